This is an optimization exercise on Yosys and OpenROAD, whose aim is small area, a short achievable clock period and few clock cycles per item, not a production implementation.
At most, simulation tests tie the RTL to the original design; equivalence was not proved.
Order is by start time. A run may have started before the one above it ended, and the first run may already hold edits.
Some runs may be left out. An edit can pass the tests and still lose a function that they never use.
For runs 2 to 5, 22, 24 and 25, only the layout was checked, not whether the RTL still works.

## design/flow/design.v

```verilog
package aes_pkg;
	localparam int KeyWordsMax = 60;
	localparam int KeyWordsIdxW = 6;
	localparam logic [1:0] KEY_SIZE_128 = 2'd0;
	localparam logic [1:0] KEY_SIZE_192 = 2'd1;
	localparam logic [1:0] KEY_SIZE_256 = 2'd2;
	localparam logic [2:0] CFG_KEY_SIZE = 3'd0;
	localparam logic [2:0] CFG_KEY_PART0 = 3'd1;
	localparam logic [2:0] CFG_KEY_PART1 = 3'd2;
	localparam logic [2:0] CFG_KEY_PART2 = 3'd3;
	localparam logic [2:0] CFG_KEY_PART3 = 3'd4;
	function automatic logic [7:0] sbox(input logic [7:0] x);
		logic [7:0] y;
		case (x)
			8'h00: y = 8'h63;
			8'h01: y = 8'h7c;
			8'h02: y = 8'h77;
			8'h03: y = 8'h7b;
			8'h04: y = 8'hf2;
			8'h05: y = 8'h6b;
			8'h06: y = 8'h6f;
			8'h07: y = 8'hc5;
			8'h08: y = 8'h30;
			8'h09: y = 8'h01;
			8'h0a: y = 8'h67;
			8'h0b: y = 8'h2b;
			8'h0c: y = 8'hfe;
			8'h0d: y = 8'hd7;
			8'h0e: y = 8'hab;
			8'h0f: y = 8'h76;
			8'h10: y = 8'hca;
			8'h11: y = 8'h82;
			8'h12: y = 8'hc9;
			8'h13: y = 8'h7d;
			8'h14: y = 8'hfa;
			8'h15: y = 8'h59;
			8'h16: y = 8'h47;
			8'h17: y = 8'hf0;
			8'h18: y = 8'had;
			8'h19: y = 8'hd4;
			8'h1a: y = 8'ha2;
			8'h1b: y = 8'haf;
			8'h1c: y = 8'h9c;
			8'h1d: y = 8'ha4;
			8'h1e: y = 8'h72;
			8'h1f: y = 8'hc0;
			8'h20: y = 8'hb7;
			8'h21: y = 8'hfd;
			8'h22: y = 8'h93;
			8'h23: y = 8'h26;
			8'h24: y = 8'h36;
			8'h25: y = 8'h3f;
			8'h26: y = 8'hf7;
			8'h27: y = 8'hcc;
			8'h28: y = 8'h34;
			8'h29: y = 8'ha5;
			8'h2a: y = 8'he5;
			8'h2b: y = 8'hf1;
			8'h2c: y = 8'h71;
			8'h2d: y = 8'hd8;
			8'h2e: y = 8'h31;
			8'h2f: y = 8'h15;
			8'h30: y = 8'h04;
			8'h31: y = 8'hc7;
			8'h32: y = 8'h23;
			8'h33: y = 8'hc3;
			8'h34: y = 8'h18;
			8'h35: y = 8'h96;
			8'h36: y = 8'h05;
			8'h37: y = 8'h9a;
			8'h38: y = 8'h07;
			8'h39: y = 8'h12;
			8'h3a: y = 8'h80;
			8'h3b: y = 8'he2;
			8'h3c: y = 8'heb;
			8'h3d: y = 8'h27;
			8'h3e: y = 8'hb2;
			8'h3f: y = 8'h75;
			8'h40: y = 8'h09;
			8'h41: y = 8'h83;
			8'h42: y = 8'h2c;
			8'h43: y = 8'h1a;
			8'h44: y = 8'h1b;
			8'h45: y = 8'h6e;
			8'h46: y = 8'h5a;
			8'h47: y = 8'ha0;
			8'h48: y = 8'h52;
			8'h49: y = 8'h3b;
			8'h4a: y = 8'hd6;
			8'h4b: y = 8'hb3;
			8'h4c: y = 8'h29;
			8'h4d: y = 8'he3;
			8'h4e: y = 8'h2f;
			8'h4f: y = 8'h84;
			8'h50: y = 8'h53;
			8'h51: y = 8'hd1;
			8'h52: y = 8'h00;
			8'h53: y = 8'hed;
			8'h54: y = 8'h20;
			8'h55: y = 8'hfc;
			8'h56: y = 8'hb1;
			8'h57: y = 8'h5b;
			8'h58: y = 8'h6a;
			8'h59: y = 8'hcb;
			8'h5a: y = 8'hbe;
			8'h5b: y = 8'h39;
			8'h5c: y = 8'h4a;
			8'h5d: y = 8'h4c;
			8'h5e: y = 8'h58;
			8'h5f: y = 8'hcf;
			8'h60: y = 8'hd0;
			8'h61: y = 8'hef;
			8'h62: y = 8'haa;
			8'h63: y = 8'hfb;
			8'h64: y = 8'h43;
			8'h65: y = 8'h4d;
			8'h66: y = 8'h33;
			8'h67: y = 8'h85;
			8'h68: y = 8'h45;
			8'h69: y = 8'hf9;
			8'h6a: y = 8'h02;
			8'h6b: y = 8'h7f;
			8'h6c: y = 8'h50;
			8'h6d: y = 8'h3c;
			8'h6e: y = 8'h9f;
			8'h6f: y = 8'ha8;
			8'h70: y = 8'h51;
			8'h71: y = 8'ha3;
			8'h72: y = 8'h40;
			8'h73: y = 8'h8f;
			8'h74: y = 8'h92;
			8'h75: y = 8'h9d;
			8'h76: y = 8'h38;
			8'h77: y = 8'hf5;
			8'h78: y = 8'hbc;
			8'h79: y = 8'hb6;
			8'h7a: y = 8'hda;
			8'h7b: y = 8'h21;
			8'h7c: y = 8'h10;
			8'h7d: y = 8'hff;
			8'h7e: y = 8'hf3;
			8'h7f: y = 8'hd2;
			8'h80: y = 8'hcd;
			8'h81: y = 8'h0c;
			8'h82: y = 8'h13;
			8'h83: y = 8'hec;
			8'h84: y = 8'h5f;
			8'h85: y = 8'h97;
			8'h86: y = 8'h44;
			8'h87: y = 8'h17;
			8'h88: y = 8'hc4;
			8'h89: y = 8'ha7;
			8'h8a: y = 8'h7e;
			8'h8b: y = 8'h3d;
			8'h8c: y = 8'h64;
			8'h8d: y = 8'h5d;
			8'h8e: y = 8'h19;
			8'h8f: y = 8'h73;
			8'h90: y = 8'h60;
			8'h91: y = 8'h81;
			8'h92: y = 8'h4f;
			8'h93: y = 8'hdc;
			8'h94: y = 8'h22;
			8'h95: y = 8'h2a;
			8'h96: y = 8'h90;
			8'h97: y = 8'h88;
			8'h98: y = 8'h46;
			8'h99: y = 8'hee;
			8'h9a: y = 8'hb8;
			8'h9b: y = 8'h14;
			8'h9c: y = 8'hde;
			8'h9d: y = 8'h5e;
			8'h9e: y = 8'h0b;
			8'h9f: y = 8'hdb;
			8'ha0: y = 8'he0;
			8'ha1: y = 8'h32;
			8'ha2: y = 8'h3a;
			8'ha3: y = 8'h0a;
			8'ha4: y = 8'h49;
			8'ha5: y = 8'h06;
			8'ha6: y = 8'h24;
			8'ha7: y = 8'h5c;
			8'ha8: y = 8'hc2;
			8'ha9: y = 8'hd3;
			8'haa: y = 8'hac;
			8'hab: y = 8'h62;
			8'hac: y = 8'h91;
			8'had: y = 8'h95;
			8'hae: y = 8'he4;
			8'haf: y = 8'h79;
			8'hb0: y = 8'he7;
			8'hb1: y = 8'hc8;
			8'hb2: y = 8'h37;
			8'hb3: y = 8'h6d;
			8'hb4: y = 8'h8d;
			8'hb5: y = 8'hd5;
			8'hb6: y = 8'h4e;
			8'hb7: y = 8'ha9;
			8'hb8: y = 8'h6c;
			8'hb9: y = 8'h56;
			8'hba: y = 8'hf4;
			8'hbb: y = 8'hea;
			8'hbc: y = 8'h65;
			8'hbd: y = 8'h7a;
			8'hbe: y = 8'hae;
			8'hbf: y = 8'h08;
			8'hc0: y = 8'hba;
			8'hc1: y = 8'h78;
			8'hc2: y = 8'h25;
			8'hc3: y = 8'h2e;
			8'hc4: y = 8'h1c;
			8'hc5: y = 8'ha6;
			8'hc6: y = 8'hb4;
			8'hc7: y = 8'hc6;
			8'hc8: y = 8'he8;
			8'hc9: y = 8'hdd;
			8'hca: y = 8'h74;
			8'hcb: y = 8'h1f;
			8'hcc: y = 8'h4b;
			8'hcd: y = 8'hbd;
			8'hce: y = 8'h8b;
			8'hcf: y = 8'h8a;
			8'hd0: y = 8'h70;
			8'hd1: y = 8'h3e;
			8'hd2: y = 8'hb5;
			8'hd3: y = 8'h66;
			8'hd4: y = 8'h48;
			8'hd5: y = 8'h03;
			8'hd6: y = 8'hf6;
			8'hd7: y = 8'h0e;
			8'hd8: y = 8'h61;
			8'hd9: y = 8'h35;
			8'hda: y = 8'h57;
			8'hdb: y = 8'hb9;
			8'hdc: y = 8'h86;
			8'hdd: y = 8'hc1;
			8'hde: y = 8'h1d;
			8'hdf: y = 8'h9e;
			8'he0: y = 8'he1;
			8'he1: y = 8'hf8;
			8'he2: y = 8'h98;
			8'he3: y = 8'h11;
			8'he4: y = 8'h69;
			8'he5: y = 8'hd9;
			8'he6: y = 8'h8e;
			8'he7: y = 8'h94;
			8'he8: y = 8'h9b;
			8'he9: y = 8'h1e;
			8'hea: y = 8'h87;
			8'heb: y = 8'he9;
			8'hec: y = 8'hce;
			8'hed: y = 8'h55;
			8'hee: y = 8'h28;
			8'hef: y = 8'hdf;
			8'hf0: y = 8'h8c;
			8'hf1: y = 8'ha1;
			8'hf2: y = 8'h89;
			8'hf3: y = 8'h0d;
			8'hf4: y = 8'hbf;
			8'hf5: y = 8'he6;
			8'hf6: y = 8'h42;
			8'hf7: y = 8'h68;
			8'hf8: y = 8'h41;
			8'hf9: y = 8'h99;
			8'hfa: y = 8'h2d;
			8'hfb: y = 8'h0f;
			8'hfc: y = 8'hb0;
			8'hfd: y = 8'h54;
			8'hfe: y = 8'hbb;
			8'hff: y = 8'h16;
			default: y = 8'h00;
		endcase
		sbox = y;
	endfunction
	function automatic logic [31:0] sub_word(input logic [31:0] w);
		sub_word = {sbox(w[31:24]), sbox(w[23:16]), sbox(w[15:8]), sbox(w[7:0])};
	endfunction
	function automatic logic [7:0] xtime(input logic [7:0] x);
		xtime = {x[6:0], 1'b0} ^ (x[7] ? 8'h1b : 8'h00);
	endfunction
	function automatic logic [3:0] key_nk(input logic [1:0] ks);
		logic [3:0] r;
		case (ks)
			2'd0: r = 4'd4;
			2'd1: r = 4'd6;
			default: r = 4'd8;
		endcase
		key_nk = r;
	endfunction
	function automatic logic [3:0] key_nr(input logic [1:0] ks);
		logic [3:0] r;
		case (ks)
			2'd0: r = 4'd10;
			2'd1: r = 4'd12;
			default: r = 4'd14;
		endcase
		key_nr = r;
	endfunction
endpackage
import aes_pkg::*;
module aes_round (
	input  logic [127:0] state_in,
	input  logic [127:0] round_key,
	input  logic         last,
	output logic [127:0] state_out
);
	logic [7:0] s [0:15];
	logic [7:0] t [0:15];
	logic [7:0] m [0:15];
	logic [7:0] a0, a1, a2, a3, all;
	always_comb begin
		for (int i = 0; i < 16; i++) s[i] = state_in[127 - 8*i -: 8];
		for (int c = 0; c < 4; c++)
			for (int r = 0; r < 4; r++)
				t[c*4 + r] = aes_pkg::sbox(s[((c + r) % 4)*4 + r]);
		for (int c = 0; c < 4; c++) begin
			a0 = t[c*4]; a1 = t[c*4+1]; a2 = t[c*4+2]; a3 = t[c*4+3];
			all = a0 ^ a1 ^ a2 ^ a3;
			m[c*4]   = last ? a0 : a0 ^ all ^ aes_pkg::xtime(a0 ^ a1);
			m[c*4+1] = last ? a1 : a1 ^ all ^ aes_pkg::xtime(a1 ^ a2);
			m[c*4+2] = last ? a2 : a2 ^ all ^ aes_pkg::xtime(a2 ^ a3);
			m[c*4+3] = last ? a3 : a3 ^ all ^ aes_pkg::xtime(a3 ^ a0);
		end
		for (int i = 0; i < 16; i++) state_out[127 - 8*i -: 8] = m[i] ^ round_key[127 - 8*i -: 8];
	end
endmodule
import aes_pkg::*;
module aes_key_expand (
	input  logic                                clk,
	input  logic                                arst_n,
	input  logic                                go,
	input  logic [1:0]                          key_size,
	input  logic [255:0]                        key,
	output logic                                done,
	output logic                                wr_en,
	output logic [KeyWordsIdxW-1:0]    wr_addr,
	output logic [31:0]                         wr_data
);
	logic [3:0] g_nk, g_nr;
	logic busy_q;
	logic [KeyWordsIdxW-1:0] idx_q;
	logic [3:0] mod_q;         
	logic [7:0] rcon_q;
	logic [31:0] win_q [0:7];  
	logic [31:0] t, nw, prev, back;
	logic [5:0] total;
	assign g_nk = aes_pkg::key_nk(key_size);
	assign g_nr = aes_pkg::key_nr(key_size);
	assign total = {g_nr, 2'b00} + 6'd4;
	assign prev = win_q[g_nk[3:0] == 4'd4 ? 3 : (g_nk == 4'd6 ? 5 : 7)];
	assign back = win_q[0];
	always_comb begin
		t = prev;
		if (mod_q == 4'd0)
			t = aes_pkg::sub_word({prev[23:0], prev[31:24]}) ^ {rcon_q, 24'h0};
		else if (g_nk == 4'd8 && mod_q == 4'd4)
			t = aes_pkg::sub_word(prev);
		nw = back ^ t;
	end
	assign wr_en = busy_q;
	assign wr_addr = idx_q;
	assign wr_data = (idx_q < {2'b00, g_nk}) ? key[255 - 32*idx_q[2:0] -: 32] : nw;
	assign done = busy_q && ({1'b0, idx_q} == {1'b0, total} - 7'd1);
	always_ff @(posedge clk or negedge arst_n) begin
		if (!arst_n) begin
			busy_q <= 1'b0;
			idx_q <= '0;
			mod_q <= '0;
			rcon_q <= 8'h01;
		end else if (go) begin
			busy_q <= 1'b1;
			idx_q <= '0;
			mod_q <= '0;
			rcon_q <= 8'h01;
		end else if (busy_q) begin
			idx_q <= idx_q + 1'b1;
			if (done) busy_q <= 1'b0;
			if (mod_q == g_nk - 4'd1) begin
				mod_q <= '0;
			end else begin
				mod_q <= mod_q + 4'd1;
			end
			if (idx_q >= {2'b00, g_nk} && mod_q == 4'd0)
				rcon_q <= aes_pkg::xtime(rcon_q);
		end
	end
	always_ff @(posedge clk) begin
		if (busy_q) begin
			for (int i = 0; i < 7; i++) begin
				if (i == g_nk - 1) win_q[i] <= wr_data;
				else win_q[i] <= win_q[i+1];
			end
			if (g_nk == 4'd8) win_q[7] <= wr_data;
		end
	end
endmodule
import aes_pkg::*;
module aes_block_encrypt_unit (
	input  logic        clk,
	input  logic        arst_n,
	input  logic        start,
	output logic        busy,
	input  logic [63:0] plaintext_high,
	input  logic [63:0] plaintext_low,
	output logic        done,
	output logic [63:0] ciphertext_high,
	output logic [63:0] ciphertext_low,
	input  logic        cfg_we,
	input  logic [2:0]  cfg_index,
	input  logic [63:0] cfg_data
);
	localparam logic [2:0] ST_IDLE = 3'd0;
	localparam logic [2:0] ST_KEYS = 3'd1;
	localparam logic [2:0] ST_RD0  = 3'd2;  
	localparam logic [2:0] ST_RUN  = 3'd3;
	logic [2:0] state_q;
	logic [1:0] key_size_q;
	logic [63:0] key_part_q [0:3];
	logic keys_ready_q;
	logic [127:0] pt_q, st_q;
	logic [3:0] rnd_q;
	logic [3:0] g_nk, g_nr;
	logic [127:0] rk_mem [0:14];
	logic [127:0] rk_q;
	logic [3:0] rd_row;
	logic kx_go, kx_done, kx_we;
	logic [KeyWordsIdxW-1:0] kx_addr;
	logic [31:0] kx_data;
	logic [95:0] row_acc_q;
	logic [127:0] rnd_out;
	assign g_nk = aes_pkg::key_nk(key_size_q);
	assign g_nr = aes_pkg::key_nr(key_size_q);
	assign busy = (state_q != ST_IDLE);
	assign kx_go = (state_q == ST_IDLE) && start && !keys_ready_q;
	aes_key_expand u_kx (
		.clk(clk), .arst_n(arst_n), .go(kx_go), .key_size(key_size_q),
		.key({key_part_q[0], key_part_q[1], key_part_q[2], key_part_q[3]}),
		.done(kx_done), .wr_en(kx_we), .wr_addr(kx_addr), .wr_data(kx_data)
	);
	aes_round u_round (
		.state_in(st_q), .round_key(rk_q), .last(rnd_q == g_nr + 4'd1), .state_out(rnd_out)
	);
	always_ff @(posedge clk) begin
		if (kx_we) begin
			case (kx_addr[1:0])
				2'd0: row_acc_q[95:64] <= kx_data;
				2'd1: row_acc_q[63:32] <= kx_data;
				2'd2: row_acc_q[31:0] <= kx_data;
				default: rk_mem[kx_addr[5:2]] <= {row_acc_q, kx_data};
			endcase
		end
	end
	assign rd_row = (state_q == ST_RUN) ? rnd_q : 4'd0;
	always_ff @(posedge clk) rk_q <= rk_mem[rd_row];
	always_ff @(posedge clk or negedge arst_n) begin
		if (!arst_n) begin
			state_q <= ST_IDLE;
			key_size_q <= KEY_SIZE_128;
			for (int i = 0; i < 4; i++) key_part_q[i] <= '0;
			keys_ready_q <= 1'b0;
			rnd_q <= '0;
			done <= 1'b0;
		end else begin
			done <= 1'b0;
			if (cfg_we) begin
				case (cfg_index)
					CFG_KEY_SIZE: begin key_size_q <= cfg_data[1:0]; keys_ready_q <= 1'b0; end
					CFG_KEY_PART0: begin key_part_q[0] <= cfg_data; keys_ready_q <= 1'b0; end
					CFG_KEY_PART1: begin key_part_q[1] <= cfg_data; keys_ready_q <= 1'b0; end
					CFG_KEY_PART2: begin key_part_q[2] <= cfg_data; keys_ready_q <= 1'b0; end
					CFG_KEY_PART3: begin key_part_q[3] <= cfg_data; keys_ready_q <= 1'b0; end
					default: ;
				endcase
			end
			case (state_q)
				ST_IDLE: begin
					if (start) state_q <= keys_ready_q ? ST_RD0 : ST_KEYS;
				end
				ST_KEYS: begin
					if (kx_done) begin
						keys_ready_q <= 1'b1;
						state_q <= ST_RD0;
					end
				end
				ST_RD0: begin
					rnd_q <= 4'd1;
					state_q <= ST_RUN;
				end
				ST_RUN: begin
					if (rnd_q == g_nr + 4'd1) begin
						done <= 1'b1;
						state_q <= ST_IDLE;
					end else begin
						rnd_q <= rnd_q + 4'd1;
					end
				end
				default: state_q <= ST_IDLE;
			endcase
		end
	end
	always_ff @(posedge clk) begin
		if (state_q == ST_IDLE && start) pt_q <= {plaintext_high, plaintext_low};
		if (state_q == ST_RUN) begin
			if (rnd_q == 4'd1) st_q <= pt_q ^ rk_q;
			else st_q <= rnd_out;
		end
	end
	assign ciphertext_high = st_q[127:64];
	assign ciphertext_low = st_q[63:0];
endmodule
```

## design/flow/run.sh

```bash
#!/bin/bash
# synth_recipe.tcl (not shown) runs the flow's synth.tcl, then flattens the netlist and writes it again
# the make line also repeats each setting of config.mk as NAME=value (left out here)
make -C /OpenROAD-flow-scripts/flow DESIGN_CONFIG=/design/flow/config.mk WORK_HOME=/design/flow/orfs CLKGATE_MAP_FILE= SYNTH_SCRIPT=/design/flow/synth_recipe.tcl finish
```

## design/flow/config.mk

```make
export PLATFORM = sky130hd
export DESIGN_NAME = aes_block_encrypt_unit
export DESIGN_NICKNAME = aes_block_encrypt_unit
export VERILOG_FILES = /design/flow/design.v
export SDC_FILE = /design/flow/constraint.sdc
export NUM_CORES = 8
export LEC_CHECK = 0
export CAP_MARGIN = 20
export CORE_MARGIN = 2
export CORE_UTILIZATION = 40
export SLEW_MARGIN = 20
```

## design/flow/constraint.sdc

```tcl
create_clock -name core_clock -period 7.0 [get_ports {clk}]
set_input_delay 1.4000 -clock core_clock [delete_from_list [all_inputs] [get_ports {clk}]]
set_output_delay 1.4000 -clock core_clock [all_outputs]
set_load 0.01 [all_outputs]
```

==> run_results.csv, run 1 <==
group,metric,value,unit
synth,avgSynthCellArea,9.95,µm²
grt,grt_max_degree,119,
synth,synth_area,192000,µm²
synth,synthFlopType,"edfxtp_1",
die,core_area,479000,µm²
detailed_routing,drtPass1Iterations,12,
detailed_routing,ant_nets,0,
die,die_area,487000,µm²
die,die_w,698,µm
grt,antenna_found_initial,67,
placed_design,portBuffers,328,
synth,ys_seq_area_share,45.8,%
sta,slew-limit-headroom,11.8,%
worst_setup_path,cpPeakStageDelay,0.79,ns
sta,drv_slew,0,
final_layout,area_growth,12.9,%
clocking,cts.sinks,3069,
worst_setup_path,cp_cell_sequence,"or4b_2 > a31oi_4 > buf_4 > o21ai_1 > a31oi_2 > buf_4 > xnor2_1 > a21o_1 > ha_1 > buf_4 > nor2_1 > buf_4 > o21ai_0 > o311ai_0 > o211ai_1 > a21oi_1 > a311o_1",
placed_design,hpwl,617000,µm
synth,yosysTopAreaCell,"edfxtp_1",
grt,track_usage,35.8,%
clocking,insertion_delay,1.01,ns
sta,setup_ws,0.346,ns
clocking,post_cts_buffers,0,
clocking,cts_max_level,5,
worst_setup_path,critPathArrivalTime,7.58,ns
sta,rsz0062_at_grt,"false",
synth,synth_edf_count,2528,
detailed_routing,wirelength,916000,µm
final_layout,fin_util,45.4,%
placed_design,place.gp.congestion,1.04,
worst_setup_path,worstSetupEndpointType,"flop",
sta,fin_skew,0.0885,ns
worst_setup_path,crit_top_cell,"buf_4",
synth,syn-instance-count,19300,
final_layout,layout-drive-gt1-share,14.0,%
placed_design,dp_slack,0.606,ns
worst_setup_path,timing.critical_path.buf_inv,4,
worst_setup_path,crit_type,"reg -> reg",
worst_setup_path,crit_required,7.93,ns
min_path,hold_class,"reg -> reg",
sta,finalWorstPathRequiredPeriod,6.65,ns
clocking,cts_buffers,337,
die,io-pin-count,329,
die,die_height,698,µm
sta,setup_viol,0,
worst_setup_path,cp-start-kind,"flop",
sta,worstMarginPinSlew,1.31,ns
worst_setup_path,critPathTopFamily,"compound AO/OA/AOI/OAI gates",
synth,synth_cell_types,124,
synth,ys.warnings.count,8,
sta,fin_setup_tns,0,ns
run_status,status,"timing/DRC/antenna clean",
grt,grt_pass1_wl,1290000,µm
grt,grt_overflow,0,
clocking,clock-root-buffer,"clkbuf_16",
synth,ys_async_sr_fraction,9.29,%
synth,synthTopCellsByArea,"edfxtp_1 (39%), o21ai_0 (4.6%), dfrtp_1 (3.7%)",
sta,timing.fmax,150,MHz
clocking,clk_path_buf_depth,4,
clocking,tritoncts,"done",
synth,synth_seq_cells,3069,
synth,synthTopCellsByCount,"edfxtp_1 (2528), o21ai_0 (1761), nand2_1 (1738), nor2_1 (1387), a21oi_1 (1372)",
detailed_routing,wl_per_cell,35.4,µm
synth,syn_nets,19800,
worst_setup_path,slowest_stage,"or4b_2",
clocking,clkTransAtPathRegs,0.07,ns
synth,synth_top_area_share,39.4,%
grt,grt_pass1_vias,167000,
clocking,cts_hold_buf,0,
die,row_count,254,
job,max_cap_violations,0,
sta,hold_viol,0,
synth,yosysMostFrequentCell,"edfxtp_1",
detailed_routing,vias_per_cell,6.97,
worst_setup_path,cp_max_fo,31,
sta,final.period_utilization,95.1,%
detailed_routing,drtIter0Drc,29700,
final_layout,nets,19600,
final_layout,n_fill_cell,45100,
detailed_routing,drcViolationCount,0,
die,initial_utilization,40.2,%
detailed_routing,vias,180000,
-- state kept, by name, indices dropped and copies added, names as in the netlist --
signal / count
u_kx.idx_q: 6
rnd_q: 4
key_part_q: 256
pt_q: 128
u_round.a3: 8
st_q: 128
done: 1
rk_q: 128
keys_ready_q: 1
u_kx.rcon_q: 8
state_q: 2
key_size_q: 2
u_kx.mod_q: 4
u_round.t: 96
u_round.a0: 8
u_kx.busy_q: 1
row_acc_q: 96
u_kx.win_q: 256
u_round.a1: 8
u_round.a2: 8
rk_mem: 1920
-- cells by family (layout without fill, tap and decap cells) --
family                   count (synthesis)  in the layout  synth area share (%)
buffers and inverters                 2165           2215                  4.67
AND/OR/NAND/NOR                       5121           5121                  12.0
AO/OA/AOI/OAI                         6841           6841                  23.7
multiplexers                          1339           1339                  8.64
other                                    0             31                     0
adder cells (fa/ha/maj)                282            282                  1.83
XOR/XNOR                               532            532                  3.29
flip-flops                            3069           3069                  45.8
-- placed cells by master, fill, tap and decap left out, drive strengths merged, types with 279 or more instances in the layout --
master and n:
a211oi 425, a21oi 1374, a221oi 279, a31oi 373
buf 1069, clkbuf 451, clkdlybuf4s50 327, dfrtp 284
edfxtp 2528, ha 281, mux2 555, mux2i 583
nand2 1742, nand3 648, nor2 1397, nor3 479
o211ai 454, o21ai 1819, xnor2 288
-- final timing paths --
check	from	endpoint	slack (ns)	depth (start not counted)
max in group asynchronous	arst_n	key_part_q[2][28]$_DFFE_PN0P_	5.22	2
min reg2reg	u_kx.win_q[1][11]$_DFFE_PP_	u_kx.win_q[0][11]$_DFFE_PP_	0.39	0
min in group asynchronous	arst_n	key_part_q[0][31]$_DFFE_PN0P_	0.46	1
max	key_size_q[1]$_DFFE_PN0P_	u_round.t[5][2]$_DFF_P_	0.35	17
max reg2reg	key_size_q[1]$_DFFE_PN0P_	u_round.t[5][2]$_DFF_P_	0.35	17
min	u_kx.win_q[1][11]$_DFFE_PP_	u_kx.win_q[0][11]$_DFFE_PP_	0.39	0
-- cell type report --
type	instances	area [µm²]	share of cell area, %
Sequential cell	3069	88200	40.6
Clock inverter	170	1930	0.890
Timing Repair Buffer	1396	12400	5.70
Clock buffer	451	9190	4.23
Antenna cell	31	77.6	0.0357
Tap cell	6400	8010	3.68
Multi-Input combinational cell	14100	96800	44.5
Inverter	198	761	0.350
-- layer usage --
metal	routed length (µm)	part of all wire, %	track usage [%]	up-vias
met5	276	0.030	0	-
met4	61500	6.7	19.1	42
met3	112000	12	10.0	2778
met2	389000	42	53.1	13200
met1	353000	39	47.5	89000
li1	-	-	-	74800
-- per-stage QoR --
| stage | instances | hold slack, ns | cell area (µm²) |
|---|---|---|---|
| after CTS | 25800 | 0.404 | 217000 |
| after global placement | 25200 | 0.401 | 206000 |
| after detailed placement | 25200 | 0.405 | 206000 |
| after global routing | 25800 | 0.411 | 217000 |
| after floorplan | 19300 | 0.400 | 193000 |
| final | 25800 | 0.394 | 217000 |
-- what timing repair did --
action | in CTS | in global routing
gates resized for setup | 0 | 1
endpoints found under the hold margin | 0 | 0
setup endpoints to repair | 0 | 1
Testbench counts, summed over its fixed seeds: cycles 39,872, blocks 2,304.
Power of run 1 is left out: the tool's default activity adds up to more than one toggle a clock period on the data nets, which glitch-free logic cannot reach.
==> inputs of run 2 (changes only) <==
==> design/flow/design.v (replaced) <==
package aes_pkg;
	localparam int KeyWordsMax = 60;
	localparam int KeyWordsIdxW = 6;
	localparam logic [1:0] KEY_SIZE_128 = 2'd0;
	localparam logic [1:0] KEY_SIZE_192 = 2'd1;
	localparam logic [1:0] KEY_SIZE_256 = 2'd2;
	localparam logic [2:0] CFG_KEY_SIZE = 3'd0;
	localparam logic [2:0] CFG_KEY_PART0 = 3'd1;
	localparam logic [2:0] CFG_KEY_PART1 = 3'd2;
	localparam logic [2:0] CFG_KEY_PART2 = 3'd3;
	localparam logic [2:0] CFG_KEY_PART3 = 3'd4;
	function automatic logic [7:0] sbox(input logic [7:0] x);
		logic U0, U1, U2, U3, U4, U5, U6, U7;
		logic T1, T2, T3, T4, T5, T6, T7, T8, T9, T10, T11, T12, T13, T14, T15, T16;
		logic T17, T18, T19, T20, T21, T22, T23, T24, T25, T26, T27, M1, M2, M3, M4, M5;
		logic M6, M7, M8, M9, M10, M11, M12, M13, M14, M15, M16, M17, M18, M19, M20, M21;
		logic M22, M23, M24, M25, M26, M27, M28, M29, M30, M31, M32, M33, M34, M35, M36, M37;
		logic M38, M39, M40, M41, M42, M43, M44, M45, M46, M47, M48, M49, M50, M51, M52, M53;
		logic M54, M55, M56, M57, M58, M59, M60, M61, M62, M63, L0, L1, L2, L3, L4, L5;
		logic L6, L7, L8, L9, L10, L11, L12, L13, L14, L15, L16, L17, L18, L19, L20, L21;
		logic L22, L23, L24, L25, L26, L27, L28, L29, S0, S1, S2, S3, S4, S5, S6, S7;
		{U0, U1, U2, U3, U4, U5, U6, U7} = x;
		T1 = U0 ^ U3;
		T2 = U0 ^ U5;
		T3 = U0 ^ U6;
		T4 = U3 ^ U5;
		T5 = U4 ^ U6;
		T6 = T1 ^ T5;
		T7 = U1 ^ U2;
		T8 = U7 ^ T6;
		T9 = U7 ^ T7;
		T10 = T6 ^ T7;
		T11 = U1 ^ U5;
		T12 = U2 ^ U5;
		T13 = T3 ^ T4;
		T14 = T6 ^ T11;
		T15 = T5 ^ T11;
		T16 = T5 ^ T12;
		T17 = T9 ^ T16;
		T18 = U3 ^ U7;
		T19 = T7 ^ T18;
		T20 = T1 ^ T19;
		T21 = U6 ^ U7;
		T22 = T7 ^ T21;
		T23 = T2 ^ T22;
		T24 = T2 ^ T10;
		T25 = T20 ^ T17;
		T26 = T3 ^ T16;
		T27 = T1 ^ T12;
		M1 = T13 & T6;
		M2 = T23 & T8;
		M3 = T14 ^ M1;
		M4 = T19 & U7;
		M5 = M4 ^ M1;
		M6 = T3 & T16;
		M7 = T22 & T9;
		M8 = T26 ^ M6;
		M9 = T20 & T17;
		M10 = M9 ^ M6;
		M11 = T1 & T15;
		M12 = T4 & T27;
		M13 = M12 ^ M11;
		M14 = T2 & T10;
		M15 = M14 ^ M11;
		M16 = M3 ^ M2;
		M17 = M5 ^ T24;
		M18 = M8 ^ M7;
		M19 = M10 ^ M15;
		M20 = M16 ^ M13;
		M21 = M17 ^ M15;
		M22 = M18 ^ M13;
		M23 = M19 ^ T25;
		M24 = M22 ^ M23;
		M25 = M22 & M20;
		M26 = M21 ^ M25;
		M27 = M20 ^ M21;
		M28 = M23 ^ M25;
		M29 = M28 & M27;
		M30 = M26 & M24;
		M31 = M20 & M23;
		M32 = M27 & M31;
		M33 = M27 ^ M25;
		M34 = M21 & M22;
		M35 = M24 & M34;
		M36 = M24 ^ M25;
		M37 = M21 ^ M29;
		M38 = M32 ^ M33;
		M39 = M23 ^ M30;
		M40 = M35 ^ M36;
		M41 = M38 ^ M40;
		M42 = M37 ^ M39;
		M43 = M37 ^ M38;
		M44 = M39 ^ M40;
		M45 = M42 ^ M41;
		M46 = M44 & T6;
		M47 = M40 & T8;
		M48 = M39 & U7;
		M49 = M43 & T16;
		M50 = M38 & T9;
		M51 = M37 & T17;
		M52 = M42 & T15;
		M53 = M45 & T27;
		M54 = M41 & T10;
		M55 = M44 & T13;
		M56 = M40 & T23;
		M57 = M39 & T19;
		M58 = M43 & T3;
		M59 = M38 & T22;
		M60 = M37 & T20;
		M61 = M42 & T1;
		M62 = M45 & T4;
		M63 = M41 & T2;
		L0 = M61 ^ M62;
		L1 = M50 ^ M56;
		L2 = M46 ^ M48;
		L3 = M47 ^ M55;
		L4 = M54 ^ M58;
		L5 = M49 ^ M61;
		L6 = M62 ^ L5;
		L7 = M46 ^ L3;
		L8 = M51 ^ M59;
		L9 = M52 ^ M53;
		L10 = M53 ^ L4;
		L11 = M60 ^ L2;
		L12 = M48 ^ M51;
		L13 = M50 ^ L0;
		L14 = M52 ^ M61;
		L15 = M55 ^ L1;
		L16 = M56 ^ L0;
		L17 = M57 ^ L1;
		L18 = M58 ^ L8;
		L19 = M63 ^ L4;
		L20 = L0 ^ L1;
		L21 = L1 ^ L7;
		L22 = L3 ^ L12;
		L23 = L18 ^ L2;
		L24 = L15 ^ L9;
		L25 = L6 ^ L10;
		L26 = L7 ^ L9;
		L27 = L8 ^ L10;
		L28 = L11 ^ L14;
		L29 = L11 ^ L17;
		S0 = L6 ^ L24;
		S1 = ~(L16 ^ L26);
		S2 = ~(L19 ^ L28);
		S3 = L6 ^ L21;
		S4 = L20 ^ L22;
		S5 = L25 ^ L29;
		S6 = ~(L13 ^ L27);
		S7 = ~(L6 ^ L23);
		sbox = {S0, S1, S2, S3, S4, S5, S6, S7};
	endfunction
	function automatic logic [31:0] sub_word(input logic [31:0] w);
		sub_word = {sbox(w[31:24]), sbox(w[23:16]), sbox(w[15:8]), sbox(w[7:0])};
	endfunction
	function automatic logic [7:0] xtime(input logic [7:0] x);
		xtime = {x[6:0], 1'b0} ^ (x[7] ? 8'h1b : 8'h00);
	endfunction
	function automatic logic [3:0] key_nk(input logic [1:0] ks);
		logic [3:0] r;
		case (ks)
			2'd0: r = 4'd4;
			2'd1: r = 4'd6;
			default: r = 4'd8;
		endcase
		key_nk = r;
	endfunction
	function automatic logic [3:0] key_nr(input logic [1:0] ks);
		logic [3:0] r;
		case (ks)
			2'd0: r = 4'd10;
			2'd1: r = 4'd12;
			default: r = 4'd14;
		endcase
		key_nr = r;
	endfunction
endpackage
import aes_pkg::*;
module aes_round (
	input  logic [127:0] state_in,
	input  logic [127:0] round_key,
	input  logic [127:0] load_data,
	input  logic         load,
	input  logic         last,
	output logic [127:0] state_out
);
	logic [7:0] s [0:15];
	logic [7:0] ta [0:15];  
	logic [7:0] tg [0:15];  
	logic [7:0] all;
	logic keep, mix;
	always_comb begin
		keep = !load;
		mix = !load && !last;
		for (int i = 0; i < 16; i++) s[i] = state_in[127 - 8*i -: 8];
		for (int c = 0; c < 4; c++)
			for (int r = 0; r < 4; r++) begin
				ta[c*4 + r] = aes_pkg::sbox(s[((c + r) % 4)*4 + r]);
				tg[c*4 + r] = ta[c*4 + r] & {8{mix}};
				ta[c*4 + r] = ta[c*4 + r] & {8{keep}};
			end
		for (int c = 0; c < 4; c++) begin
			all = tg[c*4] ^ tg[c*4+1] ^ tg[c*4+2] ^ tg[c*4+3];
			for (int r = 0; r < 4; r++)
				state_out[127 - 8*(c*4+r) -: 8] = ta[c*4+r] ^ all
					^ aes_pkg::xtime(tg[c*4+r] ^ tg[c*4+(r+1)%4])
					^ round_key[127 - 8*(c*4+r) -: 8]
					^ (load_data[127 - 8*(c*4+r) -: 8] & {8{load}});
		end
	end
endmodule
import aes_pkg::*;
module aes_key_expand (
	input  logic [255:0] win,
	input  logic [31:0]  sin,
	input  logic         m128,
	input  logic         m192,
	input  logic         ph1,       
	input  logic         ph2,       
	input  logic         odd,       
	input  logic [7:0]   rcon,
	output logic [255:0] wout,
	output logic [31:0]  sout
);
	logic [31:0] w [0:7];
	logic [31:0] q [0:7];
	logic [7:0] g;
	logic [31:0] sb, rc, p0, p1, p2, p3, a0, a1, qs;
	logic m256, gs, rot_next;
	always_comb begin
		for (int i = 0; i < 8; i++) w[i] = win[255 - 32*i -: 32];
		m256 = !m128 && !m192;
		sb = aes_pkg::sub_word(sin);
		rc = (m256 && odd) ? 32'h0 : {rcon, 24'h0};
		p0 = w[0] ^ rc;
		p1 = p0 ^ w[1];
		p2 = p1 ^ w[2];
		p3 = p2 ^ w[3];
		a0 = w[0] ^ w[5];
		a1 = a0 ^ w[1];
		if (m128) begin
			q[0] = p0; q[1] = p1; q[2] = p2; q[3] = p3;
			q[4] = p0; q[5] = p1; q[6] = p2; q[7] = p3;
			g = 8'hff;
		end else if (m192) begin
			q[0] = w[4]; q[1] = w[5];
			if (ph1) begin
				q[2] = a0; q[3] = a1; q[4] = w[2] ^ rc; q[5] = w[2] ^ w[3] ^ rc;
				g = 8'b00001100;
			end else if (ph2) begin
				q[2] = a0; q[3] = a1; q[4] = a1 ^ w[2]; q[5] = a1 ^ w[2] ^ w[3];
				g = 8'b00000000;
			end else begin
				q[2] = p0; q[3] = p1; q[4] = p2; q[5] = p3;
				g = 8'b00111100;
			end
			q[6] = p2; q[7] = p3;
		end else begin
			q[0] = w[4]; q[1] = w[5]; q[2] = w[6]; q[3] = w[7];
			q[4] = p0; q[5] = p1; q[6] = p2; q[7] = p3;
			g = 8'b00001111;
		end
		for (int i = 0; i < 8; i++) wout[255 - 32*i -: 32] = q[i] ^ (sb & {32{g[7-i]}});
		if (m192 && !ph1 && !ph2) begin
			qs = w[4] ^ w[5] ^ p3; gs = 1'b1;
		end else if (m192) begin
			qs = a1 ^ w[2] ^ w[3]; gs = 1'b0;
		end else begin
			qs = p3; gs = 1'b1;
		end
		rot_next = !(m256 && !odd);
		sout = qs ^ (sb & {32{gs}});
		if (rot_next) sout = {sout[23:0], sout[31:24]};
	end
endmodule
import aes_pkg::*;
module aes_block_encrypt_unit (
	input  logic        clk,
	input  logic        arst_n,
	input  logic        start,
	output logic        busy,
	input  logic [63:0] plaintext_high,
	input  logic [63:0] plaintext_low,
	output logic        done,
	output logic [63:0] ciphertext_high,
	output logic [63:0] ciphertext_low,
	input  logic        cfg_we,
	input  logic [2:0]  cfg_index,
	input  logic [63:0] cfg_data
);
	logic [1:0] key_size_q, key_size_d;
	logic [63:0] key_part_q [0:3];
	logic [63:0] key_part_d [0:3];
	logic busy_q, done_q;
	logic [3:0] rnd_q, g_nr;
	logic [7:0] rcon_q;
	logic ph1_q, ph2_q, odd_q;
	logic [255:0] win_q, win_step;
	logic [31:0] sin_q, sin_step, sin_load;
	logic [127:0] st_q, rnd_out;
	logic accept, last, stepping, m128, m192, rot_used;
	assign g_nr = aes_pkg::key_nr(key_size_q);
	assign m128 = (key_size_q == 2'd0);
	assign m192 = (key_size_q == 2'd1);
	assign accept = start && !busy_q;
	assign last = busy_q && (rnd_q == g_nr);
	assign stepping = accept || (busy_q && !last);
	assign rot_used = m128 || (m192 ? !ph2_q : !odd_q);
	assign busy = busy_q;
	assign done = done_q;
	aes_key_expand u_kx (
		.win(win_q), .sin(sin_q), .m128(m128), .m192(m192), .ph1(ph1_q), .ph2(ph2_q),
		.odd(odd_q), .rcon(rcon_q), .wout(win_step), .sout(sin_step)
	);
	aes_round u_round (
		.state_in(st_q), .round_key(win_q[255:128]), .load_data({plaintext_high, plaintext_low}),
		.load(accept), .last(last), .state_out(rnd_out)
	);
	always_comb begin
		for (int i = 0; i < 4; i++)
			key_part_d[i] = (cfg_we && cfg_index == 3'(i + 1)) ? cfg_data : key_part_q[i];
		key_size_d = (cfg_we && cfg_index == CFG_KEY_SIZE) ? cfg_data[1:0] : key_size_q;
		case (key_size_d)
			2'd0: sin_load = key_part_d[1][31:0];
			2'd1: sin_load = key_part_d[2][31:0];
			default: sin_load = key_part_d[3][31:0];
		endcase
		sin_load = {sin_load[23:0], sin_load[31:24]};
	end
	always_ff @(posedge clk or negedge arst_n) begin
		if (!arst_n) begin
			key_size_q <= KEY_SIZE_128;
			for (int i = 0; i < 4; i++) key_part_q[i] <= '0;
			busy_q <= 1'b0;
			done_q <= 1'b0;
			rnd_q <= '0;
			rcon_q <= 8'h01;
			ph1_q <= 1'b0;
			ph2_q <= 1'b0;
			odd_q <= 1'b0;
			win_q <= '0;
			sin_q <= '0;
		end else begin
			key_size_q <= key_size_d;
			for (int i = 0; i < 4; i++) key_part_q[i] <= key_part_d[i];
			done_q <= last;
			if (accept) begin
				busy_q <= 1'b1;
				rnd_q <= 4'd1;
			end else if (last) begin
				busy_q <= 1'b0;
				rnd_q <= 4'd0;
			end else if (busy_q) begin
				rnd_q <= rnd_q + 4'd1;
			end
			if (stepping) begin
				win_q <= win_step;
				sin_q <= sin_step;
				if (rot_used) rcon_q <= aes_pkg::xtime(rcon_q);
				ph1_q <= !ph1_q && !ph2_q;
				ph2_q <= ph1_q;
				odd_q <= !odd_q;
			end else begin
				win_q <= {key_part_d[0], key_part_d[1], key_part_d[2], key_part_d[3]};
				sin_q <= sin_load;
				rcon_q <= 8'h01;
				ph1_q <= 1'b0;
				ph2_q <= 1'b0;
				odd_q <= 1'b0;
			end
		end
	end
	always_ff @(posedge clk) st_q <= rnd_out;
	assign ciphertext_high = st_q[127:64];
	assign ciphertext_low = st_q[63:0];
endmodule
==> run 2 against run 1 <==
Net effect: sequential share of layout area decreased by 23 points; design area decreased by 56%; via count decreased by 54%; synthesized area decreased by 56%; critical path type unchanged; clock-buffer cell count decreased by 336; die area decreased by 56%; worst setup slack got worse by 0.24 ns; wire length decreased by 60%; synthesized cell count decreased by 46%; largest cell class unchanged.
==> run_results.csv, run 2 <==
group,metric,value,unit
clocking,cts.sinks,691,
synth,synth_edf_count,0,
die,core_area,210000,µm²
synth,synth_area,84600,µm²
synth,syn_nets,10600,
placed_design,portBuffers,328,
sta,final.period_utilization,98.4,%
placed_design,hpwl,275000,µm
sta,setup_viol,0,
final_layout,layout-drive-gt1-share,12.2,%
clocking,cts_max_level,3,
clocking,clock-root-buffer,"clkbuf_16",
final_layout,area_growth,13.1,%
sta,drv_slew,0,
die,io-pin-count,329,
clocking,tritoncts,"done",
synth,ys.warnings.count,10,
clocking,insertion_delay,0.72,ns
sta,worstMarginPinSlew,1.13,ns
worst_setup_path,cpPeakStageDelay,0.61,ns
grt,antenna_found_initial,34,
final_layout,seq_area,16700,µm²
grt,grt_max_degree,160,
synth,synthTopCellsByArea,"dfrtp_1 (17%), xnor2_1 (15%), xor2_1 (6.9%)",
worst_setup_path,cp_max_fo,6,
detailed_routing,vias_per_cell,6.13,
worst_setup_path,cp-start-kind,"flop",
grt,grt_overflow,0,
worst_setup_path,timing.critical_path.buf_inv,0,
die,row_count,168,
synth,avgSynthCellArea,8.16,µm²
die,die_area,215000,µm²
final_layout,nets,10800,
run_status,status,"timing/DRC/antenna clean",
sta,hold_viol,0,
sta,fin_setup_tns,0,ns
detailed_routing,drtIter0Drc,9439,
synth,syn-instance-count,10400,
detailed_routing,drtPass1Iterations,6,
synth,synth_cell_types,131,
sta,finalWorstPathRequiredPeriod,6.89,ns
job,max_cap_violations,0,
sta,slew-limit-headroom,24.3,%
worst_setup_path,critPathTopFamily,"XOR/XNOR gates",
worst_setup_path,critPathArrivalTime,7.43,ns
worst_setup_path,crit_top_cell,"xnor2_1",
synth,yosysMostFrequentCell,"xnor2_1",
synth,ys_async_sr_fraction,81.5,%
synth,synthFlopType,"dfrtp_1",
synth,synth_top_area_share,16.6,%
die,die_w,464,µm
sta,timing.fmax,145,MHz
die,initial_utilization,40.3,%
worst_setup_path,slowest_stage,"xor3_2",
detailed_routing,wirelength,364000,µm
sta,fin_skew,0.0260,ns
final_layout,multi_input_area,64100,µm²
worst_setup_path,cp_cell_sequence,"xnor3_2 > xnor2_1 > xnor2_1 > ha_1 > xnor3_1 > xnor3_1 > nand2_1 > o211a_1 > a32oi_1 > a221oi_2 > xor3_2 > xor2_1 > xnor2_1 > xnor2_1 > o211ai_1 > xnor2_2",
sta,rsz0062_at_grt,"false",
clocking,clk_path_buf_depth,3,
synth,ys_seq_area_share,19.7,%
final_layout,final_common_cell,"xnor2_1",
worst_setup_path,crit_required,7.54,ns
min_path,hold_class,"reg -> reg",
grt,grt_pass1_vias,76700,
final_layout,n_fill_cell,20700,
clocking,post_cts_buffers,0,
final_layout,mostFrequentLayoutCells,"xnor2_1 (1428), nand2_1 (1018), nor2_1 (897)",
synth,synthTopCellsByCount,"xnor2_1 (1438), nand2_1 (1023), nor2_1 (907), a21oi_1 (702), xor2_1 (667)",
detailed_routing,ant_nets,0,
detailed_routing,drcViolationCount,0,
die,die_height,464,µm
clocking,clkTransAtPathRegs,0.06,ns
detailed_routing,wl_per_cell,27.1,µm
clocking,cts_buffers,85,
worst_setup_path,crit_type,"reg -> reg",
detailed_routing,vias,82300,
placed_design,place.gp.congestion,1.00,
synth,yosysTopAreaCell,"dfrtp_1",
grt,grt_pass1_wl,528000,µm
synth,synth_seq_cells,691,
grt,track_usage,32.3,%
worst_setup_path,worstSetupEndpointType,"flop",
[run 2: cell families (layout without fill, tap and decap cells)]
| kind of cell | Yosys count | after routing | synth area share, % |
|---|---|---|---|
| simple gates | 2963 | 2963 | 15.8 |
| other cells | 0 | 21 | 0 |
| flops | 691 | 691 | 19.7 |
| buf+inv | 959 | 1202 | 4.74 |
| xor+xnor | 2478 | 2478 | 31.1 |
| fa+ha+maj | 61 | 61 | 0.849 |
| mux | 557 | 557 | 7.15 |
| compound gates | 2658 | 2658 | 20.6 |
[run 2: final cells by class]
class	count	area share, %
Multi-Input combinational cell	8717	67.1
Clock inverter	43	0.740
Tap cell	2805	3.67
Inverter	176	0.699
Antenna cell	21	0.0549
Sequential cell	691	17.4
Timing Repair Buffer	868	7.85
Clock buffer	115	2.51
[run 2: repair_timing]
item / in CTS / in global routing
cloned: 0 / 0
gates resized for setup: 4 / 17
hold buffers: 0 / 0
endpoints found under the setup margin: 3 / 21
[run 2: final timing paths]
path | slack [ns] | from | depth (start not counted) | to
min | 0.49 | odd_q$_DFF_PN0_ | 1 | odd_q$_DFF_PN0_
min reg2reg | 0.49 | odd_q$_DFF_PN0_ | 1 | odd_q$_DFF_PN0_
max reg2reg | 0.11 | st_q[17]$_DFF_P_ | 16 | st_q[39]$_DFF_P_
max | 0.11 | st_q[17]$_DFF_P_ | 16 | st_q[39]$_DFF_P_
min in group asynchronous | 0.71 | arst_n | 1 | key_part_q[3][30]$_DFF_PN0_
max in group asynchronous | 4.84 | arst_n | 2 | win_q[232]$_DFF_PN0_
[run 2: per-layer routing]
layer | share of wire, % | vias to the layer above | wire length (µm) | global-route usage, %
met5 | 0.046 | - | 166 | 0
li1 | - | 37000 | - | -
met2 | 43 | 4209 | 155000 | 48.1
met4 | 6.2 | 28 | 22600 | 17.5
met1 | 41 | 40300 | 151000 | 43.1
met3 | 9.8 | 786 | 35700 | 7.57
[run 2: stage by stage]
stage	std cells	instance area [µm²]	util [%]	setup WS (ns)	hold slack, ns
after floorplan	10400	84600	-	1.01	0.440
after global placement	13300	92400	44.0	-0.156	0.474
after detailed placement	13300	92400	44.0	-0.188	0.479
after CTS	13400	95500	45.5	0.0392	0.487
after global routing	13400	95600	45.6	0.00961	0.505
final	13400	95700	45.6	0.109	0.487
Power of run 2 is left out for the same reason.
==> inputs of run 3 (changes only) <==
--- a/design/flow/config.mk
+++ b/design/flow/config.mk
@@ -5,6 +5,7 @@
 export SDC_FILE = /design/flow/constraint.sdc
 export NUM_CORES = 8
 export LEC_CHECK = 0
+export ABC_AREA = 1
 export CAP_MARGIN = 20
 export CORE_MARGIN = 2
 export CORE_UTILIZATION = 40
==> run 3 against run 2 <==
Net effect: highest routed layer unchanged; first-iteration DRC count rose by 6.8%; synthesized area fell by 4.0%; maximum frequency rose by 9.0%; still clean; synthesized cell count rose by 40%; non-clock buffer count fell by 446; wire length fell by 0.26%; register-to-register slack improved by 0.57 ns; clock skew rose by 0.018 ns; design area fell by 5.6%; sequential share of layout area rose by 1.0 points.
==> run_results.csv, run 3 <==
group,metric,value,unit
synth,synth_cell_types,63,
clocking,cts.sinks,691,
synth,avgSynthCellArea,5.58,µm²
detailed_routing,drtPass1Iterations,6,
final_layout,nets,14900,
worst_setup_path,timing.critical_path.buf_inv,5,
worst_setup_path,cp-start-kind,"flop",
worst_setup_path,critPathTopFamily,"simple AND/OR/NAND/NOR gates",
synth,synth_seq_cells,691,
clocking,cts_resized,0,
grt,grt_max_degree,170,
synth,syn_nets,14800,
sta,final.period_utilization,90.3,%
final_layout,multi_input_area,57400,µm²
final_layout,layout-drive-gt1-share,4.60,%
synth,ys_seq_area_share,20.5,%
sta,setup_viol,0,
clocking,clock-root-buffer,"clkbuf_16",
synth,ys_async_sr_fraction,81.5,%
worst_setup_path,cp_num_cells,32,
detailed_routing,drtIter0Drc,10100,
synth,ys.warnings.count,10,
synth,synth_top_area_share,30.7,%
clocking,cts_max_level,3,
synth,synthFlopType,"dfrtp_1",
clocking,cts_buffers,87,
final_layout,area_growth,11.2,%
grt,top_usage_layer,"met2",
sta,slew-limit-headroom,22.3,%
synth,yosysMostFrequentCell,"nand2_1",
worst_setup_path,crit_required,7.56,ns
sta,drv_slew,0,
placed_design,place.gp.congestion,1.02,
run_status,status,"timing/DRC/antenna clean",
placed_design,hpwl,289000,µm
detailed_routing,wl_per_cell,20.8,µm
grt,grt_pass1_wl,531000,µm
worst_setup_path,crit_type,"reg -> reg",
synth,synthTopCellsByArea,"nand2_1 (31%), dfrtp_1 (17%), nand3_1 (12%)",
synth,syn-instance-count,14500,
min_path,worstHoldPathCells,1,
clocking,cts_hold_buf,0,
grt,use_met3,5.03,%
detailed_routing,ant_nets,0,
worst_setup_path,cpPeakStageDelay,0.77,ns
final_layout,seq_area,16700,µm²
min_path,hold_class,"reg -> reg",
sta,worstMarginPinSlew,1.16,ns
detailed_routing,wirelength,363000,µm
placed_design,portBuffers,328,
sta,timing.fmax,158,MHz
die,die_w,454,µm
clocking,post_cts_buffers,0,
synth,yosysTopAreaCell,"nand2_1",
grt,track_usage,34.0,%
sta,fin_skew,0.0445,ns
die,die_area,207000,µm²
worst_setup_path,crit_top_cell,"nand2_1",
detailed_routing,vias,93600,
sta,hold_viol,0,
grt,grtUsageMet1,45.0,%
grt,grt_overflow,0,
clocking,clk_path_buf_depth,3,
die,die_height,454,µm
clocking,clkTransAtPathRegs,0.06,ns
synth,synth_edf_count,0,
worst_setup_path,rr_worst_depth,32,
worst_setup_path,cp_max_fo,9,
detailed_routing,drcViolationCount,0,
final_layout,mostFrequentLayoutCells,"nand2_1 (6635), nand3_1 (1938), inv_1 (1434)",
die,initial_utilization,40.2,%
sta,fin_setup_tns,0,ns
final_layout,final_common_cell,"nand2_1",
grt,grt_util_met2,53.0,%
grt,antenna_found_initial,26,
grt,grt_pass1_vias,83100,
worst_setup_path,worstSetupEndpointType,"flop",
sta,rsz0062_at_grt,"false",
synth,synth_area,81200,µm²
synth,synthTopCellsByCount,"nand2_1 (6635), nand3_1 (1940), inv_1 (1442), o21ai_0 (654), xor2_1 (607)",
worst_setup_path,critPathArrivalTime,6.88,ns
detailed_routing,vias_per_cell,5.37,
clocking,tritoncts,"done",
worst_setup_path,slowest_stage,"dfxtp_1",
sta,finalWorstPathRequiredPeriod,6.32,ns
die,row_count,165,
die,core_area,202000,µm²
final_layout,n_fill_cell,22100,
clocking,insertion_delay,0.76,ns
die,io-pin-count,329,
job,max_cap_violations,0,
-- run 3: worst paths after layout --
kind / start / endpoint / slack [ns]
setup / recovery: st_q[50]$_DFF_P_ / st_q[93]$_DFF_P_ / 0.68
min in group asynchronous: arst_n / sin_q[17]$_DFF_PN0_ / 0.63
hold / removal: odd_q$_DFF_PN0_ / odd_q$_DFF_PN0_ / 0.49
hold reg to reg: odd_q$_DFF_PN0_ / odd_q$_DFF_PN0_ / 0.49
max in group asynchronous: arst_n / key_part_q[1][57]$_DFF_PN0_ / 4.99
setup reg to reg: st_q[50]$_DFF_P_ / st_q[93]$_DFF_P_ / 0.68
-- run 3: kinds of logic after synthesis --
group                      synth area share, %
xor gates and xnor gates                  11.4
DFF                                       20.5
and+or+nand+nor                           50.0
buffers and inverters                     8.95
adders and majority gates                0.632
AOI/OAI and AO/OA                         8.45
-- run 3: through the flow --
stage	setup slack (ns)	cell area, µm²	hold WS (ns)	instances	utilization [%]
after floorplan	2.86	81200	0.427	14500	-
after global placement	0.347	87100	0.466	17200	43.2
after detailed placement	0.465	87100	0.471	17200	43.2
after CTS	0.415	90200	0.481	17400	44.7
after global routing	0.147	90300	0.505	17400	44.7
final	0.677	90300	0.489	17400	44.7
-- run 3: layout make-up --
type	instances	area share [%]
multi-input combinational	12000	63.6
sequential	691	18.4
inverter	1490	6.22
timing repair buffer	422	4.60
tap	2672	3.70
clock buffer	122	2.80
clock inverter	37	0.585
antenna	35	0.0970
-- run 3: layer usage --
metal	routed length, µm	part of all wire, %
met5	127	0.035
met3	29000	8.0
met1	153000	42
met4	22700	6.2
met2	158000	43
Power of run 3 is left out for the same reason.
==> inputs of run 4 (changes only) <==
--- a/design/flow/config.mk
+++ b/design/flow/config.mk
@@ -8,5 +8,7 @@
 export ABC_AREA = 1
 export CAP_MARGIN = 20
 export CORE_MARGIN = 2
-export CORE_UTILIZATION = 40
+export CORE_UTILIZATION = 65
+export PLACE_DENSITY = 0.75
+export SETUP_SLACK_MARGIN = 1.5
 export SLEW_MARGIN = 20
==> run 4 against run 3 <==
Net effect: critical path type unchanged; cell count fell by 5.9%; sequential cell count did not move; worst setup slack improved by 0.87 ns; global-route usage rose by 20 points; clock-buffer cell count fell by 7; synthesized cell count did not move; first-iteration DRC count rose by 65%; sequential share of layout area rose by 0.31 points; maximum frequency rose by 16%; wire length fell by 0.70%; synthesized area did not move; clock skew rose by 0.032 ns.
==> run_results.csv, run 4 <==
group,metric,value,unit
placed_design,portBuffers,328,
sta,slew-limit-headroom,12.1,%
synth,syn_nets,14800,
synth,ys.warnings.count,10,
synth,ys_seq_area_share,20.5,%
sta,fin_skew,0.0768,ns
clocking,cts_max_level,3,
final_layout,layout-drive-gt1-share,5.84,%
synth,synthTopCellsByCount,"nand2_1 (6635), nand3_1 (1940), inv_1 (1442), o21ai_0 (654), xor2_1 (607)",
sta,setup_viol,0,
synth,avgSynthCellArea,5.58,µm²
placed_design,hpwl,270000,µm
synth,yosysTopAreaCell,"nand2_1",
job,max_cap_violations,0,
min_path,hold_class,"reg -> reg",
sta,fin_setup_tns,0,ns
placed_design,dp.cells,16200,
grt,track_usage,54.0,%
synth,synth_top_area_share,30.7,%
detailed_routing,ant_nets,0,
synth,ys_async_sr_fraction,81.5,%
die,die_height,357,µm
worst_setup_path,slowest_stage,"a21oi_1",
detailed_routing,vias_per_cell,6.32,
detailed_routing,drtPass1Iterations,21,
clocking,cts_hold_buf,0,
sta,timing.fmax,183,MHz
sta,hold_viol,0,
worst_setup_path,cpPeakStageDelay,0.61,ns
worst_setup_path,worstSetupEndpointType,"flop",
detailed_routing,wl_per_cell,21.9,µm
worst_setup_path,crit_top_cell,"nand2_1",
synth,synth_cell_types,63,
final_layout,mostFrequentLayoutCells,"nand2_1 (6599), nand3_1 (1928), inv_1 (1434)",
final_layout,finalNonFillerCells,16400,
grt,grt_overflow,0,
die,initial_utilization,65.6,%
die,row_count,129,
synth,synth_edf_count,0,
grt,grt_max_degree,182,
grt,grt_pass1_wl,530000,µm
synth,synthTopCellsByArea,"nand2_1 (31%), dfrtp_1 (17%), nand3_1 (12%)",
clocking,cts_buffers,82,
sta,worstMarginPinSlew,1.31,ns
sta,rsz0062_at_grt,"true",
detailed_routing,drtIter0Drc,16700,
final_layout,n_fill_cell,10300,
detailed_routing,drcViolationCount,0,
worst_setup_path,critPathArrivalTime,6.08,ns
worst_setup_path,cp-start-kind,"flop",
die,core_area,124000,µm²
clocking,clkTransAtPathRegs,0.06,ns
synth,syn-instance-count,14500,
clocking,insertion_delay,0.81,ns
detailed_routing,wirelength,360000,µm
die,io-pin-count,329,
synth,synth_seq_cells,691,
grt,grt_pass1_vias,93900,
run_status,status,"timing/DRC/antenna clean",
synth,yosysMostFrequentCell,"nand2_1",
clocking,cts.sinks,691,
worst_setup_path,crit_type,"reg -> reg",
synth,synthFlopType,"dfrtp_1",
clocking,clk_path_buf_depth,3,
sta,final.period_utilization,77.9,%
final_layout,nets,14900,
detailed_routing,vias,104000,
final_layout,final_common_cell,"nand2_1",
grt,antenna_found_initial,49,
sta,finalWorstPathRequiredPeriod,5.45,ns
die,die_area,128000,µm²
final_layout,area_growth,10.4,%
worst_setup_path,crit_required,7.63,ns
worst_setup_path,cp_max_fo,6,
clocking,clock-root-buffer,"clkbuf_16",
placed_design,place.gp.congestion,1.15,
die,die_w,357,µm
synth,synth_area,81200,µm²
clocking,tritoncts,"done",
sta,drv_slew,0,
-- run 4: cell count changes in the layout (fill, tap and decap cells not counted), sizes merged --
cell | previous run | this run
buf | 95 | 83
clkbuf | 122 | 115
clkinvlp | 6 | 8
bufinv | 7 | 5
diode | 35 | 62
-- run 4: cells by family (layout without fill, tap and decap cells) --
family                     after synthesis  in the layout  synth area share (%)
AOI/OAI and AO/OA                     1207           1207                  8.45
xor gates and xnor gates              1000           1000                  11.4
adders and majority gates               41             41                 0.632
buffers and inverters                 1879           2052                  8.95
DFF                                    691            691                  20.5
other                                    0             62                     0
and+or+nand+nor                       9723           9723                  50.0
-- run 4: worst max-delay path: cells and delay by family, from the launching register on --
| family | cells | cell delay, ns |
|---|---|---|
| xor+xnor | 6 | 1.64 |
| buf+inv | 2 | 0.38 |
| flops | 1 | 0.46 |
| fa+ha+maj | 1 | 0.30 |
| compound gates | 1 | 0.61 |
| simple gates | 15 | 1.86 |
-- run 4: stage by stage --
stage / worst slack, ns / util [%] / hold slack [ns] / cell area [µm²]
CTS: 1.50 / 71.6 / 0.485 / 88600
floorplan: 2.86 / - / 0.427 / 81200
global placement: 1.56 / 69.2 / 0.463 / 85700
detailed placement: 1.52 / 69.2 / 0.470 / 85700
global route: 1.31 / 72.3 / 0.522 / 89500
finish: 1.55 / 72.4 / 0.498 / 89600
-- run 4: layout make-up --
class / instances / area, µm² / share of cell area [%]
multi-input combinational: 12000 / 58000 / 64.8
sequential: 691 / 16800 / 18.8
inverter: 1490 / 5620 / 6.26
timing repair buffer: 410 / 4070 / 4.54
clock buffer: 115 / 2400 / 2.67
tap: 1637 / 2050 / 2.28
clock inverter: 37 / 504 / 0.563
antenna: 62 / 155 / 0.173
-- run 4: worst paths after layout --
| path | start | to | slack [ns] | cells after the start |
|---|---|---|---|---|
| hold / removal | key_part_q[0][44]$_DFF_PN0_ | key_part_q[0][44]$_DFF_PN0_ | 0.50 | 2 |
| max in group asynchronous | arst_n | key_part_q[3][34]$_DFF_PN0_ | 4.70 | 2 |
| hold reg to reg | key_part_q[0][44]$_DFF_PN0_ | key_part_q[0][44]$_DFF_PN0_ | 0.50 | 2 |
| min in group asynchronous | arst_n | win_q[172]$_DFF_PN0_ | 0.66 | 1 |
| setup / recovery | sin_q[9]$_DFF_PN0_ | sin_q[12]$_DFF_PN0_ | 1.55 | 25 |
| setup reg to reg | sin_q[9]$_DFF_PN0_ | sin_q[12]$_DFF_PN0_ | 1.55 | 25 |
-- run 4: repair_timing --
action,in CTS,in global routing
gates resized for setup,2,241
endpoints found under the setup margin,3,153
setup buffers,0,5
pin swaps,0,7
-- run 4: layer usage --
| metal | global-route usage (%) | wire length [µm] |
|---|---|---|
| met5 | 2.30 | 491 |
| met4 | 48.1 | 40900 |
| met3 | 24.1 | 60000 |
| met2 | 76.4 | 140000 |
| met1 | 61.0 | 119000 |
Power of run 4 is left out for the same reason.
==> inputs of run 5 (changes only) <==
--- a/design/flow/config.mk
+++ b/design/flow/config.mk
@@ -10,5 +10,4 @@
 export CORE_MARGIN = 2
 export CORE_UTILIZATION = 65
 export PLACE_DENSITY = 0.75
-export SETUP_SLACK_MARGIN = 1.5
 export SLEW_MARGIN = 20
==> run 5 against run 4 <==
Net effect: clock skew down 0.0022 ns; sequential cell count unchanged; critical path depth unchanged; global-route usage unchanged; non-clock buffer count down 5; synthesized cell count unchanged; maximum frequency down 9.3%; design area down 1.0%; register-to-register slack worse by 0.56 ns; critical path type unchanged.
==> run_results.csv, run 5 <==
group,metric,value,unit
worst_setup_path,timing.critical_path.buf_inv,3,
detailed_routing,drtPass1Iterations,17,
sta,fin_skew,0.0746,ns
worst_setup_path,r2r-start,"sin_q[28]$_DFF_PN0_",
detailed_routing,vias,103000,
final_layout,area_growth,9.30,%
die,die_w,357,µm
sta,drv_slew,0,
clocking,clock-root-buffer,"clkbuf_16",
die,row_count,129,
worst_setup_path,cp_max_fo,10,
synth,muxShareOfSynthArea,0,%
detailed_routing,wirelength,359000,µm
grt,grt_max_degree,182,
final_layout,multi_input_area,57300,µm²
clocking,post_cts_buffers,0,
sta,fin_setup_tns,0,ns
worst_setup_path,crit_required,7.47,ns
clocking,cts_resized,0,
detailed_routing,ant_nets,0,
detailed_routing,drtIter0Drc,16900,
worst_setup_path,crit_top_cell,"nand2_1",
worst_setup_path,cp_num_cells,25,
synth,yosysTopAreaCell,"nand2_1",
synth,synth-simple-area-share,50.0,%
min_path,hold_class,"reg -> reg",
worst_setup_path,rr_worst_depth,25,
grt,grt_overflow,0,
sta,timing.fmax,166,MHz
detailed_routing,drcViolationCount,0,
worst_setup_path,slowest_stage,"dfrtp_1",
detailed_routing,vias_per_cell,6.31,
clocking,cts_max_level,3,
synth,synth_compound_area_share,8.45,%
die,core_area,124000,µm²
sta,worstMarginPinSlew,1.31,ns
grt,track_usage,54.0,%
min_path,hold_path_end,"key_part_q[0][44]$_DFF_PN0_",
worst_setup_path,cp-start-kind,"flop",
synth,synth_comb_area_leader,"simple AND/OR/NAND/NOR gates",
synth,synth_edf_count,0,
clocking,clkTransAtPathRegs,0.07,ns
synth,synth_seq_cells,691,
final_layout,seq_area,16700,µm²
final_layout,n_fill_cell,10500,
worst_setup_path,reg2reg_setup_slack,0.99,ns
run_status,status,"timing/DRC/antenna clean",
synth,synth_xor_area_share,11.4,%
worst_setup_path,crit-reg2reg-capture,"sin_q[24]$_DFF_PN0_",
synth,synthTopCellsByArea,"nand2_1 (31%), dfrtp_1 (17%), nand3_1 (12%)",
synth,ys_seq_area_share,20.5,%
synth,avgSynthCellArea,5.58,µm²
synth,ys_async_sr_fraction,81.5,%
worst_setup_path,critPathArrivalTime,6.48,ns
clocking,clk_path_buf_depth,3,
final_layout,final_common_cell,"nand2_1",
worst_setup_path,cpPeakStageDelay,0.57,ns
worst_setup_path,crit_type,"reg -> reg",
die,io-pin-count,329,
clocking,cts.sinks,691,
worst_setup_path,worstSetupEndpointType,"flop",
synth,yosysMostFrequentCell,"nand2_1",
min_path,hp-start,"key_part_q[0][44]$_DFF_PN0_",
grt,antenna_found_initial,49,
sta,finalWorstPathRequiredPeriod,6.01,ns
sta,hold_viol,0,
grt,grt_pass1_wl,530000,µm
clocking,insertion_delay,0.81,ns
synth,syn_nets,14800,
detailed_routing,wl_per_cell,21.9,µm
die,die_height,357,µm
placed_design,portBuffers,328,
min_path,worstHoldPathCells,2,
synth,synthAdderAreaFrac,0.632,%
sta,slew-limit-headroom,12.5,%
job,max_cap_violations,0,
worst_setup_path,critPathLaunch,"sin_q[28]$_DFF_PN0_",
sta,setup_viol,0,
synth,synth_top_area_share,30.7,%
clocking,tritoncts,"done",
placed_design,hpwl,270000,µm
worst_setup_path,critPathTopFamily,"simple AND/OR/NAND/NOR gates",
final_layout,layout-drive-gt1-share,4.39,%
final_layout,mostFrequentLayoutCells,"nand2_1 (6635), nand3_1 (1938), inv_1 (1438)",
clocking,cts_hold_buf,0,
sta,rsz0062_at_grt,"false",
final_layout,nets,14900,
synth,syn-instance-count,14500,
die,die_area,128000,µm²
synth,synth_area,81200,µm²
synth,synthFlopType,"dfrtp_1",
die,initial_utilization,65.6,%
sta,final.period_utilization,85.9,%
clocking,cts_buffers,82,
placed_design,place.gp.congestion,1.15,
synth,synth_cell_types,63,
synth,synthTopCellsByCount,"nand2_1 (6635), nand3_1 (1940), inv_1 (1442), o21ai_0 (654), xor2_1 (607)",
grt,grt_pass1_vias,93900,
synth,ys.warnings.count,10,
[run 5: cell types whose count changed in the layout (fill, tap and decap cells not counted), sizes merged]
| cell | change |
|---|---|
| clkinvlp | -2 |
| buf | -5 |
| inv | +2 |
| diode | -7 |
[run 5: worst max-delay path by stage]
stage,to
6_report,sin_q[24]$_DFF_PN0_
5_1_grt,st_q[34]$_DFF_P_
4_1_cts,st_q[34]$_DFF_P_
3_5_place_dp,st_q[47]$_DFF_P_
3_3_place_gp,st_q[85]$_DFF_P_
2_1_floorplan,st_q[92]$_DFF_P_
[run 5: worst min-delay path, cell delays in order (launching register included)]
cell and delay (ns):
dfrtp_1 0.32, a21oi_1 0.06, inv_1 0.08
[run 5: stage by stage]
| step | hold WS (ns) | setup slack, ns | cells | utilization, % | instance area (µm²) |
|---|---|---|---|---|---|
| floorplan | 0.427 | 2.86 | 14500 | - | 81200 |
| global placement | 0.463 | 1.56 | 16200 | 69.2 | 85700 |
| detailed placement | 0.470 | 1.52 | 16200 | 69.2 | 85700 |
| CTS | 0.485 | 1.45 | 16300 | 71.5 | 88600 |
| global route | 0.522 | 0.766 | 16400 | 71.6 | 88600 |
| finish | 0.494 | 0.990 | 16400 | 71.7 | 88700 |
[run 5: cell type report]
cell class	instances	area share, %
clock buffer	115	2.70
tap	1637	2.31
multi-input combinational	12000	64.6
timing repair buffer	405	4.54
clock inverter	37	0.568
sequential	691	18.8
inverter	1490	6.32
antenna	55	0.155
[run 5: metal layers]
metal	vias to the layer above	wire [µm]	global-route usage, %
met5	-	516	2.30
met4	24	41100	48.1
met3	2718	59500	24.1
met2	8284	139000	76.4
met1	46000	119000	61.0
li1	46400	-	-
[run 5: kinds of logic after synthesis]
group                    Yosys count
AND/OR/NAND/NOR                 9723
XOR/XNOR                        1000
adder cells (fa/ha/maj)           41
flip-flops                       691
buffers and inverters           1879
AO/OA/AOI/OAI                   1207
Power of run 5 is left out for the same reason.
==> inputs of run 6 (changes only) <==
--- a/design/flow/design.v
+++ b/design/flow/design.v
@@ -219,13 +219,16 @@
 	input  logic         ph2,       
 	input  logic         odd,       
 	input  logic [7:0]   rcon,
+	input  logic         step,      
+	input  logic [255:0] kload,
+	input  logic [31:0]  sload,
 	output logic [255:0] wout,
 	output logic [31:0]  sout
 );
 	logic [31:0] w [0:7];
 	logic [31:0] q [0:7];
 	logic [7:0] g;
-	logic [31:0] sb, rc, p0, p1, p2, p3, a0, a1, qs;
+	logic [31:0] sb, sbr, rc, p0, p1, p2, p3, a0, a1, qs;
 	logic m256, gs, rot_next;
 	always_comb begin
 		for (int i = 0; i < 8; i++) w[i] = win[255 - 32*i -: 32];
@@ -260,6 +263,10 @@
 			q[4] = p0; q[5] = p1; q[6] = p2; q[7] = p3;
 			g = 8'b00001111;
 		end
+		if (!step) begin
+			for (int i = 0; i < 8; i++) q[i] = kload[255 - 32*i -: 32];
+			g = 8'h00;
+		end
 		for (int i = 0; i < 8; i++) wout[255 - 32*i -: 32] = q[i] ^ (sb & {32{g[7-i]}});
 		if (m192 && !ph1 && !ph2) begin
 			qs = w[4] ^ w[5] ^ p3; gs = 1'b1;
@@ -269,8 +276,16 @@
 			qs = p3; gs = 1'b1;
 		end
 		rot_next = !(m256 && !odd);
-		sout = qs ^ (sb & {32{gs}});
-		if (rot_next) sout = {sout[23:0], sout[31:24]};
+		if (rot_next) begin
+			qs = {qs[23:0], qs[31:24]};
+			sbr = {sb[23:0], sb[31:24]};
+		end else begin
+			sbr = sb;
+		end
+		if (!step) begin
+			qs = sload; gs = 1'b0;
+		end
+		sout = qs ^ (sbr & {32{gs}});
 	end
 endmodule
 import aes_pkg::*;
@@ -310,7 +325,9 @@
 	assign done = done_q;
 	aes_key_expand u_kx (
 		.win(win_q), .sin(sin_q), .m128(m128), .m192(m192), .ph1(ph1_q), .ph2(ph2_q),
-		.odd(odd_q), .rcon(rcon_q), .wout(win_step), .sout(sin_step)
+		.odd(odd_q), .rcon(rcon_q), .step(stepping),
+		.kload({key_part_d[0], key_part_d[1], key_part_d[2], key_part_d[3]}), .sload(sin_load),
+		.wout(win_step), .sout(sin_step)
 	);
 	aes_round u_round (
 		.state_in(st_q), .round_key(win_q[255:128]), .load_data({plaintext_high, plaintext_low}),
@@ -353,16 +370,14 @@
 			end else if (busy_q) begin
 				rnd_q <= rnd_q + 4'd1;
 			end
+			win_q <= win_step;
+			sin_q <= sin_step;
 			if (stepping) begin
-				win_q <= win_step;
-				sin_q <= sin_step;
 				if (rot_used) rcon_q <= aes_pkg::xtime(rcon_q);
 				ph1_q <= !ph1_q && !ph2_q;
 				ph2_q <= ph1_q;
 				odd_q <= !odd_q;
 			end else begin
-				win_q <= {key_part_d[0], key_part_d[1], key_part_d[2], key_part_d[3]};
-				sin_q <= sin_load;
 				rcon_q <= 8'h01;
 				ph1_q <= 1'b0;
 				ph2_q <= 1'b0;
--- a/design/flow/config.mk
+++ b/design/flow/config.mk
@@ -8,6 +8,7 @@
 export ABC_AREA = 1
 export CAP_MARGIN = 20
 export CORE_MARGIN = 2
-export CORE_UTILIZATION = 65
-export PLACE_DENSITY = 0.75
+export CORE_UTILIZATION = 50
+export PLACE_DENSITY = 0.65
+export SETUP_SLACK_MARGIN = 2.5
 export SLEW_MARGIN = 20
==> run 6 against run 5 <==
Net effect: still clean; design area up 20%; highest routed layer unchanged; maximum frequency is 26% higher; clock-buffer cell count down 1; via count decreased by 5.3%; largest cell class unchanged.
==> run_results.csv, run 6 <==
group,metric,value,unit
synth,yosysMostFrequentCell,"nand2_1",
synth,synth_top_area_share,28.1,%
sta,worstMarginPinSlew,1.38,ns
detailed_routing,vias_per_cell,5.96,
clocking,clock-root-buffer,"clkbuf_16",
die,io-pin-count,329,
placed_design,portBuffers,328,
synth,synth_area,79300,µm²
worst_setup_path,critPathArrivalTime,5.37,ns
worst_setup_path,crit_type,"reg -> reg",
worst_setup_path,crit_required,7.61,ns
synth,ys_async_sr_fraction,81.5,%
placed_design,dp.cells,15700,
worst_setup_path,crit_top_cell,"nand2_1",
placed_design,dpl_cell_area,84400,µm²
clocking,cts_hold_buf,0,
final_layout,nets,14500,
worst_setup_path,rr_worst_depth,32,
worst_setup_path,reg2reg_setup_slack,2.24,ns
sta,fin_skew,0.0611,ns
final_layout,final_area,106000,µm²
synth,synthTopCellsByArea,"nand2_1 (28%), dfrtp_1 (18%), nand3_1 (10%)",
die,die_w,402,µm
final_layout,final_common_cell,"nand2_1",
worst_setup_path,r2r-start,"st_q[61]$_DFF_P_",
synth,synthTopCellsByCount,"nand2_1 (5933), nand3_1 (1659), inv_1 (1361), xor2_1 (773), dfrtp_1 (562)",
worst_setup_path,worstSetupEndpointType,"flop",
synth,synth_cell_types,71,
grt,grt_overflow,0,
synth,synth_edf_count,0,
grt,grt_pass1_wl,537000,µm
sta,final.period_utilization,68.0,%
grt,grt_max_degree,152,
worst_setup_path,crit-reg2reg-capture,"st_q[61]$_DFF_P_",
placed_design,hpwl,288000,µm
synth,syn-instance-count,13600,
min_path,hold_class,"reg -> reg",
job,max_cap_violations,0,
grt,antenna_found_initial,19,
grt,track_usage,43.9,%
detailed_routing,vias,98000,
sta,finalWorstPathRequiredPeriod,4.76,ns
grt,grt_pass1_vias,86800,
worst_setup_path,cp-start-kind,"flop",
clocking,clk_path_buf_depth,3,
clocking,tritoncts,"done",
detailed_routing,wirelength,388000,µm
clocking,clkTransAtPathRegs,0.06,ns
sta,timing.fmax,210,MHz
die,die_height,402,µm
min_path,hp-start,"key_part_q[0][46]$_DFF_PN0_",
synth,yosysTopAreaCell,"nand2_1",
sta,hold_viol,0,
synth,synth_seq_cells,691,
worst_setup_path,cp_max_fo,7,
final_layout,finalNonFillerCells,16400,
placed_design,place.gp.congestion,1.07,
die,die_area,162000,µm²
sta,rsz0062_at_grt,"true",
synth,syn_nets,13800,
clocking,cts_max_level,3,
detailed_routing,ant_nets,0,
sta,drv_slew,0,
worst_setup_path,crit_path_end,"st_q[61]$_DFF_P_",
worst_setup_path,cpPeakStageDelay,0.42,ns
detailed_routing,drtIter0Drc,11500,
die,row_count,146,
run_status,status,"timing/DRC/antenna clean",
die,core_area,158000,µm²
detailed_routing,drtPass1Iterations,7,
min_path,worstHoldPathCells,2,
worst_setup_path,slowest_stage,"dfxtp_4",
worst_setup_path,critPathLaunch,"st_q[61]$_DFF_P_",
detailed_routing,drcViolationCount,0,
sta,setup_viol,0,
final_layout,mostFrequentLayoutCells,"nand2_1 (4796), inv_1 (1209), nand3_1 (1171)",
clocking,cts_buffers,84,
synth,ys.warnings.count,10,
clocking,cts.sinks,691,
detailed_routing,wl_per_cell,23.6,µm
final_layout,layout-drive-gt1-share,25.5,%
sta,fin_setup_tns,0,ns
final_layout,area_growth,34.2,%
sta,slew-limit-headroom,7.56,%
clocking,insertion_delay,0.76,ns
synth,ys_seq_area_share,21.0,%
die,initial_utilization,50.2,%
synth,avgSynthCellArea,5.83,µm²
synth,synthFlopType,"dfrtp_1",
final_layout,n_fill_cell,13700,
-- run 6: cell types whose count changed after synthesis, moves of 38 or more --
| cell | change |
|---|---|
| a21oi_1 | -38 |
| inv_1 | -81 |
| nand2_1 | -702 |
| nand2_2 | -42 |
| nand3_1 | -281 |
| o21ai_0 | -160 |
| o21ai_1 | -72 |
| o221ai_1 | +63 |
| xnor2_1 | +171 |
| xor2_1 | +166 |
-- run 6: cell families after synthesis --
group	Yosys count	synth area share (%)
simple gates	8658	45.6
mux	11	0.139
fa+ha+maj	41	0.647
flops	691	21.0
buf+inv	1811	8.96
xor+xnor	1344	15.6
compound gates	1048	8.07
-- run 6: cell type report --
type	instances	area (µm²)	share of cell area (%)
multi-input cells	11100	69600	65.4
repair buffers	971	8580	8.06
inverters	1428	5510	5.18
diodes	26	65.1	0.0612
flip-flops and latches	691	17100	16.1
clock inverters	40	598	0.562
clock buffers	114	2320	2.18
well taps	2072	2590	2.44
-- run 6: through the flow --
stage	worst slack (ns)	utilization, %	hold WS, ns
2_1_floorplan	2.78	-	0.427
3_3_place_gp	0.974	53.5	0.454
3_5_place_dp	0.923	53.5	0.458
4_1_cts	2.39	58.9	0.475
5_1_grt	2.12	67.4	0.508
6_report	2.24	67.4	0.478
-- run 6: what timing repair did --
item	in CTS	in global routing
resized for setup	1114	2400
endpoints found under the setup margin	414	416
setup buffers	133	413
cloned	0	2
pin swaps	154	764
-- run 6: worst min-delay path by stage --
stage,slack [ns],end
global placement,0.45,key_part_q[0][40]$_DFF_PN0_
floorplan,0.43,odd_q$_DFF_PN0_
finish,0.48,key_part_q[0][46]$_DFF_PN0_
global route,0.51,key_part_q[0][46]$_DFF_PN0_
CTS,0.47,key_part_q[0][40]$_DFF_PN0_
detailed placement,0.46,key_part_q[0][55]$_DFF_PN0_
-- run 6: routing by layer --
metal	global-route usage, %	part of all wire (%)	vias up
met5	0	0.038	-
met4	32.2	9.2	18
met3	11.4	12	1605
met2	66.9	43	6043
met1	53.5	36	45900
li1	-	-	44500
-- run 6: critical path, delay by kind of cell (launching register included) --
family,cells,cell delay (ns)
simple gates,23,2.61
xor+xnor,4,1.00
buf+inv,4,0.31
flops,1,0.42
fa+ha+maj,1,0.26
Testbench counts for the RTL of run 6, summed over its fixed seeds: cycles 30,296, blocks 2,304.
Power of run 6 is left out for the same reason.
==> inputs of run 7 (changes only) <==
--- a/design/flow/config.mk
+++ b/design/flow/config.mk
@@ -10,5 +10,5 @@
 export CORE_MARGIN = 2
 export CORE_UTILIZATION = 50
 export PLACE_DENSITY = 0.65
-export SETUP_SLACK_MARGIN = 2.5
+export SETUP_SLACK_MARGIN = 1.5
 export SLEW_MARGIN = 20
==> run 7 against run 6 <==
Net effect: clock skew fell by 0.00072 ns; global-route usage fell by 0.76 points; largest cell class unchanged; synthesized area unchanged; still clean on timing, DRC and antenna.
==> run_results.csv, run 7 <==
group,metric,value,unit
die,initial_utilization,50.2,%
die,io-pin-count,329,
job,max_cap_violations,0,
detailed_routing,wirelength,364000,µm
worst_setup_path,crit_required,7.56,ns
worst_setup_path,critPathArrivalTime,5.81,ns
die,die_area,162000,µm²
synth,yosysMostFrequentCell,"nand2_1",
clocking,tritoncts,"done",
sta,finalWorstPathRequiredPeriod,5.25,ns
detailed_routing,vias_per_cell,5.82,
detailed_routing,drtIter0Drc,11100,
grt,grt_overflow,0,
grt,top_usage_layer,"met2",
worst_setup_path,worstSetupEndpointType,"flop",
worst_setup_path,timing.critical_path.buf_inv,3,
final_layout,area_growth,12.3,%
sta,fin_skew,0.0604,ns
final_layout,mostFrequentLayoutCells,"nand2_1 (5867), nand3_1 (1632), inv_1 (1352)",
die,row_count,146,
detailed_routing,drcViolationCount,0,
worst_setup_path,critPathTopFamily,"simple AND/OR/NAND/NOR gates",
sta,rsz0062_at_grt,"true",
sta,setup_viol,0,
grt,use_met3,11.4,%
sta,slew-limit-headroom,16.3,%
synth,ys.warnings.count,10,
detailed_routing,drtPass1Iterations,9,
grt,grt_max_degree,152,
clocking,cts_max_level,3,
synth,synth_top_area_share,28.1,%
grt,grtUsageMet1,52.8,%
clocking,cts_hold_buf,0,
sta,worstMarginPinSlew,1.25,ns
synth,ys_async_sr_fraction,81.5,%
sta,drv_slew,0,
worst_setup_path,cp-start-kind,"flop",
synth,ys_seq_area_share,21.0,%
sta,timing.fmax,190,MHz
die,die_height,402,µm
clocking,cts_buffers,84,
placed_design,portBuffers,328,
placed_design,hpwl,288000,µm
sta,final.period_utilization,75.0,%
clocking,clock-root-buffer,"clkbuf_16",
synth,syn_nets,13800,
final_layout,layout-drive-gt1-share,7.07,%
placed_design,place.gp.congestion,1.07,
min_path,hold_class,"reg -> reg",
clocking,clkTransAtPathRegs,0.07,ns
worst_setup_path,cp_max_fo,6,
final_layout,nets,14000,
synth,synthFlopType,"dfrtp_1",
grt,grt_pass1_vias,84800,
die,core_area,158000,µm²
synth,synth_edf_count,0,
worst_setup_path,crit_top_cell,"nand2_1",
synth,synthTopCellsByCount,"nand2_1 (5933), nand3_1 (1659), inv_1 (1361), xor2_1 (773), dfrtp_1 (562)",
grt,grt_pass1_wl,527000,µm
grt,antenna_found_initial,27,
grt,track_usage,43.2,%
grt,grt_util_met2,65.4,%
clocking,clk_path_buf_depth,3,
worst_setup_path,slowest_stage,"dfxtp_4",
detailed_routing,wl_per_cell,22.9,µm
synth,synth_seq_cells,691,
detailed_routing,ant_nets,0,
final_layout,final_common_cell,"nand2_1",
synth,avgSynthCellArea,5.83,µm²
synth,synth_cell_types,71,
clocking,cts.sinks,691,
clocking,insertion_delay,0.77,ns
worst_setup_path,crit_type,"reg -> reg",
synth,yosysTopAreaCell,"nand2_1",
synth,synth_area,79300,µm²
sta,hold_viol,0,
die,die_w,402,µm
synth,syn-instance-count,13600,
detailed_routing,vias,92800,
worst_setup_path,cpPeakStageDelay,0.39,ns
run_status,status,"timing/DRC/antenna clean",
sta,fin_setup_tns,0,ns
synth,synthTopCellsByArea,"nand2_1 (28%), dfrtp_1 (18%), nand3_1 (10%)",
[run 7: routing by layer]
metal	wire length, µm	up-vias
met5	116	-
met4	31300	18
met3	43200	1174
met2	154000	5212
met1	136000	43000
li1	-	43400
[run 7: tightest hold or removal path, delay by kind of cell (launching register included)]
kind / cells / cell delay [ns]
AOI/OAI and AO/OA: 1 / 0.07
buffers and inverters: 1 / 0.04
DFF: 1 / 0.33
[run 7: what timing repair did]
item / CTS / global route
endpoints found under the setup margin: 29 / 175
pin swaps: 0 / 16
setup buffers: 0 / 10
gates resized for setup: 51 / 327
[run 7: cell type report]
type,instances,area [µm²]
timing repair buffer,435,4250
sequential,691,16900
clock inverter,40,598
clock buffer,114,2320
fill,15800,68800
antenna,49,123
tap,2072,2590
multi-input combinational,11100,56800
inverter,1428,5370
[run 7: path summary, 6_finish.rpt]
check                           slack, ns  cells after the start                           to                   startpoint
worst max-delay path                 1.75                     31             st_q[41]$_DFF_P_            st_q[109]$_DFF_P_
worst min-delay path                 0.48                      2  key_part_q[0][46]$_DFF_PN0_  key_part_q[0][46]$_DFF_PN0_
worst max register to register       1.75                     31             st_q[41]$_DFF_P_            st_q[109]$_DFF_P_
worst min register to register       0.48                      2  key_part_q[0][46]$_DFF_PN0_  key_part_q[0][46]$_DFF_PN0_
max in group asynchronous            4.88                      2         rnd_q[3]$_DFFE_PN0P_                       arst_n
min in group asynchronous            0.63                      1          sin_q[15]$_DFF_PN0_                       arst_n
[run 7: stage by stage]
step                      instance area [µm²]  utilization, %  cells  setup WS, ns  hold WS, ns
final                                   89000            56.4  15900          1.75        0.476
after global routing                    89000            56.4  15900          1.42        0.508
after CTS                               87500            55.5  15900          1.50        0.475
after detailed placement                84400            53.5  15700         0.923        0.458
after global placement                  84400            53.5  15700         0.974        0.454
after floorplan                         79300               -  13600          2.78        0.427
[run 7: logic make-up after synthesis]
family,count (synthesis),share of synthesized area [%]
multiplexers,11,0.139
XOR/XNOR,1344,15.6
adder cells (fa/ha/maj),41,0.647
buffers and inverters,1811,8.96
AND/OR/NAND/NOR,8658,45.6
flip-flops,691,21.0
AO/OA/AOI/OAI,1048,8.07
Power of run 7 is left out for the same reason.
==> inputs of run 8 (changes only) <==
--- a/design/flow/config.mk
+++ b/design/flow/config.mk
@@ -10,5 +10,5 @@
 export CORE_MARGIN = 2
 export CORE_UTILIZATION = 50
 export PLACE_DENSITY = 0.65
-export SETUP_SLACK_MARGIN = 1.5
+export SETUP_SLACK_MARGIN = 2.0
 export SLEW_MARGIN = 20
==> run 8 against run 7 <==
Net effect: still clean; synthesized area unchanged; maximum frequency up 7.1%; wire length grew 1.3%; die area unchanged; via count increased by 0.95%; first-iteration DRC count rose by 1.1%; worst hold slack gained 0.0011 ns; utilization is 2.7 points higher.
==> run_results.csv, run 8 <==
group,metric,value,unit
run_status,status,"timing/DRC/antenna clean",
sta,setup_viol,0,
worst_setup_path,cpPeakStageDelay,0.69,ns
die,die_w,402,µm
placed_design,portBuffers,328,
detailed_routing,vias,93600,
clocking,clk_path_buf_depth,3,
sta,rsz0062_at_grt,"true",
detailed_routing,drcViolationCount,0,
clocking,cts_hold_buf,0,
die,io-pin-count,329,
die,row_count,146,
synth,synth_cell_types,71,
detailed_routing,ant_nets,0,
clocking,cts_max_level,3,
detailed_routing,drtIter0Drc,11200,
worst_setup_path,cp-start-kind,"flop",
clocking,cts_buffers,84,
synth,synthTopCellsByArea,"nand2_1 (28%), dfrtp_1 (18%), nand3_1 (10%)",
placed_design,hpwl,288000,µm
detailed_routing,drtPass1Iterations,9,
job,max_cap_violations,0,
worst_setup_path,crit_type,"reg -> reg",
min_path,hold_class,"reg -> reg",
sta,fin_skew,0.0659,ns
worst_setup_path,cp_cell_sequence,"nand2_1 > clkinv_1 > nor2_1 > xor2_1 > xor2_1 > nand2_1 > nand2_1 > nand2_1 > nand2_1 > inv_1 > o221ai_1 > nand2_1 > a32oi_1 > buf_4 > nand3b_1 > nand2_1",
synth,synth_edf_count,0,
final_layout,nets,14100,
synth,synth_top_area_share,28.1,%
sta,finalWorstPathRequiredPeriod,4.90,ns
synth,ys.warnings.count,10,
synth,yosysTopAreaCell,"nand2_1",
synth,synth_area,79300,µm²
sta,hold_viol,0,
sta,drv_slew,0,
detailed_routing,vias_per_cell,5.84,
detailed_routing,wl_per_cell,23.0,µm
synth,yosysMostFrequentCell,"nand2_1",
synth,synthTopCellsByCount,"nand2_1 (5933), nand3_1 (1659), inv_1 (1361), xor2_1 (773), dfrtp_1 (562)",
clocking,tritoncts,"done",
die,die_height,402,µm
die,initial_utilization,50.2,%
worst_setup_path,crit_required,7.64,ns
detailed_routing,wirelength,369000,µm
synth,avgSynthCellArea,5.83,µm²
worst_setup_path,worstSetupEndpointType,"flop",
worst_setup_path,critPathArrivalTime,5.55,ns
grt,antenna_found_initial,26,
final_layout,area_growth,17.7,%
grt,grt_pass1_wl,530000,µm
sta,final.period_utilization,70.1,%
placed_design,place.gp.congestion,1.07,
synth,ys_seq_area_share,21.0,%
sta,fin_setup_tns,0,ns
sta,worstMarginPinSlew,1.29,ns
synth,syn_nets,13800,
worst_setup_path,crit_top_cell,"nand2_1",
synth,syn-instance-count,13600,
sta,timing.fmax,204,MHz
synth,synthFlopType,"dfrtp_1",
clocking,cts.sinks,691,
final_layout,final_common_cell,"nand2_1",
synth,ys_async_sr_fraction,81.5,%
grt,grt_pass1_vias,85100,
final_layout,mostFrequentLayoutCells,"nand2_1 (5631), nand3_1 (1538), inv_1 (1327)",
grt,grt_max_degree,152,
sta,slew-limit-headroom,13.5,%
grt,track_usage,43.3,%
worst_setup_path,reg2reg_setup_slack,2.10,ns
synth,synth_seq_cells,691,
die,die_area,162000,µm²
clocking,clock-root-buffer,"clkbuf_16",
worst_setup_path,cp_max_fo,17,
clocking,clkTransAtPathRegs,0.06,ns
grt,grt_overflow,0,
die,core_area,158000,µm²
clocking,insertion_delay,0.77,ns
worst_setup_path,slowest_stage,"dfrtp_2",
final_layout,layout-drive-gt1-share,11.7,%
==> run 8: cell counts after synthesis <==
Identical to the previous run, type by type.
==> run 8: cells by family after synthesis <==
group / Yosys count / synth area share, %
xor gates and xnor gates: 1344 / 15.6
adders and majority gates: 41 / 0.647
DFF: 691 / 21.0
and+or+nand+nor: 8658 / 45.6
buffers and inverters: 1811 / 8.96
AOI/OAI and AO/OA: 1048 / 8.07
muxes: 11 / 0.139
==> run 8: critical path: cells and delay by family, from the launching register on <==
kind                      cells  cell delay [ns]
xor gates and xnor gates      2             0.76
DFF                           1             0.69
AOI/OAI and AO/OA             2             0.77
and+or+nand+nor               9             1.96
buffers and inverters         3             0.60
==> run 8: area by class of cell <==
| type | instances | area [µm²] |
|---|---|---|
| tap | 2072 | 2590 |
| multi-input combinational | 11100 | 60000 |
| timing repair buffer | 558 | 5210 |
| sequential | 691 | 17100 |
| clock inverter | 40 | 598 |
| fill | 15400 | 64600 |
| clock buffer | 114 | 2320 |
| antenna | 42 | 105 |
| inverter | 1428 | 5380 |
==> run 8: metrics by stage <==
stage                     instance area (µm²)  hold WS (ns)  setup slack (ns)  utilization [%]  std cells
after floorplan                         79300         0.427              2.78                -      13600
after global placement                  84400         0.454             0.974             53.5      15700
after detailed placement                84400         0.458             0.923             53.5      15700
after CTS                               88700         0.475              1.92             56.2      15900
after global routing                    93200         0.508              1.79             59.1      16000
final                                   93300         0.477              2.10             59.1      16000
==> run 8: routing by layer <==
layer | vias to the layer above | routed length, µm | global-route usage [%] | share of wire [%]
li1 | 43600 | - | - | -
met1 | 43500 | 138000 | 53.1 | 37
met2 | 5287 | 155000 | 65.8 | 42
met3 | 1281 | 42600 | 11.1 | 12
met4 | 12 | 32900 | 31.7 | 8.9
met5 | - | 208 | 0.565 | 0.056
==> run 8: repair_timing <==
item | CTS | global route
setup buffers | 19 | 114
pin swaps | 19 | 90
endpoints found under the hold margin | 0 | 0
setup endpoints to repair | 176 | 348
gates resized for setup | 331 | 801
==> run 8: path summary, 6_finish.rpt <==
path,depth (start not counted),start,endpoint
min reg2reg,2,key_part_q[0][35]$_DFF_PN0_,key_part_q[0][35]$_DFF_PN0_
min,2,key_part_q[0][35]$_DFF_PN0_,key_part_q[0][35]$_DFF_PN0_
max,16,key_size_q[1]$_DFF_PN0_,sin_q[27]$_DFF_PN0_
max in group asynchronous,2,arst_n,rnd_q[3]$_DFFE_PN0P_
min in group asynchronous,1,arst_n,sin_q[13]$_DFF_PN0_
max reg2reg,16,key_size_q[1]$_DFF_PN0_,sin_q[27]$_DFF_PN0_
Power of run 8 is left out for the same reason.
==> inputs of run 9 (changes only) <==
--- a/design/flow/design.v
+++ b/design/flow/design.v
@@ -228,53 +228,41 @@
 	logic [31:0] w [0:7];
 	logic [31:0] q [0:7];
 	logic [7:0] g;
-	logic [31:0] sb, sbr, rc, p0, p1, p2, p3, a0, a1, qs;
+	logic [31:0] sb, sbr, rc, e, p0, p1, p2, p3, b2, b3, qs;
 	logic m256, gs, rot_next;
 	always_comb begin
 		for (int i = 0; i < 8; i++) w[i] = win[255 - 32*i -: 32];
 		m256 = !m128 && !m192;
 		sb = aes_pkg::sub_word(sin);
 		rc = (m256 && odd) ? 32'h0 : {rcon, 24'h0};
-		p0 = w[0] ^ rc;
+		e = (m192 && (ph1 || ph2)) ? w[5] : rc;
+		p0 = w[0] ^ e;
 		p1 = p0 ^ w[1];
 		p2 = p1 ^ w[2];
 		p3 = p2 ^ w[3];
-		a0 = w[0] ^ w[5];
-		a1 = a0 ^ w[1];
+		b2 = w[2] ^ rc;
+		b3 = b2 ^ w[3];
 		if (m128) begin
 			q[0] = p0; q[1] = p1; q[2] = p2; q[3] = p3;
-			q[4] = p0; q[5] = p1; q[6] = p2; q[7] = p3;
+			q[4] = p0; q[5] = p1;
 			g = 8'hff;
 		end else if (m192) begin
-			q[0] = w[4]; q[1] = w[5];
-			if (ph1) begin
-				q[2] = a0; q[3] = a1; q[4] = w[2] ^ rc; q[5] = w[2] ^ w[3] ^ rc;
-				g = 8'b00001100;
-			end else if (ph2) begin
-				q[2] = a0; q[3] = a1; q[4] = a1 ^ w[2]; q[5] = a1 ^ w[2] ^ w[3];
-				g = 8'b00000000;
-			end else begin
-				q[2] = p0; q[3] = p1; q[4] = p2; q[5] = p3;
-				g = 8'b00111100;
-			end
-			q[6] = p2; q[7] = p3;
+			q[0] = w[4]; q[1] = w[5]; q[2] = p0; q[3] = p1;
+			q[4] = ph1 ? b2 : p2; q[5] = ph1 ? b3 : p3;
+			g = ph1 ? 8'b00001111 : (ph2 ? 8'b00000011 : 8'b00111111);
 		end else begin
 			q[0] = w[4]; q[1] = w[5]; q[2] = w[6]; q[3] = w[7];
-			q[4] = p0; q[5] = p1; q[6] = p2; q[7] = p3;
+			q[4] = p0; q[5] = p1;
 			g = 8'b00001111;
 		end
+		q[6] = p2; q[7] = p3;
 		if (!step) begin
 			for (int i = 0; i < 8; i++) q[i] = kload[255 - 32*i -: 32];
 			g = 8'h00;
 		end
 		for (int i = 0; i < 8; i++) wout[255 - 32*i -: 32] = q[i] ^ (sb & {32{g[7-i]}});
-		if (m192 && !ph1 && !ph2) begin
-			qs = w[4] ^ w[5] ^ p3; gs = 1'b1;
-		end else if (m192) begin
-			qs = a1 ^ w[2] ^ w[3]; gs = 1'b0;
-		end else begin
-			qs = p3; gs = 1'b1;
-		end
+		qs = p3 ^ ((m192 && !ph1 && !ph2) ? (w[4] ^ w[5]) : 32'h0);
+		gs = !(m192 && (ph1 || ph2));
 		rot_next = !(m256 && !odd);
 		if (rot_next) begin
 			qs = {qs[23:0], qs[31:24]};
==> run 9 against run 8 <==
Net effect: clock-buffer cell count down 6; critical path depth increased by 14; first-iteration DRC count fell by 12%; via count is 1.2% lower; worst setup slack improved by 0.018 ns; design area decreased by 0.32%; sequential share of layout area hardly changed; die area shrank 0.88%; critical endpoint is now st_q[16]$_DFF_P_; highest routed layer unchanged.
==> run_results.csv, run 9 <==
group,metric,value,unit
run_status,status,"timing/DRC/antenna clean",
synth,synth_cell_types,64,
detailed_routing,routed-wl-met3,35500,µm
synth,yosysMostFrequentCell,"nand2_1",
synth,synth_edf_count,0,
clocking,cts.sinks,691,
worst_setup_path,cp_max_fo,7,
worst_setup_path,worstSetupEndpointType,"flop",
min_path,hold_class,"reg -> reg",
final_layout,layout-drive-gt1-share,13.0,%
final_layout,final_common_cell,"nand2_1",
detailed_routing,drcViolationCount,0,
detailed_routing,drtIter0Drc,9882,
sta,finalWorstPathRequiredPeriod,4.89,ns
synth,syn-instance-count,13800,
final_layout,mostFrequentLayoutCells,"nand2_1 (5877), inv_1 (1411), nand3_1 (1395)",
worst_setup_path,crit_type,"reg -> reg",
grt,grt_max_degree,173,
sta,setup_viol,0,
sta,rsz0062_at_grt,"true",
die,die_w,400,µm
detailed_routing,wirelength,353000,µm
detailed_routing,wl_met1,134000,µm
clocking,cts_hold_buf,0,
die,core_area,156000,µm²
die,row_count,145,
synth,ys_async_sr_fraction,81.5,%
worst_setup_path,critPathArrivalTime,5.50,ns
synth,synth_area,78600,µm²
synth,synth_top_area_share,29.6,%
sta,timing.fmax,205,MHz
detailed_routing,vias,92500,
die,die_area,160000,µm²
sta,drv_slew,0,
sta,hold_viol,0,
grt,grt_overflow,0,
synth,ys.warnings.count,10,
synth,synthTopCellsByArea,"nand2_1 (30%), dfrtp_1 (18%), nand3_1 (9.6%)",
job,max_cap_violations,0,
clocking,insertion_delay,0.76,ns
sta,final.period_utilization,69.8,%
grt,grt_pass1_wl,507000,µm
grt,antenna_found_initial,36,
sta,slew-limit-headroom,12.4,%
synth,synthTopCellsByCount,"nand2_1 (6198), nand3_1 (1505), inv_1 (1464), o21ai_0 (653), xor2_1 (650)",
detailed_routing,maxUsedRoutingLayer,"met5",
grt,grt_pass1_vias,82500,
synth,synth_seq_cells,691,
clocking,clk_path_buf_depth,3,
sta,fin_setup_tns,0,ns
die,io-pin-count,329,
min_path,hp-start,"key_part_q[0][29]$_DFF_PN0_",
detailed_routing,drtPass1Iterations,10,
synth,yosysTopAreaCell,"nand2_1",
sta,fin_skew,0.0478,ns
placed_design,portBuffers,328,
detailed_routing,vias_per_cell,5.70,
clocking,cts_buffers,86,
placed_design,hpwl,278000,µm
detailed_routing,wl_per_cell,21.8,µm
worst_setup_path,crit_top_cell,"nand2_1",
sta,worstMarginPinSlew,1.31,ns
clocking,clkTransAtPathRegs,0.06,ns
grt,track_usage,41.7,%
worst_setup_path,timing.critical_path.buf_inv,2,
clocking,tritoncts,"done",
worst_setup_path,cp-start-kind,"flop",
clocking,clock-root-buffer,"clkbuf_16",
worst_setup_path,r2r-start,"st_q[77]$_DFF_P_",
worst_setup_path,slowest_stage,"dfxtp_4",
synth,syn_nets,14000,
final_layout,nets,14300,
final_layout,area_growth,18.3,%
detailed_routing,ant_nets,0,
die,die_height,400,µm
synth,avgSynthCellArea,5.70,µm²
die,initial_utilization,50.3,%
clocking,cts_max_level,3,
placed_design,place.gp.congestion,1.07,
synth,ys_seq_area_share,21.2,%
detailed_routing,routed-wl-met2,153000,µm
worst_setup_path,critPathLaunch,"st_q[77]$_DFF_P_",
worst_setup_path,crit_required,7.62,ns
worst_setup_path,cpPeakStageDelay,0.46,ns
worst_setup_path,critPathTopFamily,"simple AND/OR/NAND/NOR gates",
synth,synthFlopType,"dfrtp_1",
[run 9: cell types whose count changed after synthesis, sizes merged, moves of 37 or more]
cell    delta
xnor2    -109
nor2      +54
o221ai   -105
inv      +113
xor2     -121
nand2    +312
nand3    -146
o21ai    +187
clkbuf    -37
or2       +45
[run 9: per-layer routing]
metal	up-vias	GRT usage (%)
li1	43800	-
met1	43000	50.7
met2	4704	63.7
met3	1025	9.34
met4	16	32.6
met5	-	0
[run 9: kinds of logic (layout without fill, tap and decap cells)]
group | after synthesis | count (layout) | share of synthesized area (%)
DFF | 691 | 691 | 21.2
muxes | 20 | 20 | 0.276
AOI/OAI and AO/OA | 1076 | 1076 | 7.60
xor gates and xnor gates | 1113 | 1113 | 13.2
buffers and inverters | 1896 | 2250 | 9.43
adders and majority gates | 41 | 41 | 0.653
other | 0 | 37 | 0
and+or+nand+nor | 8944 | 8946 | 47.6
[run 9: repair_timing]
| item | 4_1_cts | 5_1_grt |
|---|---|---|
| endpoints found under the setup margin | 151 | 401 |
| setup buffers | 14 | 139 |
| pin swaps | 21 | 174 |
| gates resized for setup | 332 | 884 |
| cloned | 0 | 2 |
[run 9: worst paths after layout]
kind | slack (ns) | endpoint | cells past startpoint
setup / recovery | 2.11 | st_q[16]$_DFF_P_ | 30
hold / removal | 0.49 | key_part_q[0][29]$_DFF_PN0_ | 2
setup reg to reg | 2.11 | st_q[16]$_DFF_P_ | 30
hold reg to reg | 0.49 | key_part_q[0][29]$_DFF_PN0_ | 2
max in group asynchronous | 4.67 | odd_q$_DFF_PN0_ | 2
min in group asynchronous | 0.64 | key_part_q[0][7]$_DFF_PN0_ | 1
[run 9: layout make-up]
type	count	area, µm²
multi-input combinational	11200	59300
sequential	691	17000
clock buffer	108	2340
fill	15300	63300
tap	2058	2570
antenna	37	92.6
inverter	1543	5850
clock inverter	52	648
timing repair buffer	547	5130
[run 9: stage by stage]
step | area [µm²] | setup WS (ns) | hold slack, ns | util [%] | instances
floorplan | 78600 | 2.83 | 0.427 | - | 13800
global placement | 83500 | 0.750 | 0.460 | 53.5 | 15900
detailed placement | 83600 | 0.909 | 0.470 | 53.5 | 15900
CTS | 87900 | 1.89 | 0.484 | 56.3 | 16100
global route | 92900 | 1.86 | 0.510 | 59.5 | 16200
finish | 93000 | 2.11 | 0.493 | 59.5 | 16200
[run 9: worst reg2reg max path, delay by kind of cell, from the launching register on]
kind | cells | cell delay, ns
XOR/XNOR | 6 | 1.36
adder cells (fa/ha/maj) | 1 | 0.24
buffers and inverters | 2 | 0.16
flip-flops | 1 | 0.46
AND/OR/NAND/NOR | 21 | 2.49
Testbench counts for the RTL of run 9, summed over its fixed seeds: cycles 30,296, blocks 2,304.
Power of run 9 is left out for the same reason.
==> inputs of run 10 (changes only) <==
--- a/design/flow/config.mk
+++ b/design/flow/config.mk
@@ -8,7 +8,7 @@
 export ABC_AREA = 1
 export CAP_MARGIN = 20
 export CORE_MARGIN = 2
-export CORE_UTILIZATION = 50
-export PLACE_DENSITY = 0.65
+export CORE_UTILIZATION = 60
+export PLACE_DENSITY = 0.72
 export SETUP_SLACK_MARGIN = 2.0
 export SLEW_MARGIN = 20
==> run 10 against run 9 <==
Net effect: still clean on timing, DRC and antenna; sequential cell count did not move; die area fell by 17%; clock skew fell by 0.019 ns; critical path type is now in -> reg; largest cell class unchanged; highest routed layer unchanged.
==> run_results.csv, run 10 <==
group,metric,value,unit
clocking,clk_path_buf_depth,3,
detailed_routing,ant_nets,0,
worst_setup_path,worstSetupEndpointType,"flop",
grt,grtUsageMet1,55.7,%
die,initial_utilization,60.6,%
sta,setup_viol,0,
grt,grt_pass1_vias,89100,
synth,synthTopCellsByArea,"nand2_1 (30%), dfrtp_1 (18%), nand3_1 (9.6%)",
clocking,cts_max_level,3,
grt,track_usage,50.2,%
worst_setup_path,crit_top_cell,"nand2_1",
sta,rsz0062_at_grt,"true",
clocking,insertion_delay,0.74,ns
sta,final.period_utilization,71.3,%
synth,synth_seq_cells,691,
grt,grt_max_degree,258,
synth,syn-instance-count,13800,
sta,finalWorstPathRequiredPeriod,4.99,ns
final_layout,area_growth,18.1,%
min_path,hold_class,"reg -> reg",
worst_setup_path,cp-start-kind,"input port",
synth,synth_cell_types,64,
worst_setup_path,cp_max_fo,23,
detailed_routing,wirelength,361000,µm
die,row_count,132,
detailed_routing,drcViolationCount,0,
placed_design,hpwl,270000,µm
die,die_area,134000,µm²
synth,synth_area,78600,µm²
grt,grt_pass1_wl,519000,µm
grt,grt_util_met2,74.5,%
synth,yosysTopAreaCell,"nand2_1",
detailed_routing,drtIter0Drc,15300,
grt,use_met3,19.7,%
placed_design,portBuffers,328,
detailed_routing,wl_per_cell,22.7,µm
synth,ys_async_sr_fraction,81.5,%
sta,fin_setup_tns,0,ns
placed_design,place.gp.congestion,1.14,
detailed_routing,vias_per_cell,6.15,
sta,fin_skew,0.0292,ns
worst_setup_path,r2r-start,"st_q[22]$_DFF_P_",
sta,hold_viol,0,
die,io-pin-count,329,
synth,synth_edf_count,0,
detailed_routing,vias,97900,
job,max_cap_violations,0,
clocking,cts_buffers,80,
die,die_w,366,µm
worst_setup_path,critPathLaunch,"cfg_we",
grt,grt_overflow,0,
final_layout,mostFrequentLayoutCells,"nand2_1 (5847), inv_1 (1410), nand3_1 (1377)",
synth,ys_seq_area_share,21.2,%
clocking,clkTransAtPathRegs,0.06,ns
sta,drv_slew,0,
run_status,status,"timing/DRC/antenna clean",
final_layout,final_common_cell,"nand2_1",
synth,synth_top_area_share,29.6,%
final_layout,nets,14300,
worst_setup_path,cpPeakStageDelay,0.55,ns
synth,ys.warnings.count,10,
die,die_height,366,µm
detailed_routing,drtPass1Iterations,14,
clocking,tritoncts,"done",
synth,avgSynthCellArea,5.70,µm²
sta,fin_hold_ws,0.498,ns
min_path,hp-start,"key_part_q[0][59]$_DFF_PN0_",
sta,slew-limit-headroom,17.7,%
final_layout,layout-drive-gt1-share,13.3,%
synth,synthTopCellsByCount,"nand2_1 (6198), nand3_1 (1505), inv_1 (1464), o21ai_0 (653), xor2_1 (650)",
die,core_area,130000,µm²
worst_setup_path,crit_required,7.60,ns
sta,timing.fmax,200,MHz
grt,top_usage_layer,"met2",
grt,antenna_found_initial,36,
clocking,cts_hold_buf,0,
worst_setup_path,critPathArrivalTime,5.59,ns
synth,synthFlopType,"dfrtp_1",
clocking,clock-root-buffer,"clkbuf_16",
synth,syn_nets,14000,
synth,yosysMostFrequentCell,"nand2_1",
worst_setup_path,cp_cell_sequence,"clkdlybuf4s50_1 > inv_1 > nor2_2 > nand2_1 > nand2_1 > o21ai_1 > inv_1 > buf_4 > nor2_1 > buf_4 > clkinv_1 > buf_4 > o221ai_1 > o21ai_0 > inv_1 > nand2_1 > nand2_1",
sta,worstMarginPinSlew,1.24,ns
worst_setup_path,crit_type,"in -> reg",
clocking,cts.sinks,691,
worst_setup_path,slowest_stage,"o21ai_0",
==> run 10: logic make-up (layout without fill, tap and decap cells) <==
kind of cell             Yosys count  after routing  synth area share [%]
AO/OA/AOI/OAI                   1076           1076                  7.60
XOR/XNOR                        1113           1113                  13.2
adder cells (fa/ha/maj)           41             41                 0.653
buffers and inverters           1896           2258                  9.43
flip-flops                       691            691                  21.2
multiplexers                      20             20                 0.276
other                              0             25                     0
AND/OR/NAND/NOR                 8944           8945                  47.6
==> run 10: per-stage QoR <==
stage	setup WS [ns]	cells	cell area (µm²)	util, %
finish	2.01	15900	92800	71.6
global route	1.79	15900	92800	71.5
CTS	1.90	15700	87600	67.6
detailed placement	0.594	15600	83100	64.1
global placement	0.633	15600	83100	64.1
floorplan	2.83	13800	78600	-
==> run 10: layer usage <==
| layer | part of all wire [%] | routed length (µm) |
|---|---|---|
| met4 | 12 | 43100 |
| met3 | 15 | 53300 |
| met2 | 40 | 146000 |
| met5 | 0.093 | 335 |
| met1 | 33 | 119000 |
==> run 10: final timing paths <==
path	endpoint	slack, ns	cells after the start
setup / recovery	sin_q[25]$_DFF_PN0_	2.01	17
hold / removal	key_part_q[0][59]$_DFF_PN0_	0.50	2
setup reg to reg	st_q[63]$_DFF_P_	2.05	36
hold reg to reg	key_part_q[0][59]$_DFF_PN0_	0.50	2
max in group asynchronous	sin_q[31]$_DFF_PN0_	4.75	2
min in group asynchronous	key_part_q[3][47]$_DFF_PN0_	0.69	1
==> run 10: cell type report <==
class,count,area [µm²]
Antenna cell,25,62.6
Clock buffer,108,2280
Clock inverter,39,632
Fill cell,10600,36800
Inverter,1543,5860
Multi-Input combinational cell,11200,59500
Sequential cell,691,17000
Tap cell,1742,2180
Timing Repair Buffer,568,5290
==> run 10: worst max-delay path, delay by kind of cell <==
family / cells / cell delay (ns)
simple gates: 6 / 0.92
compound gates: 3 / 0.93
buf+inv: 8 / 2.31
==> run 10: what timing repair did <==
item                                   in CTS  in global routing
pin swaps                                  28                179
setup buffers                              28                148
endpoints found under the hold margin       0                  0
gates resized for setup                   337                945
cloned                                      0                  1
setup endpoints to repair                 169                365
Power of run 10 is left out for the same reason.
==> inputs of run 11 (changes only) <==
--- a/design/flow/config.mk
+++ b/design/flow/config.mk
@@ -8,7 +8,8 @@
 export ABC_AREA = 1
 export CAP_MARGIN = 20
 export CORE_MARGIN = 2
-export CORE_UTILIZATION = 60
-export PLACE_DENSITY = 0.72
+export CORE_UTILIZATION = 50
+export CTS_BUF_LIST = sky130_fd_sc_hd__clkbuf_4 sky130_fd_sc_hd__clkbuf_8
+export PLACE_DENSITY = 0.65
 export SETUP_SLACK_MARGIN = 2.0
 export SLEW_MARGIN = 20
==> run 11 against run 10 <==
Net effect: first-iteration DRC count down 37%; worst setup slack better by 0.047 ns; critical endpoint is now st_q[7]$_DFF_P_; critical path type is now reg -> reg; critical path depth up 19.
==> run_results.csv, run 11 <==
group,metric,value,unit
die,core_area,156000,µm²
synth,ys.warnings.count,10,
detailed_routing,vias,92500,
worst_setup_path,cp-start-kind,"flop",
clocking,insertion_delay,0.95,ns
sta,setup_viol,0,
die,die_area,160000,µm²
clocking,cts_hold_buf,0,
detailed_routing,wirelength,352000,µm
final_layout,layout-drive-gt1-share,13.6,%
detailed_routing,drcViolationCount,0,
sta,fin_skew,0.0711,ns
final_layout,n_fill_cell,15300,
final_layout,mostFrequentLayoutCells,"nand2_1 (5882), inv_1 (1416), nand3_1 (1397)",
synth,synth_area,78600,µm²
synth,ys_async_sr_fraction,81.5,%
worst_setup_path,cp_max_fo,7,
sta,hold_viol,0,
synth,synth_edf_count,0,
worst_setup_path,crit_top_cell,"nand2_1",
clocking,clock-root-buffer,"clkbuf_8",
clocking,clkTransAtPathRegs,0.06,ns
clocking,clk_path_buf_depth,3,
detailed_routing,vias_per_cell,5.67,
placed_design,portBuffers,328,
clocking,cts_buffers,135,
grt,grt_overflow,0,
grt,track_usage,41.6,%
sta,finalWorstPathRequiredPeriod,4.94,ns
grt,grt_pass1_wl,507000,µm
synth,syn-instance-count,13800,
clocking,cts.sinks,691,
synth,avgSynthCellArea,5.70,µm²
sta,rsz0062_at_grt,"true",
final_layout,final_common_cell,"nand2_1",
worst_setup_path,cpPeakStageDelay,0.47,ns
grt,grt_max_degree,173,
die,io-pin-count,329,
synth,synth_top_area_share,29.6,%
sta,timing.fmax,202,MHz
sta,drv_slew,0,
final_layout,area_growth,18.5,%
worst_setup_path,slowest_stage,"dfxtp_4",
run_status,status,"timing/DRC/antenna clean",
grt,antenna_found_initial,38,
detailed_routing,ant_nets,0,
worst_setup_path,worstSetupEndpointType,"flop",
synth,yosysTopAreaCell,"nand2_1",
die,initial_utilization,50.3,%
die,row_count,145,
detailed_routing,drtPass1Iterations,9,
synth,synthFlopType,"dfrtp_1",
clocking,cts_max_level,4,
worst_setup_path,critPathArrivalTime,5.62,ns
synth,synth_cell_types,64,
worst_setup_path,crit_required,7.68,ns
clocking,tritoncts,"done",
sta,fin_setup_tns,0,ns
detailed_routing,drtIter0Drc,9579,
job,max_cap_violations,0,
die,die_w,400,µm
final_layout,nets,14400,
die,die_height,400,µm
synth,ys_seq_area_share,21.2,%
sta,slew-limit-headroom,12.5,%
placed_design,place.gp.congestion,1.07,
sta,worstMarginPinSlew,1.30,ns
synth,yosysMostFrequentCell,"nand2_1",
min_path,hold_class,"in -> async",
synth,syn_nets,14000,
placed_design,hpwl,278000,µm
synth,synth_seq_cells,691,
detailed_routing,wl_per_cell,21.6,µm
synth,synthTopCellsByArea,"nand2_1 (30%), dfrtp_1 (18%), nand3_1 (9.6%)",
worst_setup_path,crit_type,"reg -> reg",
grt,grt_pass1_vias,82800,
synth,synthTopCellsByCount,"nand2_1 (6198), nand3_1 (1505), inv_1 (1464), o21ai_0 (653), xor2_1 (650)",
sta,final.period_utilization,70.6,%
[run 11: changes by cell type in the layout (fill, tap and decap cells not counted), sizes merged]
| cell | before | now |
|---|---|---|
| clkinv | 25 | 22 |
| clkbuf | 109 | 201 |
| inv | 1532 | 1540 |
| diode | 25 | 31 |
| bufinv | 12 | 8 |
[run 11: worst paths after layout]
check,from,endpoint,slack [ns],cells past startpoint
worst max-delay path,st_q[33]$_DFF_P_,st_q[7]$_DFF_P_,2.06,36
worst max register to register,st_q[33]$_DFF_P_,st_q[7]$_DFF_P_,2.06,36
worst min register to register,key_part_q[0][29]$_DFF_PN0_,key_part_q[0][29]$_DFF_PN0_,0.49,2
worst min-delay path,arst_n,key_part_q[0][7]$_DFF_PN0_,0.43,1
min in group core_clock,key_part_q[0][29]$_DFF_PN0_,key_part_q[0][29]$_DFF_PN0_,0.49,2
max in group asynchronous,arst_n,win_q[60]$_DFF_PN0_,4.86,2
[run 11: cell families after synthesis]
group                      synth area share, %
and+or+nand+nor                           47.6
xor gates and xnor gates                  13.2
buffers and inverters                     9.43
AOI/OAI and AO/OA                         7.60
adders and majority gates                0.653
muxes                                    0.276
DFF                                       21.2
[run 11: per-stage QoR]
step                      instances  utilization [%]  area [µm²]  hold WS (ns)  worst slack [ns]
after global routing          16300             59.6       93000         0.507              1.78
after detailed placement      15900             53.5       83600         0.470             0.909
final                         16300             59.6       93100         0.431              2.06
after global placement        15900             53.5       83500         0.460             0.750
after floorplan               13800                -       78600         0.427              2.83
after CTS                     16100             56.4       88200         0.441              1.98
[run 11: area by class of cell]
| cell class | instances | area, µm² | area share [%] |
|---|---|---|---|
| antenna | 31 | 77.6 | 0.0834 |
| clock buffer | 201 | 2550 | 2.74 |
| clock inverter | 40 | 582 | 0.625 |
| inverter | 1543 | 5860 | 6.29 |
| multi-input combinational | 11200 | 59100 | 63.5 |
| sequential | 691 | 17000 | 18.3 |
| tap | 2058 | 2570 | 2.77 |
| timing repair buffer | 567 | 5280 | 5.67 |
[run 11: critical path: cells and delay by family, from the launching register on]
kind	cells	cell delay, ns
AND/OR/NAND/NOR	24	2.21
buffers and inverters	6	0.83
XOR/XNOR	4	0.81
flip-flops	1	0.47
adder cells (fa/ha/maj)	1	0.25
AO/OA/AOI/OAI	1	0.11
[run 11: layer usage]
metal  routed length, µm  global-route usage [%]  share of wire (%)  vias to the layer above
li1                    -                       -                  -                    43900
met1              133000                    50.1                 38                    42800
met2              150000                    63.6                 43                     4700
met3               36300                    10.4                 10                     1116
met4               33100                    32.6                9.4                       20
met5                 123                       0              0.035                        -
[run 11: what timing repair did]
item                                    CTS  global route
hold endpoints to repair                  0             0
setup buffers                            17           157
cloned                                    0             1
gates resized for setup                 357           831
pin swaps                                20           131
endpoints found under the setup margin  148           387
Power of run 11 is left out for the same reason.
==> inputs of run 12 (changes only) <==
--- a/design/flow/config.mk
+++ b/design/flow/config.mk
@@ -9,7 +9,6 @@
 export CAP_MARGIN = 20
 export CORE_MARGIN = 2
 export CORE_UTILIZATION = 50
-export CTS_BUF_LIST = sky130_fd_sc_hd__clkbuf_4 sky130_fd_sc_hd__clkbuf_8
 export PLACE_DENSITY = 0.65
-export SETUP_SLACK_MARGIN = 2.0
+export SETUP_SLACK_MARGIN = 1.7
 export SLEW_MARGIN = 20
==> run 12 against run 11 <==
Net effect: sequential cell count stayed put; register-to-register slack worse by 0.18 ns; critical path depth down 3; synthesized area unchanged; still clean; worst setup slack got worse by 0.18 ns; cell count fell by 1.3%; non-clock buffer count is 132 lower; global-route usage decreased by 0.12 points; worst hold slack better by 0.064 ns; die area is the same.
==> run_results.csv, run 12 <==
group,metric,value,unit
job,max_cap_violations,0,
clocking,clock-root-buffer,"clkbuf_16",
placed_design,hpwl,278000,µm
final_layout,fin_util,57.3,%
worst_setup_path,worstSetupEndpointType,"flop",
worst_setup_path,crit_type,"reg -> reg",
synth,synth_cell_types,64,
detailed_routing,wirelength,349000,µm
synth,synth_top_area_share,29.6,%
synth,synth_area,78600,µm²
clocking,cts_buffers,86,
sta,finalWorstPathRequiredPeriod,5.13,ns
worst_setup_path,cpPeakStageDelay,0.44,ns
grt,grt_pass1_wl,506000,µm
synth,avgSynthCellArea,5.70,µm²
synth,ys.warnings.count,10,
synth,ys_seq_area_share,21.2,%
sta,timing.fmax,195,MHz
clocking,cts_max_level,3,
sta,hold_viol,0,
sta,slew-limit-headroom,19.5,%
grt,track_usage,41.5,%
grt,grt_overflow,0,
sta,fin_skew,0.0529,ns
synth,yosysTopAreaCell,"nand2_1",
final_layout,final_area,89500,µm²
synth,synthFlopType,"dfrtp_1",
final_layout,n_fill_cell,15600,
grt,grt_max_degree,173,
synth,syn_nets,14000,
die,die_height,400,µm
synth,synthTopCellsByCount,"nand2_1 (6198), nand3_1 (1505), inv_1 (1464), o21ai_0 (653), xor2_1 (650)",
final_layout,area_growth,13.9,%
final_layout,final_common_cell,"nand2_1",
clocking,cts.sinks,691,
detailed_routing,wl_met1,134000,µm
die,die_area,160000,µm²
final_layout,mostFrequentLayoutCells,"nand2_1 (6058), nand3_1 (1453), inv_1 (1445)",
grt,grt_pass1_vias,82100,
detailed_routing,drcViolationCount,0,
clocking,insertion_delay,0.76,ns
synth,ys_async_sr_fraction,81.5,%
die,die_w,400,µm
final_layout,finalNonFillerCells,16100,
detailed_routing,maxUsedRoutingLayer,"met5",
run_status,status,"timing/DRC/antenna clean",
detailed_routing,routed-wl-met3,34700,µm
clocking,tritoncts,"done",
detailed_routing,drtIter0Drc,9818,
placed_design,portBuffers,328,
worst_setup_path,crit_top_cell,"nand2_1",
die,io-pin-count,329,
worst_setup_path,slowest_stage,"dfxtp_4",
sta,fin_setup_tns,0,ns
placed_design,place.gp.congestion,1.07,
detailed_routing,routed-wl-met2,149000,µm
final_layout,nets,14200,
placed_design,dpl_cell_area,83600,µm²
detailed_routing,wl_per_cell,21.7,µm
final_layout,layout-drive-gt1-share,9.32,%
detailed_routing,ant_nets,0,
sta,drv_slew,0,
detailed_routing,vias,91600,
placed_design,dp.cells,15900,
synth,yosysMostFrequentCell,"nand2_1",
clocking,clkTransAtPathRegs,0.07,ns
sta,worstMarginPinSlew,1.20,ns
worst_setup_path,critPathArrivalTime,5.80,ns
detailed_routing,drtPass1Iterations,7,
worst_setup_path,cp-start-kind,"flop",
clocking,clk_path_buf_depth,3,
worst_setup_path,crit_required,7.68,ns
die,row_count,145,
sta,rsz0062_at_grt,"true",
detailed_routing,vias_per_cell,5.69,
synth,synth_edf_count,0,
worst_setup_path,cp_max_fo,6,
min_path,hold_class,"reg -> reg",
clocking,cts_hold_buf,0,
synth,synthTopCellsByArea,"nand2_1 (30%), dfrtp_1 (18%), nand3_1 (9.6%)",
die,core_area,156000,µm²
synth,syn-instance-count,13800,
synth,synth_seq_cells,691,
die,initial_utilization,50.3,%
sta,final.period_utilization,73.2,%
grt,antenna_found_initial,39,
sta,setup_viol,0,
## run 12: cell types whose count changed in the layout (fill, tap and decap cells not counted), moves of 29 or more
cell       before   now
buf_4         222    96
clkbuf_4       34     0
dfxtp_4        82    52
clkbuf_16       0    86
nand3_1      1397  1453
xor2_1        547   583
nand2_2       436   317
nor2_1        506   549
nand3_2       125    83
nand2_4        89    31
nand2_1      5882  6058
xnor2_1       309   340
inv_1        1416  1445
clkbuf_8      167    11
## run 12: layout make-up
type                    instances  area [µm²]  share of cell area, %
multi-input cells           11200       56900                   63.5
flip-flops and latches        691       16900                   18.9
inverters                    1543        5830                   6.51
repair buffers                435        4230                   4.73
well taps                    2058        2570                   2.88
clock buffers                 108        2340                   2.62
clock inverters                52         648                  0.724
diodes                         32        80.1                 0.0895
## run 12: repair_timing
item / in CTS / in global routing
gates resized for setup: 101 / 517
endpoints found under the hold margin: 0 / 0
pin swaps: 3 / 46
gates cloned: 0 / 0
setup buffers: 2 / 40
setup endpoints to repair: 90 / 226
## run 12: kinds of logic (layout without fill, tap and decap cells)
logic type | Yosys count | in the layout | share of synthesized area, %
simple gates | 8944 | 8944 | 47.6
compound gates | 1076 | 1076 | 7.60
mux | 20 | 20 | 0.276
flops | 691 | 691 | 21.2
other cells | 0 | 32 | 0
xor+xnor | 1113 | 1113 | 13.2
fa+ha+maj | 41 | 41 | 0.653
buf+inv | 1896 | 2138 | 9.43
## run 12: per-stage QoR
stage                     hold WS [ns]  setup slack (ns)
after floorplan                  0.427              2.83
after global placement           0.460             0.750
after detailed placement         0.470             0.909
after CTS                        0.484              1.60
after global routing             0.509              1.51
final                            0.494              1.87
## run 12: final timing paths
path | from | end | slack (ns) | cells after the start
max | st_q[53]$_DFF_P_ | st_q[74]$_DFF_P_ | 1.87 | 33
min | key_part_q[0][29]$_DFF_PN0_ | key_part_q[0][29]$_DFF_PN0_ | 0.49 | 2
max reg2reg | st_q[53]$_DFF_P_ | st_q[74]$_DFF_P_ | 1.87 | 33
min reg2reg | key_part_q[0][29]$_DFF_PN0_ | key_part_q[0][29]$_DFF_PN0_ | 0.49 | 2
max in group asynchronous | arst_n | key_part_q[2][56]$_DFF_PN0_ | 4.68 | 2
min in group asynchronous | arst_n | key_part_q[0][7]$_DFF_PN0_ | 0.66 | 1
## run 12: routing by layer
layer	track usage, %	vias up
met5	0	-
met4	31.9	20
met3	9.36	1003
met2	63.8	4641
met1	50.5	42500
li1	-	43500
## run 12: worst max-delay path: cells and delay by family (launching register included)
kind            cells  cell delay [ns]
compound gates      1             0.30
xor+xnor            4             0.87
fa+ha+maj           1             0.31
buf+inv             7             0.86
flops               1             0.44
simple gates       20             2.26
Power of run 12 is left out for the same reason.
==> inputs of run 13 (changes only) <==
--- a/design/flow/config.mk
+++ b/design/flow/config.mk
@@ -10,5 +10,5 @@
 export CORE_MARGIN = 2
 export CORE_UTILIZATION = 50
 export PLACE_DENSITY = 0.65
-export SETUP_SLACK_MARGIN = 1.7
+export SETUP_SLACK_MARGIN = 2.3
 export SLEW_MARGIN = 20
==> run 13 against run 12 <==
Net effect: still clean on timing, DRC and antenna; global-route usage up 0.61 points; sequential share of layout area down 1.9 points; synthesized area unchanged; highest routed layer unchanged.
==> run_results.csv, run 13 <==
group,metric,value,unit
sta,slew-limit-headroom,18.1,%
worst_setup_path,critPathArrivalTime,5.19,ns
detailed_routing,vias_per_cell,5.75,
grt,grt_pass1_wl,514000,µm
die,die_height,400,µm
die,core_area,156000,µm²
synth,synthTopCellsByCount,"nand2_1 (6198), nand3_1 (1505), inv_1 (1464), o21ai_0 (653), xor2_1 (650)",
synth,synth_seq_cells,691,
synth,syn-instance-count,13800,
clocking,clock-root-buffer,"clkbuf_16",
placed_design,dp.cells,15900,
sta,fin_skew,0.0541,ns
min_path,hold_class,"reg -> reg",
die,io-pin-count,329,
final_layout,nets,14600,
clocking,tritoncts,"done",
detailed_routing,ant_nets,0,
worst_setup_path,worstSetupEndpointType,"flop",
sta,finalWorstPathRequiredPeriod,4.71,ns
clocking,clk_path_buf_depth,3,
synth,synth_top_area_share,29.6,%
sta,drv_slew,0,
clocking,cts_buffers,86,
detailed_routing,wirelength,364000,µm
clocking,clkTransAtPathRegs,0.06,ns
synth,synth_area,78600,µm²
detailed_routing,drtPass1Iterations,9,
sta,fin_setup_tns,0,ns
grt,grt_max_degree,173,
placed_design,place.gp.congestion,1.07,
detailed_routing,drcViolationCount,0,
worst_setup_path,critPathTopFamily,"simple AND/OR/NAND/NOR gates",
grt,grt_overflow,0,
final_layout,final_common_cell,"nand2_1",
die,initial_utilization,50.3,%
final_layout,area_growth,27.8,%
detailed_routing,vias,94900,
final_layout,layout-drive-gt1-share,20.7,%
worst_setup_path,timing.critical_path.buf_inv,6,
synth,syn_nets,14000,
sta,final.period_utilization,67.2,%
sta,hold_viol,0,
clocking,cts.sinks,691,
synth,synthFlopType,"dfrtp_1",
job,max_cap_violations,0,
grt,track_usage,42.1,%
die,die_area,160000,µm²
worst_setup_path,cp_max_fo,6,
synth,avgSynthCellArea,5.70,µm²
clocking,cts_hold_buf,0,
synth,yosysTopAreaCell,"nand2_1",
detailed_routing,wl_per_cell,22.0,µm
clocking,insertion_delay,0.76,ns
run_status,status,"timing/DRC/antenna clean",
grt,antenna_found_initial,32,
synth,ys_seq_area_share,21.2,%
synth,synth_cell_types,64,
sta,setup_viol,0,
die,row_count,145,
clocking,cts_max_level,3,
die,die_w,400,µm
final_layout,finalNonFillerCells,16500,
synth,synthTopCellsByArea,"nand2_1 (30%), dfrtp_1 (18%), nand3_1 (9.6%)",
worst_setup_path,crit_required,7.48,ns
sta,worstMarginPinSlew,1.22,ns
placed_design,hpwl,278000,µm
final_layout,mostFrequentLayoutCells,"nand2_1 (5399), inv_1 (1348), nand3_1 (1226)",
placed_design,portBuffers,328,
worst_setup_path,crit_top_cell,"nand2_4",
worst_setup_path,crit_type,"reg -> reg",
synth,yosysMostFrequentCell,"nand2_1",
synth,ys.warnings.count,10,
detailed_routing,drtIter0Drc,9783,
sta,rsz0062_at_grt,"true",
worst_setup_path,cpPeakStageDelay,0.38,ns
worst_setup_path,cp-start-kind,"flop",
worst_setup_path,slowest_stage,"dfxtp_4",
grt,grt_pass1_vias,83800,
synth,synth_edf_count,0,
sta,timing.fmax,212,MHz
synth,ys_async_sr_fraction,81.5,%
[run 13: routing by layer]
layer / vias to the layer above / track usage (%) / wire length (µm)
li1: 44300 / - / -
met1: 44300 / 51.2 / 136000
met2: 4966 / 65.0 / 157000
met3: 1268 / 9.26 / 35700
met4: 14 / 32.5 / 34500
met5: - / 0 / 80
[run 13: final timing paths]
path / cells past startpoint / startpoint / endpoint / slack (ns)
min in group asynchronous: 1 / arst_n / key_part_q[0][7]$_DFF_PN0_ / 0.66
hold / removal: 2 / key_part_q[0][2]$_DFF_PN0_ / key_part_q[0][2]$_DFF_PN0_ / 0.49
setup reg to reg: 35 / st_q[29]$_DFF_P_ / st_q[7]$_DFF_P_ / 2.29
hold reg to reg: 2 / key_part_q[0][2]$_DFF_PN0_ / key_part_q[0][2]$_DFF_PN0_ / 0.49
setup / recovery: 35 / st_q[29]$_DFF_P_ / st_q[7]$_DFF_P_ / 2.29
max in group asynchronous: 2 / arst_n / key_part_q[3][26]$_DFF_PN0_ / 4.70
[run 13: worst min-delay path: stages, from the launching register on]
cell,delay [ns]
dfrtp_1,0.32
a21oi_1,0.05
inv_1,0.07
[run 13: layout make-up]
type	instances	area (µm²)
antenna	32	80.1
clock buffer	108	2340
clock inverter	52	648
fill	14400	55800
inverter	1543	5920
multi-input combinational	11200	64500
sequential	691	17100
tap	2058	2570
timing repair buffer	815	7230
timing repair inverter	1	7.51
[run 13: metrics by stage]
stage	setup WS [ns]	hold slack [ns]	util (%)	instance area, µm²
finish	2.29	0.490	64.3	100000
global route	2.06	0.509	64.2	100000
CTS	2.22	0.484	58.0	90600
detailed placement	0.909	0.470	53.5	83600
global placement	0.750	0.460	53.5	83500
floorplan	2.83	0.427	-	78600
[run 13: cell families after synthesis]
| family | after synthesis | share of synthesized area (%) |
|---|---|---|
| AOI/OAI and AO/OA | 1076 | 7.60 |
| xor gates and xnor gates | 1113 | 13.2 |
| and+or+nand+nor | 8944 | 47.6 |
| muxes | 20 | 0.276 |
| adders and majority gates | 41 | 0.653 |
| DFF | 691 | 21.2 |
| buffers and inverters | 1896 | 9.43 |
[run 13: timing repair]
action,4_1_cts,5_1_grt
resized for setup,815,1720
setup buffers,97,325
pin swaps,111,530
endpoints found under the setup margin,305,414
cloned,1,1
Power of run 13 is left out for the same reason.
==> inputs of run 14 (changes only) <==
--- a/design/flow/config.mk
+++ b/design/flow/config.mk
@@ -8,7 +8,7 @@
 export ABC_AREA = 1
 export CAP_MARGIN = 20
 export CORE_MARGIN = 2
-export CORE_UTILIZATION = 50
-export PLACE_DENSITY = 0.65
-export SETUP_SLACK_MARGIN = 2.3
+export CORE_UTILIZATION = 45
+export PLACE_DENSITY = 0.6
+export SETUP_SLACK_MARGIN = 2.0
 export SLEW_MARGIN = 20
==> run 14 against run 13 <==
Net effect: still clean; wire length hardly changed; non-clock buffer count is 229 lower; worst hold slack worse by 0.015 ns; global-route usage is 3.0 points lower; utilization is 10 points lower; worst setup slack worse by 0.25 ns; clock skew is 0.024 ns lower; synthesized area stayed put; design area is 6.6% lower; critical path depth is 15 lower; sequential cell count stayed put; critical endpoint is now sin_q[4]$_DFF_PN0_.
==> run_results.csv, run 14 <==
group,metric,value,unit
run_status,status,"timing/DRC/antenna clean",
worst_setup_path,critPathArrivalTime,5.54,ns
worst_setup_path,rr_worst_depth,20,
sta,slew-limit-headroom,16.2,%
die,io-pin-count,329,
detailed_routing,wl_met1,142000,µm
grt,track_usage,39.1,%
final_layout,seq_area,17000,µm²
synth,synth_area,78600,µm²
worst_setup_path,worstSetupEndpointType,"flop",
detailed_routing,drtPass1Iterations,6,
clocking,insertion_delay,0.74,ns
grt,grt_pass1_vias,82300,
job,max_cap_violations,0,
detailed_routing,drcViolationCount,0,
detailed_routing,routed-wl-met3,28500,µm
sta,finalWorstPathRequiredPeriod,4.96,ns
synth,yosysTopAreaCell,"nand2_1",
final_layout,area_growth,19.3,%
sta,hold_viol,0,
worst_setup_path,crit_type,"reg -> reg",
synth,ys_seq_area_share,21.2,%
grt,antenna_found_initial,33,
clocking,cts_max_level,3,
min_path,worstHoldPathCells,2,
clocking,cts_hold_buf,0,
grt,grt_overflow,0,
placed_design,hpwl,291000,µm
placed_design,portBuffers,328,
min_path,hold_class,"reg -> reg",
final_layout,final_common_cell,"nand2_1",
die,initial_utilization,45.2,%
die,die_area,178000,µm²
sta,worstMarginPinSlew,1.25,ns
final_layout,n_fill_cell,17800,
worst_setup_path,reg2reg_setup_slack,2.04,ns
min_path,hp-start,"key_part_q[2][51]$_DFF_PN0_",
sta,timing.fmax,202,MHz
final_layout,layout-drive-gt1-share,13.2,%
detailed_routing,ant_nets,0,
clocking,clk_path_buf_depth,3,
detailed_routing,routed-wl-met2,163000,µm
placed_design,place.gp.congestion,1.07,
sta,rsz0062_at_grt,"true",
detailed_routing,vias_per_cell,5.49,
detailed_routing,wirelength,364000,µm
synth,synthFlopType,"dfrtp_1",
clocking,tritoncts,"done",
grt,grt_max_degree,159,
synth,synth_edf_count,0,
die,row_count,153,
synth,ys.warnings.count,10,
sta,setup_viol,0,
worst_setup_path,crit_required,7.58,ns
synth,yosysMostFrequentCell,"nand2_1",
clocking,clkTransAtPathRegs,0.07,ns
synth,avgSynthCellArea,5.70,µm²
die,die_w,422,µm
die,core_area,174000,µm²
synth,ys_async_sr_fraction,81.5,%
sta,fin_skew,0.0304,ns
final_layout,mostFrequentLayoutCells,"nand2_1 (5881), inv_1 (1425), nand3_1 (1375)",
detailed_routing,wl_per_cell,22.0,µm
worst_setup_path,cp-start-kind,"flop",
die,die_height,422,µm
detailed_routing,maxUsedRoutingLayer,"met5",
worst_setup_path,cp_max_fo,23,
clocking,cts.sinks,691,
sta,final.period_utilization,70.8,%
final_layout,nets,14300,
final_layout,multi_input_area,59200,µm²
worst_setup_path,crit-reg2reg-capture,"sin_q[4]$_DFF_PN0_",
sta,drv_slew,0,
synth,syn_nets,14000,
min_path,hold_path_end,"key_part_q[2][51]$_DFF_PN0_",
synth,synth_top_area_share,29.6,%
synth,synth_cell_types,64,
detailed_routing,drtIter0Drc,9059,
synth,syn-instance-count,13800,
synth,synthTopCellsByCount,"nand2_1 (6198), nand3_1 (1505), inv_1 (1464), o21ai_0 (653), xor2_1 (650)",
sta,fin_setup_tns,0,ns
clocking,cts_buffers,89,
worst_setup_path,r2r-start,"key_size_q[0]$_DFF_PN0_",
detailed_routing,vias,90800,
synth,synthTopCellsByArea,"nand2_1 (30%), dfrtp_1 (18%), nand3_1 (9.6%)",
synth,synth_seq_cells,691,
grt,grt_pass1_wl,525000,µm
clocking,clock-root-buffer,"clkbuf_16",
## run 14: cell types whose count changed in the layout (fill, tap and decap cells not counted), sizes merged
| cell | delta |
|---|---|
| buf | -229 |
| bufinv | +6 |
| clkinv | -19 |
| clkinvlp | +3 |
| clkbuf | +15 |
| inv | +2 |
## run 14: kinds of logic (layout without fill, tap and decap cells)
family | after synthesis | count (layout) | share of synthesized area (%)
AO/OA/AOI/OAI | 1076 | 1076 | 7.60
XOR/XNOR | 1113 | 1113 | 13.2
flip-flops | 691 | 691 | 21.2
AND/OR/NAND/NOR | 8944 | 8945 | 47.6
buffers and inverters | 1896 | 2297 | 9.43
adder cells (fa/ha/maj) | 41 | 41 | 0.653
other | 0 | 32 | 0
multiplexers | 20 | 20 | 0.276
## run 14: what timing repair did
action                     4_1_cts  5_1_grt
pin swaps                       25      156
setup endpoints to repair      141      341
setup buffers                   35      139
gates resized for setup        383      827
cloned                           0        1
## run 14: layer usage
layer	GRT usage [%]	up-vias
met5	0	-
met2	62.9	3547
met4	27.6	20
li1	-	43900
met3	7.45	885
met1	46.9	42500
## run 14: cell type report
class	count	area share [%]
sequential	691	18.2
timing repair buffer	586	5.77
inverter	1543	6.25
antenna	32	0.0854
tap	2325	3.10
clock buffer	123	2.72
multi-input combinational	11200	63.1
clock inverter	45	0.782
## run 14: worst max path at each step
stage,slack [ns],start,cells past startpoint,endpoint
after floorplan,2.83,st_q[121]$_DFF_P_,34,st_q[96]$_DFF_P_
after detailed placement,0.30,st_q[34]$_DFF_P_,31,st_q[22]$_DFF_P_
after global placement,0.32,st_q[34]$_DFF_P_,31,st_q[22]$_DFF_P_
after global routing,1.82,st_q[37]$_DFF_P_,37,st_q[7]$_DFF_P_
final,2.04,key_size_q[0]$_DFF_PN0_,20,sin_q[4]$_DFF_PN0_
after CTS,1.93,st_q[37]$_DFF_P_,36,st_q[18]$_DFF_P_
## run 14: critical path: stages, from the launching register on
cell and delay [ns]:
dfrtp_1 0.52, inv_1 0.15, nor2_4 0.34, inv_2 0.20, nor2_4 0.22, buf_4 0.15, buf_12 0.22, nand2_1 0.10
xor2_1 0.19, or2_2 0.29, nand2_1 0.10, inv_1 0.09, nand2_1 0.06, nand2_1 0.11, xor2_1 0.23, xnor2_1 1.00
nand2_1 0.10, o211ai_1 0.12, o21ai_0 0.24, nand3_1 0.17, nand2_1 0.16
## run 14: per-stage QoR
stage	hold slack (ns)	std cells	area [µm²]	setup WS, ns	utilization, %
detailed placement	0.460	16200	84000	0.303	48.4
floorplan	0.427	13800	78600	2.83	-
global route	0.499	16500	93700	1.82	54.0
finish	0.475	16500	93800	2.04	54.0
CTS	0.474	16400	89000	1.93	51.3
global placement	0.455	16200	84000	0.317	48.4
Power of run 14 is left out for the same reason.
==> inputs of run 15 (changes only) <==
==> design/flow/flow/run.sh (new file) <==
#!/bin/bash
# Layout flow: the standard flow (standard synthesis, floorplan, placement, CTS, routing)
# with one change: the buffers that placement puts on every input and output port are
# sky130_fd_sc_hd__buf_1 instead of the buffer_ports default pick (clkdlybuf4s50_1).
# The make output goes to standard_flow.log; each ORFS step keeps its own log under orfs/logs.
set -euo pipefail
bash standard.sh "BUFFER_PORTS_ARGS=-buffer_cell sky130_fd_sc_hd__buf_1" finish > standard_flow.log 2>&1
==> design/flow/standard.sh (new file) <==
#!/bin/bash
# synth_recipe.tcl (not shown) runs the flow's synth.tcl, then flattens the netlist and writes it again
# the make line also repeats each setting of config.mk as NAME=value (left out here)
make -C /OpenROAD-flow-scripts/flow DESIGN_CONFIG=/design/flow/config.mk WORK_HOME=/design/flow/orfs CLKGATE_MAP_FILE= SYNTH_SCRIPT=/design/flow/synth_recipe.tcl "${@:-finish}"
--- a/design/flow/config.mk
+++ b/design/flow/config.mk
@@ -8,7 +8,7 @@
 export ABC_AREA = 1
 export CAP_MARGIN = 20
 export CORE_MARGIN = 2
-export CORE_UTILIZATION = 45
-export PLACE_DENSITY = 0.6
+export CORE_UTILIZATION = 50
+export PLACE_DENSITY = 0.65
 export SETUP_SLACK_MARGIN = 2.0
 export SLEW_MARGIN = 20
removed: design/flow/run.sh
==> run 15 against run 14 <==
Net effect: sequential share of layout area is 0.62 points higher; utilization rose by 3.9 points; non-clock buffer count fell by 56; die area shrank 9.9%; clock-buffer cell count rose by 4; maximum frequency hardly changed; cell count shrank 1.9%; highest routed layer unchanged; still clean.
==> run_results.csv, run 15 <==
group,metric,value,unit
clocking,clock-root-buffer,"clkbuf_16",
worst_setup_path,crit_type,"reg -> reg",
sta,fin_skew,0.0415,ns
detailed_routing,wirelength,350000,µm
clocking,tritoncts,"done",
grt,grt_max_degree,141,
grt,track_usage,41.3,%
detailed_routing,drcViolationCount,0,
synth,synthTopCellsByArea,"nand2_1 (30%), dfrtp_1 (18%), nand3_1 (9.6%)",
synth,avgSynthCellArea,5.70,µm²
sta,setup_viol,0,
final_layout,nets,14300,
job,max_cap_violations,0,
sta,finalWorstPathRequiredPeriod,4.96,ns
clocking,cts_hold_buf,0,
worst_setup_path,cp_max_fo,6,
synth,synthTopCellsByCount,"nand2_1 (6198), nand3_1 (1505), inv_1 (1464), o21ai_0 (653), xor2_1 (650)",
worst_setup_path,crit_top_cell,"nand2_1",
die,die_height,400,µm
synth,ys_seq_area_share,21.2,%
sta,rsz0062_at_grt,"true",
synth,syn_nets,14000,
synth,synth_cell_types,64,
die,io-pin-count,329,
synth,ys.warnings.count,10,
worst_setup_path,crit_required,7.46,ns
synth,yosysMostFrequentCell,"nand2_1",
sta,timing.fmax,202,MHz
synth,synth_top_area_share,29.6,%
clocking,cts.sinks,691,
grt,grt_pass1_wl,502000,µm
synth,synthFlopType,"dfrtp_1",
clocking,cts_max_level,3,
detailed_routing,vias_per_cell,5.65,
placed_design,hpwl,277000,µm
worst_setup_path,critPathArrivalTime,5.42,ns
die,row_count,145,
worst_setup_path,worstSetupEndpointType,"flop",
sta,worstMarginPinSlew,1.26,ns
clocking,insertion_delay,0.75,ns
min_path,hold_class,"reg -> reg",
detailed_routing,ant_nets,0,
die,die_area,160000,µm²
sta,drv_slew,0,
detailed_routing,drtIter0Drc,9584,
placed_design,place.gp.congestion,1.07,
grt,grt_overflow,0,
sta,fin_setup_tns,0,ns
sta,final.period_utilization,70.9,%
worst_setup_path,cpPeakStageDelay,0.38,ns
run_status,status,"timing/DRC/antenna clean",
die,die_w,400,µm
sta,fin_hold_ws,0.482,ns
die,core_area,156000,µm²
synth,synth_seq_cells,691,
synth,synth_area,78600,µm²
final_layout,mostFrequentLayoutCells,"nand2_1 (5885), inv_1 (1413), nand3_1 (1383)",
worst_setup_path,cp-start-kind,"flop",
clocking,cts_buffers,88,
synth,syn-instance-count,13800,
grt,grt_pass1_vias,81500,
final_layout,layout-drive-gt1-share,12.6,%
worst_setup_path,slowest_stage,"clkinvlp_4",
clocking,clkTransAtPathRegs,0.07,ns
placed_design,portBuffers,328,
sta,hold_viol,0,
clocking,clk_path_buf_depth,3,
synth,synth_edf_count,0,
synth,ys_async_sr_fraction,81.5,%
final_layout,final_common_cell,"nand2_1",
grt,antenna_found_initial,31,
detailed_routing,drtPass1Iterations,6,
die,initial_utilization,50.3,%
final_layout,area_growth,15.2,%
detailed_routing,wl_per_cell,21.6,µm
synth,yosysTopAreaCell,"nand2_1",
sta,slew-limit-headroom,15.4,%
detailed_routing,vias,91600,
run 15: cell types whose count changed in the layout (fill, tap and decap cells not counted), sizes merged, moves of 4 or more:
cell and change:
diode +10, clkdlybuf4s50 -327, clkbuf +4, bufinv -8
clkinv -4, buf +271
run 15: final timing paths:
path	cells after the start	slack, ns	from	end
max	30	2.04	st_q[29]$_DFF_P_	st_q[6]$_DFF_P_
min	2	0.48	key_part_q[2][51]$_DFF_PN0_	key_part_q[2][51]$_DFF_PN0_
max in group asynchronous	2	4.95	arst_n	key_size_q[1]$_DFF_PN0_
min reg2reg	2	0.48	key_part_q[2][51]$_DFF_PN0_	key_part_q[2][51]$_DFF_PN0_
min in group asynchronous	1	0.70	arst_n	win_q[104]$_DFF_PN0_
max reg2reg	30	2.04	st_q[29]$_DFF_P_	st_q[6]$_DFF_P_
run 15: worst max-delay path, delay by kind of cell, from the launching register on:
| kind | cells | cell delay [ns] |
|---|---|---|
| buffers and inverters | 5 | 0.78 |
| xor gates and xnor gates | 5 | 1.13 |
| and+or+nand+nor | 18 | 1.82 |
| adders and majority gates | 1 | 0.25 |
| AOI/OAI and AO/OA | 1 | 0.32 |
| DFF | 1 | 0.36 |
run 15: area by class of cell:
| class | count | area (µm²) |
|---|---|---|
| inverters | 1543 | 5840 |
| clock buffers | 127 | 2520 |
| repair buffers | 530 | 2870 |
| flip-flops and latches | 691 | 17000 |
| multi-input cells | 11200 | 59100 |
| well taps | 2058 | 2570 |
| fillers | 15800 | 65700 |
| clock inverters | 33 | 440 |
| diodes | 42 | 105 |
run 15: logic make-up (layout without fill, tap and decap cells):
| kind of cell | count (synthesis) | after routing | share of synthesized area [%] |
|---|---|---|---|
| buffers and inverters | 1896 | 2233 | 9.43 |
| AND/OR/NAND/NOR | 8944 | 8944 | 47.6 |
| multiplexers | 20 | 20 | 0.276 |
| adder cells (fa/ha/maj) | 41 | 41 | 0.653 |
| XOR/XNOR | 1113 | 1113 | 13.2 |
| AO/OA/AOI/OAI | 1076 | 1076 | 7.60 |
| other | 0 | 42 | 0 |
| flip-flops | 691 | 691 | 21.2 |
run 15: layer usage:
metal  part of all wire (%)  routed length [µm]  global-route usage [%]  vias to the layer above
met5                  0.033                 115                       0                        -
met4                    8.7               30300                    30.0                       18
met3                    9.9               34500                    8.52                      983
met2                     43              150000                    63.7                     4378
met1                     39              135000                    51.1                    42500
li1                       -                   -                       -                    43700
run 15: per-stage QoR:
step | util, % | instance area, µm² | worst slack, ns | std cells
after floorplan | - | 78600 | 2.83 | 13800
after global placement | 52.2 | 81500 | 0.703 | 15900
after detailed placement | 52.2 | 81500 | 0.713 | 15900
after CTS | 55.0 | 85900 | 1.97 | 16100
after global routing | 57.9 | 90400 | 1.84 | 16200
final | 57.9 | 90500 | 2.04 | 16200
run 15: repair_timing:
action	in CTS	in global routing
endpoints found under the hold margin	0	0
pin swaps	24	117
setup buffers	18	112
resized for setup	337	842
endpoints found under the setup margin	131	316
Power of run 15 is left out for the same reason.
==> inputs of run 16 (changes only) <==
--- a/design/flow/design.v
+++ b/design/flow/design.v
@@ -228,41 +228,53 @@
 	logic [31:0] w [0:7];
 	logic [31:0] q [0:7];
 	logic [7:0] g;
-	logic [31:0] sb, sbr, rc, e, p0, p1, p2, p3, b2, b3, qs;
+	logic [31:0] sb, sbr, rc, p0, p1, p2, p3, a0, a1, qs;
 	logic m256, gs, rot_next;
 	always_comb begin
 		for (int i = 0; i < 8; i++) w[i] = win[255 - 32*i -: 32];
 		m256 = !m128 && !m192;
 		sb = aes_pkg::sub_word(sin);
 		rc = (m256 && odd) ? 32'h0 : {rcon, 24'h0};
-		e = (m192 && (ph1 || ph2)) ? w[5] : rc;
-		p0 = w[0] ^ e;
+		p0 = w[0] ^ rc;
 		p1 = p0 ^ w[1];
 		p2 = p1 ^ w[2];
 		p3 = p2 ^ w[3];
-		b2 = w[2] ^ rc;
-		b3 = b2 ^ w[3];
+		a0 = w[0] ^ w[5];
+		a1 = a0 ^ w[1];
 		if (m128) begin
 			q[0] = p0; q[1] = p1; q[2] = p2; q[3] = p3;
-			q[4] = p0; q[5] = p1;
+			q[4] = p0; q[5] = p1; q[6] = p2; q[7] = p3;
 			g = 8'hff;
 		end else if (m192) begin
-			q[0] = w[4]; q[1] = w[5]; q[2] = p0; q[3] = p1;
-			q[4] = ph1 ? b2 : p2; q[5] = ph1 ? b3 : p3;
-			g = ph1 ? 8'b00001111 : (ph2 ? 8'b00000011 : 8'b00111111);
+			q[0] = w[4]; q[1] = w[5];
+			if (ph1) begin
+				q[2] = a0; q[3] = a1; q[4] = w[2] ^ rc; q[5] = w[2] ^ w[3] ^ rc;
+				g = 8'b00001100;
+			end else if (ph2) begin
+				q[2] = a0; q[3] = a1; q[4] = a1 ^ w[2]; q[5] = a1 ^ w[2] ^ w[3];
+				g = 8'b00000000;
+			end else begin
+				q[2] = p0; q[3] = p1; q[4] = p2; q[5] = p3;
+				g = 8'b00111100;
+			end
+			q[6] = p2; q[7] = p3;
 		end else begin
 			q[0] = w[4]; q[1] = w[5]; q[2] = w[6]; q[3] = w[7];
-			q[4] = p0; q[5] = p1;
+			q[4] = p0; q[5] = p1; q[6] = p2; q[7] = p3;
 			g = 8'b00001111;
 		end
-		q[6] = p2; q[7] = p3;
 		if (!step) begin
 			for (int i = 0; i < 8; i++) q[i] = kload[255 - 32*i -: 32];
 			g = 8'h00;
 		end
 		for (int i = 0; i < 8; i++) wout[255 - 32*i -: 32] = q[i] ^ (sb & {32{g[7-i]}});
-		qs = p3 ^ ((m192 && !ph1 && !ph2) ? (w[4] ^ w[5]) : 32'h0);
-		gs = !(m192 && (ph1 || ph2));
+		if (m192 && !ph1 && !ph2) begin
+			qs = w[4] ^ w[5] ^ p3; gs = 1'b1;
+		end else if (m192) begin
+			qs = a1 ^ w[2] ^ w[3]; gs = 1'b0;
+		end else begin
+			qs = p3; gs = 1'b1;
+		end
 		rot_next = !(m256 && !odd);
 		if (rot_next) begin
 			qs = {qs[23:0], qs[31:24]};
==> run 16 against run 15 <==
Net effect: synthesized cell count fell by 1.3%; largest cell class unchanged; global-route usage is 1.7 points higher; sequential cell count unchanged; clock skew increased by 0.023 ns; still clean; via count up 2.3%.
==> run_results.csv, run 16 <==
group,metric,value,unit
synth,syn_nets,13800,
grt,antenna_found_initial,40,
sta,final.period_utilization,73.2,%
detailed_routing,ant_nets,0,
detailed_routing,vias,93800,
worst_setup_path,cp_max_fo,27,
sta,finalWorstPathRequiredPeriod,5.12,ns
detailed_routing,vias_per_cell,5.85,
detailed_routing,wl_per_cell,22.9,µm
synth,syn-instance-count,13600,
grt,grt_overflow,0,
placed_design,place.gp.congestion,1.04,
grt,track_usage,43.0,%
worst_setup_path,reg2reg_setup_slack,1.88,ns
worst_setup_path,worstSetupEndpointType,"flop",
synth,synthTopCellsByArea,"nand2_1 (28%), dfrtp_1 (18%), nand3_1 (10%)",
clocking,tritoncts,"done",
clocking,cts_hold_buf,0,
job,max_cap_violations,0,
synth,synth-simple-area-share,45.6,%
die,io-pin-count,329,
placed_design,portBuffers,328,
clocking,clkTransAtPathRegs,0.06,ns
synth,synth_comb_area_leader,"simple AND/OR/NAND/NOR gates",
sta,hold_viol,0,
final_layout,nets,14100,
sta,rsz0062_at_grt,"true",
final_layout,n_fill_cell,15800,
clocking,insertion_delay,0.75,ns
final_layout,layout-drive-gt1-share,11.6,%
synth,ys_seq_area_share,21.0,%
synth,synth_xor_area_share,15.6,%
final_layout,mostFrequentLayoutCells,"nand2_1 (5631), nand3_1 (1540), inv_1 (1335)",
synth,synth_top_area_share,28.1,%
synth,yosysMostFrequentCell,"nand2_1",
sta,timing.fmax,195,MHz
synth,synth_compound_area_share,8.07,%
detailed_routing,drcViolationCount,0,
die,die_area,162000,µm²
synth,synth_edf_count,0,
synth,ys.warnings.count,10,
grt,grt_max_degree,155,
synth,synthAdderAreaFrac,0.647,%
synth,synth_area,79300,µm²
synth,synthTopCellsByCount,"nand2_1 (5933), nand3_1 (1659), inv_1 (1361), xor2_1 (773), dfrtp_1 (562)",
sta,fin_skew,0.0645,ns
clocking,clock-root-buffer,"clkbuf_16",
worst_setup_path,r2r-start,"key_size_q[1]$_DFF_PN0_",
sta,drv_slew,0,
final_layout,area_growth,15.0,%
worst_setup_path,cp-start-kind,"flop",
grt,grt_pass1_wl,525000,µm
synth,synthFlopType,"dfrtp_1",
die,die_height,402,µm
synth,avgSynthCellArea,5.83,µm²
die,die_w,402,µm
sta,slew-limit-headroom,12.3,%
final_layout,final_common_cell,"nand2_1",
clocking,cts.sinks,691,
worst_setup_path,crit_type,"reg -> reg",
detailed_routing,drtPass1Iterations,9,
die,row_count,146,
worst_setup_path,critPathLaunch,"key_size_q[1]$_DFF_PN0_",
worst_setup_path,critPathArrivalTime,5.65,ns
placed_design,hpwl,288000,µm
synth,yosysTopAreaCell,"nand2_1",
run_status,status,"timing/DRC/antenna clean",
worst_setup_path,crit_path_end,"st_q[115]$_DFF_P_",
sta,setup_viol,0,
clocking,clk_path_buf_depth,3,
detailed_routing,wirelength,367000,µm
die,initial_utilization,50.2,%
grt,grt_pass1_vias,84100,
clocking,cts_max_level,3,
sta,fin_hold_ws,0.479,ns
synth,synth_seq_cells,691,
min_path,hold_class,"reg -> reg",
clocking,cts_buffers,85,
die,core_area,158000,µm²
synth,muxShareOfSynthArea,0.139,%
worst_setup_path,rr_worst_depth,16,
worst_setup_path,crit_required,7.53,ns
synth,ys_async_sr_fraction,81.5,%
detailed_routing,drtIter0Drc,10800,
sta,fin_setup_tns,0,ns
worst_setup_path,crit-reg2reg-capture,"st_q[115]$_DFF_P_",
sta,worstMarginPinSlew,1.31,ns
synth,synth_cell_types,71,
[run 16: worst min path at each step]
stage | from | to | depth (start not counted)
6_report | key_part_q[0][55]$_DFF_PN0_ | key_part_q[0][55]$_DFF_PN0_ | 2
5_1_grt | key_part_q[0][55]$_DFF_PN0_ | key_part_q[0][55]$_DFF_PN0_ | 2
4_1_cts | key_part_q[0][55]$_DFF_PN0_ | key_part_q[0][55]$_DFF_PN0_ | 2
3_5_place_dp | key_part_q[0][52]$_DFF_PN0_ | key_part_q[0][52]$_DFF_PN0_ | 2
3_3_place_gp | key_part_q[0][52]$_DFF_PN0_ | key_part_q[0][52]$_DFF_PN0_ | 2
2_1_floorplan | odd_q$_DFF_PN0_ | odd_q$_DFF_PN0_ | 1
[run 16: timing repair]
item                                    in CTS  in global routing
pin swaps                                   12                106
resized for setup                          322                786
setup buffers                               11                113
endpoints found under the setup margin     145                300
[run 16: worst max-delay path, stage by stage (launching register included)]
cell      delay (ns)
dfrtp_2         0.66
buf_4           0.66
nor2_4          0.16
a211oi_1        0.28
o21a_1          0.69
nor2_4          0.10
inv_2           0.63
buf_4           0.46
nor2_1          0.11
nand2_2         0.11
nand3_1         0.13
nand2_1         0.12
nand2_1         0.05
nand2_1         0.09
nand2_1         0.07
nand2_2         0.11
xor2_4          0.44
[run 16: layer usage]
layer  vias up  track usage, %  part of all wire, %
li1      43600               -                    -
met1     43400            52.5                   37
met2      5402            65.5                   42
met3      1291            11.1                   12
met4        30            31.5                  9.0
met5         -               0                0.067
[run 16: cells by family (layout without fill, tap and decap cells)]
group	Yosys count	in the layout
muxes	11	11
DFF	691	691
other	0	32
AOI/OAI and AO/OA	1048	1048
xor gates and xnor gates	1344	1344
and+or+nand+nor	8658	8658
adders and majority gates	41	41
buffers and inverters	1811	2133
[run 16: layout make-up]
type / count / area [µm²] / share of cell area [%]
multi-input cells: 11100 / 59900 / 65.8
flip-flops and latches: 691 / 17000 / 18.7
inverters: 1428 / 5380 / 5.91
repair buffers: 551 / 3060 / 3.36
well taps: 2072 / 2590 / 2.84
clock buffers: 112 / 2370 / 2.60
clock inverters: 42 / 692 / 0.759
diodes: 32 / 80.1 / 0.0878
[run 16: per-stage QoR]
| step | utilization, % | std cells | instance area [µm²] | setup WS, ns |
|---|---|---|---|---|
| 2_1_floorplan | - | 13600 | 79300 | 2.78 |
| 3_3_place_gp | 52.2 | 15700 | 82400 | 0.898 |
| 3_5_place_dp | 52.2 | 15700 | 82400 | 0.896 |
| 4_1_cts | 55.0 | 15900 | 86800 | 1.89 |
| 5_1_grt | 57.7 | 16000 | 91100 | 1.81 |
| 6_report | 57.8 | 16000 | 91200 | 1.88 |
Testbench counts for the RTL of run 16, summed over its fixed seeds: cycles 30,296, blocks 2,304.
Power of run 16 is left out for the same reason.
==> inputs of run 17 (changes only) <==
==> design/flow/flow/run.sh (replaced) <==
#!/bin/bash
# Layout flow: the standard flow with two changes:
# - synthesis maps with ABC's area script using "dch -f" (full choice computation) instead of
#   "dch"; the rest of synthesis, and so every register, is unchanged;
# - the buffers placement puts on every input and output port are sky130_fd_sc_hd__buf_1.
# The make output goes to standard_flow.log; each ORFS step keeps its own log under orfs/logs.
set -euo pipefail
mkdir -p scripts_mod
cp -r "$FLOW_HOME"/scripts/. scripts_mod/
sed -i 's/^dch$/dch -f/' scripts_mod/abc_area.script
bash standard.sh "SCRIPTS_DIR=$PWD/scripts_mod" "BUFFER_PORTS_ARGS=-buffer_cell sky130_fd_sc_hd__buf_1" finish > standard_flow.log 2>&1
==> run 17 against run 16 <==
Net effect: via count is 5.0% lower; register-to-register slack better by 0.27 ns; die area is 1.2% lower; synthesized cell count is 4.0% lower; non-clock buffer count is 40 higher; global-route usage is 0.81 points lower; sequential cell count stayed put; utilization is 0.27 points higher; clock skew is 0.018 ns lower; critical endpoint is now st_q[43]$_DFF_P_; highest routed layer unchanged.
==> run_results.csv, run 17 <==
group,metric,value,unit
run_status,status,"timing/DRC/antenna clean",
clocking,clk_path_buf_depth,3,
synth,ys_async_sr_fraction,81.5,%
worst_setup_path,cpPeakStageDelay,0.36,ns
worst_setup_path,crit_type,"reg -> reg",
die,die_height,400,µm
synth,avgSynthCellArea,6.00,µm²
sta,slew-limit-headroom,20.1,%
synth,synth_area,78300,µm²
sta,rsz0062_at_grt,"true",
synth,synth_cell_types,67,
min_path,worstHoldPathCells,2,
grt,antenna_found_initial,32,
clocking,clkTransAtPathRegs,0.06,ns
sta,fin_skew,0.0468,ns
clocking,clock-root-buffer,"clkbuf_16",
detailed_routing,vias,89000,
placed_design,portBuffers,328,
worst_setup_path,crit_top_cell,"nand2_1",
placed_design,place.gp.congestion,1.05,
synth,synth_top_area_share,26.5,%
clocking,tritoncts,"done",
sta,worstMarginPinSlew,1.20,ns
worst_setup_path,reg2reg_setup_slack,2.15,ns
sta,fin_hold_ws,0.499,ns
grt,use_met3,10.7,%
synth,ys.warnings.count,10,
worst_setup_path,crit-reg2reg-capture,"st_q[43]$_DFF_P_",
final_layout,final_common_cell,"nand2_1",
synth,yosysTopAreaCell,"nand2_1",
worst_setup_path,slowest_stage,"dfxtp_1",
worst_setup_path,crit_required,7.66,ns
synth,syn_nets,13300,
clocking,cts_max_level,3,
detailed_routing,wirelength,352000,µm
sta,finalWorstPathRequiredPeriod,4.85,ns
worst_setup_path,cp-start-kind,"flop",
job,max_cap_violations,0,
detailed_routing,vias_per_cell,5.74,
min_path,hold_path_end,"key_part_q[1][57]$_DFF_PN0_",
synth,synthFlopType,"dfrtp_1",
die,core_area,156000,µm²
detailed_routing,wl_per_cell,22.7,µm
synth,synthTopCellsByArea,"nand2_1 (27%), dfrtp_1 (18%), xor2_1 (9.8%)",
sta,timing.fmax,206,MHz
die,initial_utilization,50.3,%
sta,setup_viol,0,
grt,grt_pass1_wl,505000,µm
clocking,cts.sinks,691,
detailed_routing,ant_nets,0,
final_layout,mostFrequentLayoutCells,"nand2_1 (5268), nand3_1 (1356), inv_1 (1140)",
grt,grtUsageMet1,53.6,%
grt,grt_max_degree,174,
synth,synth_seq_cells,691,
sta,hold_viol,0,
worst_setup_path,rr_worst_depth,33,
detailed_routing,drtIter0Drc,9382,
min_path,hp-start,"key_part_q[1][57]$_DFF_PN0_",
worst_setup_path,worstSetupEndpointType,"flop",
synth,synth_edf_count,0,
clocking,cts_hold_buf,0,
sta,drv_slew,0,
synth,syn-instance-count,13100,
final_layout,area_growth,15.5,%
final_layout,layout-drive-gt1-share,13.4,%
synth,ys_seq_area_share,21.3,%
worst_setup_path,critPathArrivalTime,5.51,ns
die,die_w,400,µm
grt,top_usage_layer,"met2",
sta,fin_setup_tns,0,ns
grt,track_usage,42.2,%
detailed_routing,drcViolationCount,0,
die,io-pin-count,329,
placed_design,hpwl,276000,µm
worst_setup_path,cp_max_fo,5,
clocking,cts_buffers,87,
grt,grt_overflow,0,
synth,synthTopCellsByCount,"nand2_1 (5531), nand3_1 (1468), inv_1 (1174), xor2_1 (879), dfrtp_1 (562)",
clocking,insertion_delay,0.75,ns
grt,grt_util_met2,63.6,%
min_path,hold_class,"reg -> reg",
worst_setup_path,r2r-start,"st_q[109]$_DFF_P_",
grt,grt_pass1_vias,80000,
sta,final.period_utilization,69.3,%
die,die_area,160000,µm²
detailed_routing,drtPass1Iterations,6,
synth,yosysMostFrequentCell,"nand2_1",
final_layout,nets,13600,
die,row_count,145,
## run 17: changes by cell type after synthesis, moves of 21 or more
| cell | before | now |
|---|---|---|
| nand2_1 | 5933 | 5531 |
| inv_2 | 62 | 94 |
| o22ai_1 | 66 | 20 |
| nand2_2 | 155 | 180 |
| xor2_1 | 773 | 879 |
| inv_1 | 1361 | 1174 |
| nand3_1 | 1659 | 1468 |
| a21oi_1 | 141 | 197 |
| nor2_1 | 549 | 515 |
| nand4_1 | 144 | 111 |
| xor2_2 | 29 | 50 |
| a22oi_1 | 20 | 53 |
## run 17: through the flow
step	worst slack (ns)	area (µm²)	cells	util (%)
after detailed placement	0.901	81500	15200	52.3
after CTS	1.91	85500	15400	54.9
final	2.15	90400	15500	58.0
after global placement	0.882	81500	15200	52.3
after floorplan	2.76	78300	13100	-
after global routing	1.87	90400	15500	58.0
## run 17: layout make-up
class / instances / area, µm²
fillers: 15400 / 65400
multi-input cells: 10700 / 59600
flip-flops and latches: 691 / 17000
inverters: 1282 / 4840
repair buffers: 591 / 3370
well taps: 2058 / 2570
clock buffers: 120 / 2510
clock inverters: 41 / 502
diodes: 15 / 37.5
## run 17: timing repair
action                     CTS  global route
pin swaps                   27           148
setup endpoints to repair  130           257
hold endpoints to repair     0             0
setup buffers               25           129
cloned                       0             0
resized for setup          202           882
## run 17: worst max path at each step
stage | from | endpoint | slack [ns]
2_1_floorplan | st_q[29]$_DFF_P_ | st_q[14]$_DFF_P_ | 2.76
3_3_place_gp | st_q[23]$_DFF_P_ | st_q[35]$_DFF_P_ | 0.88
3_5_place_dp | st_q[23]$_DFF_P_ | st_q[35]$_DFF_P_ | 0.90
4_1_cts | st_q[37]$_DFF_P_ | st_q[4]$_DFF_P_ | 1.91
5_1_grt | st_q[33]$_DFF_P_ | st_q[4]$_DFF_P_ | 1.87
6_report | st_q[109]$_DFF_P_ | st_q[43]$_DFF_P_ | 2.15
## run 17: kinds of logic (layout without fill, tap and decap cells)
kind of cell,Yosys count,after routing,share of synthesized area (%)
and+or+nand+nor,8068,8068,43.2
buffers and inverters,1658,2034,8.36
xor gates and xnor gates,1503,1503,18.0
AOI/OAI and AO/OA,1097,1097,8.53
DFF,691,691,21.3
adders and majority gates,41,41,0.655
muxes,3,3,0.0383
other,0,15,0
## run 17: layer usage
metal / share of wire [%] / wire, µm / vias up
met5: 0.032 / 114 / -
met4: 7.8 / 27500 / 20
met3: 11 / 38800 / 1009
met2: 42 / 148000 / 4422
met1: 39 / 137000 / 41700
li1: - / - / 41900
## run 17: worst max-delay path: cells and delay by family (launching register included)
kind | cells | cell delay [ns]
AND/OR/NAND/NOR | 20 | 2.25
XOR/XNOR | 5 | 1.12
buffers and inverters | 7 | 0.76
adder cells (fa/ha/maj) | 1 | 0.29
flip-flops | 1 | 0.36
Power of run 17 is left out for the same reason.
==> inputs of run 18 (changes only) <==
--- a/design/flow/design.v
+++ b/design/flow/design.v
@@ -228,53 +228,41 @@
 	logic [31:0] w [0:7];
 	logic [31:0] q [0:7];
 	logic [7:0] g;
-	logic [31:0] sb, sbr, rc, p0, p1, p2, p3, a0, a1, qs;
+	logic [31:0] sb, sbr, rc, e, p0, p1, p2, p3, b2, b3, qs;
 	logic m256, gs, rot_next;
 	always_comb begin
 		for (int i = 0; i < 8; i++) w[i] = win[255 - 32*i -: 32];
 		m256 = !m128 && !m192;
 		sb = aes_pkg::sub_word(sin);
 		rc = (m256 && odd) ? 32'h0 : {rcon, 24'h0};
-		p0 = w[0] ^ rc;
+		e = (m192 && (ph1 || ph2)) ? w[5] : rc;
+		p0 = w[0] ^ e;
 		p1 = p0 ^ w[1];
 		p2 = p1 ^ w[2];
 		p3 = p2 ^ w[3];
-		a0 = w[0] ^ w[5];
-		a1 = a0 ^ w[1];
+		b2 = w[2] ^ rc;
+		b3 = b2 ^ w[3];
 		if (m128) begin
 			q[0] = p0; q[1] = p1; q[2] = p2; q[3] = p3;
-			q[4] = p0; q[5] = p1; q[6] = p2; q[7] = p3;
+			q[4] = p0; q[5] = p1;
 			g = 8'hff;
 		end else if (m192) begin
-			q[0] = w[4]; q[1] = w[5];
-			if (ph1) begin
-				q[2] = a0; q[3] = a1; q[4] = w[2] ^ rc; q[5] = w[2] ^ w[3] ^ rc;
-				g = 8'b00001100;
-			end else if (ph2) begin
-				q[2] = a0; q[3] = a1; q[4] = a1 ^ w[2]; q[5] = a1 ^ w[2] ^ w[3];
-				g = 8'b00000000;
-			end else begin
-				q[2] = p0; q[3] = p1; q[4] = p2; q[5] = p3;
-				g = 8'b00111100;
-			end
-			q[6] = p2; q[7] = p3;
+			q[0] = w[4]; q[1] = w[5]; q[2] = p0; q[3] = p1;
+			q[4] = ph1 ? b2 : p2; q[5] = ph1 ? b3 : p3;
+			g = ph1 ? 8'b00001111 : (ph2 ? 8'b00000011 : 8'b00111111);
 		end else begin
 			q[0] = w[4]; q[1] = w[5]; q[2] = w[6]; q[3] = w[7];
-			q[4] = p0; q[5] = p1; q[6] = p2; q[7] = p3;
+			q[4] = p0; q[5] = p1;
 			g = 8'b00001111;
 		end
+		q[6] = p2; q[7] = p3;
 		if (!step) begin
 			for (int i = 0; i < 8; i++) q[i] = kload[255 - 32*i -: 32];
 			g = 8'h00;
 		end
 		for (int i = 0; i < 8; i++) wout[255 - 32*i -: 32] = q[i] ^ (sb & {32{g[7-i]}});
-		if (m192 && !ph1 && !ph2) begin
-			qs = w[4] ^ w[5] ^ p3; gs = 1'b1;
-		end else if (m192) begin
-			qs = a1 ^ w[2] ^ w[3]; gs = 1'b0;
-		end else begin
-			qs = p3; gs = 1'b1;
-		end
+		qs = p3 ^ ((m192 && !ph1 && !ph2) ? (w[4] ^ w[5]) : 32'h0);
+		gs = !(m192 && (ph1 || ph2));
 		rot_next = !(m256 && !odd);
 		if (rot_next) begin
 			qs = {qs[23:0], qs[31:24]};
==> run 18 against run 17 <==
Net effect: sequential share of layout area up 0.34 points; die area down 1.8%; maximum frequency down 1.3%.
==> run_results.csv, run 18 <==
group,metric,value,unit
detailed_routing,drtIter0Drc,9162,
synth,yosysTopAreaCell,"nand2_1",
detailed_routing,vias,88100,
sta,slew-limit-headroom,26.2,%
synth,synthTopCellsByArea,"nand2_1 (28%), dfrtp_1 (18%), nand3_1 (10%)",
worst_setup_path,reg2reg_setup_slack,2.08,ns
placed_design,portBuffers,328,
sta,hold_viol,0,
sta,final.period_utilization,70.2,%
synth,ys_seq_area_share,21.7,%
die,die_height,396,µm
detailed_routing,wirelength,335000,µm
worst_setup_path,cp-start-kind,"flop",
synth,syn-instance-count,13200,
clocking,insertion_delay,0.77,ns
placed_design,hpwl,265000,µm
clocking,cts.sinks,691,
sta,finalWorstPathRequiredPeriod,4.92,ns
worst_setup_path,critPathArrivalTime,5.58,ns
job,max_cap_violations,0,
synth,yosysMostFrequentCell,"nand2_1",
clocking,tritoncts,"done",
worst_setup_path,crit_required,7.67,ns
synth,synthTopCellsByCount,"nand2_1 (5807), nand3_1 (1569), inv_1 (1290), xor2_1 (728), o21ai_0 (708)",
clocking,cts_max_level,3,
placed_design,place.gp.congestion,1.06,
min_path,hold_class,"reg -> reg",
synth,synth_seq_cells,691,
grt,grt_max_degree,165,
detailed_routing,vias_per_cell,5.63,
worst_setup_path,worstSetupEndpointType,"flop",
detailed_routing,ant_nets,0,
final_layout,nets,13800,
die,row_count,143,
sta,rsz0062_at_grt,"true",
clocking,clock-root-buffer,"clkbuf_16",
grt,grt_overflow,0,
sta,drv_slew,0,
worst_setup_path,cp_max_fo,11,
sta,fin_setup_tns,0,ns
grt,grt_pass1_wl,486000,µm
die,die_w,396,µm
final_layout,layout-drive-gt1-share,13.2,%
die,io-pin-count,329,
synth,synth_area,76900,µm²
sta,timing.fmax,203,MHz
worst_setup_path,crit_type,"reg -> reg",
sta,setup_viol,0,
synth,avgSynthCellArea,5.81,µm²
grt,antenna_found_initial,24,
final_layout,area_growth,15.3,%
grt,track_usage,40.8,%
synth,synthFlopType,"dfrtp_1",
clocking,clk_path_buf_depth,3,
synth,synth_top_area_share,28.4,%
clocking,cts_buffers,86,
synth,ys.warnings.count,10,
final_layout,final_common_cell,"nand2_1",
grt,grt_pass1_vias,78700,
die,core_area,152000,µm²
synth,synth_edf_count,0,
detailed_routing,drtPass1Iterations,7,
detailed_routing,wl_per_cell,21.4,µm
synth,ys_async_sr_fraction,81.5,%
sta,fin_skew,0.0971,ns
detailed_routing,drcViolationCount,0,
final_layout,mostFrequentLayoutCells,"nand2_1 (5477), nand3_1 (1466), inv_1 (1238)",
die,initial_utilization,50.5,%
clocking,clkTransAtPathRegs,0.06,ns
sta,worstMarginPinSlew,1.10,ns
run_status,status,"timing/DRC/antenna clean",
die,die_area,157000,µm²
synth,synth_cell_types,56,
final_layout,fin_util,58.2,%
synth,syn_nets,13500,
==> run 18: kinds of logic after synthesis <==
group / share of synthesized area [%]
simple gates: 46.6
compound gates: 7.62
fa+ha+maj: 0.667
xor+xnor: 14.8
buf+inv: 8.66
flops: 21.7
mux: 0.0260
==> run 18: path summary, 6_finish.rpt <==
| kind | cells after the start | end | startpoint |
|---|---|---|---|
| worst min-delay path | 2 | key_part_q[2][38]$_DFF_PN0_ | key_part_q[2][38]$_DFF_PN0_ |
| worst max register to register | 19 | sin_q[7]$_DFF_PN0_ | key_size_q[0]$_DFF_PN0_ |
| worst max-delay path | 19 | sin_q[7]$_DFF_PN0_ | key_size_q[0]$_DFF_PN0_ |
| worst min register to register | 2 | key_part_q[2][38]$_DFF_PN0_ | key_part_q[2][38]$_DFF_PN0_ |
| max in group asynchronous | 3 | win_q[9]$_DFF_PN0_ | arst_n |
| min in group asynchronous | 1 | key_part_q[0][44]$_DFF_PN0_ | arst_n |
==> run 18: what timing repair did <==
action / CTS / global route
pin swaps: 34 / 161
setup buffers: 54 / 116
endpoints found under the setup margin: 132 / 331
hold endpoints to repair: 0 / 0
hold buffers: 0 / 0
gates resized for setup: 270 / 807
==> run 18: metrics by stage <==
| step | area (µm²) | std cells | hold slack (ns) | setup WS, ns |
|---|---|---|---|---|
| 2_1_floorplan | 76900 | 13200 | 0.427 | 2.79 |
| 3_3_place_gp | 80000 | 15300 | 0.476 | 0.711 |
| 3_5_place_dp | 80000 | 15300 | 0.477 | 0.667 |
| 4_1_cts | 84500 | 15500 | 0.492 | 1.93 |
| 5_1_grt | 88600 | 15600 | 0.520 | 1.82 |
| 6_report | 88700 | 15700 | 0.495 | 2.08 |
==> run 18: per-layer routing <==
metal | wire length, µm | GRT usage, %
met2 | 143000 | 62.3
met4 | 25800 | 25.6
met5 | 154 | 0
met3 | 33200 | 8.29
met1 | 133000 | 52.6
==> run 18: final cells by class <==
| type | instances | area [µm²] |
|---|---|---|
| tap | 2030 | 2540 |
| timing repair buffer | 574 | 3210 |
| sequential | 691 | 17000 |
| multi-input combinational | 10800 | 57700 |
| antenna | 15 | 37.5 |
| inverter | 1385 | 5240 |
| fill | 15300 | 63600 |
| clock inverter | 34 | 548 |
| clock buffer | 123 | 2440 |
==> run 18: critical path: stages, from the launching register on <==
cell,delay [ns]
dfrtp_1,0.41
inv_1,0.14
nor2_4,0.29
clkinv_2,0.26
nor2_2,0.18
inv_2,0.14
buf_4,0.27
nor2_1,0.15
xor2_1,0.32
xor2_1,0.34
inv_1,0.09
or2_2,0.29
nand2_1,0.14
xor2_1,0.30
xor2_1,0.73
nand2_1,0.09
o21ai_0,0.11
a32oi_1,0.14
nand3b_1,0.22
nand2_1,0.14
Testbench counts for the RTL of run 18, summed over its fixed seeds: cycles 30,296, blocks 2,304.
Power of run 18 is left out for the same reason.
==> inputs of run 19 (changes only) <==
--- a/design/flow/config.mk
+++ b/design/flow/config.mk
@@ -9,6 +9,7 @@
 export CAP_MARGIN = 20
 export CORE_MARGIN = 2
 export CORE_UTILIZATION = 50
+export GPL_ROUTABILITY_DRIVEN = 0
 export PLACE_DENSITY = 0.65
 export SETUP_SLACK_MARGIN = 2.0
 export SLEW_MARGIN = 20
==> run 19 against run 18 <==
Net effect: wire length shrank 3.2%; sequential share of layout area grew 0.18 points; critical endpoint is now st_q[36]$_DFF_P_; worst hold slack gained 0.0014 ns; still clean; critical path type unchanged.
==> run_results.csv, run 19 <==
group,metric,value,unit
run_status,status,"timing/DRC/antenna clean",
final_layout,mostFrequentLayoutCells,"nand2_1 (5527), nand3_1 (1485), inv_1 (1245)",
synth,synth_xor_area_share,14.8,%
worst_setup_path,critPathTopFamily,"simple AND/OR/NAND/NOR gates",
placed_design,dp.cells,15300,
final_layout,n_fill_cell,15100,
synth,synth-simple-area-share,46.6,%
worst_setup_path,crit_top_cell,"nand2_1",
die,io-pin-count,329,
detailed_routing,ant_nets,0,
die,die_w,396,µm
synth,synthTopCellsByArea,"nand2_1 (28%), dfrtp_1 (18%), nand3_1 (10%)",
synth,synthFlopType,"dfrtp_1",
sta,worstMarginPinSlew,1.19,ns
worst_setup_path,cp_max_fo,6,
clocking,cts.sinks,691,
job,max_cap_violations,0,
detailed_routing,vias,88500,
sta,fin_setup_tns,0,ns
grt,grt_overflow,0,
die,initial_utilization,50.5,%
grt,antenna_found_initial,21,
sta,slew-limit-headroom,20.4,%
synth,yosysMostFrequentCell,"nand2_1",
synth,ys_async_sr_fraction,81.5,%
synth,synth_area,76900,µm²
sta,fin_skew,0.0579,ns
synth,synth_compound_area_share,7.62,%
synth,synth_top_area_share,28.4,%
min_path,worstHoldPathCells,2,
synth,synth_cell_types,56,
worst_setup_path,cp_num_cells,32,
final_layout,nets,13700,
min_path,hold_class,"reg -> reg",
detailed_routing,drtIter0Drc,9279,
sta,setup_viol,0,
clocking,clock-root-buffer,"clkbuf_16",
clocking,cts_buffers,85,
sta,drv_slew,0,
synth,muxShareOfSynthArea,0.0260,%
synth,ys.warnings.count,10,
sta,rsz0062_at_grt,"true",
synth,synth_comb_area_leader,"simple AND/OR/NAND/NOR gates",
final_layout,layout-drive-gt1-share,12.1,%
final_layout,final_common_cell,"nand2_1",
die,row_count,143,
sta,hold_viol,0,
worst_setup_path,slowest_stage,"dfxtp_4",
grt,grt_max_degree,188,
sta,final.period_utilization,71.5,%
synth,syn_nets,13500,
worst_setup_path,timing.critical_path.buf_inv,5,
synth,syn-instance-count,13200,
detailed_routing,wl_per_cell,20.8,µm
clocking,clk_path_buf_depth,3,
placed_design,hpwl,253000,µm
placed_design,portBuffers,328,
detailed_routing,drcViolationCount,0,
worst_setup_path,cp-start-kind,"flop",
synth,synth_edf_count,0,
synth,avgSynthCellArea,5.81,µm²
clocking,insertion_delay,0.74,ns
final_layout,finalNonFillerCells,15600,
clocking,clkTransAtPathRegs,0.07,ns
die,core_area,152000,µm²
worst_setup_path,crit_type,"reg -> reg",
clocking,tritoncts,"done",
synth,ys_seq_area_share,21.7,%
detailed_routing,vias_per_cell,5.67,
grt,grt_pass1_wl,475000,µm
sta,finalWorstPathRequiredPeriod,5.00,ns
die,die_height,396,µm
clocking,cts_max_level,3,
worst_setup_path,cpPeakStageDelay,0.42,ns
sta,timing.fmax,200,MHz
worst_setup_path,worstSetupEndpointType,"flop",
grt,grt_pass1_vias,79200,
worst_setup_path,critPathArrivalTime,5.47,ns
final_layout,area_growth,14.2,%
detailed_routing,drtPass1Iterations,6,
final_layout,multi_input_area,57100,µm²
final_layout,seq_area,17000,µm²
synth,synthTopCellsByCount,"nand2_1 (5807), nand3_1 (1569), inv_1 (1290), xor2_1 (728), o21ai_0 (708)",
worst_setup_path,crit_required,7.47,ns
grt,track_usage,39.5,%
synth,synthAdderAreaFrac,0.667,%
synth,synth_seq_cells,691,
detailed_routing,wirelength,325000,µm
die,die_area,157000,µm²
synth,yosysTopAreaCell,"nand2_1",
worst_setup_path,rr_worst_depth,32,
run 19: changes by cell type in the layout (fill, tap and decap cells not counted), sizes merged:
cell	before	now
diode	15	26
inv	1377	1379
clkinvlp	7	6
buf	573	526
bufinv	7	11
clkbuf	124	118
clkinv	28	26
nand2	6004	6005
run 19: logic make-up after synthesis:
| kind of cell | count (synthesis) |
|---|---|
| xor gates and xnor gates | 1214 |
| DFF | 691 |
| adders and majority gates | 41 |
| buffers and inverters | 1731 |
| and+or+nand+nor | 8485 |
| muxes | 2 |
| AOI/OAI and AO/OA | 1057 |
run 19: routing by layer:
metal | GRT usage [%] | routed length, µm | vias up
met5 | 0 | 72 | -
met4 | 28.8 | 28600 | 12
met3 | 8.85 | 35600 | 1049
met2 | 59.2 | 135000 | 4471
met1 | 49.8 | 125000 | 40800
li1 | - | - | 42200
run 19: area by class of cell:
cell class | count | share of cell area [%]
clock inverter | 37 | 0.698
timing repair buffer | 527 | 3.27
multi-input combinational | 10800 | 65.1
inverter | 1385 | 5.96
clock buffer | 117 | 2.74
antenna | 26 | 0.0741
tap | 2030 | 2.89
sequential | 691 | 19.3
run 19: through the flow:
stage / util, % / cell area, µm² / hold WS, ns / setup WS (ns)
floorplan: - / 76900 / 0.427 / 2.79
global placement: 52.5 / 79900 / 0.470 / 1.20
detailed placement: 52.5 / 79900 / 0.478 / 1.12
CTS: 55.3 / 84200 / 0.492 / 1.99
global route: 57.6 / 87800 / 0.514 / 1.75
finish: 57.7 / 87800 / 0.496 / 2.00
run 19: repair_timing:
action,CTS,global route
pin swaps,25,115
setup endpoints to repair,115,320
setup buffers,30,106
cloned,0,1
hold buffers,0,0
resized for setup,241,697
run 19: final timing paths:
path	startpoint	to	slack [ns]
max in group asynchronous	arst_n	key_part_q[3][62]$_DFF_PN0_	4.83
worst max register to register	st_q[107]$_DFF_P_	st_q[36]$_DFF_P_	2.00
worst min register to register	key_part_q[2][42]$_DFF_PN0_	key_part_q[2][42]$_DFF_PN0_	0.50
worst min-delay path	key_part_q[2][42]$_DFF_PN0_	key_part_q[2][42]$_DFF_PN0_	0.50
worst max-delay path	st_q[107]$_DFF_P_	st_q[36]$_DFF_P_	2.00
min in group asynchronous	arst_n	key_part_q[0][15]$_DFF_PN0_	0.74
run 19: worst reg2reg max path: cells and delay by family, from the launching register on:
kind                     cells  cell delay, ns
XOR/XNOR                     6            1.23
adder cells (fa/ha/maj)      1            0.31
AO/OA/AOI/OAI                1            0.16
AND/OR/NAND/NOR             19            1.93
buffers and inverters        5            0.72
flip-flops                   1            0.42
Power of run 19 is left out for the same reason.
==> inputs of run 20 (changes only) <==
--- a/design/flow/config.mk
+++ b/design/flow/config.mk
@@ -6,10 +6,9 @@
 export NUM_CORES = 8
 export LEC_CHECK = 0
 export ABC_AREA = 1
-export CAP_MARGIN = 20
+export CAP_MARGIN = 0
 export CORE_MARGIN = 2
 export CORE_UTILIZATION = 50
-export GPL_ROUTABILITY_DRIVEN = 0
 export PLACE_DENSITY = 0.65
 export SETUP_SLACK_MARGIN = 2.0
-export SLEW_MARGIN = 20
+export SLEW_MARGIN = 0
==> run 20 against run 19 <==
Net effect: maximum frequency rose by 1.0%; critical path depth fell by 14; largest cell class unchanged; worst setup slack improved by 0.050 ns; first-iteration DRC count fell by 3.3%; synthesized area did not move; register-to-register slack improved by 0.05 ns; design area rose by 0.99%; utilization rose by 0.57 points; clock skew rose by 0.047 ns; die area did not move.
==> run_results.csv, run 20 <==
group,metric,value,unit
synth,synth_xor_area_share,14.8,%
final_layout,area_growth,15.3,%
grt,grt_overflow,0,
sta,rsz0062_at_grt,"true",
sta,drv_slew,0,
detailed_routing,drtIter0Drc,8973,
die,initial_utilization,50.5,%
clocking,insertion_delay,0.78,ns
grt,grt_pass1_wl,486000,µm
worst_setup_path,crit_type,"reg -> reg",
sta,setup_viol,0,
sta,worstMarginPinSlew,1.11,ns
synth,synthTopCellsByCount,"nand2_1 (5807), nand3_1 (1569), inv_1 (1290), xor2_1 (728), o21ai_0 (708)",
synth,synth_compound_area_share,7.62,%
clocking,clkTransAtPathRegs,0.06,ns
synth,yosysMostFrequentCell,"nand2_1",
worst_setup_path,cp_max_fo,28,
final_layout,layout-drive-gt1-share,13.2,%
sta,finalWorstPathRequiredPeriod,4.95,ns
detailed_routing,drcViolationCount,0,
final_layout,nets,13800,
grt,grt_pass1_vias,78700,
detailed_routing,wirelength,336000,µm
final_layout,final_common_cell,"nand2_1",
min_path,worstHoldPathCells,2,
sta,fin_skew,0.104,ns
synth,ys.warnings.count,10,
die,row_count,143,
synth,synth_area,76900,µm²
worst_setup_path,cp-start-kind,"flop",
synth,avgSynthCellArea,5.81,µm²
grt,track_usage,40.8,%
synth,ys_seq_area_share,21.7,%
min_path,hold_class,"reg -> reg",
detailed_routing,wl_per_cell,21.4,µm
detailed_routing,vias,88200,
synth,muxShareOfSynthArea,0.0260,%
clocking,clock-root-buffer,"clkbuf_16",
clocking,cts.sinks,691,
die,io-pin-count,329,
synth,synth_comb_area_leader,"simple AND/OR/NAND/NOR gates",
worst_setup_path,crit_required,7.42,ns
placed_design,portBuffers,328,
clocking,clk_path_buf_depth,3,
job,max_cap_violations,0,
detailed_routing,drtPass1Iterations,10,
grt,antenna_found_initial,26,
sta,timing.fmax,202,MHz
placed_design,place.gp.congestion,1.06,
synth,synthAdderAreaFrac,0.667,%
clocking,cts_buffers,86,
worst_setup_path,rr_worst_depth,18,
synth,synth_top_area_share,28.4,%
synth,synth_cell_types,56,
die,die_w,396,µm
synth,synthTopCellsByArea,"nand2_1 (28%), dfrtp_1 (18%), nand3_1 (10%)",
clocking,cts_max_level,3,
worst_setup_path,critPathArrivalTime,5.38,ns
detailed_routing,ant_nets,0,
synth,yosysTopAreaCell,"nand2_1",
synth,synth-simple-area-share,46.6,%
sta,fin_setup_tns,0,ns
die,die_area,157000,µm²
sta,final.period_utilization,70.8,%
detailed_routing,vias_per_cell,5.64,
worst_setup_path,worstSetupEndpointType,"flop",
grt,grt_max_degree,165,
clocking,tritoncts,"done",
synth,synth_edf_count,0,
synth,syn-instance-count,13200,
synth,ys_async_sr_fraction,81.5,%
placed_design,hpwl,265000,µm
clocking,cts_hold_buf,0,
run_status,status,"timing/DRC/antenna clean",
sta,hold_viol,0,
die,die_height,396,µm
synth,syn_nets,13500,
die,core_area,152000,µm²
final_layout,mostFrequentLayoutCells,"nand2_1 (5480), nand3_1 (1465), inv_1 (1242)",
synth,synthFlopType,"dfrtp_1",
synth,synth_seq_cells,691,
sta,slew-limit-headroom,25.5,%
==> run 20: cell types whose count changed in the layout (fill, tap and decap cells not counted), sizes merged <==
cell | previous run | this run
buf | 526 | 569
clkinv | 26 | 24
clkinvlp | 6 | 7
inv | 1379 | 1377
clkbuf | 118 | 130
diode | 26 | 18
bufinv | 11 | 6
==> run 20: timing repair <==
item | CTS | global route
setup endpoints to repair | 128 | 357
pin swaps | 33 | 134
setup buffers | 47 | 119
cloned | 0 | 1
resized for setup | 293 | 783
==> run 20: layout make-up <==
type | count | area (µm²)
Timing Repair Buffer | 570 | 3180
Antenna cell | 18 | 45.0
Sequential cell | 691 | 17000
Fill cell | 15300 | 63600
Multi-Input combinational cell | 10800 | 57700
Inverter | 1385 | 5240
Tap cell | 2030 | 2540
Clock inverter | 29 | 502
Clock buffer | 129 | 2520
==> run 20: critical path, cell delays in order (launching register included) <==
cell and delay, ns:
dfrtp_1 0.41, inv_1 0.14, nor2_4 0.28, clkinv_2 0.26, nor2_1 0.17, nor4_2 0.06
buf_4 0.16, nor2_4 0.69, inv_2 0.66, buf_4 0.46, nor2_4 0.18, nand2_2 0.09
nand2_4 0.11, nand2_1 0.08, nand2_2 0.13, xnor2_1 0.16, nand2_1 0.09, nand2_2 0.09
clkinvlp_4 0.32
==> run 20: final timing paths <==
path | endpoint | from | slack (ns)
hold / removal | key_part_q[2][48]$_DFF_PN0_ | key_part_q[2][48]$_DFF_PN0_ | 0.49
hold reg to reg | key_part_q[2][48]$_DFF_PN0_ | key_part_q[2][48]$_DFF_PN0_ | 0.49
setup / recovery | st_q[35]$_DFF_P_ | key_size_q[0]$_DFF_PN0_ | 2.05
max in group asynchronous | win_q[9]$_DFF_PN0_ | arst_n | 4.74
min in group asynchronous | key_part_q[0][44]$_DFF_PN0_ | arst_n | 0.69
setup reg to reg | st_q[35]$_DFF_P_ | key_size_q[0]$_DFF_PN0_ | 2.05
==> run 20: through the flow <==
stage               hold slack (ns)  cell area [µm²]  utilization (%)  setup WS [ns]  std cells
finish                        0.494            88700             58.2           2.05      15700
global route                  0.511            88600             58.2           1.78      15600
CTS                           0.492            84600             55.5           1.99      15500
detailed placement            0.477            80000             52.5          0.651      15300
global placement              0.476            80000             52.5          0.711      15300
floorplan                     0.427            76900                -           2.79      13200
==> run 20: logic make-up after synthesis <==
kind of cell	count (synthesis)
xor+xnor	1214
compound gates	1057
flops	691
simple gates	8485
fa+ha+maj	41
mux	2
buf+inv	1731
==> run 20: metal layers <==
layer	track usage, %	up-vias	part of all wire (%)
met4	25.5	24	7.6
met5	0	-	0.045
met1	53.0	41100	40
li1	-	42200	-
met2	62.3	4104	43
met3	7.86	852	10
Power of run 20 is left out for the same reason.
==> inputs of run 21 (changes only) <==
--- a/design/flow/config.mk
+++ b/design/flow/config.mk
@@ -6,9 +6,9 @@
 export NUM_CORES = 8
 export LEC_CHECK = 0
 export ABC_AREA = 1
-export CAP_MARGIN = 0
+export CAP_MARGIN = 20
 export CORE_MARGIN = 2
 export CORE_UTILIZATION = 50
-export PLACE_DENSITY = 0.65
+export PLACE_DENSITY = 0.5
 export SETUP_SLACK_MARGIN = 2.0
-export SLEW_MARGIN = 0
+export SLEW_MARGIN = 20
==> run 21 against run 20 <==
Net effect: still clean on timing, DRC and antenna; clock skew down 0.058 ns; first-iteration DRC count is 3.4% higher; register-to-register slack worse by 0.02 ns; synthesized cell count unchanged; largest cell class unchanged.
==> run_results.csv, run 21 <==
group,metric,value,unit
synth,ys_async_sr_fraction,81.5,%
run_status,status,"timing/DRC/antenna clean",
worst_setup_path,cpPeakStageDelay,0.48,ns
detailed_routing,drtPass1Iterations,8,
synth,avgSynthCellArea,5.81,µm²
detailed_routing,wl_per_cell,21.7,µm
synth,synth_area,76900,µm²
detailed_routing,ant_nets,0,
placed_design,portBuffers,328,
final_layout,final_area,89600,µm²
final_layout,finalNonFillerCells,15700,
clocking,insertion_delay,0.75,ns
synth,syn-instance-count,13200,
job,max_cap_violations,0,
synth,ys.warnings.count,10,
synth,synthFlopType,"dfrtp_1",
detailed_routing,wirelength,339000,µm
synth,synth_edf_count,0,
die,core_area,152000,µm²
grt,track_usage,41.1,%
placed_design,dpl_cell_area,80000,µm²
grt,antenna_found_initial,37,
sta,drv_slew,0,
die,die_w,396,µm
min_path,hold_class,"reg -> reg",
grt,grt_overflow,0,
clocking,clkTransAtPathRegs,0.06,ns
sta,setup_viol,0,
sta,timing.fmax,201,MHz
final_layout,layout-drive-gt1-share,14.0,%
final_layout,area_growth,16.5,%
worst_setup_path,crit_type,"reg -> reg",
worst_setup_path,reg2reg_setup_slack,2.02,ns
sta,rsz0062_at_grt,"true",
die,die_area,157000,µm²
worst_setup_path,r2r-start,"st_q[107]$_DFF_P_",
clocking,clock-root-buffer,"clkbuf_16",
placed_design,hpwl,266000,µm
clocking,cts_hold_buf,0,
sta,setup_ws,2.02,ns
worst_setup_path,crit_required,7.47,ns
grt,grt_pass1_wl,489000,µm
worst_setup_path,critPathArrivalTime,5.44,ns
worst_setup_path,crit_path_end,"st_q[36]$_DFF_P_",
sta,fin_skew,0.0466,ns
die,io-pin-count,329,
final_layout,mostFrequentLayoutCells,"nand2_1 (5435), nand3_1 (1441), inv_1 (1224)",
synth,synth_seq_cells,691,
synth,synth_cell_types,56,
synth,syn_nets,13500,
sta,worstMarginPinSlew,1.20,ns
grt,grt_pass1_vias,79500,
die,initial_utilization,50.5,%
detailed_routing,vias,89100,
worst_setup_path,worstSetupEndpointType,"flop",
worst_setup_path,timing.critical_path.buf_inv,7,
clocking,cts.sinks,691,
sta,slew-limit-headroom,20.1,%
worst_setup_path,slowest_stage,"dfxtp_4",
synth,synth_top_area_share,28.4,%
detailed_routing,vias_per_cell,5.69,
sta,hold_viol,0,
detailed_routing,drtIter0Drc,9278,
sta,fin_setup_tns,0,ns
worst_setup_path,critPathTopFamily,"simple AND/OR/NAND/NOR gates",
clocking,tritoncts,"done",
worst_setup_path,crit-reg2reg-capture,"st_q[36]$_DFF_P_",
clocking,cts_max_level,3,
worst_setup_path,cp_num_cells,33,
grt,grt_max_degree,190,
placed_design,dp.cells,15300,
worst_setup_path,cp-start-kind,"flop",
clocking,cts_buffers,86,
final_layout,nets,13800,
synth,synthTopCellsByArea,"nand2_1 (28%), dfrtp_1 (18%), nand3_1 (10%)",
die,row_count,143,
worst_setup_path,rr_worst_depth,33,
final_layout,n_fill_cell,15100,
worst_setup_path,critPathLaunch,"st_q[107]$_DFF_P_",
sta,finalWorstPathRequiredPeriod,4.98,ns
worst_setup_path,cp_max_fo,4,
sta,final.period_utilization,71.1,%
synth,yosysTopAreaCell,"nand2_1",
clocking,clk_path_buf_depth,3,
synth,yosysMostFrequentCell,"nand2_1",
synth,synthTopCellsByCount,"nand2_1 (5807), nand3_1 (1569), inv_1 (1290), xor2_1 (728), o21ai_0 (708)",
detailed_routing,drcViolationCount,0,
synth,ys_seq_area_share,21.7,%
placed_design,place.gp.congestion,1.03,
placed_design,dp_slack,0.631,ns
final_layout,final_common_cell,"nand2_1",
die,die_height,396,µm
-- run 21: how the worst min path moves through the flow --
stage / from / endpoint / cells after the start
after CTS: key_part_q[0][63]$_DFF_PN0_ / key_part_q[0][63]$_DFF_PN0_ / 2
after floorplan: odd_q$_DFF_PN0_ / odd_q$_DFF_PN0_ / 1
final: key_part_q[2][40]$_DFF_PN0_ / key_part_q[2][40]$_DFF_PN0_ / 2
after global placement: key_part_q[1][40]$_DFF_PN0_ / key_part_q[1][40]$_DFF_PN0_ / 2
after global routing: key_part_q[1][32]$_DFF_PN0_ / key_part_q[1][32]$_DFF_PN0_ / 2
after detailed placement: key_part_q[0][57]$_DFF_PN0_ / key_part_q[0][57]$_DFF_PN0_ / 2
-- run 21: routing by layer --
layer	track usage (%)	vias to the layer above	wire length, µm
met2	63.2	4324	145000
li1	-	42300	-
met1	52.2	41500	132000
met5	0	-	155
met4	26.8	24	27400
met3	8.62	986	35300
-- run 21: cells by family after synthesis --
group           Yosys count  share of synthesized area [%]
xor+xnor               1214                           14.8
simple gates           8485                           46.6
fa+ha+maj                41                          0.667
flops                   691                           21.7
mux                       2                         0.0260
buf+inv                1731                           8.66
compound gates         1057                           7.62
-- run 21: worst register-to-register path: cells and delay by family (launching register included) --
| family | cells | cell delay [ns] |
|---|---|---|
| AND/OR/NAND/NOR | 18 | 1.96 |
| XOR/XNOR | 5 | 0.83 |
| AO/OA/AOI/OAI | 2 | 0.22 |
| buffers and inverters | 7 | 0.91 |
| adder cells (fa/ha/maj) | 1 | 0.31 |
| flip-flops | 1 | 0.48 |
-- run 21: area by class of cell --
cell class	instances	area (µm²)	share of cell area (%)
Tap cell	2030	2540	2.84
Clock buffer	115	2430	2.72
Timing Repair Buffer	589	3410	3.81
Inverter	1385	5260	5.87
Sequential cell	691	17000	18.9
Multi-Input combinational cell	10800	58300	65.1
Antenna cell	23	57.6	0.0642
Clock inverter	37	592	0.661
-- run 21: what timing repair did --
| action | in CTS | in global routing |
|---|---|---|
| pin swaps | 39 | 192 |
| cloned | 0 | 1 |
| setup buffers | 54 | 142 |
| setup endpoints to repair | 138 | 324 |
| resized for setup | 303 | 921 |
| endpoints found under the hold margin | 0 | 0 |
-- run 21: through the flow --
step,utilization [%],hold slack (ns)
global route,58.8,0.512
global placement,52.5,0.470
floorplan,-,0.427
CTS,55.6,0.491
detailed placement,52.5,0.477
finish,58.8,0.494
Power of run 21 is left out for the same reason.
==> inputs of run 22 (changes only) <==
--- a/design/flow/design.v
+++ b/design/flow/design.v
@@ -220,7 +220,6 @@
 	input  logic         odd,       
 	input  logic [7:0]   rcon,
 	input  logic         step,      
-	input  logic [255:0] kload,
 	input  logic [31:0]  sload,
 	output logic [255:0] wout,
 	output logic [31:0]  sout
@@ -256,10 +255,6 @@
 			g = 8'b00001111;
 		end
 		q[6] = p2; q[7] = p3;
-		if (!step) begin
-			for (int i = 0; i < 8; i++) q[i] = kload[255 - 32*i -: 32];
-			g = 8'h00;
-		end
 		for (int i = 0; i < 8; i++) wout[255 - 32*i -: 32] = q[i] ^ (sb & {32{g[7-i]}});
 		qs = p3 ^ ((m192 && !ph1 && !ph2) ? (w[4] ^ w[5]) : 32'h0);
 		gs = !(m192 && (ph1 || ph2));
@@ -298,7 +293,7 @@
 	logic [3:0] rnd_q, g_nr;
 	logic [7:0] rcon_q;
 	logic ph1_q, ph2_q, odd_q;
-	logic [255:0] win_q, win_step;
+	logic [255:0] win_q, win_in, win_step;
 	logic [31:0] sin_q, sin_step, sin_load;
 	logic [127:0] st_q, rnd_out;
 	logic accept, last, stepping, m128, m192, rot_used;
@@ -312,13 +307,13 @@
 	assign busy = busy_q;
 	assign done = done_q;
 	aes_key_expand u_kx (
-		.win(win_q), .sin(sin_q), .m128(m128), .m192(m192), .ph1(ph1_q), .ph2(ph2_q),
+		.win(win_in), .sin(sin_q), .m128(m128), .m192(m192), .ph1(ph1_q), .ph2(ph2_q),
 		.odd(odd_q), .rcon(rcon_q), .step(stepping),
-		.kload({key_part_d[0], key_part_d[1], key_part_d[2], key_part_d[3]}), .sload(sin_load),
+		.sload(sin_load),
 		.wout(win_step), .sout(sin_step)
 	);
 	aes_round u_round (
-		.state_in(st_q), .round_key(win_q[255:128]), .load_data({plaintext_high, plaintext_low}),
+		.state_in(st_q), .round_key(win_in[255:128]), .load_data({plaintext_high, plaintext_low}),
 		.load(accept), .last(last), .state_out(rnd_out)
 	);
 	always_comb begin
@@ -343,7 +338,6 @@
 			ph1_q <= 1'b0;
 			ph2_q <= 1'b0;
 			odd_q <= 1'b0;
-			win_q <= '0;
 			sin_q <= '0;
 		end else begin
 			key_size_q <= key_size_d;
@@ -358,7 +352,6 @@
 			end else if (busy_q) begin
 				rnd_q <= rnd_q + 4'd1;
 			end
-			win_q <= win_step;
 			sin_q <= sin_step;
 			if (stepping) begin
 				if (rot_used) rcon_q <= aes_pkg::xtime(rcon_q);
@@ -373,7 +366,11 @@
 			end
 		end
 	end
-	always_ff @(posedge clk) st_q <= rnd_out;
+	assign win_in = busy_q ? win_q : {key_part_q[0], key_part_q[1], key_part_q[2], key_part_q[3]};
+	always_ff @(posedge clk) begin
+		st_q <= rnd_out;
+		win_q <= win_step;
+	end
 	assign ciphertext_high = st_q[127:64];
 	assign ciphertext_low = st_q[63:0];
 endmodule
--- a/design/flow/config.mk
+++ b/design/flow/config.mk
@@ -9,6 +9,6 @@
 export CAP_MARGIN = 20
 export CORE_MARGIN = 2
 export CORE_UTILIZATION = 50
-export PLACE_DENSITY = 0.5
+export PLACE_DENSITY = 0.65
 export SETUP_SLACK_MARGIN = 2.0
 export SLEW_MARGIN = 20
==> run 22 against run 21 <==
Net effect: sequential cell count stayed put; wire length is 0.63% lower; still clean; utilization is 0.70 points higher; first-iteration DRC count is 2.8% lower; worst hold slack worse by 0.0096 ns; via count is 2.5% lower; die area is 3.7% lower; cell count is 1.7% lower; design area is 2.1% lower; clock-buffer cell count is 11 higher; sequential share of layout area is 1.0 points lower.
==> run_results.csv, run 22 <==
group,metric,value,unit
clocking,tritoncts,"done",
worst_setup_path,worstSetupEndpointType,"flop",
sta,slew-limit-headroom,11.4,%
die,die_height,389,µm
final_layout,mostFrequentLayoutCells,"nand2_1 (5340), inv_1 (1356), nand3_1 (1253)",
synth,ys_async_sr_fraction,44.4,%
synth,synth_top_area_share,28.8,%
sta,rsz0062_at_grt,"true",
min_path,hold_path_end,"key_part_q[1][36]$_DFFE_PN0P_",
synth,ys.warnings.count,10,
final_layout,area_growth,18.4,%
synth,synth_cell_types,56,
placed_design,hpwl,266000,µm
die,initial_utilization,50.3,%
final_layout,nets,13600,
detailed_routing,drtIter0Drc,9015,
worst_setup_path,crit_required,7.60,ns
die,core_area,147000,µm²
synth,synth_seq_cells,691,
worst_setup_path,cp_cell_sequence,"inv_1 > nor2_4 > clkinv_2 > nor2_1 > buf_6 > clkinvlp_4 > buf_4 > nor2_1 > xor2_1 > nand2_1 > nand2_1 > inv_1 > or2_2 > nand2_1 > xor2_1 > xnor2_1 > o21ai_0 > nor2_1 > a41oi_1 > nand3b_1 > nand2_1",
sta,hold_viol,0,
synth,synthTopCellsByArea,"nand2_1 (29%), dfxtp_1 (10%), dfrtp_1 (10%)",
grt,antenna_found_initial,27,
detailed_routing,vias,86900,
min_path,worstHoldPathCells,2,
final_layout,final_common_cell,"nand2_1",
min_path,hold_class,"reg -> reg",
synth,synthFlopType,"dfxtp_1",
synth,syn_nets,13200,
clocking,clk_path_buf_depth,3,
synth,synth_edf_count,0,
worst_setup_path,reg2reg_setup_slack,1.97,ns
sta,fin_setup_tns,0,ns
sta,timing.fmax,199,MHz
worst_setup_path,cp_max_fo,17,
final_layout,seq_area,15700,µm²
final_layout,layout-drive-gt1-share,13.8,%
detailed_routing,wl_per_cell,21.9,µm
sta,drv_slew,0,
sta,final.period_utilization,71.8,%
clocking,cts_buffers,86,
run_status,status,"timing/DRC/antenna clean",
grt,grt_pass1_wl,483000,µm
clocking,cts.sinks,691,
grt,grt_pass1_vias,77200,
grt,grt_overflow,0,
final_layout,n_fill_cell,14600,
synth,synth_area,74000,µm²
worst_setup_path,critPathLaunch,"key_size_q[0]$_DFF_PN0_",
final_layout,multi_input_area,57000,µm²
sta,setup_viol,0,
grt,track_usage,42.3,%
synth,yosysTopAreaCell,"nand2_1",
die,row_count,141,
worst_setup_path,crit_type,"reg -> reg",
detailed_routing,wirelength,337000,µm
die,die_w,389,µm
synth,synthTopCellsByCount,"nand2_1 (5690), inv_1 (1410), nand3_1 (1394), xor2_1 (773), o21ai_0 (708)",
worst_setup_path,crit-reg2reg-capture,"sin_q[18]$_DFF_PN0_",
clocking,cts_max_level,3,
placed_design,place.gp.congestion,1.07,
grt,grt_max_degree,137,
worst_setup_path,cp-start-kind,"flop",
synth,avgSynthCellArea,5.71,µm²
synth,syn-instance-count,13000,
job,max_cap_violations,0,
clocking,cts_hold_buf,0,
worst_setup_path,r2r-start,"key_size_q[0]$_DFF_PN0_",
worst_setup_path,cpPeakStageDelay,0.52,ns
worst_setup_path,crit_top_cell,"nand2_1",
die,die_area,151000,µm²
clocking,insertion_delay,0.77,ns
clocking,clock-root-buffer,"clkbuf_16",
die,io-pin-count,329,
clocking,clkTransAtPathRegs,0.07,ns
synth,yosysMostFrequentCell,"nand2_1",
worst_setup_path,critPathArrivalTime,5.63,ns
sta,fin_skew,0.0885,ns
detailed_routing,ant_nets,0,
detailed_routing,vias_per_cell,5.64,
worst_setup_path,rr_worst_depth,21,
sta,finalWorstPathRequiredPeriod,5.03,ns
detailed_routing,drcViolationCount,0,
sta,worstMarginPinSlew,1.32,ns
synth,ys_seq_area_share,20.8,%
min_path,hp-start,"key_part_q[1][36]$_DFFE_PN0P_",
placed_design,portBuffers,328,
worst_setup_path,slowest_stage,"dfrtp_1",
detailed_routing,drtPass1Iterations,9,
==> run 22: changes by cell type in the layout (fill, tap and decap cells not counted), sizes merged, moves of 41 or more <==
cell,previous run,this run
buf,588,653
o211ai,93,52
nand3,1611,1421
xnor2,431,473
nor2,527,573
inv,1373,1480
xor2,781,822
dfrtp,562,306
nand2,6005,5833
dfxtp,128,384
==> run 22: timing repair <==
| item | in CTS | in global routing |
|---|---|---|
| setup buffers | 26 | 184 |
| endpoints found under the setup margin | 173 | 377 |
| gates resized for setup | 353 | 949 |
| pin swaps | 30 | 201 |
==> run 22: routing by layer <==
metal / vias to the layer above / routed length, µm / track usage (%)
met5: - / 124 / 0
met4: 16 / 28200 / 28.2
met3: 923 / 34900 / 8.91
met2: 4320 / 142000 / 64.8
met1: 40400 / 132000 / 53.7
li1: 41200 / - / -
==> run 22: per-stage QoR <==
step	utilization, %	hold slack, ns	std cells	area (µm²)	worst slack, ns
detailed placement	52.6	0.470	15000	77500	0.871
finish	59.5	0.484	15400	87700	1.97
global placement	52.6	0.463	15000	77500	1.03
global route	59.5	0.509	15400	87700	1.85
floorplan	-	0.427	13000	74000	2.74
CTS	55.8	0.485	15200	82200	1.96
==> run 22: cells by family (layout without fill, tap and decap cells) <==
group / after synthesis / in the layout / share of synthesized area (%)
xor gates and xnor gates: 1297 / 1297 / 16.3
AOI/OAI and AO/OA: 1018 / 1018 / 7.46
other: 0 / 22 / 0
DFF: 691 / 691 / 20.8
muxes: 3 / 3 / 0.0406
adders and majority gates: 41 / 41 / 0.693
buffers and inverters: 1807 / 2299 / 9.36
and+or+nand+nor: 8106 / 8106 / 45.4
==> run 22: how the worst max path moves through the flow <==
stage                                     end  slack [ns]  cells past startpoint
after floorplan              st_q[75]$_DFF_P_        2.74                     31
after global placement       st_q[53]$_DFF_P_        1.03                     27
after CTS                    st_q[53]$_DFF_P_        1.96                     29
final                     sin_q[18]$_DFF_PN0_        1.97                     21
after global routing         st_q[81]$_DFF_P_        1.85                     36
after detailed placement     st_q[53]$_DFF_P_        0.87                     27
==> run 22: cell type report <==
| cell class | instances | area share, % |
|---|---|---|
| Antenna cell | 22 | 0.0628 |
| Clock buffer | 126 | 2.77 |
| Clock inverter | 36 | 0.633 |
| Inverter | 1483 | 6.39 |
| Multi-Input combinational cell | 10500 | 65.0 |
| Sequential cell | 691 | 17.9 |
| Tap cell | 1930 | 2.75 |
| Timing Repair Buffer | 654 | 4.49 |
==> run 22: critical path, delay by kind of cell (launching register included) <==
family	cells	cell delay, ns
compound gates	2	0.68
xor+xnor	3	1.05
buf+inv	6	1.06
flops	1	0.52
simple gates	10	1.54
Power of run 22 is left out for the same reason.
==> inputs of run 23 (changes only) <==
--- a/design/flow/design.v
+++ b/design/flow/design.v
@@ -286,7 +286,8 @@
 	input  logic [2:0]  cfg_index,
 	input  logic [63:0] cfg_data
 );
-	logic [1:0] key_size_q, key_size_d;
+	logic [1:0] key_size_d;
+	logic m128_q, m192_q;     
 	logic [63:0] key_part_q [0:3];
 	logic [63:0] key_part_d [0:3];
 	logic busy_q, done_q;
@@ -297,9 +298,9 @@
 	logic [31:0] sin_q, sin_step, sin_load;
 	logic [127:0] st_q, rnd_out;
 	logic accept, last, stepping, m128, m192, rot_used;
-	assign g_nr = aes_pkg::key_nr(key_size_q);
-	assign m128 = (key_size_q == 2'd0);
-	assign m192 = (key_size_q == 2'd1);
+	assign m128 = m128_q;
+	assign m192 = m192_q;
+	assign g_nr = m128 ? 4'd10 : (m192 ? 4'd12 : 4'd14);
 	assign accept = start && !busy_q;
 	assign last = busy_q && (rnd_q == g_nr);
 	assign stepping = accept || (busy_q && !last);
@@ -319,7 +320,7 @@
 	always_comb begin
 		for (int i = 0; i < 4; i++)
 			key_part_d[i] = (cfg_we && cfg_index == 3'(i + 1)) ? cfg_data : key_part_q[i];
-		key_size_d = (cfg_we && cfg_index == CFG_KEY_SIZE) ? cfg_data[1:0] : key_size_q;
+		key_size_d = (cfg_we && cfg_index == CFG_KEY_SIZE) ? cfg_data[1:0] : {!m128_q && !m192_q, m192_q};
 		case (key_size_d)
 			2'd0: sin_load = key_part_d[1][31:0];
 			2'd1: sin_load = key_part_d[2][31:0];
@@ -329,7 +330,8 @@
 	end
 	always_ff @(posedge clk or negedge arst_n) begin
 		if (!arst_n) begin
-			key_size_q <= KEY_SIZE_128;
+			m128_q <= 1'b1;
+			m192_q <= 1'b0;
 			for (int i = 0; i < 4; i++) key_part_q[i] <= '0;
 			busy_q <= 1'b0;
 			done_q <= 1'b0;
@@ -340,7 +342,8 @@
 			odd_q <= 1'b0;
 			sin_q <= '0;
 		end else begin
-			key_size_q <= key_size_d;
+			m128_q <= (key_size_d == 2'd0);
+			m192_q <= (key_size_d == 2'd1);
 			for (int i = 0; i < 4; i++) key_part_q[i] <= key_part_d[i];
 			done_q <= last;
 			if (accept) begin
==> run 23 against run 22 <==
Net effect: critical path depth down 1; sequential cell count unchanged; first-iteration DRC count down 6.3%; wire length down 2.4%; global-route usage down 0.29 points; sequential share of layout area up 0.29 points; cell count down 1.3%; die area down 1.5%; register-to-register slack better by 0.06 ns; worst hold slack worse by 0.0047 ns; clock skew down 0.047 ns; synthesized area down 1.5%.
==> run_results.csv, run 23 <==
group,metric,value,unit
sta,slew-limit-headroom,16.9,%
sta,worstMarginPinSlew,1.24,ns
placed_design,place.gp.congestion,1.08,
clocking,clkTransAtPathRegs,0.06,ns
min_path,hold_class,"reg -> reg",
worst_setup_path,crit_top_cell,"nand2_1",
final_layout,layout-drive-gt1-share,13.0,%
synth,yosysMostFrequentCell,"nand2_1",
synth,ys_async_sr_fraction,44.4,%
synth,synth_cell_types,57,
worst_setup_path,slowest_stage,"dfstp_4",
worst_setup_path,crit_type,"reg -> reg",
worst_setup_path,cp-start-kind,"flop",
die,io-pin-count,329,
worst_setup_path,critPathArrivalTime,5.45,ns
detailed_routing,ant_nets,0,
clocking,clock-root-buffer,"clkbuf_16",
sta,final.period_utilization,70.9,%
clocking,clk_path_buf_depth,3,
placed_design,portBuffers,328,
synth,yosysTopAreaCell,"nand2_1",
final_layout,area_growth,18.4,%
detailed_routing,vias,85300,
grt,grt_max_degree,157,
detailed_routing,wl_per_cell,21.7,µm
worst_setup_path,cp_cell_sequence,"xor2_1 > nand2_1 > nor4_1 > nand2_1 > nand2_1 > buf_4 > inv_4 > buf_12 > nand3_2 > inv_1 > nand2_1 > nand2_2 > inv_2 > nand3_2 > nand2_2 > nand3_1 > nand2_1 > nand2_1 > nand2_2 > clkinvlp_4",
synth,ys.warnings.count,10,
clocking,cts_max_level,3,
die,row_count,140,
sta,setup_viol,0,
final_layout,final_area,86300,µm²
placed_design,dp_slack,0.770,ns
synth,synthTopCellsByCount,"nand2_1 (5624), inv_1 (1470), nand3_1 (1375), xor2_1 (816), o21ai_0 (714)",
worst_setup_path,cp_max_fo,55,
grt,grt_pass1_wl,470000,µm
grt,track_usage,42.0,%
synth,synthTopCellsByArea,"nand2_1 (29%), dfxtp_1 (11%), dfrtp_1 (10%)",
final_layout,n_fill_cell,14600,
die,die_area,149000,µm²
sta,drv_slew,0,
die,die_height,386,µm
sta,fin_setup_tns,0,ns
final_layout,nets,13400,
detailed_routing,drtIter0Drc,8450,
sta,timing.fmax,201,MHz
detailed_routing,drtPass1Iterations,8,
final_layout,finalNonFillerCells,15200,
clocking,cts_buffers,86,
clocking,insertion_delay,0.72,ns
run_status,status,"timing/DRC/antenna clean",
synth,synth_edf_count,0,
synth,synth_area,72900,µm²
detailed_routing,vias_per_cell,5.61,
sta,setup_ws,2.03,ns
synth,synthFlopType,"dfxtp_1",
die,die_w,386,µm
synth,syn_nets,13000,
clocking,cts_hold_buf,0,
synth,synth_seq_cells,691,
placed_design,dpl_cell_area,76300,µm²
synth,syn-instance-count,12800,
die,core_area,145000,µm²
detailed_routing,wirelength,329000,µm
final_layout,final_common_cell,"nand2_1",
worst_setup_path,cpPeakStageDelay,1.10,ns
grt,grt_overflow,0,
final_layout,mostFrequentLayoutCells,"nand2_1 (5249), inv_1 (1420), nand3_1 (1239)",
die,initial_utilization,50.2,%
clocking,tritoncts,"done",
clocking,cts.sinks,691,
sta,finalWorstPathRequiredPeriod,4.97,ns
synth,avgSynthCellArea,5.70,µm²
sta,rsz0062_at_grt,"true",
grt,grt_pass1_vias,75900,
synth,ys_seq_area_share,21.1,%
synth,synth_top_area_share,28.9,%
job,max_cap_violations,0,
placed_design,hpwl,259000,µm
worst_setup_path,crit_required,7.48,ns
detailed_routing,drcViolationCount,0,
placed_design,dp.cells,14800,
sta,fin_skew,0.0419,ns
sta,hold_viol,0,
worst_setup_path,worstSetupEndpointType,"flop",
grt,antenna_found_initial,33,
## run 23: cell count changes in the layout (fill, tap and decap cells not counted), moves of 29 or more
cell	previous run	this run
nand2_1	5340	5249
inv_1	1356	1420
a21oi_1	111	62
o221ai_1	14	62
inv_2	107	65
xnor2_2	67	102
nand2_4	94	63
nand2_2	399	370
## run 23: per-stage QoR
stage	util [%]	hold slack, ns
finish	59.5	0.480
global route	59.4	0.501
CTS	55.7	0.485
detailed placement	52.6	0.470
global placement	52.6	0.464
floorplan	-	0.426
## run 23: cells by family after synthesis
| kind of cell | count (synthesis) | share of synthesized area (%) |
|---|---|---|
| muxes | 7 | 0.0961 |
| AOI/OAI and AO/OA | 965 | 7.31 |
| DFF | 691 | 21.1 |
| and+or+nand+nor | 7914 | 44.5 |
| adders and majority gates | 41 | 0.703 |
| buffers and inverters | 1831 | 9.59 |
| xor gates and xnor gates | 1347 | 16.8 |
## run 23: path summary, 6_finish.rpt
check / startpoint / end / slack [ns] / cells past startpoint
max in group asynchronous: arst_n / sin_q[17]$_DFF_PN0_ / 4.77 / 2
min in group asynchronous: arst_n / key_part_q[1][63]$_DFFE_PN0P_ / 0.69 / 1
min: key_part_q[0][35]$_DFFE_PN0P_ / key_part_q[0][35]$_DFFE_PN0P_ / 0.48 / 2
max reg2reg: m128_q$_DFF_PN1_ / st_q[115]$_DFF_P_ / 2.03 / 20
min reg2reg: key_part_q[0][35]$_DFFE_PN0P_ / key_part_q[0][35]$_DFFE_PN0P_ / 0.48 / 2
max: m128_q$_DFF_PN1_ / st_q[115]$_DFF_P_ / 2.03 / 20
## run 23: routing by layer
metal  vias up  global-route usage (%)  wire, µm
met5         -                       0       167
met4        26                    31.4     29400
met3      1000                    10.3     34800
met2      4074                    64.5    140000
met1     39600                    50.9    125000
li1      40600                       -         -
## run 23: critical path: cells and delay by family (launching register included)
family / cells / cell delay [ns]
flip-flops: 1 / 1.10
XOR/XNOR: 1 / 0.21
buffers and inverters: 6 / 1.63
AND/OR/NAND/NOR: 13 / 1.66
## run 23: repair_timing
| item | CTS | global route |
|---|---|---|
| pin swaps | 30 | 189 |
| setup buffers | 23 | 174 |
| endpoints found under the setup margin | 172 | 362 |
| gates resized for setup | 344 | 979 |
| cloned | 0 | 0 |
## run 23: area by class of cell
type                    count  area [µm²]  area share [%]
inverters                1495        5630            6.52
well taps                1917        2400            2.78
flip-flops and latches    691       15700            18.2
multi-input cells       10300       55800            64.6
diodes                     19        47.5          0.0551
repair buffers            646        3770            4.37
clock buffers             129        2470            2.86
clock inverters            30         518           0.600
Testbench counts for the RTL of run 23, summed over its fixed seeds: cycles 30,296, blocks 2,304.
Power of run 23 is left out for the same reason.
==> inputs of run 24 (changes only) <==
--- a/design/flow/design.v
+++ b/design/flow/design.v
@@ -297,12 +297,13 @@
 	logic [255:0] win_q, win_in, win_step;
 	logic [31:0] sin_q, sin_step, sin_load;
 	logic [127:0] st_q, rnd_out;
+	logic last_q;              
 	logic accept, last, stepping, m128, m192, rot_used;
 	assign m128 = m128_q;
 	assign m192 = m192_q;
 	assign g_nr = m128 ? 4'd10 : (m192 ? 4'd12 : 4'd14);
 	assign accept = start && !busy_q;
-	assign last = busy_q && (rnd_q == g_nr);
+	assign last = last_q;
 	assign stepping = accept || (busy_q && !last);
 	assign rot_used = m128 || (m192 ? !ph2_q : !odd_q);
 	assign busy = busy_q;
@@ -336,6 +337,7 @@
 			busy_q <= 1'b0;
 			done_q <= 1'b0;
 			rnd_q <= '0;
+			last_q <= 1'b0;
 			rcon_q <= 8'h01;
 			ph1_q <= 1'b0;
 			ph2_q <= 1'b0;
@@ -346,6 +348,7 @@
 			m192_q <= (key_size_d == 2'd1);
 			for (int i = 0; i < 4; i++) key_part_q[i] <= key_part_d[i];
 			done_q <= last;
+			last_q <= busy_q && !last && (rnd_q + 4'd1 == g_nr);
 			if (accept) begin
 				busy_q <= 1'b1;
 				rnd_q <= 4'd1;
--- a/design/flow/config.mk
+++ b/design/flow/config.mk
@@ -9,6 +9,7 @@
 export CAP_MARGIN = 20
 export CORE_MARGIN = 2
 export CORE_UTILIZATION = 50
+export GPL_ROUTABILITY_DRIVEN = 0
 export PLACE_DENSITY = 0.65
 export SETUP_SLACK_MARGIN = 2.0
 export SLEW_MARGIN = 20
==> run 24 against run 23 <==
Net effect: synthesized area is 4.0% higher; via count is 4.4% higher; sequential cell count is 1 higher; worst setup slack better by 0.038 ns; sequential share of layout area is 0.23 points lower; design area is 1.3% higher; synthesized cell count is 5.2% higher; register-to-register slack better by 0.04 ns; maximum frequency is 0.78% higher; cell count is 4.4% higher; wire length is 0.56% lower; largest cell class unchanged; critical path depth is 12 higher.
==> run_results.csv, run 24 <==
group,metric,value,unit
sta,drv_slew,0,
detailed_routing,drtIter0Drc,9847,
worst_setup_path,critPathLaunch,"st_q[5]$_DFF_P_",
synth,ys.warnings.count,10,
sta,timing.fmax,203,MHz
worst_setup_path,cp-start-kind,"flop",
final_layout,n_fill_cell,15300,
final_layout,final_area,87500,µm²
clocking,clock-root-buffer,"clkbuf_16",
synth,avgSynthCellArea,5.64,µm²
sta,final.period_utilization,70.4,%
final_layout,nets,14000,
die,die_height,394,µm
detailed_routing,vias,89000,
worst_setup_path,cp_max_fo,7,
synth,yosysTopAreaCell,"nand2_1",
clocking,cts_hold_buf,0,
synth,synthFlopType,"dfxtp_1",
sta,fin_setup_tns,0,ns
run_status,status,"timing/DRC/antenna clean",
sta,slew-limit-headroom,13.5,%
worst_setup_path,crit_required,7.57,ns
synth,yosysMostFrequentCell,"nand2_1",
placed_design,dpl_cell_area,79100,µm²
clocking,cts_max_level,3,
worst_setup_path,r2r-start,"st_q[5]$_DFF_P_",
clocking,clk_path_buf_depth,3,
grt,grt_pass1_vias,79700,
die,initial_utilization,50.5,%
synth,syn-instance-count,13500,
synth,syn_nets,13700,
clocking,tritoncts,"done",
clocking,clkTransAtPathRegs,0.07,ns
die,io-pin-count,329,
min_path,worstHoldPathCells,2,
synth,ys_async_sr_fraction,44.5,%
sta,finalWorstPathRequiredPeriod,4.93,ns
placed_design,portBuffers,328,
sta,rsz0062_at_grt,"true",
worst_setup_path,slowest_stage,"dfxtp_4",
worst_setup_path,crit_type,"reg -> reg",
grt,track_usage,39.8,%
worst_setup_path,rr_worst_depth,32,
grt,antenna_found_initial,19,
final_layout,area_growth,15.3,%
final_layout,layout-drive-gt1-share,11.7,%
sta,fin_hold_ws,0.482,ns
grt,grt_pass1_wl,475000,µm
placed_design,hpwl,257000,µm
final_layout,mostFrequentLayoutCells,"nand2_1 (5758), nand3_1 (1498), inv_1 (1421)",
synth,synth_edf_count,0,
die,core_area,150000,µm²
worst_setup_path,critPathArrivalTime,5.49,ns
final_layout,final_common_cell,"nand2_1",
synth,synthTopCellsByCount,"nand2_1 (6056), nand3_1 (1588), inv_1 (1464), xor2_1 (711), o21ai_0 (672)",
sta,fin_skew,0.0467,ns
sta,setup_viol,0,
job,max_cap_violations,0,
grt,grt_overflow,0,
detailed_routing,drcViolationCount,0,
synth,synth_seq_cells,692,
sta,worstMarginPinSlew,1.28,ns
synth,synth_top_area_share,30.0,%
synth,synth_area,75900,µm²
synth,ys_seq_area_share,20.3,%
die,row_count,142,
clocking,cts_buffers,87,
synth,synth_cell_types,55,
clocking,insertion_delay,0.74,ns
detailed_routing,vias_per_cell,5.61,
detailed_routing,ant_nets,0,
clocking,cts.sinks,692,
detailed_routing,wl_per_cell,20.6,µm
detailed_routing,drtPass1Iterations,9,
sta,hold_viol,0,
worst_setup_path,worstSetupEndpointType,"flop",
min_path,hold_class,"reg -> reg",
grt,grt_max_degree,130,
die,die_w,394,µm
synth,synthTopCellsByArea,"nand2_1 (30%), nand3_1 (10%), dfxtp_1 (10%)",
worst_setup_path,crit_top_cell,"nand2_1",
min_path,hp-start,"key_part_q[0][10]$_DFFE_PN0P_",
detailed_routing,wirelength,327000,µm
worst_setup_path,cpPeakStageDelay,0.44,ns
die,die_area,155000,µm²
==> run 24: cell types whose count changed in the layout (fill, tap and decap cells not counted), moves of 17 or more <==
| cell | previous run | this run |
|---|---|---|
| nand3_2 | 132 | 102 |
| nor2_4 | 53 | 26 |
| xor2_1 | 689 | 614 |
| o21a_1 | 21 | 4 |
| xnor2_2 | 102 | 77 |
| buf_4 | 302 | 224 |
| nand2_2 | 370 | 391 |
| o21ai_0 | 677 | 642 |
| nand3_1 | 1239 | 1498 |
| inv_2 | 65 | 107 |
| nand2_1 | 5249 | 5758 |
==> run 24: final timing paths <==
kind | slack, ns | end
hold / removal | 0.48 | key_part_q[0][10]$_DFFE_PN0P_
max in group asynchronous | 5.18 | key_part_q[3][19]$_DFF_PN0_
setup / recovery | 2.07 | st_q[107]$_DFF_P_
setup reg to reg | 2.07 | st_q[107]$_DFF_P_
hold reg to reg | 0.48 | key_part_q[0][10]$_DFFE_PN0P_
min in group asynchronous | 0.62 | key_part_q[3][32]$_DFFE_PN0P_
==> run 24: routing by layer <==
layer  part of all wire (%)  GRT usage, %  vias up
met5                  0.036             0        -
met3                     10          8.15     1043
met2                     42          61.2     4522
li1                       -             -    42500
met4                    9.5          31.7       12
met1                     37          48.5    40900
==> run 24: kinds of logic (layout without fill, tap and decap cells) <==
| kind of cell | after synthesis | after routing | share of synthesized area, % |
|---|---|---|---|
| muxes | 11 | 11 | 0.145 |
| other | 0 | 27 | 0 |
| AOI/OAI and AO/OA | 904 | 904 | 6.52 |
| DFF | 692 | 692 | 20.3 |
| and+or+nand+nor | 8684 | 8684 | 47.6 |
| adders and majority gates | 41 | 41 | 0.676 |
| xor gates and xnor gates | 1235 | 1235 | 15.1 |
| buffers and inverters | 1893 | 2266 | 9.66 |
==> run 24: stage by stage <==
stage                     worst slack (ns)  utilization [%]  std cells
after floorplan                       2.75                -      13500
after global placement               0.951             52.6      15600
after detailed placement              1.29             52.6      15600
after CTS                             1.86             55.3      15700
after global routing                  1.83             58.2      15900
final                                 2.07             58.2      15900
==> run 24: critical path, delay by kind of cell (launching register included) <==
kind                     cells  cell delay (ns)
XOR/XNOR                     4             0.94
AND/OR/NAND/NOR             24             2.79
adder cells (fa/ha/maj)      1             0.27
buffers and inverters        3             0.29
flip-flops                   1             0.44
==> run 24: timing repair <==
action | in CTS | in global routing
setup buffers | 10 | 120
pin swaps | 15 | 113
resized for setup | 210 | 817
cloned | 0 | 0
hold endpoints to repair | 0 | 0
endpoints found under the setup margin | 133 | 294
==> run 24: cell type report <==
| type | instances | area, µm² | area share, % |
|---|---|---|---|
| Multi-Input combinational cell | 10900 | 57100 | 65.2 |
| Sequential cell | 692 | 15700 | 18.0 |
| Inverter | 1536 | 5780 | 6.61 |
| Timing Repair Buffer | 566 | 3190 | 3.64 |
| Clock buffer | 128 | 2620 | 2.99 |
| Tap cell | 2016 | 2520 | 2.88 |
| Clock inverter | 36 | 507 | 0.579 |
| Antenna cell | 27 | 67.6 | 0.0772 |
Power of run 24 is left out for the same reason.
==> inputs of run 25 (changes only) <==
--- a/design/flow/design.v
+++ b/design/flow/design.v
@@ -297,13 +297,12 @@
 	logic [255:0] win_q, win_in, win_step;
 	logic [31:0] sin_q, sin_step, sin_load;
 	logic [127:0] st_q, rnd_out;
-	logic last_q;              
 	logic accept, last, stepping, m128, m192, rot_used;
 	assign m128 = m128_q;
 	assign m192 = m192_q;
 	assign g_nr = m128 ? 4'd10 : (m192 ? 4'd12 : 4'd14);
 	assign accept = start && !busy_q;
-	assign last = last_q;
+	assign last = busy_q && (rnd_q == g_nr);
 	assign stepping = accept || (busy_q && !last);
 	assign rot_used = m128 || (m192 ? !ph2_q : !odd_q);
 	assign busy = busy_q;
@@ -316,7 +315,7 @@
 	);
 	aes_round u_round (
 		.state_in(st_q), .round_key(win_in[255:128]), .load_data({plaintext_high, plaintext_low}),
-		.load(accept), .last(last), .state_out(rnd_out)
+		.load(!busy_q), .last(last), .state_out(rnd_out)
 	);
 	always_comb begin
 		for (int i = 0; i < 4; i++)
@@ -337,7 +336,6 @@
 			busy_q <= 1'b0;
 			done_q <= 1'b0;
 			rnd_q <= '0;
-			last_q <= 1'b0;
 			rcon_q <= 8'h01;
 			ph1_q <= 1'b0;
 			ph2_q <= 1'b0;
@@ -348,7 +346,6 @@
 			m192_q <= (key_size_d == 2'd1);
 			for (int i = 0; i < 4; i++) key_part_q[i] <= key_part_d[i];
 			done_q <= last;
-			last_q <= busy_q && !last && (rnd_q + 4'd1 == g_nr);
 			if (accept) begin
 				busy_q <= 1'b1;
 				rnd_q <= 4'd1;
--- a/design/flow/config.mk
+++ b/design/flow/config.mk
@@ -9,7 +9,6 @@
 export CAP_MARGIN = 20
 export CORE_MARGIN = 2
 export CORE_UTILIZATION = 50
-export GPL_ROUTABILITY_DRIVEN = 0
 export PLACE_DENSITY = 0.65
 export SETUP_SLACK_MARGIN = 2.0
 export SLEW_MARGIN = 20
==> run 25 against run 24 <==
Net effect: still clean; first-iteration DRC count fell by 3.9%; die area rose by 0.84%; utilization is 0.25 points lower; cell count is 0.92% higher; worst setup slack lost 0.19 ns; largest cell class unchanged.
==> run_results.csv, run 25 <==
group,metric,value,unit
worst_setup_path,reg2reg_setup_slack,1.89,ns
synth,synth_xor_area_share,14.0,%
min_path,worstHoldPathCells,2,
synth,yosysMostFrequentCell,"nand2_1",
min_path,hp-start,"key_part_q[3][57]$_DFFE_PN0P_",
die,die_w,395,µm
clocking,cts.sinks,691,
grt,antenna_found_initial,33,
final_layout,fin_util,58.0,%
detailed_routing,wl_per_cell,21.6,µm
final_layout,final_area,88000,µm²
clocking,tritoncts,"done",
synth,synth_area,76500,µm²
synth,synthFlopType,"dfxtp_1",
synth,ys_async_sr_fraction,44.4,%
synth,avgSynthCellArea,5.62,µm²
clocking,clkTransAtPathRegs,0.06,ns
grt,grt_pass1_vias,80800,
placed_design,place.gp.congestion,1.08,
worst_setup_path,cp_max_fo,26,
sta,fin_skew,0.0444,ns
synth,synth_top_area_share,29.9,%
placed_design,hpwl,275000,µm
clocking,insertion_delay,0.73,ns
worst_setup_path,cp-start-kind,"flop",
die,io-pin-count,329,
clocking,clock-root-buffer,"clkbuf_16",
placed_design,dp.cells,15700,
sta,finalWorstPathRequiredPeriod,5.11,ns
synth,synth_cell_types,56,
worst_setup_path,r2r-start,"busy_q$_DFFE_PN0P_",
sta,fin_setup_tns,0,ns
grt,grt_max_degree,161,
die,die_area,156000,µm²
placed_design,dpl_cell_area,79700,µm²
placed_design,portBuffers,328,
sta,slew-limit-headroom,15.6,%
detailed_routing,vias,90400,
grt,grt_pass1_wl,499000,µm
synth,synth_comb_area_leader,"simple AND/OR/NAND/NOR gates",
job,max_cap_violations,0,
grt,grt_overflow,0,
min_path,hold_class,"reg -> reg",
synth,muxShareOfSynthArea,0.131,%
worst_setup_path,crit_type,"reg -> reg",
worst_setup_path,worstSetupEndpointType,"flop",
sta,timing.fmax,196,MHz
synth,synth-simple-area-share,48.1,%
die,row_count,143,
worst_setup_path,critPathArrivalTime,5.68,ns
grt,track_usage,42.2,%
worst_setup_path,rr_worst_depth,17,
synth,synth_edf_count,0,
worst_setup_path,crit_required,7.57,ns
synth,syn_nets,13900,
synth,syn-instance-count,13600,
synth,synthTopCellsByArea,"nand2_1 (30%), nand3_1 (10%), dfxtp_1 (10%)",
synth,synthAdderAreaFrac,0.670,%
die,die_height,395,µm
final_layout,area_growth,15.1,%
final_layout,layout-drive-gt1-share,11.9,%
clocking,cts_buffers,87,
final_layout,final_common_cell,"nand2_1",
clocking,cts_max_level,3,
final_layout,mostFrequentLayoutCells,"nand2_1 (5797), nand3_1 (1449), inv_1 (1435)",
synth,synthTopCellsByCount,"nand2_1 (6102), nand3_1 (1557), inv_1 (1478), o21ai_0 (737), xor2_1 (633)",
sta,worstMarginPinSlew,1.26,ns
die,initial_utilization,50.4,%
detailed_routing,wirelength,347000,µm
synth,yosysTopAreaCell,"nand2_1",
detailed_routing,drtPass1Iterations,7,
synth,ys_seq_area_share,20.1,%
detailed_routing,ant_nets,0,
detailed_routing,vias_per_cell,5.64,
worst_setup_path,crit-reg2reg-capture,"sin_q[27]$_DFF_PN0_",
synth,ys.warnings.count,10,
sta,final.period_utilization,73.0,%
sta,hold_viol,0,
detailed_routing,drcViolationCount,0,
die,core_area,152000,µm²
run_status,status,"timing/DRC/antenna clean",
final_layout,finalNonFillerCells,16000,
clocking,clk_path_buf_depth,3,
sta,drv_slew,0,
sta,setup_viol,0,
worst_setup_path,critPathLaunch,"busy_q$_DFFE_PN0P_",
min_path,hold_path_end,"key_part_q[3][57]$_DFFE_PN0P_",
sta,rsz0062_at_grt,"true",
synth,synth_compound_area_share,7.39,%
clocking,cts_hold_buf,0,
synth,synth_seq_cells,691,
detailed_routing,drtIter0Drc,9467,
final_layout,nets,14100,
## run 25: cell types whose count changed after synthesis, moves of 11 or more
| cell | change |
|---|---|
| nand3_2 | +12 |
| nand2_2 | +53 |
| o21ai_1 | -11 |
| a31oi_1 | +27 |
| buf_2 | +11 |
| nand2_1 | +46 |
| nor2_1 | +24 |
| o21bai_1 | +14 |
| nand3_1 | -31 |
| inv_1 | +14 |
| xor2_1 | -78 |
| o21ai_0 | +65 |
| clkbuf_1 | -14 |
## run 25: per-layer routing
metal	vias to the layer above	routed length [µm]	GRT usage, %
met3	1016	35000	9.10
li1	43100	-	-
met4	16	29800	29.8
met5	-	126	0
met1	41700	134000	52.1
met2	4542	148000	65.1
## run 25: repair_timing
item | in CTS | in global routing
endpoints found under the setup margin | 129 | 280
pin swaps | 17 | 96
resized for setup | 285 | 801
setup buffers | 19 | 101
## run 25: worst max-delay path, stage by stage (launching register included)
cell,delay [ns]
dfrtp_4,0.71
o21ai_0,1.01
inv_1,0.58
or2_2,0.45
nand2_1,0.13
inv_1,0.10
nand2_1,0.06
nand2_1,0.09
inv_1,0.14
nand2_1,0.07
nand2_1,0.16
xor2_1,0.34
xnor2_1,0.19
nand2_1,0.13
a31oi_1,0.43
inv_1,0.08
nand2_1,0.08
nand2_1,0.14
## run 25: worst max-delay path by stage
stage                                to  slack (ns)  cells past startpoint
floorplan              st_q[62]$_DFF_P_        2.89                     32
global placement       st_q[63]$_DFF_P_        1.34                     32
detailed placement     st_q[80]$_DFF_P_        1.27                     36
CTS                    st_q[20]$_DFF_P_        1.95                     33
global route           st_q[94]$_DFF_P_        1.86                     37
finish              sin_q[27]$_DFF_PN0_        1.89                     17
## run 25: layout make-up
class,instances,area [µm²]
antenna,16,40.0
clock buffer,122,2470
clock inverter,40,543
fill,15300,63900
inverter,1555,5860
multi-input combinational,11000,57900
sequential,691,15700
tap,2030,2540
timing repair buffer,546,3020
## run 25: metrics by stage
| stage | setup slack, ns | hold WS [ns] |
|---|---|---|
| after floorplan | 2.89 | 0.426 |
| after global placement | 1.34 | 0.450 |
| after detailed placement | 1.27 | 0.454 |
| after CTS | 1.95 | 0.464 |
| after global routing | 1.86 | 0.500 |
| final | 1.89 | 0.478 |
## run 25: cells by family after synthesis
kind of cell             Yosys count
AO/OA/AOI/OAI                   1020
adder cells (fa/ha/maj)           41
XOR/XNOR                        1157
multiplexers                      10
AND/OR/NAND/NOR                 8794
buffers and inverters           1904
flip-flops                       691
Power of run 25 is left out for the same reason.
==> inputs of run 26 (changes only) <==
--- a/design/flow/design.v
+++ b/design/flow/design.v
@@ -290,6 +290,9 @@
 	logic m128_q, m192_q;     
 	logic [63:0] key_part_q [0:3];
 	logic [63:0] key_part_d [0:3];
+	logic [3:0] kv_q, kv_d;
+	logic [63:0] key_q [0:3];    
+	logic [63:0] key_d [0:3];    
 	logic busy_q, done_q;
 	logic [3:0] rnd_q, g_nr;
 	logic [7:0] rcon_q;
@@ -315,16 +318,21 @@
 	);
 	aes_round u_round (
 		.state_in(st_q), .round_key(win_in[255:128]), .load_data({plaintext_high, plaintext_low}),
-		.load(!busy_q), .last(last), .state_out(rnd_out)
+		.load(accept), .last(last), .state_out(rnd_out)
 	);
 	always_comb begin
 		for (int i = 0; i < 4; i++)
+		begin
 			key_part_d[i] = (cfg_we && cfg_index == 3'(i + 1)) ? cfg_data : key_part_q[i];
+			kv_d[i] = kv_q[i] || (cfg_we && cfg_index == 3'(i + 1));
+			key_q[i] = key_part_q[i] & {64{kv_q[i]}};
+			key_d[i] = key_part_d[i] & {64{kv_d[i]}};
+		end
 		key_size_d = (cfg_we && cfg_index == CFG_KEY_SIZE) ? cfg_data[1:0] : {!m128_q && !m192_q, m192_q};
 		case (key_size_d)
-			2'd0: sin_load = key_part_d[1][31:0];
-			2'd1: sin_load = key_part_d[2][31:0];
-			default: sin_load = key_part_d[3][31:0];
+			2'd0: sin_load = key_d[1][31:0];
+			2'd1: sin_load = key_d[2][31:0];
+			default: sin_load = key_d[3][31:0];
 		endcase
 		sin_load = {sin_load[23:0], sin_load[31:24]};
 	end
@@ -332,7 +340,7 @@
 		if (!arst_n) begin
 			m128_q <= 1'b1;
 			m192_q <= 1'b0;
-			for (int i = 0; i < 4; i++) key_part_q[i] <= '0;
+			kv_q <= '0;
 			busy_q <= 1'b0;
 			done_q <= 1'b0;
 			rnd_q <= '0;
@@ -344,7 +352,7 @@
 		end else begin
 			m128_q <= (key_size_d == 2'd0);
 			m192_q <= (key_size_d == 2'd1);
-			for (int i = 0; i < 4; i++) key_part_q[i] <= key_part_d[i];
+			kv_q <= kv_d;
 			done_q <= last;
 			if (accept) begin
 				busy_q <= 1'b1;
@@ -369,8 +377,9 @@
 			end
 		end
 	end
-	assign win_in = busy_q ? win_q : {key_part_q[0], key_part_q[1], key_part_q[2], key_part_q[3]};
+	assign win_in = busy_q ? win_q : {key_q[0], key_q[1], key_q[2], key_q[3]};
 	always_ff @(posedge clk) begin
+		for (int i = 0; i < 4; i++) key_part_q[i] <= key_part_d[i];
 		st_q <= rnd_out;
 		win_q <= win_step;
 	end
==> run 26 against run 25 <==
Net effect: maximum frequency rose by 2.4%; via count decreased by 4.0%; first-iteration DRC count is 7.0% lower; critical path type unchanged; largest cell class unchanged.
==> run_results.csv, run 26 <==
group,metric,value,unit
run_status,status,"timing/DRC/antenna clean",
final_layout,final_common_cell,"nand2_1",
detailed_routing,vias,86800,
die,initial_utilization,50.3,%
synth,syn-instance-count,12800,
synth,synthFlopType,"dfxtp_1",
grt,grt_pass1_wl,486000,µm
worst_setup_path,r2r-start,"m192_q$_DFF_PN0_",
placed_design,hpwl,272000,µm
sta,worstMarginPinSlew,1.26,ns
synth,ys_async_sr_fraction,7.91,%
worst_setup_path,crit_top_cell,"nand2_1",
worst_setup_path,crit_required,7.57,ns
sta,fin_setup_tns,0,ns
die,die_height,389,µm
min_path,hold_class,"reg -> reg",
worst_setup_path,crit-reg2reg-capture,"sin_q[23]$_DFF_PN0_",
die,core_area,147000,µm²
synth,synth_seq_cells,695,
synth,avgSynthCellArea,5.80,µm²
die,row_count,141,
clocking,cts.sinks,695,
grt,grt_pass1_vias,77600,
job,max_cap_violations,0,
min_path,hp-start,"key_part_q[3][31]$_DFF_P_",
synth,yosysTopAreaCell,"nand2_1",
worst_setup_path,cp_max_fo,17,
detailed_routing,ant_nets,0,
grt,antenna_found_initial,21,
synth,synth_cell_types,62,
synth,synth_top_area_share,29.6,%
min_path,hold_path_end,"key_part_q[3][31]$_DFF_P_",
synth,synth_area,74200,µm²
worst_setup_path,rr_worst_depth,18,
synth,ys_seq_area_share,21.3,%
sta,slew-limit-headroom,16.2,%
clocking,clkTransAtPathRegs,0.06,ns
worst_setup_path,cp_cell_sequence,"inv_1 > nor2_1 > inv_1 > buf_4 > nor2_1 > xor2_1 > inv_1 > nand2_1 > nand2_1 > xor2_1 > xor2_1 > xnor2_1 > nand2_1 > nand2_1 > o21a_1 > inv_1 > nand4_1 > nand2_1",
synth,yosysMostFrequentCell,"nand2_1",
sta,final.period_utilization,71.3,%
sta,setup_viol,0,
sta,hold_viol,0,
placed_design,place.gp.congestion,1.07,
detailed_routing,drcViolationCount,0,
grt,grt_overflow,0,
worst_setup_path,crit_type,"reg -> reg",
grt,track_usage,42.8,%
worst_setup_path,worstSetupEndpointType,"flop",
clocking,tritoncts,"done",
synth,syn_nets,13000,
sta,fin_skew,0.0441,ns
final_layout,layout-drive-gt1-share,12.7,%
final_layout,area_growth,16.2,%
final_layout,nets,13400,
detailed_routing,vias_per_cell,5.72,
sta,finalWorstPathRequiredPeriod,4.99,ns
sta,rsz0062_at_grt,"true",
grt,grt_max_degree,94,
placed_design,portBuffers,328,
detailed_routing,drtPass1Iterations,9,
worst_setup_path,reg2reg_setup_slack,2.01,ns
die,io-pin-count,329,
synth,synthTopCellsByCount,"nand2_1 (5855), nand3_1 (1590), inv_1 (1214), xor2_1 (711), dfxtp_1 (480)",
detailed_routing,wirelength,342000,µm
clocking,clock-root-buffer,"clkbuf_16",
worst_setup_path,cpPeakStageDelay,0.79,ns
clocking,clk_path_buf_depth,3,
synth,synthTopCellsByArea,"nand2_1 (30%), dfxtp_1 (13%), nand3_1 (11%)",
die,die_w,389,µm
final_layout,n_fill_cell,14500,
clocking,insertion_delay,0.73,ns
detailed_routing,wl_per_cell,22.6,µm
clocking,cts_max_level,3,
die,die_area,151000,µm²
sta,drv_slew,0,
synth,synth_edf_count,160,
final_layout,mostFrequentLayoutCells,"nand2_1 (5564), nand3_1 (1489), inv_1 (1175)",
min_path,worstHoldPathCells,2,
worst_setup_path,slowest_stage,"xnor2_1",
sta,timing.fmax,200,MHz
detailed_routing,drtIter0Drc,8803,
synth,ys.warnings.count,12,
clocking,cts_buffers,83,
worst_setup_path,cp-start-kind,"flop",
worst_setup_path,critPathArrivalTime,5.56,ns
-- run 26: cell count changes after synthesis, sizes merged, moves of 96 or more --
cell    before   now
a22oi        5   132
o21ai      762   363
dfrtp      305    53
nor2       600   490
nand2     6318  6047
dfxtp      384   480
inv       1547  1287
edfxtp       0   160
-- run 26: timing repair --
item                                    CTS  global route
gates resized for setup                 305           783
setup buffers                            22           133
gates cloned                              1             0
hold buffers                              0             0
pin swaps                                16           117
endpoints found under the setup margin  132           307
-- run 26: worst max-delay path: cells and delay by family (launching register included) --
family,cells,cell delay (ns)
AOI/OAI and AO/OA,1,0.25
and+or+nand+nor,8,0.83
DFF,1,0.41
xor gates and xnor gates,4,1.70
buffers and inverters,5,1.63
-- run 26: worst max path at each step --
| stage | startpoint | to | slack (ns) | cells after the start |
|---|---|---|---|---|
| CTS | st_q[77]$_DFF_P_ | st_q[7]$_DFF_P_ | 1.95 | 27 |
| global route | st_q[29]$_DFF_P_ | st_q[7]$_DFF_P_ | 1.84 | 38 |
| detailed placement | st_q[117]$_DFF_P_ | st_q[7]$_DFF_P_ | 1.00 | 32 |
| global placement | st_q[117]$_DFF_P_ | st_q[7]$_DFF_P_ | 1.06 | 32 |
| floorplan | cfg_index[0] | key_part_q[0][0]$_DFFE_PP_ | 2.13 | 3 |
| finish | m192_q$_DFF_PN0_ | sin_q[23]$_DFF_PN0_ | 2.01 | 18 |
-- run 26: cell families after synthesis --
family,after synthesis,synth area share [%]
AO/OA/AOI/OAI,730,6.19
XOR/XNOR,1251,15.6
adder cells (fa/ha/maj),41,0.692
buffers and inverters,1604,8.41
flip-flops,695,21.3
multiplexers,2,0.0287
AND/OR/NAND/NOR,8464,47.8
-- run 26: per-layer routing --
metal  global-route usage (%)  part of all wire (%)  vias to the layer above
met5                        0                 0.048                        -
met4                     31.4                   9.0                       22
met3                     10.2                    11                     1087
met2                     66.8                    43                     4590
met1                     51.3                    37                    40000
li1                         -                     -                    41100
-- run 26: final cells by class --
cell class | instances | area (µm²) | share of cell area (%)
antenna | 15 | 37.5 | 0.0435
clock buffer | 118 | 2370 | 2.75
clock inverter | 38 | 427 | 0.495
inverter | 1292 | 4880 | 5.67
multi-input combinational | 10500 | 56400 | 65.5
sequential | 695 | 16200 | 18.8
tap | 1930 | 2410 | 2.80
timing repair buffer | 600 | 3480 | 4.03
-- run 26: per-stage QoR --
stage          worst slack (ns)  util [%]  instances  hold slack (ns)  instance area [µm²]
2_1_floorplan              2.13         -      12800            0.426                74200
3_3_place_gp               1.06      52.5      14800            0.475                77500
3_5_place_dp               1.00      52.5      14800            0.475                77500
4_1_cts                    1.95      55.4      15000            0.488                81700
5_1_grt                    1.84      58.4      15200            0.517                86200
6_report                   2.01      58.5      15200            0.491                86200
Testbench counts for the RTL of run 26, summed over its fixed seeds: cycles 30,296, blocks 2,304.
Power of run 26 is left out for the same reason.
==> inputs of run 27 (changes only) <==
--- a/design/flow/config.mk
+++ b/design/flow/config.mk
@@ -10,5 +10,5 @@
 export CORE_MARGIN = 2
 export CORE_UTILIZATION = 50
 export PLACE_DENSITY = 0.65
-export SETUP_SLACK_MARGIN = 2.0
+export SETUP_SLACK_MARGIN = 2.2
 export SLEW_MARGIN = 20
==> run 27 against run 26 <==
Net effect: still clean; cell count increased by 1.2%; worst setup slack improved by 0.14 ns; utilization is 3.5 points higher; synthesized cell count stayed put; via count up 2.2%; die area unchanged; worst hold slack lost 0.0063 ns; register-to-register slack better by 0.14 ns; highest routed layer unchanged.
==> run_results.csv, run 27 <==
group,metric,value,unit
worst_setup_path,crit_type,"reg -> reg",
placed_design,portBuffers,328,
sta,fin_skew,0.0575,ns
detailed_routing,drtIter0Drc,9594,
worst_setup_path,cp-start-kind,"flop",
die,die_area,151000,µm²
detailed_routing,drcViolationCount,0,
detailed_routing,vias_per_cell,5.78,
clocking,cts_max_level,3,
die,core_area,147000,µm²
min_path,hold_class,"reg -> reg",
worst_setup_path,cp_max_fo,28,
sta,hold_viol,0,
grt,track_usage,43.3,%
die,die_height,389,µm
sta,worstMarginPinSlew,1.45,ns
clocking,tritoncts,"done",
synth,synthFlopType,"dfxtp_1",
grt,top_usage_layer,"met2",
sta,setup_viol,0,
final_layout,layout-drive-gt1-share,18.6,%
sta,rsz0062_at_grt,"true",
clocking,cts.sinks,695,
final_layout,mostFrequentLayoutCells,"nand2_1 (5234), nand3_1 (1358), inv_1 (1137)",
grt,use_met3,10.6,%
final_layout,fin_util,62.0,%
worst_setup_path,critPathArrivalTime,5.37,ns
sta,final.period_utilization,69.3,%
final_layout,final_common_cell,"nand2_1",
grt,antenna_found_initial,27,
sta,fin_hold_ws,0.485,ns
detailed_routing,wl_per_cell,22.8,µm
sta,fin_setup_tns,0,ns
die,row_count,141,
synth,syn_nets,13000,
clocking,cts_buffers,83,
detailed_routing,vias,88700,
die,io-pin-count,329,
synth,syn-instance-count,12800,
grt,grt_pass1_vias,79000,
grt,grt_pass1_wl,493000,µm
placed_design,dp.cells,14800,
grt,grtUsageMet1,51.1,%
clocking,cts_hold_buf,0,
clocking,clk_path_buf_depth,3,
clocking,clock-root-buffer,"clkbuf_16",
worst_setup_path,worstSetupEndpointType,"flop",
grt,grt_util_met2,67.8,%
detailed_routing,drtPass1Iterations,7,
sta,finalWorstPathRequiredPeriod,4.85,ns
final_layout,nets,13600,
detailed_routing,ant_nets,0,
clocking,clkTransAtPathRegs,0.06,ns
placed_design,hpwl,272000,µm
die,die_w,389,µm
worst_setup_path,crit_required,7.52,ns
run_status,status,"timing/DRC/antenna clean",
synth,ys_async_sr_fraction,7.91,%
sta,slew-limit-headroom,3.21,%
sta,timing.fmax,206,MHz
synth,ys.warnings.count,12,
synth,synth_seq_cells,695,
synth,synthTopCellsByArea,"nand2_1 (30%), dfxtp_1 (13%), nand3_1 (11%)",
synth,ys_seq_area_share,21.3,%
synth,synth_cell_types,62,
final_layout,area_growth,23.3,%
synth,yosysTopAreaCell,"nand2_1",
synth,avgSynthCellArea,5.80,µm²
clocking,insertion_delay,0.74,ns
placed_design,place.gp.congestion,1.06,
synth,synthTopCellsByCount,"nand2_1 (5855), nand3_1 (1590), inv_1 (1214), xor2_1 (711), dfxtp_1 (480)",
die,initial_utilization,50.3,%
synth,synth_area,74200,µm²
synth,yosysMostFrequentCell,"nand2_1",
synth,synth_top_area_share,29.6,%
detailed_routing,wirelength,351000,µm
sta,drv_slew,0,
grt,grt_overflow,0,
job,max_cap_violations,0,
final_layout,finalNonFillerCells,15400,
grt,grt_max_degree,132,
synth,synth_edf_count,160,
-- run 27: cell counts after synthesis --
Identical to the previous run, type by type.
-- run 27: kinds of logic after synthesis --
| kind of cell | count (synthesis) | share of synthesized area, % |
|---|---|---|
| and+or+nand+nor | 8464 | 47.8 |
| buffers and inverters | 1604 | 8.41 |
| DFF | 695 | 21.3 |
| muxes | 2 | 0.0287 |
| adders and majority gates | 41 | 0.692 |
| AOI/OAI and AO/OA | 730 | 6.19 |
| xor gates and xnor gates | 1251 | 15.6 |
-- run 27: timing repair --
item                       4_1_cts  5_1_grt
gates resized for setup        558     1401
pin swaps                       58      355
setup buffers                   61      295
setup endpoints to repair      193      374
gates cloned                     1        0
-- run 27: per-layer routing --
metal,part of all wire (%),vias up,wire length (µm)
li1,-,41500,-
met1,36,41000,128000
met2,43,4880,150000
met3,11,1328,38200
met4,9.7,26,34000
met5,0.047,-,164
-- run 27: path summary, 6_finish.rpt --
kind                                            from                         to  slack (ns)  cells after the start
setup / recovery                  busy_q$_DFFE_PN0N_        sin_q[27]$_DFF_PN0_        2.15                     13
hold / removal             key_part_q[2][31]$_DFF_P_  key_part_q[2][31]$_DFF_P_        0.48                      2
setup reg to reg                  busy_q$_DFFE_PN0N_        sin_q[27]$_DFF_PN0_        2.15                     13
hold reg to reg            key_part_q[2][31]$_DFF_P_  key_part_q[2][31]$_DFF_P_        0.48                      2
max in group asynchronous                     arst_n        sin_q[23]$_DFF_PN0_        5.42                      2
min in group asynchronous                     arst_n          kv_q[1]$_DFF_PN0_        0.84                      2
-- run 27: final cells by class --
| class | instances | area [µm²] |
|---|---|---|
| flip-flops and latches | 695 | 16200 |
| multi-input cells | 10500 | 59900 |
| fillers | 14000 | 56100 |
| inverters | 1292 | 4920 |
| repair buffers | 789 | 4980 |
| well taps | 1930 | 2410 |
| clock buffers | 103 | 2250 |
| diodes | 13 | 32.5 |
| clock inverters | 53 | 658 |
-- run 27: critical path, stage by stage, from the launching register on --
cell      delay, ns
dfrtp_4        0.64
buf_4          0.33
a22oi_1        0.91
xor2_1         0.36
inv_1          0.15
nand2_1        0.08
nand2_1        0.11
xor2_1         0.35
xor2_1         0.20
xnor2_1        0.54
nand2_1        0.11
a32oi_1        0.44
nand3b_1       0.18
nand2_1        0.23
-- run 27: per-stage QoR --
stage               area, µm²  setup slack, ns
finish                  91400             2.15
global route            91400             2.01
CTS                     83100             2.03
detailed placement      77400            0.885
global placement        77400            0.881
floorplan               74200             2.28
Power of run 27 is left out for the same reason.
==> inputs of run 28 (changes only) <==
--- a/design/flow/config.mk
+++ b/design/flow/config.mk
@@ -9,6 +9,7 @@
 export CAP_MARGIN = 20
 export CORE_MARGIN = 2
 export CORE_UTILIZATION = 50
+export CTS_CLUSTER_SIZE = 32
 export PLACE_DENSITY = 0.65
-export SETUP_SLACK_MARGIN = 2.2
+export SETUP_SLACK_MARGIN = 2.0
 export SLEW_MARGIN = 20
==> run 28 against run 27 <==
Net effect: die area did not move; sequential share of layout area rose by 1.0 points; cell count fell by 1.2%; worst hold slack improved by 0.0063 ns; first-iteration DRC count fell by 8.2%; non-clock buffer count fell by 189; maximum frequency fell by 2.8%; design area fell by 5.7%; synthesized area did not move; critical path type unchanged.
==> run_results.csv, run 28 <==
group,metric,value,unit
synth,synth-simple-area-share,47.8,%
synth,synth_cell_types,62,
synth,ys_async_sr_fraction,7.91,%
synth,synth_comb_area_leader,"simple AND/OR/NAND/NOR gates",
run_status,status,"timing/DRC/antenna clean",
synth,yosysTopAreaCell,"nand2_1",
grt,grt_pass1_vias,77600,
sta,drv_slew,0,
sta,fin_setup_tns,0,ns
final_layout,final_common_cell,"nand2_1",
sta,finalWorstPathRequiredPeriod,4.99,ns
sta,fin_skew,0.0441,ns
worst_setup_path,cp_max_fo,17,
final_layout,area_growth,16.2,%
worst_setup_path,critPathArrivalTime,5.56,ns
placed_design,dp_slack,1.00,ns
min_path,hold_class,"reg -> reg",
worst_setup_path,crit_required,7.57,ns
synth,synthTopCellsByArea,"nand2_1 (30%), dfxtp_1 (13%), nand3_1 (11%)",
sta,hold_viol,0,
grt,track_usage,42.8,%
synth,synthAdderAreaFrac,0.692,%
synth,synth_edf_count,160,
clocking,clk_path_buf_depth,3,
synth,syn-instance-count,12800,
sta,slew-limit-headroom,16.2,%
synth,avgSynthCellArea,5.80,µm²
clocking,insertion_delay,0.73,ns
detailed_routing,wirelength,342000,µm
clocking,cts_max_level,3,
detailed_routing,ant_nets,0,
final_layout,nets,13400,
sta,fin_hold_ws,0.491,ns
worst_setup_path,cpPeakStageDelay,0.79,ns
clocking,clock-root-buffer,"clkbuf_16",
die,die_height,389,µm
worst_setup_path,worstSetupEndpointType,"flop",
synth,synth_seq_cells,695,
clocking,tritoncts,"done",
clocking,cts.sinks,695,
sta,worstMarginPinSlew,1.26,ns
detailed_routing,wl_per_cell,22.6,µm
die,io-pin-count,329,
final_layout,mostFrequentLayoutCells,"nand2_1 (5564), nand3_1 (1489), inv_1 (1175)",
sta,setup_ws,2.01,ns
sta,final.period_utilization,71.3,%
placed_design,hpwl,272000,µm
worst_setup_path,timing.critical_path.buf_inv,5,
clocking,cts_buffers,83,
final_layout,layout-drive-gt1-share,12.7,%
synth,yosysMostFrequentCell,"nand2_1",
die,core_area,147000,µm²
die,row_count,141,
sta,rsz0062_at_grt,"true",
clocking,clkTransAtPathRegs,0.06,ns
detailed_routing,drcViolationCount,0,
synth,synthTopCellsByCount,"nand2_1 (5855), nand3_1 (1590), inv_1 (1214), xor2_1 (711), dfxtp_1 (480)",
synth,synth_compound_area_share,6.19,%
grt,grt_overflow,0,
grt,grt_pass1_wl,486000,µm
placed_design,portBuffers,328,
synth,synth_xor_area_share,15.6,%
die,die_area,151000,µm²
worst_setup_path,cp_cell_sequence,"inv_1 > nor2_1 > inv_1 > buf_4 > nor2_1 > xor2_1 > inv_1 > nand2_1 > nand2_1 > xor2_1 > xor2_1 > xnor2_1 > nand2_1 > nand2_1 > o21a_1 > inv_1 > nand4_1 > nand2_1",
worst_setup_path,cp-start-kind,"flop",
job,max_cap_violations,0,
detailed_routing,vias,86800,
synth,synth_area,74200,µm²
detailed_routing,drtIter0Drc,8803,
worst_setup_path,crit_top_cell,"nand2_1",
sta,timing.fmax,200,MHz
synth,ys_seq_area_share,21.3,%
worst_setup_path,crit_type,"reg -> reg",
synth,synthFlopType,"dfxtp_1",
placed_design,place.gp.congestion,1.07,
grt,antenna_found_initial,21,
detailed_routing,drtPass1Iterations,9,
worst_setup_path,critPathTopFamily,"XOR/XNOR gates",
sta,setup_viol,0,
die,die_w,389,µm
die,initial_utilization,50.3,%
synth,ys.warnings.count,12,
synth,muxShareOfSynthArea,0.0287,%
detailed_routing,vias_per_cell,5.72,
worst_setup_path,slowest_stage,"xnor2_1",
synth,synth_top_area_share,29.6,%
grt,grt_max_degree,94,
synth,syn_nets,13000,
==> run 28: cell counts after synthesis <==
No cell type changed its count.
==> run 28: layout make-up <==
class | count | area, µm²
timing repair buffer | 600 | 3480
fill | 14500 | 61300
clock inverter | 38 | 427
sequential | 695 | 16200
tap | 1930 | 2410
clock buffer | 118 | 2370
multi-input combinational | 10500 | 56400
inverter | 1292 | 4880
antenna | 15 | 37.5
==> run 28: worst paths after layout <==
check,start,to,slack (ns),cells past startpoint
min reg2reg,key_part_q[3][31]$_DFF_P_,key_part_q[3][31]$_DFF_P_,0.49,2
max reg2reg,m192_q$_DFF_PN0_,sin_q[23]$_DFF_PN0_,2.01,18
max in group asynchronous,arst_n,busy_q$_DFFE_PN0N_,5.44,2
max,m192_q$_DFF_PN0_,sin_q[23]$_DFF_PN0_,2.01,18
min in group asynchronous,arst_n,kv_q[3]$_DFF_PN0_,0.84,2
min,key_part_q[3][31]$_DFF_P_,key_part_q[3][31]$_DFF_P_,0.49,2
==> run 28: routing by layer <==
layer	track usage (%)	up-vias	wire length, µm	part of all wire [%]
li1	-	41100	-	-
met1	51.3	40000	127000	37
met2	66.8	4590	147000	43
met3	10.2	1087	37200	11
met4	31.4	22	30800	9.0
met5	0	-	164	0.048
==> run 28: logic make-up (layout without fill, tap and decap cells) <==
group / Yosys count / count (layout)
and+or+nand+nor: 8464 / 8465
xor gates and xnor gates: 1251 / 1251
other: 0 / 15
AOI/OAI and AO/OA: 730 / 730
muxes: 2 / 2
adders and majority gates: 41 / 41
DFF: 695 / 695
buffers and inverters: 1604 / 2048
==> run 28: per-stage QoR <==
| step | util (%) | std cells | cell area (µm²) |
|---|---|---|---|
| 3_3_place_gp | 52.5 | 14800 | 77500 |
| 3_5_place_dp | 52.5 | 14800 | 77500 |
| 6_report | 58.5 | 15200 | 86200 |
| 4_1_cts | 55.4 | 15000 | 81700 |
| 2_1_floorplan | - | 12800 | 74200 |
| 5_1_grt | 58.4 | 15200 | 86200 |
==> run 28: timing repair <==
item,4_1_cts,5_1_grt
cloned,1,0
hold buffers,0,0
pin swaps,16,117
setup buffers,22,133
gates resized for setup,305,783
setup endpoints to repair,132,307
==> run 28: worst min-delay path, delay by kind of cell (launching register included) <==
kind | cells | cell delay [ns]
DFF | 1 | 0.32
and+or+nand+nor | 2 | 0.12
Power of run 28 is left out for the same reason.
==> inputs of run 29 (changes only) <==
--- a/design/flow/config.mk
+++ b/design/flow/config.mk
@@ -9,7 +9,7 @@
 export CAP_MARGIN = 20
 export CORE_MARGIN = 2
 export CORE_UTILIZATION = 50
-export CTS_CLUSTER_SIZE = 32
+export CTS_CLUSTER_SIZE = 26
 export PLACE_DENSITY = 0.65
 export SETUP_SLACK_MARGIN = 2.0
 export SLEW_MARGIN = 20
==> run 29 against run 28 <==
Net effect: maximum frequency unchanged; synthesized area stayed put; clock skew stayed put; register-to-register slack about the same; global-route usage is the same; highest routed layer unchanged; still clean on timing, DRC and antenna; utilization unchanged.
==> run_results.csv, run 29 <==
group,metric,value,unit
run_status,status,"timing/DRC/antenna clean",
synth,synth_cell_types,62,
clocking,clk_path_buf_depth,3,
sta,worstMarginPinSlew,1.26,ns
placed_design,portBuffers,328,
synth,syn-instance-count,12800,
final_layout,nets,13400,
die,row_count,141,
die,initial_utilization,50.3,%
sta,finalWorstPathRequiredPeriod,4.99,ns
placed_design,hpwl,272000,µm
placed_design,place.gp.congestion,1.07,
worst_setup_path,critPathArrivalTime,5.56,ns
sta,drv_slew,0,
worst_setup_path,crit_type,"reg -> reg",
synth,yosysMostFrequentCell,"nand2_1",
detailed_routing,drtPass1Iterations,9,
final_layout,seq_area,16200,µm²
sta,final.period_utilization,71.3,%
clocking,clock-root-buffer,"clkbuf_16",
worst_setup_path,cp-start-kind,"flop",
synth,yosysTopAreaCell,"nand2_1",
synth,synth_edf_count,160,
sta,slew-limit-headroom,16.2,%
die,die_height,389,µm
detailed_routing,wl_per_cell,22.6,µm
final_layout,area_growth,16.2,%
sta,timing.fmax,200,MHz
synth,synth_top_area_share,29.6,%
job,max_cap_violations,0,
detailed_routing,vias_per_cell,5.72,
clocking,clkTransAtPathRegs,0.06,ns
sta,hold_viol,0,
detailed_routing,ant_nets,0,
sta,setup_viol,0,
clocking,tritoncts,"done",
detailed_routing,drcViolationCount,0,
synth,synthTopCellsByCount,"nand2_1 (5855), nand3_1 (1590), inv_1 (1214), xor2_1 (711), dfxtp_1 (480)",
sta,fin_skew,0.0441,ns
grt,grt_pass1_wl,486000,µm
grt,grt_max_degree,94,
final_layout,multi_input_area,56400,µm²
die,die_w,389,µm
clocking,insertion_delay,0.73,ns
final_layout,n_fill_cell,14500,
detailed_routing,wirelength,342000,µm
synth,synthFlopType,"dfxtp_1",
final_layout,layout-drive-gt1-share,12.7,%
synth,synthTopCellsByArea,"nand2_1 (30%), dfxtp_1 (13%), nand3_1 (11%)",
grt,antenna_found_initial,21,
final_layout,final_common_cell,"nand2_1",
die,core_area,147000,µm²
worst_setup_path,cp_max_fo,17,
clocking,cts_max_level,3,
sta,fin_setup_tns,0,ns
synth,synth_seq_cells,695,
synth,ys.warnings.count,12,
grt,grt_overflow,0,
synth,ys_seq_area_share,21.3,%
worst_setup_path,crit_required,7.57,ns
clocking,cts_buffers,83,
die,die_area,151000,µm²
synth,synth_area,74200,µm²
detailed_routing,vias,86800,
clocking,cts.sinks,695,
detailed_routing,drtIter0Drc,8803,
synth,syn_nets,13000,
die,io-pin-count,329,
synth,avgSynthCellArea,5.80,µm²
synth,ys_async_sr_fraction,7.91,%
grt,grt_pass1_vias,77600,
worst_setup_path,worstSetupEndpointType,"flop",
sta,rsz0062_at_grt,"true",
grt,track_usage,42.8,%
min_path,hold_class,"reg -> reg",
final_layout,mostFrequentLayoutCells,"nand2_1 (5564), nand3_1 (1489), inv_1 (1175)",
## run 29: area by class of cell
cell class | instances | area share, %
sequential | 695 | 18.8
timing repair buffer | 600 | 4.03
tap | 1930 | 2.80
clock buffer | 118 | 2.75
clock inverter | 38 | 0.495
inverter | 1292 | 5.67
antenna | 15 | 0.0435
multi-input combinational | 10500 | 65.5
## run 29: timing repair
action                                  in CTS  in global routing
hold endpoints to repair                     0                  0
pin swaps                                   16                117
gates cloned                                 1                  0
hold buffers                                 0                  0
gates resized for setup                    305                783
endpoints found under the setup margin     132                307
setup buffers                               22                133
## run 29: path summary, 6_finish.rpt
| path | start | to | slack [ns] | depth (start not counted) |
|---|---|---|---|---|
| max in group asynchronous | arst_n | busy_q$_DFFE_PN0N_ | 5.44 | 2 |
| setup / recovery | m192_q$_DFF_PN0_ | sin_q[23]$_DFF_PN0_ | 2.01 | 18 |
| hold / removal | key_part_q[3][31]$_DFF_P_ | key_part_q[3][31]$_DFF_P_ | 0.49 | 2 |
| setup reg to reg | m192_q$_DFF_PN0_ | sin_q[23]$_DFF_PN0_ | 2.01 | 18 |
| min in group asynchronous | arst_n | kv_q[3]$_DFF_PN0_ | 0.84 | 2 |
| hold reg to reg | key_part_q[3][31]$_DFF_P_ | key_part_q[3][31]$_DFF_P_ | 0.49 | 2 |
## run 29: cell families after synthesis
group                    after synthesis  synth area share, %
multiplexers                           2               0.0287
flip-flops                           695                 21.3
buffers and inverters               1604                 8.41
adder cells (fa/ha/maj)               41                0.692
XOR/XNOR                            1251                 15.6
AND/OR/NAND/NOR                     8464                 47.8
AO/OA/AOI/OAI                        730                 6.19
## run 29: through the flow
step                utilization (%)  cell area (µm²)  std cells  hold slack, ns  setup WS [ns]
floorplan                         -            74200      12800           0.426           2.13
detailed placement             52.5            77500      14800           0.475           1.00
global placement               52.5            77500      14800           0.475           1.06
global route                   58.4            86200      15200           0.517           1.84
finish                         58.5            86200      15200           0.491           2.01
CTS                            55.4            81700      15000           0.488           1.95
## run 29: metal layers
metal | wire (µm) | up-vias | share of wire [%] | global-route usage (%)
li1 | - | 41100 | - | -
met1 | 127000 | 40000 | 37 | 51.3
met2 | 147000 | 4590 | 43 | 66.8
met3 | 37200 | 1087 | 11 | 10.2
met4 | 30800 | 22 | 9.0 | 31.4
met5 | 164 | - | 0.048 | 0
## run 29: worst max-delay path, cell delays in order, from the launching register on
cell,delay [ns]
dfrtp_1,0.41
inv_1,0.28
nor2_1,0.13
inv_1,0.71
buf_4,0.46
nor2_1,0.11
xor2_1,0.28
inv_1,0.11
nand2_1,0.07
nand2_1,0.08
xor2_1,0.40
xor2_1,0.23
xnor2_1,0.79
nand2_1,0.13
nand2_1,0.10
o21a_1,0.25
inv_1,0.07
nand4_1,0.09
nand2_1,0.12
Power of run 29 is left out for the same reason.

==> what the ideal ports hide <==
How much do the figures lean on ideal ports? The routed layouts below were timed once more, with nothing changed but the port constraints. Step 1 sets driving cells, clkbuf_16 on the clock port and buf_2 on the other inputs (assumed; they add their load-dependent delay and slew). Step 2 moves the port delays by t, midway between the first and last clock arrival at a register: inputs arrive t later, outputs are due t later. That takes back most of the time a late clock gives input paths. Three values: ideal ports, drivers, drivers and shift; two values: the first two.
run	t, ns	setup WS [ns]	cell pins on the clock port's net
run 1	1.078	0.346 / 0.346 / 0.346	1
run 2	0.791	0.109 / 0.109 / 0.109	1
run 3	0.833	0.677 / 0.677 / 0.677	1
run 4	0.860	1.549 / 1.549 / 1.549	1
run 5	0.861	0.990 / 0.990 / 0.990	1
run 6	0.824	2.242 / 2.242 / 1.951	1
run 7	0.825	1.748 / 1.748 / 1.411	1
run 8	0.824	2.095 / 2.095 / 1.503	1
run 9	0.821	2.113 / 2.113 / 1.570	1
run 10	0.823	2.012 / 2.052 / 1.259	1
run 11	1.006	2.059 / 2.059 / 1.140	1
run 12	0.818	1.875 / 1.875 / 1.151	1
run 13	0.827	2.294 / 2.294 / 1.550	1
run 14	0.808	2.044 / 2.044 / 1.480	1
run 15	0.814	2.040 / 2.040 / 1.425	1
run 16	0.810	1.877 / 1.877 / 1.697	1
run 17	0.820	2.147 / 2.147 / 2.126	1
run 18	0.806	2.085 / 2.085 / 1.575	1
run 19	0.801	1.997 / 1.997 / 1.600	1
run 20	0.814	2.047 / 2.047 / 1.478	1
run 21	0.819	2.023 / 2.023 / 2.023	1
run 22	0.812	1.975 / 1.975 / 1.975	1
run 23	0.787	2.034 / 2.034 / 1.929	1
run 24	0.805	2.072 / 2.072 / 2.072	1
run 25	0.799	1.887 / 1.887 / 1.887	1
run 26	0.805	2.007 / 2.007 / 2.007	1
run 27	0.797	2.147 / 2.147 / 1.942	1
run 28	0.805	2.007 / 2.007 / 2.007	1
run 29	0.805	2.007 / 2.007 / 2.007	1
After both steps setup and hold are still met in every run listed. For run 11, which loses most, drivers alone change the setup slack by 0.000 ns; drivers and shift together by -0.919 ns.
